This design comes from an exercise in tuning for small area, a short achievable clock period and few clock cycles per item on the open sky130 flow, not from production work. At most, simulation tests tie the RTL to the original design; equivalence was not proved. Runs are listed by start time; runs that overlapped did not see each other's results, and the first one shown may already differ from the original design. Not every run is shown, and edits may drop behaviour that the tests do not exercise. Function not checked in runs 1, 4 to 6, 13 and 14: the RTL went through the layout flow alone. Power figures rest on the tool's default switching activity, not on a simulated workload.

==> design/flow/design.v <==
package fppt_pkg;
    localparam int FLOW_W  = 20;
    localparam int TIME_W  = 22;
    localparam int PHASE_W = TIME_W + 1;
    localparam int CYC_W   = 5;
    localparam int MINF_W  = 15;
    localparam int DIVD_W  = TIME_W + FLOW_W;
    localparam int PCT_W   = 27;
    localparam logic [0:0] REG_MAX_FLOW = 1'b0;
    localparam logic [0:0] REG_FLOW     = 1'b1;
    localparam logic [CYC_W-1:0] CYC_ONE    = 5'd1;
    localparam logic [CYC_W-1:0] CYC_FOUR   = 5'd4;
    localparam logic [CYC_W-1:0] CYC_FIFTEEN = 5'd15;
    localparam logic [CYC_W-1:0] CYC_THIRTY = 5'd30;
    localparam logic [PCT_W-1:0] PCT_FULL   = 27'd100;
    localparam logic [PCT_W-1:0] BAND_LOW   = 27'd5;
    localparam logic [PCT_W-1:0] BAND_MID   = 27'd10;
    localparam logic [PCT_W-1:0] BAND_HIGH  = 27'd25;
    localparam logic [PCT_W-1:0] BAND_TOP   = 27'd75;
    localparam logic [FLOW_W-1:0] MINUTES_PER_HOUR = 20'd60;
    typedef struct packed {
        logic              start;
        logic [DIVD_W-1:0] dividend;
        logic [FLOW_W-1:0] divisor;
    } t_div_req;
    typedef struct packed {
        logic              done;
        logic [DIVD_W-1:0] quotient;
    } t_div_rsp;
    typedef struct packed {
        logic [TIME_W-1:0] on_ms;
        logic [TIME_W-1:0] off_ms;
        logic [TIME_W-1:0] period_ms;
        logic [CYC_W-1:0]  cycles;
        logic [MINF_W-1:0] min_flow;
    } t_limits;
endpackage
module fppt_div (
    input  logic               i_clk,
    input  logic               i_rst_n,
    input  fppt_pkg::t_div_req i_req,
    output fppt_pkg::t_div_rsp o_rsp
);
    localparam int CNT_W = $clog2(fppt_pkg::DIVD_W);
    localparam logic [CNT_W-1:0] CNT_LAST = CNT_W'(fppt_pkg::DIVD_W - 1);
    logic                        r_busy;
    logic                        r_done;
    logic [CNT_W-1:0]            r_cnt;
    logic [fppt_pkg::DIVD_W-1:0] r_quo;
    logic [fppt_pkg::FLOW_W-1:0] r_rem;
    logic [fppt_pkg::FLOW_W-1:0] r_dvs;
    logic [fppt_pkg::FLOW_W:0]   w_rem_sh;
    logic [fppt_pkg::FLOW_W:0]   w_rem_sub;
    logic                        w_fit;
    assign w_rem_sh  = {r_rem, r_quo[fppt_pkg::DIVD_W-1]};
    assign w_fit     = (w_rem_sh >= {1'b0, r_dvs});
    assign w_rem_sub = w_rem_sh - {1'b0, r_dvs};
    always_ff @(posedge i_clk) begin
        if (!i_rst_n) begin
            r_busy <= 1'b0;
            r_done <= 1'b0;
            r_cnt  <= '0;
        end else begin
            r_done <= 1'b0;
            if (i_req.start) begin
                r_busy <= 1'b1;
                r_cnt  <= '0;
            end else if (r_busy) begin
                if (r_cnt == CNT_LAST) begin
                    r_busy <= 1'b0;
                    r_done <= 1'b1;
                end else begin
                    r_cnt <= r_cnt + 1'b1;
                end
            end
        end
    end
    always_ff @(posedge i_clk) begin
        if (i_req.start) begin
            r_quo <= i_req.dividend;
            r_rem <= '0;
            r_dvs <= i_req.divisor;
        end else if (r_busy) begin
            r_quo <= {r_quo[fppt_pkg::DIVD_W-2:0], w_fit};
            r_rem <= w_fit ? w_rem_sub[fppt_pkg::FLOW_W-1:0] : w_rem_sh[fppt_pkg::FLOW_W-1:0];
        end
    end
    assign o_rsp.done     = r_done;
    assign o_rsp.quotient = r_quo;
endmodule
module fppt_seq #(
    parameter int WINDOW_MS = 3600000
) (
    input  logic                        i_clk,
    input  logic                        i_rst_n,
    input  logic                        i_start,
    input  logic [fppt_pkg::FLOW_W-1:0] i_max_flow,
    input  logic [fppt_pkg::FLOW_W-1:0] i_flow,
    output logic                        o_busy,
    output fppt_pkg::t_limits           o_lim
);
    localparam logic [3:0] S_IDLE   = 4'd0;
    localparam logic [3:0] S_PREP   = 4'd1;
    localparam logic [3:0] S_BAND   = 4'd2;
    localparam logic [3:0] S_RUN_GO = 4'd3;
    localparam logic [3:0] S_RUN_WT = 4'd4;
    localparam logic [3:0] S_ON_GO  = 4'd5;
    localparam logic [3:0] S_ON_WT  = 4'd6;
    localparam logic [3:0] S_OFF_GO = 4'd7;
    localparam logic [3:0] S_OFF_WT = 4'd8;
    localparam logic [3:0] S_MIN_GO = 4'd9;
    localparam logic [3:0] S_MIN_WT = 4'd10;
    localparam logic [fppt_pkg::TIME_W-1:0] WINDOW = fppt_pkg::TIME_W'(WINDOW_MS);
    logic [3:0]                  r_state;
    logic [fppt_pkg::FLOW_W-1:0] r_fc;
    logic [fppt_pkg::DIVD_W-1:0] r_prod;
    logic [fppt_pkg::TIME_W-1:0] r_run;
    logic [fppt_pkg::TIME_W-1:0] r_on;
    logic [fppt_pkg::TIME_W-1:0] r_off;
    logic [fppt_pkg::TIME_W-1:0] r_period;
    logic [fppt_pkg::CYC_W-1:0]  r_n;
    logic [fppt_pkg::MINF_W-1:0] r_min;
    fppt_pkg::t_div_req          w_req;
    fppt_pkg::t_div_rsp          w_rsp;
    logic [fppt_pkg::PCT_W-1:0]  w_pct;
    logic [fppt_pkg::PCT_W-1:0]  w_mf;
    logic [fppt_pkg::CYC_W-1:0]  w_band;
    logic [fppt_pkg::TIME_W-1:0] w_q;
    logic [fppt_pkg::MINF_W-1:0] w_qmin;
    fppt_div u_div (
        .i_clk   (i_clk),
        .i_rst_n (i_rst_n),
        .i_req   (w_req),
        .o_rsp   (w_rsp)
    );
    assign w_pct  = fppt_pkg::PCT_W'(r_fc) * fppt_pkg::PCT_FULL;
    assign w_mf   = fppt_pkg::PCT_W'(i_max_flow);
    assign w_q    = w_rsp.quotient[fppt_pkg::TIME_W-1:0];
    assign w_qmin = w_rsp.quotient[fppt_pkg::MINF_W-1:0];
    always_comb begin
        if (r_fc == '0) begin
            w_band = fppt_pkg::CYC_ONE;
        end else if (w_pct <= w_mf * fppt_pkg::BAND_LOW) begin
            w_band = fppt_pkg::CYC_ONE;
        end else if (w_pct <= w_mf * fppt_pkg::BAND_MID) begin
            w_band = fppt_pkg::CYC_FOUR;
        end else if (w_pct <= w_mf * fppt_pkg::BAND_HIGH) begin
            w_band = fppt_pkg::CYC_FIFTEEN;
        end else if (w_pct <= w_mf * fppt_pkg::BAND_TOP) begin
            w_band = fppt_pkg::CYC_THIRTY;
        end else begin
            w_band = fppt_pkg::CYC_ONE;
        end
    end
    always_comb begin
        w_req.start    = 1'b0;
        w_req.dividend = '0;
        w_req.divisor  = '0;
        case (r_state)
            S_RUN_GO: begin
                w_req.start    = 1'b1;
                w_req.dividend = r_prod;
                w_req.divisor  = i_max_flow;
            end
            S_ON_GO: begin
                w_req.start    = 1'b1;
                w_req.dividend = fppt_pkg::DIVD_W'(r_run);
                w_req.divisor  = fppt_pkg::FLOW_W'(r_n);
            end
            S_OFF_GO: begin
                w_req.start    = 1'b1;
                w_req.dividend = fppt_pkg::DIVD_W'(WINDOW - r_run);
                w_req.divisor  = fppt_pkg::FLOW_W'(r_n);
            end
            S_MIN_GO: begin
                w_req.start    = 1'b1;
                w_req.dividend = fppt_pkg::DIVD_W'(i_max_flow);
                w_req.divisor  = fppt_pkg::MINUTES_PER_HOUR;
            end
            default: begin
                w_req.start = 1'b0;
            end
        endcase
    end
    always_ff @(posedge i_clk) begin
        if (!i_rst_n) begin
            r_state  <= S_PREP;
            r_on     <= '0;
            r_off    <= WINDOW;
            r_period <= WINDOW;
            r_n      <= fppt_pkg::CYC_ONE;
            r_min    <= '0;
        end else if (i_start) begin
            r_state <= S_PREP;
        end else begin
            case (r_state)
                S_IDLE: begin
                    r_state <= S_IDLE;
                end
                S_PREP: begin
                    r_state <= S_BAND;
                end
                S_BAND: begin
                    r_n     <= w_band;
                    r_state <= (i_max_flow == '0) ? S_ON_GO : S_RUN_GO;
                end
                S_RUN_GO: begin
                    r_state <= S_RUN_WT;
                end
                S_RUN_WT: begin
                    if (w_rsp.done) begin
                        r_state <= S_ON_GO;
                    end
                end
                S_ON_GO: begin
                    r_state <= S_ON_WT;
                end
                S_ON_WT: begin
                    if (w_rsp.done) begin
                        r_on    <= w_q;
                        r_state <= S_OFF_GO;
                    end
                end
                S_OFF_GO: begin
                    r_state <= S_OFF_WT;
                end
                S_OFF_WT: begin
                    if (w_rsp.done) begin
                        r_off    <= w_q;
                        r_period <= r_on + w_q;
                        r_state  <= S_MIN_GO;
                    end
                end
                S_MIN_GO: begin
                    r_state <= S_MIN_WT;
                end
                S_MIN_WT: begin
                    if (w_rsp.done) begin
                        r_min   <= (w_qmin == '0) ? '0 : w_qmin + 1'b1;
                        r_state <= S_IDLE;
                    end
                end
                default: begin
                    r_state <= S_PREP;
                end
            endcase
        end
    end
    always_ff @(posedge i_clk) begin
        if (r_state == S_PREP) begin
            r_fc <= (i_flow > i_max_flow) ? i_max_flow : i_flow;
        end
        if (r_state == S_BAND) begin
            r_prod <= fppt_pkg::DIVD_W'(WINDOW) * fppt_pkg::DIVD_W'(r_fc);
            r_run  <= '0;
        end
        if (r_state == S_RUN_WT && w_rsp.done) begin
            r_run <= w_q;
        end
    end
    assign o_busy          = (r_state != S_IDLE);
    assign o_lim.on_ms     = r_on;
    assign o_lim.off_ms    = r_off;
    assign o_lim.period_ms = r_period;
    assign o_lim.cycles    = r_n;
    assign o_lim.min_flow  = r_min;
endmodule
module flow_proportioned_pump_timer_unit #(
    parameter int WINDOW_MS = 3600000
) (
    input  logic                        i_clk,
    input  logic                        i_rst_n,
    input  logic                        i_tick_valid,
    output logic                        o_tick_ready,
    input  logic                        i_tick,
    output logic                        o_res_valid,
    input  logic                        i_res_ready,
    output logic                        o_pump_on,
    output logic [fppt_pkg::TIME_W-1:0] o_phase_ms,
    output logic [fppt_pkg::TIME_W-1:0] o_on_time_ms,
    output logic [fppt_pkg::TIME_W-1:0] o_off_time_ms,
    output logic [fppt_pkg::CYC_W-1:0]  o_cycles_per_hour,
    output logic [fppt_pkg::MINF_W-1:0] o_min_flow,
    input  logic                        i_cfg_we,
    input  logic [0:0]                  i_cfg_idx,
    input  logic [fppt_pkg::FLOW_W-1:0] i_cfg_wdata
);
    logic [fppt_pkg::FLOW_W-1:0]  r_max_flow;
    logic [fppt_pkg::FLOW_W-1:0]  r_flow;
    logic [fppt_pkg::PHASE_W-1:0] r_phase;
    logic                         r_pump;
    logic                         r_res_valid;
    logic                         r_out_pump;
    logic [fppt_pkg::TIME_W-1:0]  r_out_phase;
    logic [fppt_pkg::TIME_W-1:0]  r_out_on;
    logic [fppt_pkg::TIME_W-1:0]  r_out_off;
    logic [fppt_pkg::CYC_W-1:0]   r_out_cyc;
    logic [fppt_pkg::MINF_W-1:0]  r_out_min;
    logic                         n_pump;
    logic [fppt_pkg::PHASE_W-1:0] n_phase;
    logic                         w_busy;
    logic                         w_take;
    fppt_pkg::t_limits            w_lim;
    fppt_seq #(
        .WINDOW_MS (WINDOW_MS)
    ) u_seq (
        .i_clk      (i_clk),
        .i_rst_n    (i_rst_n),
        .i_start    (i_cfg_we),
        .i_max_flow (r_max_flow),
        .i_flow     (r_flow),
        .o_busy     (w_busy),
        .o_lim      (w_lim)
    );
    assign o_tick_ready = !w_busy && !i_cfg_we && (!r_res_valid || i_res_ready);
    assign w_take       = i_tick_valid && o_tick_ready;
    always_comb begin
        n_pump  = r_pump;
        n_phase = r_phase;
        if (i_tick) begin
            if (r_phase <= fppt_pkg::PHASE_W'(w_lim.on_ms)) begin
                n_pump  = 1'b1;
                n_phase = r_phase + 1'b1;
            end else if (r_phase <= fppt_pkg::PHASE_W'(w_lim.period_ms)) begin
                n_pump  = 1'b0;
                n_phase = r_phase + 1'b1;
            end else begin
                n_phase = '0;
            end
        end
    end
    always_ff @(posedge i_clk) begin
        if (!i_rst_n) begin
            r_max_flow  <= '0;
            r_flow      <= '0;
            r_phase     <= '0;
            r_pump      <= 1'b0;
            r_res_valid <= 1'b0;
        end else begin
            if (i_cfg_we) begin
                case (i_cfg_idx)
                    fppt_pkg::REG_MAX_FLOW: r_max_flow <= i_cfg_wdata;
                    fppt_pkg::REG_FLOW:     r_flow     <= i_cfg_wdata;
                    default:                r_flow     <= r_flow;
                endcase
                r_phase <= '0;
            end else if (w_take) begin
                r_phase <= n_phase;
                r_pump  <= n_pump;
            end
            if (w_take) begin
                r_res_valid <= 1'b1;
            end else if (i_res_ready) begin
                r_res_valid <= 1'b0;
            end
        end
    end
    always_ff @(posedge i_clk) begin
        if (w_take) begin
            r_out_pump  <= n_pump;
            r_out_phase <= r_phase[fppt_pkg::TIME_W-1:0];
            r_out_on    <= w_lim.on_ms;
            r_out_off   <= w_lim.off_ms;
            r_out_cyc   <= w_lim.cycles;
            r_out_min   <= w_lim.min_flow;
        end
    end
    assign o_res_valid       = r_res_valid;
    assign o_pump_on         = r_out_pump;
    assign o_phase_ms        = r_out_phase;
    assign o_on_time_ms      = r_out_on;
    assign o_off_time_ms     = r_out_off;
    assign o_cycles_per_hour = r_out_cyc;
    assign o_min_flow        = r_out_min;
endmodule
==> design/flow/run.sh <==
#!/bin/bash
# synth_recipe.tcl (not shown) runs the flow's synth.tcl, then flattens the netlist and writes it again
# the make line also repeats each setting of config.mk as NAME=value (left out here)
make -C /OpenROAD-flow-scripts/flow DESIGN_CONFIG=/design/flow/config.mk WORK_HOME=/design/flow/orfs CLKGATE_MAP_FILE= SYNTH_SCRIPT=/design/flow/synth_recipe.tcl finish
==> design/flow/config.mk <==
export PLATFORM = sky130hd
export DESIGN_NAME = flow_proportioned_pump_timer_unit
export DESIGN_NICKNAME = flow_proportioned_pump_timer_unit
export VERILOG_FILES = /design/flow/design.v
export SDC_FILE = /design/flow/constraint.sdc
export NUM_CORES = 4
export LEC_CHECK = 0
export CAP_MARGIN = 20
export CORE_MARGIN = 2
export CORE_UTILIZATION = 40
export PLACE_DENSITY = 0.6
export SLEW_MARGIN = 20
==> design/flow/constraint.sdc <==
create_clock -name core_clock -period 8.0 [get_ports {i_clk}]
set_input_delay 1.6000 -clock core_clock [delete_from_list [all_inputs] [get_ports {i_clk}]]
set_output_delay 1.6000 -clock core_clock [all_outputs]
set_load 0.01 [all_outputs]
==> reports/qor.yml, run 1 <==
outcome: "timing/DRC/antenna clean"
die_w_um: 297
path_class: "reg -> reg"
wirelength_um: 92500
period_share_pct: 85.1
cts_max_path_buffers: 3
postCtsHoldBufs: 0
min_to: "r_out_min[13]"
wl_per_cell_um: 19.1
regToRegEndpoint: "u_seq.r_n[4]"
dr.pass1.iters: 8
htree_num_levels: 2
yosysSeqAreaShare_pct: 30.2
fin_util_pct: 45.2
cpMaxStageDelayCell: "dfxtp_1"
cts_tree: "built"
dieArea_um2: 88300
post_cts_buffers: 0
num_rows: 107
grtUsageTotal_pct: 21.0
cpMostUsedCell: "ha_1"
synth_edf_count: 225
path_depth: 24
worstHoldStart: "u_seq.r_min[13]"
yosysWarnings: 3
root_buffer: "clkbuf_16"
io_pins: 116
worstRegToRegCells: 24
ys_ff_latch: 407
path_max_fanout: 10
p_leak_nw: 17.2
fin_setup_tns_ns: 0
period_minus_slack_ns: 6.80
ir_drop_mv: 0.893
numClockSinks: 407
grt_max_degree: 71
hold_depth: 0
synth-main-ff-cell: "edfxtp_1"
core_area_um2: 85100
first_global_vias: 25684
cp-startpoint: "r_max_flow[6]"
ctsResizeCount: 0
floorplan.initialDensity_pct: 40.4
layout_common_cells: "ha_1 (540), inv_1 (457), nand2_1 (344)"
synth_top_cell_area_share_pct: 19.7
critPathArrivalTime_ns: 7.29
path_delay_family: "compound AO/OA/AOI/OAI gates"
drive_above_1_share_pct: 4.40
die_y_um: 297
hold_path_class: "reg -> reg"
hold_viol: 0
syn-mean-instance-area_um2: 9.70
path_buf_inv: 3
syn-num-nets: 4326
reg2reg_slack_ns: 1.20
reg2reg_from: "r_max_flow[6]"
async_reset_ff_share_pct: 0
io_buffers: 115
start_kind: "flip-flop"
gp_congestion: 0.921
final_common_cell: "ha_1"
ant_nets: 0
clk_pin_slew_ns: 0.06
netlist_top_cells_area: "edfxtp_1 (20%), ha_1 (20%), fa_1 (13%)"
power_density_nw_per_um2: 433
via_per_inst: 5.38
setup_viol: 0
cts_made_buffers: 46
timing.slew.headroom_pct: 27.4
clk_latency_ns: 0.60
dp_hpwl_um: 72900
layout.nets: 4430
critical_path_required_ns: 8.48
netlist_area_um2: 34400
grt_pass1_wl_um: 147000
rsz0062_at_grt: "no"
grt_antenna_before_repair: 2
drv_cap: 0
fmax_ghz: 0.147
tightest_slew_ns: 1.09
drc_errors: 0
synth_cell_types: 91
vias: 25988
critPathCaptureType: "flip-flop"
grt.overflow.total: 0
area_delta_synth_final_pct: 12.0
synth_top_cell_by_area: "edfxtp_1"
drt_iter0_markers: 1760
path_cells: "inv_1, ha_1, ha_1, inv_1, fa_1, inv_1, ha_1, a211o_1, nor3_1, o21ai_0, a311oi_1, o21ai_0, a31o_2, a21oi_1, xor2_1, ha_1, a21o_1, a21oi_1, o21ai_0, a2111oi_0, a21oi_1, nor4b_2, nor2_1, a32o_1"
syn_inst: 3543
final_max_slew_viol_count: 0
critPathMaxStageDelay_ns: 0.72
fin_worst_skew_ns: 0.0429
==> cells by family (layout without fill, tap and decap cells) <==
family	count (synthesis)	after routing	share of synthesized area (%)
and+or+nand+nor	877	877	12.0
DFF	407	407	30.2
muxes	25	25	0.797
other	0	4	0
adders and majority gates	756	756	32.2
buffers and inverters	552	694	6.06
xor gates and xnor gates	184	184	4.71
AOI/OAI and AO/OA	742	742	14.0
==> per-layer routing <==
layer / vias to the layer above / track usage, % / part of all wire [%]
li1: 12609 / - / -
met5: - / 0 / 0.012
met4: 2 / 5.65 / 2.5
met2: 638 / 34.6 / 46
met1: 12611 / 28.9 / 46
met3: 128 / 3.00 / 5.3
==> registers in the layout (all words and copies together), names as in the netlist, 22 cells and up <==
register / count
r_out_off: 22
r_out_on: 22
r_out_phase: 22
r_phase: 23
u_seq.r_off: 22
u_seq.r_on: 22
u_seq.r_period: 22
u_seq.r_prod: 35
u_seq.r_run: 22
u_seq.u_div.r_quo: 42
==> metrics by stage <==
stage               cell area [µm²]  power [mW]  cells  setup WS (ns)  hold slack, ns
floorplan                     34400        12.1   3543           1.74           0.408
global placement              36900        14.3   4743           1.34           0.411
detailed placement            36900        14.4   4743           1.24           0.413
CTS                           38500        16.8   4829           1.21           0.407
global route                  38500        18.4   4829          0.804           0.412
finish                        38500        16.7   4833           1.20           0.401
==> cell type report <==
class	instances	area, µm²
Sequential cell	407	10400
Timing Repair Buffer	148	1400
Tap cell	1144	1430
Antenna cell	4	10.0
Fill cell	8253	46600
Clock buffer	58	1200
Multi-Input combinational cell	2584	22000
Clock inverter	28	403
Inverter	460	1730
==> synthesized netlist by cell type (64+ instances only) <==
master / number
nand2_1: 345
edfxtp_1: 225
xnor2_1: 109
inv_1: 457
clkbuf_1: 81
ha_1: 540
nand3_1: 64
nor2_1: 166
dfxtp_1: 182
xor2_1: 74
o21ai_0: 108
a21o_1: 92
a21oi_1: 266
fa_1: 216
nor3_1: 81
==> report_power, final <==
part	switching, mW	total (mW)	leakage (nW)	internal, mW
clock	0.917	2.25	0.764	1.33
sequential	0.196	3.09	3.47	2.90
combinational	6.31	11.3	13.0	5.00
total	7.43	16.7	17.2	9.23
==> worst reg2reg max path, cell delays in order, from the launching register on <==
cell and delay, ns:
dfxtp_1 0.72, inv_1 0.27, ha_1 0.36, ha_1 0.28, inv_1 0.05, fa_1 0.50
inv_1 0.04, ha_1 0.34, a211o_1 0.32, nor3_1 0.15, o21ai_0 0.16, a311oi_1 0.39
o21ai_0 0.21, a31o_2 0.27, a21oi_1 0.16, xor2_1 0.18, ha_1 0.26, a21o_1 0.16
a21oi_1 0.15, o21ai_0 0.15, a2111oi_0 0.39, a21oi_1 0.18, nor4b_2 0.64, nor2_1 0.10
a32o_1 0.28
==> worst max path at each step <==
stage / endpoint / slack, ns
5_1_grt: u_seq.r_n[4] / 0.80
2_1_floorplan: u_seq.r_prod[40] / 1.74
6_report: u_seq.r_n[4] / 1.20
3_3_place_gp: u_seq.r_prod[40] / 1.34
4_1_cts: u_seq.r_prod[40] / 1.21
3_5_place_dp: u_seq.r_prod[40] / 1.24
==> run 2, diff against run 1 <==
==> design/flow/design.v (replaced) <==
package fppt_pkg;
    localparam int FLOW_W  = 20;
    localparam int TIME_W  = 22;
    localparam int CYC_W   = 5;
    localparam int MINF_W  = 15;
    localparam logic [1:0] BAND_N1  = 2'd0;
    localparam logic [1:0] BAND_N4  = 2'd1;
    localparam logic [1:0] BAND_N15 = 2'd2;
    localparam logic [1:0] BAND_N30 = 2'd3;
endpackage
module fppt_div (
    input  logic [fppt_pkg::FLOW_W-1:0] i_rem,
    input  logic [1:0]                  i_bits,
    input  logic [fppt_pkg::FLOW_W-1:0] i_dvs,
    input  logic [fppt_pkg::FLOW_W+1:0] i_dvs3,
    input  logic [4:0]                  i_nrem,
    input  logic [1:0]                  i_band,
    output logic [fppt_pkg::FLOW_W-1:0] o_rem,
    output logic [4:0]                  o_nrem,
    output logic [1:0]                  o_digit
);
    localparam int FW = fppt_pkg::FLOW_W;
    logic [FW+1:0] w_t;
    logic [FW+2:0] w_d1, w_d2, w_d3;
    logic          w_ge1, w_ge2, w_ge3;
    logic [1:0]    w_q;
    logic [6:0]    w_n4;
    logic [6:0]    w_n1, w_n2, w_n3;
    assign w_t  = {i_rem, i_bits};
    assign w_d1 = {1'b0, w_t} - {3'b000, i_dvs};
    assign w_d2 = {1'b0, w_t} - {2'b00, i_dvs, 1'b0};
    assign w_d3 = {1'b0, w_t} - {1'b0, i_dvs3};
    assign w_ge1 = ~w_d1[FW+2];
    assign w_ge2 = ~w_d2[FW+2];
    assign w_ge3 = ~w_d3[FW+2];
    always_comb begin
        if (w_ge3) begin
            w_q   = 2'd3;
            o_rem = w_d3[FW-1:0];
        end else if (w_ge2) begin
            w_q   = 2'd2;
            o_rem = w_d2[FW-1:0];
        end else if (w_ge1) begin
            w_q   = 2'd1;
            o_rem = w_d1[FW-1:0];
        end else begin
            w_q   = 2'd0;
            o_rem = w_t[FW-1:0];
        end
    end
    always_comb begin
        case (i_band)
            fppt_pkg::BAND_N4:  begin w_n1 = 7'd4;  w_n2 = 7'd8;  w_n3 = 7'd12; end
            fppt_pkg::BAND_N15: begin w_n1 = 7'd15; w_n2 = 7'd30; w_n3 = 7'd45; end
            fppt_pkg::BAND_N30: begin w_n1 = 7'd30; w_n2 = 7'd60; w_n3 = 7'd90; end
            default:            begin w_n1 = 7'd1;  w_n2 = 7'd2;  w_n3 = 7'd3;  end
        endcase
    end
    assign w_n4 = {i_nrem, w_q};
    always_comb begin
        if (w_n4 >= w_n3) begin
            o_digit = 2'd3;
            o_nrem  = 5'(w_n4 - w_n3);
        end else if (w_n4 >= w_n2) begin
            o_digit = 2'd2;
            o_nrem  = 5'(w_n4 - w_n2);
        end else if (w_n4 >= w_n1) begin
            o_digit = 2'd1;
            o_nrem  = 5'(w_n4 - w_n1);
        end else begin
            o_digit = 2'd0;
            o_nrem  = w_n4[4:0];
        end
    end
endmodule
module fppt_seq #(
    parameter int WINDOW_MS = 3600000
) (
    input  logic                         i_clk,
    input  logic                         i_rst_n,
    input  logic                         i_we,
    input  logic [0:0]                   i_idx,
    input  logic [fppt_pkg::FLOW_W-1:0]  i_max_flow,
    input  logic [fppt_pkg::FLOW_W-1:0]  i_flow,
    output logic                         o_ready,
    output logic [fppt_pkg::TIME_W-1:0]  o_on,
    output logic                         o_rf,
    output logic [1:0]                   o_band,
    output logic [fppt_pkg::MINF_W-1:0]  o_q60
);
    localparam int FW = fppt_pkg::FLOW_W;
    localparam int TW = fppt_pkg::TIME_W;
    localparam logic [1:0] S_MUL  = 2'd0;
    localparam logic [1:0] S_DIV  = 2'd1;
    localparam logic [1:0] S_DONE = 2'd2;
    logic [1:0]    r_state;
    logic [3:0]    r_cnt;
    logic [FW-1:0] r_rem;
    logic [TW-1:0] r_quo;
    logic [4:0]    r_nrem;
    logic [1:0]    r_band;
    logic [FW+1:0] r_m3;
    logic [3:0]    r_m60_cnt;
    logic [5:0]    r_r60;
    logic [FW-1:0] r_q60;
    logic [FW+TW-1:0] w_prod;
    logic [FW+1:0] w_m3;
    logic [FW+2:0] w_f5;
    logic [1:0]    w_band;
    logic          w_mz, w_fz, w_ge;
    logic [FW-1:0] w_rem;
    logic [4:0]    w_nrem;
    logic [1:0]    w_digit;
    logic          w_last;
    logic          w_m60_done;
    logic [5:0]    w_r60;
    logic [1:0]    w_q60;
    localparam logic [FW+TW-1:0] WIN_W = (FW+TW)'(WINDOW_MS);
    generate
        if (WINDOW_MS == 3600000) begin : g_csd
            logic [FW+TW-1:0] w_f;
            assign w_f    = (FW+TW)'(i_flow);
            assign w_prod = (w_f << 22) - (w_f << 19) - (w_f << 16) - (w_f << 12) - (w_f << 8) - (w_f << 7);
        end else begin : g_mul
            assign w_prod = (FW+TW)'(i_flow) * WIN_W;
        end
    endgenerate
    assign w_m3   = {1'b0, i_max_flow, 1'b0} + {2'b00, i_max_flow};
    assign w_f5   = {1'b0, i_flow, 2'b00} + {3'b000, i_flow};
    assign w_mz   = (i_max_flow == '0);
    assign w_fz   = (i_flow == '0);
    assign w_ge   = (i_flow >= i_max_flow);
    always_comb begin
        if (w_fz)                                              w_band = fppt_pkg::BAND_N1;
        else if (w_f5 <= (FW+3)'(i_max_flow[FW-1:2]))           w_band = fppt_pkg::BAND_N1;
        else if (w_f5 <= (FW+3)'(i_max_flow[FW-1:1]))           w_band = fppt_pkg::BAND_N4;
        else if ({2'b00, i_flow} <= (FW+2)'(i_max_flow[FW-1:2])) w_band = fppt_pkg::BAND_N15;
        else if ({2'b00, i_flow} <= (FW+2)'(w_m3[FW+1:2]))     w_band = fppt_pkg::BAND_N30;
        else                                                   w_band = fppt_pkg::BAND_N1;
    end
    fppt_div u_step (
        .i_rem   (r_rem),
        .i_bits  (r_quo[TW-1:TW-2]),
        .i_dvs   (i_max_flow),
        .i_dvs3  (r_m3),
        .i_nrem  (r_nrem),
        .i_band  (r_band),
        .o_rem   (w_rem),
        .o_nrem  (w_nrem),
        .o_digit (w_digit)
    );
    assign w_last = (r_state == S_DIV) && (r_cnt == 4'd10);
    always_ff @(posedge i_clk) begin
        r_m3 <= w_m3;
    end
    always_ff @(posedge i_clk) begin
        if (!i_rst_n || i_we) begin
            r_state <= S_MUL;
        end else begin
            case (r_state)
                S_MUL:   r_state <= (w_ge || w_fz) ? S_DONE : S_DIV;
                S_DIV:   if (w_last) r_state <= S_DONE;
                default: ;
            endcase
        end
    end
    always_ff @(posedge i_clk) begin
        case (r_state)
            S_MUL: begin
                r_rem  <= w_prod[FW+TW-1:TW];
                r_quo  <= w_ge ? (w_mz ? '0 : TW'(WINDOW_MS)) : w_prod[TW-1:0];
                r_nrem <= '0;
                r_cnt  <= '0;
                r_band <= w_band;
            end
            S_DIV: begin
                r_rem  <= w_rem;
                r_quo  <= {r_quo[TW-3:0], w_digit};
                r_nrem <= w_nrem;
                r_cnt  <= r_cnt + 4'd1;
            end
            default: ;
        endcase
    end
    always_comb begin
        logic [6:0] r;
        r = {r_r60, r_q60[FW-1]};
        w_q60[1] = (r >= 7'd60);
        if (w_q60[1]) r = r - 7'd60;
        r = {r[5:0], r_q60[FW-2]};
        w_q60[0] = (r >= 7'd60);
        if (w_q60[0]) r = r - 7'd60;
        w_r60 = r[5:0];
    end
    assign w_m60_done = (r_m60_cnt == 4'd10);
    always_ff @(posedge i_clk) begin
        if (!i_rst_n || (i_we && i_idx == 1'b0)) begin
            r_m60_cnt <= 4'd15;
        end else if (r_m60_cnt == 4'd15) begin
            r_m60_cnt <= 4'd0;
        end else if (!w_m60_done) begin
            r_m60_cnt <= r_m60_cnt + 4'd1;
        end
    end
    always_ff @(posedge i_clk) begin
        if (r_m60_cnt == 4'd15) begin
            r_r60 <= '0;
            r_q60 <= i_max_flow;
        end else if (!w_m60_done) begin
            r_r60 <= w_r60;
            r_q60 <= {r_q60[FW-3:0], w_q60};
        end
    end
    assign o_ready = (w_last || (r_state == S_DONE)) && w_m60_done;
    assign o_on    = w_last ? {r_quo[TW-3:0], w_digit} : r_quo;
    assign o_rf    = w_last ? (w_nrem != '0) : (r_nrem != '0);
    assign o_band  = r_band;
    assign o_q60   = r_q60[fppt_pkg::MINF_W-1:0];
endmodule
module flow_proportioned_pump_timer_unit #(
    parameter int WINDOW_MS = 3600000
) (
    input  logic                        i_clk,
    input  logic                        i_rst_n,
    input  logic                        i_tick_valid,
    output logic                        o_tick_ready,
    input  logic                        i_tick,
    output logic                        o_res_valid,
    input  logic                        i_res_ready,
    output logic                        o_pump_on,
    output logic [fppt_pkg::TIME_W-1:0] o_phase_ms,
    output logic [fppt_pkg::TIME_W-1:0] o_on_time_ms,
    output logic [fppt_pkg::TIME_W-1:0] o_off_time_ms,
    output logic [fppt_pkg::CYC_W-1:0]  o_cycles_per_hour,
    output logic [fppt_pkg::MINF_W-1:0] o_min_flow,
    input  logic                        i_cfg_we,
    input  logic [0:0]                  i_cfg_idx,
    input  logic [fppt_pkg::FLOW_W-1:0] i_cfg_wdata
);
    localparam int FW = fppt_pkg::FLOW_W;
    localparam int TW = fppt_pkg::TIME_W;
    localparam logic [TW-1:0] BASE_N1  = TW'(WINDOW_MS);
    localparam logic [TW-1:0] BASE_N4  = TW'(WINDOW_MS / 4);
    localparam logic [TW-1:0] BASE_N15 = TW'(WINDOW_MS / 15);
    localparam logic [TW-1:0] BASE_N30 = TW'(WINDOW_MS / 30);
    logic [FW-1:0] r_max_flow;
    logic [FW-1:0] r_flow;
    logic [TW-1:0] r_p;
    logic          r_p_inc;
    logic          r_p_zero;
    logic          r_pump;
    logic          r_res_valid;
    logic [TW-1:0] r_on;
    logic          r_rf;
    logic [1:0]    r_band;
    logic [fppt_pkg::MINF_W-1:0] r_minf;
    logic          w_ready;
    logic [TW-1:0] w_on;
    logic          w_rf;
    logic [1:0]    w_band;
    logic          w_free;
    logic          w_take;
    logic [TW-1:0] w_phase;
    logic [TW-1:0] w_base;
    logic [TW-1:0] w_period;
    logic          w_le_on;
    logic          w_le_per;
    logic [fppt_pkg::MINF_W-1:0] w_q60;
    fppt_seq #(
        .WINDOW_MS (WINDOW_MS)
    ) u_seq (
        .i_clk      (i_clk),
        .i_rst_n    (i_rst_n),
        .i_we       (i_cfg_we),
        .i_idx      (i_cfg_idx),
        .i_max_flow (r_max_flow),
        .i_flow     (r_flow),
        .o_ready    (w_ready),
        .o_on       (w_on),
        .o_rf       (w_rf),
        .o_band     (w_band),
        .o_q60      (w_q60)
    );
    assign w_free       = !r_res_valid || i_res_ready;
    assign o_tick_ready = w_ready && !i_cfg_we && w_free;
    assign w_take       = i_tick_valid && o_tick_ready;
    always_comb begin
        if (r_p_zero)     w_phase = '0;
        else if (r_p_inc) w_phase = r_p + 1'b1;
        else              w_phase = r_p;
    end
    always_comb begin
        case (r_band)
            fppt_pkg::BAND_N4:  w_base = BASE_N4;
            fppt_pkg::BAND_N15: w_base = BASE_N15;
            fppt_pkg::BAND_N30: w_base = BASE_N30;
            default:            w_base = BASE_N1;
        endcase
    end
    assign w_period = w_base - TW'(r_rf);
    assign w_le_on  = (w_phase <= r_on);
    assign w_le_per = (w_phase <= w_period);
    always_ff @(posedge i_clk) begin
        if (!i_rst_n) begin
            r_max_flow  <= '0;
            r_flow      <= '0;
            r_p_zero    <= 1'b1;
            r_p_inc     <= 1'b0;
            r_pump      <= 1'b0;
            r_res_valid <= 1'b0;
        end else begin
            if (i_cfg_we) begin
                if (i_cfg_idx == 1'b0) r_max_flow <= i_cfg_wdata;
                else                   r_flow     <= i_cfg_wdata;
                r_p_zero <= 1'b1;
                r_p_inc  <= 1'b0;
            end else if (w_take) begin
                if (i_tick) begin
                    r_p_zero <= !w_le_per;
                    r_p_inc  <= w_le_per;
                    if (w_le_on)       r_pump <= 1'b1;
                    else if (w_le_per) r_pump <= 1'b0;
                end else begin
                    r_p_zero <= 1'b0;
                    r_p_inc  <= 1'b0;
                end
            end
            if (w_take) begin
                r_res_valid <= 1'b1;
            end else if (i_res_ready) begin
                r_res_valid <= 1'b0;
            end
        end
    end
    always_ff @(posedge i_clk) begin
        if (w_take) begin
            r_p <= w_phase;
        end
    end
    always_ff @(posedge i_clk) begin
        if (w_ready && w_free) begin
            r_on   <= w_on;
            r_rf   <= w_rf;
            r_band <= w_band;
            r_minf <= (w_q60 == '0) ? '0 : w_q60 + 1'b1;
        end
    end
    assign o_res_valid       = r_res_valid;
    assign o_pump_on         = r_pump;
    assign o_phase_ms        = r_p;
    assign o_on_time_ms      = r_on;
    assign o_off_time_ms     = w_period - r_on;
    assign o_min_flow        = r_minf;
    always_comb begin
        case (r_band)
            fppt_pkg::BAND_N4:  o_cycles_per_hour = 5'd4;
            fppt_pkg::BAND_N15: o_cycles_per_hour = 5'd15;
            fppt_pkg::BAND_N30: o_cycles_per_hour = 5'd30;
            default:            o_cycles_per_hour = 5'd1;
        endcase
    end
endmodule
==> reports/qor.yml, run 2 <==
period_minus_slack_ns: 6.35  # -0.450 ns
vias: 19068  # -27%
regToRegEndpoint: "u_seq.r_band[1]"
drv_cap: 0  # unchanged
ir_drop_mv: 0.184  # -79%
reg2reg_slack_ns: 1.87  # +0.67 ns
critPathArrivalTime_ns: 4.75  # -2.54 ns
grt_max_degree: 58  # -18%
syn-num-nets: 3032  # -30%
dp.cells: 3404  # -28%
cts_max_path_buffers: 3  # unchanged
fillers: 5339  # -35%
first_global_vias: 18762  # -27%
fin_area_um2: 25200  # -35%
yosysWarnings: 3  # unchanged
yosysSeqAreaShare_pct: 25.3  # -4.9 points
worstHoldStart: "u_seq.r_r60[4]"
fin_util_pct: 45.9  # +0.62 points
async_reset_ff_share_pct: 0  # unchanged
path_class: "reg -> out"
ant_nets: 0  # unchanged
post_cts_buffers: 0  # unchanged
netlist_area_um2: 22200  # -36%
synth_top_cell_by_area: "ha_1"
synth_top_cell_area_share_pct: 21.4  # +1.8 points
root_buffer: "clkbuf_16"
grt_antenna_before_repair: 0  # -2
outcome: "timing/DRC/antenna clean"
synth_cell_types: 78  # -14%
netlist_top_cells_area: "ha_1 (21%), edfxtp_1 (18%), dfxtp_1 (7.0%)"
clk_pin_slew_ns: 0.06  # about the same
ys_ff_latch: 213  # -48%
cpMaxStageDelayCell: "clkdlybuf4s50_1"
postCtsHoldBufs: 0  # unchanged
min_to: "u_seq.r_r60[4]"
synthMostInstantiatedCell: "ha_1"
setup_viol: 0  # unchanged
die_y_um: 239  # -19%
diodes: 0  # -4
syn-mean-instance-area_um2: 8.64  # -11%
drc_errors: 0  # unchanged
grt.overflow.total: 0  # unchanged
dr.pass1.iters: 6  # -2
grt_pass1_wl_um: 107000  # -27%
grtUsageTotal_pct: 24.2  # +3.2 points
path_max_fanout: 8  # -2
synth_edf_count: 135  # -40%
numClockSinks: 213  # -48%
fin_setup_tns_ns: 0  # unchanged
place_area_um2: 24300  # -34%
cts_made_buffers: 28  # -39%
wirelength_um: 69900  # -24%
dp_hpwl_um: 56400  # -23%
drt_iter0_markers: 1134  # -36%
num_rows: 86  # -20%
final_max_slew_viol_count: 0  # unchanged
ctsResizeCount: 0  # unchanged
layout_common_cells: "ha_1 (379), nand2_1 (286), inv_1 (282)"
floorplan.initialDensity_pct: 40.3  # -0.082 points
path_buf_inv: 2  # -1
via_per_inst: 5.52  # +2.6%
power_density_nw_per_um2: 292  # -32%
io_buffers: 115  # unchanged
io_pins: 116  # unchanged
drive_above_1_share_pct: 4.10  # -0.30 points
clk_latency_ns: 0.59  # about the same
fmax_ghz: 0.157  # +7.1%
path_delay_family: "compound AO/OA/AOI/OAI gates"
hold_viol: 0  # unchanged
core_area_um2: 55000  # -35%
wl_per_cell_um: 20.2  # +5.7%
reg2reg_from: "r_max_flow[1]"
stdcell_count: 3456  # -28%
period_share_pct: 79.4  # -5.6 points
area_delta_synth_final_pct: 13.8
rsz0062_at_grt: "no"
dp_slack_ns: 1.98  # +0.742 ns
hold_depth: 2  # +2
layout_setup_ws_ns: 1.65  # +0.450 ns
synth-main-ff-cell: "edfxtp_1"
critPathMaxStageDelay_ns: 0.55  # -0.17 ns
synth_commonest_cells: "ha_1 (379), nand2_1 (286), inv_1 (283), a21oi_1 (169), nor2_1 (165)"
worstRegToRegCells: 21  # -13%
gp_congestion: 0.996  # +8.1%
cpMostUsedCell: "o21ai_0"
die_w_um: 239  # -19%
timing.hold.ws_ns: 0.489  # +0.0875 ns
layout.nets: 3154  # -29%
dieArea_um2: 57300  # -35%
p_leak_nw: 11.2  # -35%
total_power_mw: 7.37  # -56%
critPathCaptureType: "output pin"
htree_num_levels: 1  # -1
timing.slew.headroom_pct: 22.3  # -5.1 points
final_common_cell: "ha_1"
fin_worst_skew_ns: 0.0134  # -0.0294 ns
tightest_slew_ns: 1.14  # +0.0472 ns
critical_path_required_ns: 6.40  # -2.08 ns
path_depth: 16  # -33%
cts_tree: "built"
cp-startpoint: "r_rf"
syn_inst: 2564  # -28%
start_kind: "flip-flop"
hold_path_class: "reg -> reg"
path_cells: "inv_1, ha_1, fa_1, nor2b_1, o21ai_0, a21boi_1, o21ai_0, a21boi_0, o21ai_1, a21oi_1, o31ai_1, o211ai_1, a31oi_1, o21bai_1, xor2_1, clkdlybuf4s50_1"
[run 2: cells by family (layout without fill, tap and decap cells)]
kind of cell               count (synthesis)  count (layout)  share of synthesized area, %
AOI/OAI and AO/OA                        655             655                          19.5
and+or+nand+nor                          760             760                          16.1
DFF                                      213             213                          25.3
buffers and inverters                    336             480                          5.71
adders and majority gates                441             441                          27.0
muxes                                     10              10                         0.457
xor gates and xnor gates                 149             149                          5.89
[run 2: metal layers]
layer | global-route usage, % | share of wire, %
met3 | 4.47 | 6.0
met2 | 40.5 | 46
met5 | 0 | 0
met4 | 8.22 | 3.5
met1 | 31.3 | 45
[run 2: worst max-delay path by stage]
stage | slack, ns | endpoint
floorplan | 0.97 | o_tick_ready
global placement | 2.04 | u_seq.r_band[1]
detailed placement | 1.98 | u_seq.r_band[1]
CTS | 1.62 | o_off_time_ms[20]
global route | 1.27 | o_off_time_ms[20]
finish | 1.65 | o_off_time_ms[20]
[run 2: layout make-up]
type	count	area (µm²)	share of cell area, %
multi-input combinational	2015	15300	60.7
sequential	213	5620	22.3
timing repair buffer	145	1380	5.49
inverter	283	1060	4.21
tap	748	936	3.71
clock buffer	36	776	3.08
clock inverter	16	139	0.551
[run 2: worst register-to-register path, cell delays in order (launching register included)]
cell and delay (ns):
dfxtp_1 0.69, inv_1 0.36, fa_1 0.53, nor2b_1 0.13, o21ai_0 0.10, a21boi_0 0.26, o21ai_0 0.15, a21boi_0 0.27
o21a_1 0.18, o21ai_0 0.09, a21oi_1 0.26, o41a_1 0.20, nand4_1 0.14, a31oi_1 0.42, a21oi_1 0.20, ha_1 0.34
nand4_1 0.13, nor4_1 0.52, o21ai_0 0.22, o211a_1 0.17, a221oi_1 0.43, a211oi_1 0.09
[run 2: power breakdown]
part | internal, mW | switching [mW] | total, mW
Combinational | 1.76 | 2.59 | 4.35
Clock | 0.722 | 0.536 | 1.26
Sequential | 1.48 | 0.283 | 1.76
Total | 3.96 | 3.41 | 7.37
Testbench counts for the RTL of run 2, summed over its fixed seeds: cycles 4,334, updates 320.
==> run 3, diff against run 2 <==
--- a/design/flow/config.mk
+++ b/design/flow/config.mk
@@ -9,4 +9,5 @@
 export CORE_MARGIN = 2
 export CORE_UTILIZATION = 40
 export PLACE_DENSITY = 0.6
+export SETUP_SLACK_MARGIN = 3.5
 export SLEW_MARGIN = 20
==> reports/qor.yml, run 3 <==
outcome: "timing/DRC/antenna clean"
netlist_area_um2: 22200  # unchanged
core_area_um2: 55000  # unchanged
period_minus_slack_ns: 5.32  # -1.04 ns
postCtsHoldBufs: 0  # unchanged
dp_slack_ns: 2.46  # +0.480 ns
async_reset_ff_share_pct: 0  # unchanged
clk_latency_ns: 0.58  # about the same
ir_drop_mv: 0.181  # -1.6%
path_cells: "ha_4, inv_2, ha_4, xor2_2, ha_4, and3_4, a211oi_4, nor4_4, o31ai_2, buf_4, a211oi_4, or2_1, o211ai_1, buf_2"
cpMaxStageDelayCell: "edfxtp_1"
hold_path_class: "reg -> reg"
multiInputGateArea_um2: 16500  # +7.7%
final_max_slew_viol_count: 0  # unchanged
period_share_pct: 66.5  # -13 points
wl_per_cell_um: 20.3  # +0.21%
critPathCaptureType: "output pin"
cts_made_buffers: 27  # -3.6%
place_area_um2: 24400  # +0.63%
dp_hpwl_um: 54200  # -4.0%
synth_commonest_cells: "ha_1 (379), nand2_1 (286), inv_1 (283), a21oi_1 (169), nor2_1 (165)"
cts_tree: "built"
wirelength_um: 72800  # +4.1%
dr.pass1.iters: 5  # -1
rsz0062_at_grt: "yes"
first_global_vias: 19330  # +3.0%
drt_iter0_markers: 1380  # +22%
start_kind: "flip-flop"
fin_setup_tns_ns: 0  # unchanged
gp_congestion: 0.938  # -5.8%
synth_top_cell_by_area: "ha_1"
vias: 19917  # +4.5%
final_common_cell: "ha_1"
ys_ff_latch: 213  # unchanged
layout.nets: 3290  # +4.3%
area_delta_synth_final_pct: 24.5
die_w_um: 239  # unchanged
numClockSinks: 213  # unchanged
fmax_ghz: 0.188  # +19%
p_leak_nw: 12.1  # +8.3%
synth_edf_count: 135  # unchanged
grt.overflow.total: 0  # unchanged
grt_antenna_before_repair: 0  # unchanged
io_buffers: 115  # unchanged
setup_viol: 0  # unchanged
die_y_um: 239  # unchanged
fin_worst_skew_ns: 0.0186  # +0.00515 ns
io_pins: 116  # unchanged
regArea_um2: 5710  # +1.6%
cpMostUsedCell: "ha_4"
critPathArrivalTime_ns: 3.72  # -1.03 ns
num_rows: 86  # unchanged
path_max_fanout: 4  # -4
hold_viol: 0  # unchanged
yosysSeqAreaShare_pct: 25.3  # unchanged
synth-main-ff-cell: "edfxtp_1"
synthMostInstantiatedCell: "ha_1"
power_density_nw_per_um2: 301  # +2.8%
fillers: 5184  # -2.9%
dp.cells: 3391  # -0.38%
synth_cell_types: 78  # unchanged
timing.slew.headroom_pct: 23.7  # +1.4 points
stdcell_count: 3590  # +3.9%
path_buf_inv: 3  # +1
root_buffer: "clkbuf_16"
synth_top_cell_area_share_pct: 21.4  # unchanged
critPathMaxStageDelay_ns: 0.45  # -0.10 ns
dieArea_um2: 57300  # unchanged
grt_pass1_wl_um: 111000  # +3.9%
htree_num_levels: 1  # unchanged
drive_above_1_share_pct: 17.2  # +13 points
syn-num-nets: 3032  # unchanged
grt_max_degree: 58  # unchanged
tightest_slew_ns: 1.12  # -0.0204 ns
syn_inst: 2564  # unchanged
layout_setup_ws_ns: 2.68  # +1.04 ns
drc_errors: 0  # unchanged
critical_path_required_ns: 6.40  # about the same
fin_area_um2: 27600  # +9.4%
cts_max_path_buffers: 3  # unchanged
ant_nets: 0  # unchanged
drv_cap: 0  # unchanged
path_delay_family: "compound AO/OA/AOI/OAI gates"
clk_pin_slew_ns: 0.06  # about the same
grtUsageTotal_pct: 25.0  # +0.77 points
netlist_top_cells_area: "ha_1 (21%), edfxtp_1 (18%), dfxtp_1 (7.0%)"
floorplan.initialDensity_pct: 40.3  # unchanged
path_class: "reg -> out"
yosysWarnings: 3  # unchanged
diodes: 0  # unchanged
via_per_inst: 5.55  # +0.55%
syn-mean-instance-area_um2: 8.64  # unchanged
layout_common_cells: "ha_1 (345), nand2_1 (283), inv_1 (239)"
[run 3: cell families (layout without fill, tap and decap cells)]
logic type               after synthesis  after routing  share of synthesized area (%)
AND/OR/NAND/NOR                      760            760                           16.1
AO/OA/AOI/OAI                        655            655                           19.5
adder cells (fa/ha/maj)              441            441                           27.0
buffers and inverters                336            614                           5.71
flip-flops                           213            213                           25.3
XOR/XNOR                             149            149                           5.89
multiplexers                          10             10                          0.457
[run 3: final timing paths]
path | start | to | slack (ns) | cells after the start
setup / recovery | r_band[0] | o_off_time_ms[21] | 2.68 | 14
hold / removal | r_max_flow[0] | u_seq.r_m3[0] | 0.44 | 0
setup reg to reg | u_seq.r_quo[21] | r_rf | 3.09 | 23
hold reg to reg | r_max_flow[0] | u_seq.r_m3[0] | 0.44 | 0
[run 3: stage by stage]
step | total power, mW | util, % | hold WS, ns
finish | 8.29 | 50.2 | 0.440
global route | 8.87 | 50.2 | 0.454
CTS | 7.76 | 48.6 | 0.444
detailed placement | 6.04 | 44.5 | 0.483
global placement | 6.00 | 44.5 | 0.477
floorplan | 4.95 | - | 0.414
[run 3: metal layers]
layer | vias to the layer above | share of wire [%] | track usage (%)
li1 | 9626 | - | -
met5 | - | 0 | 0
met1 | 9660 | 43 | 31.7
met4 | 0 | 4.2 | 8.94
met2 | 512 | 48 | 43.7
met3 | 119 | 4.8 | 2.82
[run 3: layout make-up]
cell class / instances / area share [%]
inverters: 283 / 4.17
multi-input cells: 2015 / 59.7
repair buffers: 282 / 8.66
flip-flops and latches: 213 / 20.7
clock buffers: 37 / 2.66
well taps: 748 / 3.39
clock inverters: 12 / 0.726
[run 3: what timing repair did]
| action | in CTS | in global routing |
|---|---|---|
| pin swaps | 80 | 77 |
| endpoints found under the setup margin | 46 | 40 |
| setup buffers | 106 | 44 |
| resized for setup | 218 | 117 |
| gates cloned | 0 | 0 |
[run 3: report_power, final]
part	leakage, nW	switching, mW	internal [mW]	total, mW
clock	0.453	0.515	0.804	1.32
sequential	2.05	0.298	1.48	1.77
combinational	9.62	2.86	2.34	5.20
==> run 4, diff against run 3 <==
--- a/design/flow/design.v
+++ b/design/flow/design.v
@@ -24,8 +24,7 @@
     logic [FW+2:0] w_d1, w_d2, w_d3;
     logic          w_ge1, w_ge2, w_ge3;
     logic [1:0]    w_q;
-    logic [6:0]    w_n4;
-    logic [6:0]    w_n1, w_n2, w_n3;
+    logic [6:0]    w_dn15, w_dn30;
     assign w_t  = {i_rem, i_bits};
     assign w_d1 = {1'b0, w_t} - {3'b000, i_dvs};
     assign w_d2 = {1'b0, w_t} - {2'b00, i_dvs, 1'b0};
@@ -49,29 +48,25 @@
         end
     end
     always_comb begin
-        case (i_band)
-            fppt_pkg::BAND_N4:  begin w_n1 = 7'd4;  w_n2 = 7'd8;  w_n3 = 7'd12; end
-            fppt_pkg::BAND_N15: begin w_n1 = 7'd15; w_n2 = 7'd30; w_n3 = 7'd45; end
-            fppt_pkg::BAND_N30: begin w_n1 = 7'd30; w_n2 = 7'd60; w_n3 = 7'd90; end
-            default:            begin w_n1 = 7'd1;  w_n2 = 7'd2;  w_n3 = 7'd3;  end
-        endcase
+        w_dn15 = '0;
+        for (int i = 0; i < 60; i++) begin
+            if ({i_nrem[3:0], w_q} == 6'(i)) w_dn15 = {2'(i / 15), 5'(i % 15)};
+        end
     end
-    assign w_n4 = {i_nrem, w_q};
     always_comb begin
-        if (w_n4 >= w_n3) begin
-            o_digit = 2'd3;
-            o_nrem  = 5'(w_n4 - w_n3);
-        end else if (w_n4 >= w_n2) begin
-            o_digit = 2'd2;
-            o_nrem  = 5'(w_n4 - w_n2);
-        end else if (w_n4 >= w_n1) begin
-            o_digit = 2'd1;
-            o_nrem  = 5'(w_n4 - w_n1);
-        end else begin
-            o_digit = 2'd0;
-            o_nrem  = w_n4[4:0];
+        w_dn30 = '0;
+        for (int i = 0; i < 120; i++) begin
+            if ({i_nrem, w_q} == 7'(i)) w_dn30 = {2'(i / 30), 5'(i % 30)};
         end
     end
+    always_comb begin
+        case (i_band)
+            fppt_pkg::BAND_N4:  {o_digit, o_nrem} = {i_nrem[1:0], 3'b000, w_q};
+            fppt_pkg::BAND_N15: {o_digit, o_nrem} = w_dn15;
+            fppt_pkg::BAND_N30: {o_digit, o_nrem} = w_dn30;
+            default:            {o_digit, o_nrem} = {w_q, 5'd0};
+        endcase
+    end
 endmodule
 module fppt_seq #(
     parameter int WINDOW_MS = 3600000
@@ -80,10 +75,14 @@
     input  logic                         i_rst_n,
     input  logic                         i_we,
     input  logic [0:0]                   i_idx,
+    input  logic [fppt_pkg::FLOW_W-1:0]  i_wdata,
     input  logic [fppt_pkg::FLOW_W-1:0]  i_max_flow,
     input  logic [fppt_pkg::FLOW_W-1:0]  i_flow,
+    input  logic                         i_free,
     output logic                         o_ready,
+    output logic                         o_commit,
     output logic [fppt_pkg::TIME_W-1:0]  o_on,
+    output logic [fppt_pkg::TIME_W-1:0]  o_off,
     output logic                         o_rf,
     output logic [1:0]                   o_band,
     output logic [fppt_pkg::MINF_W-1:0]  o_q60
@@ -92,7 +91,8 @@
     localparam int TW = fppt_pkg::TIME_W;
     localparam logic [1:0] S_MUL  = 2'd0;
     localparam logic [1:0] S_DIV  = 2'd1;
-    localparam logic [1:0] S_DONE = 2'd2;
+    localparam logic [1:0] S_SKIP = 2'd2;
+    localparam logic [1:0] S_DONE = 2'd3;
     logic [1:0]    r_state;
     logic [3:0]    r_cnt;
     logic [FW-1:0] r_rem;
@@ -103,40 +103,47 @@
     logic [3:0]    r_m60_cnt;
     logic [5:0]    r_r60;
     logic [FW-1:0] r_q60;
-    logic [FW+TW-1:0] w_prod;
-    logic [FW+1:0] w_m3;
-    logic [FW+2:0] w_f5;
+    logic [FW-1:0] w_fnext;
+    logic [FW-1:0] w_mnext;
+    logic [26:0]   w_y;
+    logic [26:0]   w_yr;
+    logic [34:0]   w_a;
     logic [1:0]    w_band;
     logic          w_mz, w_fz, w_ge;
+    logic          w_c1, w_c2, w_c3, w_c4;
     logic [FW-1:0] w_rem;
     logic [4:0]    w_nrem;
     logic [1:0]    w_digit;
     logic          w_last;
     logic          w_m60_done;
+    logic          w_commit;
     logic [5:0]    w_r60;
     logic [1:0]    w_q60;
-    localparam logic [FW+TW-1:0] WIN_W = (FW+TW)'(WINDOW_MS);
-    generate
-        if (WINDOW_MS == 3600000) begin : g_csd
-            logic [FW+TW-1:0] w_f;
-            assign w_f    = (FW+TW)'(i_flow);
-            assign w_prod = (w_f << 22) - (w_f << 19) - (w_f << 16) - (w_f << 12) - (w_f << 8) - (w_f << 7);
-        end else begin : g_mul
-            assign w_prod = (FW+TW)'(i_flow) * WIN_W;
-        end
-    endgenerate
-    assign w_m3   = {1'b0, i_max_flow, 1'b0} + {2'b00, i_max_flow};
-    assign w_f5   = {1'b0, i_flow, 2'b00} + {3'b000, i_flow};
-    assign w_mz   = (i_max_flow == '0);
-    assign w_fz   = (i_flow == '0);
-    assign w_ge   = (i_flow >= i_max_flow);
+    logic [FW-1:0] w_c4b;
+    logic [FW-1:0] w_h, w_hm1;
+    logic [2:0]    w_s;
+    logic [TW-1:0] w_off_div;
+    assign w_fnext = (i_we && i_idx == 1'b1) ? i_wdata : i_flow;
+    assign w_mnext = (i_we && i_idx == 1'b0) ? i_wdata : i_max_flow;
+    assign w_y     = {w_fnext, 7'd0} - {5'd0, w_fnext, 2'd0} + {7'd0, w_fnext};
+    always_ff @(posedge i_clk) begin
+        r_m3 <= {1'b0, w_mnext, 1'b0} + {2'b00, w_mnext};
+    end
+    assign w_yr = {r_rem[4:0], r_quo};
+    assign w_a  = {w_yr, 8'd0} - {3'd0, w_yr, 5'd0} + {8'd0, w_yr};
+    assign w_mz = (i_max_flow == '0);
+    assign w_fz = (i_flow == '0);
+    assign w_ge = (i_flow >= i_max_flow);
+    assign w_c1 = (({3'b000, i_flow, 2'b00} + {5'd0, i_flow}) <= {7'd0, i_max_flow[FW-1:2]});
+    assign w_c2 = (({3'b000, i_flow, 2'b00} + {5'd0, i_flow}) <= {6'd0, i_max_flow[FW-1:1]});
+    assign w_c3 = (i_flow <= {2'b00, i_max_flow[FW-1:2]});
+    assign w_c4 = ({i_flow, 2'b00} <= r_m3);
     always_comb begin
-        if (w_fz)                                              w_band = fppt_pkg::BAND_N1;
-        else if (w_f5 <= (FW+3)'(i_max_flow[FW-1:2]))           w_band = fppt_pkg::BAND_N1;
-        else if (w_f5 <= (FW+3)'(i_max_flow[FW-1:1]))           w_band = fppt_pkg::BAND_N4;
-        else if ({2'b00, i_flow} <= (FW+2)'(i_max_flow[FW-1:2])) w_band = fppt_pkg::BAND_N15;
-        else if ({2'b00, i_flow} <= (FW+2)'(w_m3[FW+1:2]))     w_band = fppt_pkg::BAND_N30;
-        else                                                   w_band = fppt_pkg::BAND_N1;
+        if (w_fz || w_c1) w_band = fppt_pkg::BAND_N1;
+        else if (w_c2)    w_band = fppt_pkg::BAND_N4;
+        else if (w_c3)    w_band = fppt_pkg::BAND_N15;
+        else if (w_c4)    w_band = fppt_pkg::BAND_N30;
+        else              w_band = fppt_pkg::BAND_N1;
     end
     fppt_div u_step (
         .i_rem   (r_rem),
@@ -149,39 +156,51 @@
         .o_nrem  (w_nrem),
         .o_digit (w_digit)
     );
-    assign w_last = (r_state == S_DIV) && (r_cnt == 4'd10);
-    always_ff @(posedge i_clk) begin
-        r_m3 <= w_m3;
-    end
+    assign w_last     = (r_state == S_DIV) && (r_cnt == 4'd10);
+    assign w_m60_done = (r_m60_cnt == 4'd10);
+    assign o_ready    = (r_state == S_DONE) || ((w_last || r_state == S_SKIP) && w_m60_done);
+    assign w_commit   = (w_last || r_state == S_SKIP) && w_m60_done && i_free;
     always_ff @(posedge i_clk) begin
         if (!i_rst_n || i_we) begin
             r_state <= S_MUL;
         end else begin
             case (r_state)
-                S_MUL:   r_state <= (w_ge || w_fz) ? S_DONE : S_DIV;
-                S_DIV:   if (w_last) r_state <= S_DONE;
+                S_MUL:   r_state <= (w_ge || w_fz) ? S_SKIP : S_DIV;
+                S_DIV:   if (w_commit) r_state <= S_DONE;
+                S_SKIP:  if (w_commit) r_state <= S_DONE;
                 default: ;
             endcase
         end
     end
     always_ff @(posedge i_clk) begin
-        case (r_state)
-            S_MUL: begin
-                r_rem  <= w_prod[FW+TW-1:TW];
-                r_quo  <= w_ge ? (w_mz ? '0 : TW'(WINDOW_MS)) : w_prod[TW-1:0];
-                r_nrem <= '0;
-                r_cnt  <= '0;
-                r_band <= w_band;
-            end
-            S_DIV: begin
-                r_rem  <= w_rem;
-                r_quo  <= {r_quo[TW-3:0], w_digit};
-                r_nrem <= w_nrem;
-                r_cnt  <= r_cnt + 4'd1;
-            end
-            default: ;
+        if (i_we) begin
+            r_rem <= FW'(w_y[26:TW]);
+            r_quo <= w_y[TW-1:0];
+        end else if (r_state == S_MUL) begin
+            r_rem  <= w_a[34:15];
+            r_quo  <= w_ge ? (w_mz ? '0 : TW'(WINDOW_MS)) : {w_a[14:0], 7'd0};
+            r_nrem <= '0;
+            r_cnt  <= '0;
+            r_band <= w_band;
+        end else if (r_state == S_DIV && !w_last) begin
+            r_rem  <= w_rem;
+            r_quo  <= {r_quo[TW-3:0], w_digit};
+            r_nrem <= w_nrem;
+            r_cnt  <= r_cnt + 4'd1;
+        end
+    end
+    always_comb begin
+        case (r_band)
+            fppt_pkg::BAND_N4:  w_c4b = FW'(WINDOW_MS / 16);
+            fppt_pkg::BAND_N15: w_c4b = FW'(WINDOW_MS / 60);
+            fppt_pkg::BAND_N30: w_c4b = FW'(WINDOW_MS / 120);
+            default:            w_c4b = FW'(WINDOW_MS / 4);
         endcase
     end
+    assign w_h       = w_c4b - r_quo[FW-1:0];
+    assign w_hm1     = w_c4b - r_quo[FW-1:0] - 1'b1;
+    assign w_s       = {1'b0, w_digit} + {2'b00, (w_nrem != '0)};
+    assign w_off_div = (w_s == 3'd0) ? {w_h, 2'b00} : {w_hm1, 2'(3'd4 - w_s)};
     always_comb begin
         logic [6:0] r;
         r = {r_r60, r_q60[FW-1]};
@@ -192,7 +211,6 @@
         if (w_q60[0]) r = r - 7'd60;
         w_r60 = r[5:0];
     end
-    assign w_m60_done = (r_m60_cnt == 4'd10);
     always_ff @(posedge i_clk) begin
         if (!i_rst_n || (i_we && i_idx == 1'b0)) begin
             r_m60_cnt <= 4'd15;
@@ -211,11 +229,12 @@
             r_q60 <= {r_q60[FW-3:0], w_q60};
         end
     end
-    assign o_ready = (w_last || (r_state == S_DONE)) && w_m60_done;
-    assign o_on    = w_last ? {r_quo[TW-3:0], w_digit} : r_quo;
-    assign o_rf    = w_last ? (w_nrem != '0) : (r_nrem != '0);
-    assign o_band  = r_band;
-    assign o_q60   = r_q60[fppt_pkg::MINF_W-1:0];
+    assign o_commit = w_commit;
+    assign o_on     = (r_state == S_SKIP) ? r_quo : {r_quo[TW-3:0], w_digit};
+    assign o_off    = (r_state == S_SKIP) ? (r_quo[TW-1] ? '0 : TW'(WINDOW_MS)) : w_off_div;
+    assign o_rf     = (r_state == S_SKIP) ? 1'b0 : (w_nrem != '0);
+    assign o_band   = r_band;
+    assign o_q60    = r_q60[fppt_pkg::MINF_W-1:0];
 endmodule
 module flow_proportioned_pump_timer_unit #(
     parameter int WINDOW_MS = 3600000
@@ -251,13 +270,17 @@
     logic          r_pump;
     logic          r_res_valid;
     logic [TW-1:0] r_on;
+    logic [TW-1:0] r_off;
     logic          r_rf;
     logic [1:0]    r_band;
     logic [fppt_pkg::MINF_W-1:0] r_minf;
     logic          w_ready;
+    logic          w_commit;
     logic [TW-1:0] w_on;
+    logic [TW-1:0] w_off;
     logic          w_rf;
     logic [1:0]    w_band;
+    logic [fppt_pkg::MINF_W-1:0] w_q60;
     logic          w_free;
     logic          w_take;
     logic [TW-1:0] w_phase;
@@ -265,7 +288,6 @@
     logic [TW-1:0] w_period;
     logic          w_le_on;
     logic          w_le_per;
-    logic [fppt_pkg::MINF_W-1:0] w_q60;
     fppt_seq #(
         .WINDOW_MS (WINDOW_MS)
     ) u_seq (
@@ -273,10 +295,14 @@
         .i_rst_n    (i_rst_n),
         .i_we       (i_cfg_we),
         .i_idx      (i_cfg_idx),
+        .i_wdata    (i_cfg_wdata),
         .i_max_flow (r_max_flow),
         .i_flow     (r_flow),
+        .i_free     (w_free),
         .o_ready    (w_ready),
+        .o_commit   (w_commit),
         .o_on       (w_on),
+        .o_off      (w_off),
         .o_rf       (w_rf),
         .o_band     (w_band),
         .o_q60      (w_q60)
@@ -298,8 +324,8 @@
         endcase
     end
     assign w_period = w_base - TW'(r_rf);
-    assign w_le_on  = (w_phase <= r_on);
-    assign w_le_per = (w_phase <= w_period);
+    assign w_le_on  = r_p_zero || (r_p < r_on) || (!r_p_inc && r_p == r_on);
+    assign w_le_per = r_p_zero || (r_p < w_period) || (!r_p_inc && r_p == w_period);
     always_ff @(posedge i_clk) begin
         if (!i_rst_n) begin
             r_max_flow  <= '0;
@@ -338,8 +364,9 @@
         end
     end
     always_ff @(posedge i_clk) begin
-        if (w_ready && w_free) begin
+        if (w_commit) begin
             r_on   <= w_on;
+            r_off  <= w_off;
             r_rf   <= w_rf;
             r_band <= w_band;
             r_minf <= (w_q60 == '0) ? '0 : w_q60 + 1'b1;
@@ -349,7 +376,7 @@
     assign o_pump_on         = r_pump;
     assign o_phase_ms        = r_p;
     assign o_on_time_ms      = r_on;
-    assign o_off_time_ms     = w_period - r_on;
+    assign o_off_time_ms     = r_off;
     assign o_min_flow        = r_minf;
     always_comb begin
         case (r_band)
--- a/design/flow/config.mk
+++ b/design/flow/config.mk
@@ -9,5 +9,5 @@
 export CORE_MARGIN = 2
 export CORE_UTILIZATION = 40
 export PLACE_DENSITY = 0.6
-export SETUP_SLACK_MARGIN = 3.5
+export SETUP_SLACK_MARGIN = 3.8
 export SLEW_MARGIN = 20
==> reports/qor.yml, run 4 <==
outcome: "timing/DRC/antenna clean"
root_buffer: "clkbuf_16"
power_density_nw_per_um2: 446  # +48%
drt_iter0_markers: 1803  # +31%
drive_above_1_share_pct: 19.6  # +2.4 points
grt_max_degree: 68  # +17%
syn_inst: 2861  # +12%
htree_num_levels: 1  # unchanged
dr.pass1.iters: 8  # +3
synth_cell_types: 89  # +14%
io_pins: 116  # unchanged
synth_commonest_cells: "ha_1 (353), inv_1 (246), nand2_1 (220), a21oi_1 (207), nor2_1 (197)"
cts_max_path_buffers: 3  # unchanged
clk_latency_ns: 0.59  # about the same
fin_setup_tns_ns: 0  # unchanged
timing.slew.headroom_pct: 24.6  # +0.89 points
timing.hold.ws_ns: 0.527  # +0.0867 ns
critPathArrivalTime_ns: 7.62  # +3.90 ns
first_global_vias: 22935  # +19%
dieArea_um2: 62600  # +9.3%
final_max_slew_viol_count: 0  # unchanged
rsz0062_at_grt: "yes"
drc_errors: 0  # unchanged
syn-mean-instance-area_um2: 8.48  # -1.9%
syn-num-nets: 3278  # +8.1%
ir_drop_mv: 0.257  # +42%
setup_viol: 0  # unchanged
reg2reg_from: "u_seq.r_rem[0]"
grtUsageTotal_pct: 27.0  # +2.0 points
drv_cap: 0  # unchanged
dr_wl_met3_um: 5260  # +51%
synth_fa_ha_area_share_pct: 21.3  # -5.7 points
fin_worst_skew_ns: 0.0119  # -0.00669 ns
grt_antenna_before_repair: 1  # +1
worstHoldStart: "u_seq.r_r60[2]"
async_reset_ff_share_pct: 0  # unchanged
yosysWarnings: 3  # unchanged
yosys.area_share.simple_pct: 17.7  # +1.5 points
yosysSeqAreaShare_pct: 25.3  # -0.086 points
grt.overflow.total: 0  # unchanged
synthMostInstantiatedCell: "ha_1"
top_layer: "met5"
synth_comb_area_leader: "compound AO/OA/AOI/OAI gates"
clk_pin_slew_ns: 0.06  # about the same
floorplan.initialDensity_pct: 40.3  # about the same
vias: 23354  # +17%
core_area_um2: 60100  # +9.4%
wl_per_cell_um: 22.0  # +8.5%
path_class: "reg -> reg"
multiInputGateArea_um2: 18600  # +13%
num_rows: 90  # +4.7%
wirelength_um: 87700  # +20%
layout_common_cells: "ha_1 (316), nand2_1 (216), buf_4 (212)"
critPathCaptureType: "flip-flop"
die_w_um: 250  # +4.5%
synth_edf_count: 142  # +5.2%
cts_made_buffers: 30  # +11%
via_per_inst: 5.86  # +5.6%
critical_path_required_ns: 8.34  # +1.94 ns
cpMaxStageDelayCell: "edfxtp_1"
cp-startpoint: "u_seq.r_rem[0]"
critPathMaxStageDelay_ns: 0.49  # +0.04 ns
cts_tree: "built"
hold_viol: 0  # unchanged
fmax_ghz: 0.137  # -27%
grt_pass1_wl_um: 133000  # +20%
period_share_pct: 91.0  # +25 points
period_minus_slack_ns: 7.28  # +1.96 ns
ant_nets: 0  # unchanged
synth_xor_area_share_pct: 6.46  # +0.57 points
stdcell_count: 3985  # +11%
netlist_area_um2: 24300  # +9.5%
hold_path_class: "reg -> reg"
tightest_slew_ns: 1.13  # +0.0155 ns
synth_top_cell_by_area: "ha_1"
io_buffers: 115  # unchanged
route.met2.wl_um: 40800  # +16%
ys_ff_latch: 235  # +10%
synth-main-ff-cell: "edfxtp_1"
final_common_cell: "ha_1"
fillers: 5660  # +9.2%
netlist_top_cells_area: "ha_1 (18%), edfxtp_1 (18%), dfxtp_1 (7.7%)"
numClockSinks: 235  # +10%
gp_congestion: 0.945  # +0.72%
dp_hpwl_um: 65100  # +20%
die_y_um: 250  # +4.5%
path_max_fanout: 8  # +4
area_delta_synth_final_pct: 28.0
dp.cells: 3746  # +10%
diodes: 0  # unchanged
synthMuxAreaShare_pct: 2.32  # +1.9 points
total_power_mw: 13.8  # +67%
regArea_um2: 6150  # +7.9%
start_kind: "flip-flop"
layout.nets: 3596  # +9.3%
p_leak_nw: 13.3  # +9.5%
wl_met1_um: 37900  # +22%
synth_top_cell_area_share_pct: 18.2  # -3.2 points
synth_compound_gate_area_share_pct: 21.8  # +2.4 points
run 4: cell count changes after synthesis, moves of 29 or more:
cell	previous run	this run
o21ai_0	113	159
a21oi_1	169	207
nor2b_1	39	71
a21boi_0	50	6
nand3_1	45	84
o21a_1	41	70
inv_1	283	246
nor2_1	165	197
nand2_1	286	220
run 4: cells by family (layout without fill, tap and decap cells):
family / count (synthesis) / count (layout)
xor gates and xnor gates: 179 / 179
muxes: 54 / 54
buffers and inverters: 334 / 674
DFF: 235 / 235
and+or+nand+nor: 868 / 870
AOI/OAI and AO/OA: 801 / 801
adders and majority gates: 390 / 390
run 4: area by class of cell:
cell class	count	share of cell area (%)
inverters	249	3.10
clock buffers	38	2.62
flip-flops and latches	235	19.8
well taps	782	3.15
multi-input cells	2294	60.0
clock inverters	18	0.572
repair buffers	369	10.8
run 4: metal layers:
layer  vias up  track usage [%]
li1      11092                -
met4         2             10.2
met3       198             3.08
met5         -                0
met1     11204             35.7
met2       858             45.3
run 4: per-stage QoR:
stage               setup WS, ns  utilization, %  instance area [µm²]
global route               0.418            51.6                31000
finish                     0.717            51.6                31000
global placement           0.267            45.3                27200
detailed placement         0.125            45.3                27200
CTS                        0.731            49.8                30000
floorplan                   1.09               -                25000
run 4: report_power, final:
group / total, mW / internal [mW] / switching, mW
Clock: 1.40 / 0.813 / 0.584
Combinational: 10.5 / 4.28 / 6.17
Sequential: 1.98 / 1.68 / 0.295
Total: 13.8 / 6.78 / 7.05
run 4: worst paths after layout:
check / endpoint / slack [ns] / cells after the start
hold reg to reg: u_seq.r_r60[2] / 0.53 / 2
setup / recovery: r_off[21] / 0.72 / 29
hold / removal: u_seq.r_r60[2] / 0.53 / 2
setup reg to reg: r_off[21] / 0.72 / 29
run 4: timing repair:
item / CTS / global route
cloned: 4 / 0
setup buffers: 118 / 60
resized for setup: 186 / 132
hold buffers: 0 / 0
pin swaps: 79 / 70
setup endpoints to repair: 74 / 57
run 4: worst max-delay path, delay by kind of cell, from the launching register on:
family                   cells  cell delay (ns)
adder cells (fa/ha/maj)      4             1.05
AO/OA/AOI/OAI                9             2.05
flip-flops                   1             0.49
buffers and inverters        2             0.22
XOR/XNOR                     1             0.13
AND/OR/NAND/NOR             13             3.09
==> run 5, diff against run 4 <==
--- a/design/flow/design.v
+++ b/design/flow/design.v
@@ -17,7 +17,8 @@
     input  logic [1:0]                  i_band,
     output logic [fppt_pkg::FLOW_W-1:0] o_rem,
     output logic [4:0]                  o_nrem,
-    output logic [1:0]                  o_digit
+    output logic [1:0]                  o_digit,
+    output logic [1:0]                  o_q
 );
     localparam int FW = fppt_pkg::FLOW_W;
     logic [FW+1:0] w_t;
@@ -26,6 +27,7 @@
     logic [1:0]    w_q;
     logic [6:0]    w_dn15, w_dn30;
     assign w_t  = {i_rem, i_bits};
+    assign o_q  = w_q;
     assign w_d1 = {1'b0, w_t} - {3'b000, i_dvs};
     assign w_d2 = {1'b0, w_t} - {2'b00, i_dvs, 1'b0};
     assign w_d3 = {1'b0, w_t} - {1'b0, i_dvs3};
@@ -121,9 +123,12 @@
     logic [1:0]    w_q60;
     logic [FW-1:0] w_c4b;
     logic [FW-1:0] w_h, w_hm1;
-    logic [2:0]    w_s;
+    logic          w_s0;
+    logic [1:0]    w_off_lo;
+    logic          w_rf;
+    logic [1:0]    w_q;
     logic [TW-1:0] w_off_div;
-    assign w_fnext = (i_we && i_idx == 1'b1) ? i_wdata : i_flow;
+    assign w_fnext = (i_idx == 1'b1) ? i_wdata : i_flow;
     assign w_mnext = (i_we && i_idx == 1'b0) ? i_wdata : i_max_flow;
     assign w_y     = {w_fnext, 7'd0} - {5'd0, w_fnext, 2'd0} + {7'd0, w_fnext};
     always_ff @(posedge i_clk) begin
@@ -154,9 +159,11 @@
         .i_band  (r_band),
         .o_rem   (w_rem),
         .o_nrem  (w_nrem),
-        .o_digit (w_digit)
+        .o_digit (w_digit),
+        .o_q     (w_q)
     );
     assign w_last     = (r_state == S_DIV) && (r_cnt == 4'd10);
+    assign w_rf       = (w_nrem != '0);
     assign w_m60_done = (r_m60_cnt == 4'd10);
     assign o_ready    = (r_state == S_DONE) || ((w_last || r_state == S_SKIP) && w_m60_done);
     assign w_commit   = (w_last || r_state == S_SKIP) && w_m60_done && i_free;
@@ -199,8 +206,16 @@
     end
     assign w_h       = w_c4b - r_quo[FW-1:0];
     assign w_hm1     = w_c4b - r_quo[FW-1:0] - 1'b1;
-    assign w_s       = {1'b0, w_digit} + {2'b00, (w_nrem != '0)};
-    assign w_off_div = (w_s == 3'd0) ? {w_h, 2'b00} : {w_hm1, 2'(3'd4 - w_s)};
+    assign w_s0      = (r_nrem == '0) && (w_q == 2'd0);
+    always_comb begin
+        case ({w_digit, w_rf})
+            3'b001, 3'b010: w_off_lo = 2'd3;
+            3'b011, 3'b100: w_off_lo = 2'd2;
+            3'b101, 3'b110: w_off_lo = 2'd1;
+            default:        w_off_lo = 2'd0;
+        endcase
+    end
+    assign w_off_div = w_s0 ? {w_h, 2'b00} : {w_hm1, w_off_lo};
     always_comb begin
         logic [6:0] r;
         r = {r_r60, r_q60[FW-1]};
@@ -232,7 +247,7 @@
     assign o_commit = w_commit;
     assign o_on     = (r_state == S_SKIP) ? r_quo : {r_quo[TW-3:0], w_digit};
     assign o_off    = (r_state == S_SKIP) ? (r_quo[TW-1] ? '0 : TW'(WINDOW_MS)) : w_off_div;
-    assign o_rf     = (r_state == S_SKIP) ? 1'b0 : (w_nrem != '0);
+    assign o_rf     = (r_state == S_SKIP) ? 1'b0 : w_rf;
     assign o_band   = r_band;
     assign o_q60    = r_q60[fppt_pkg::MINF_W-1:0];
 endmodule
--- a/design/flow/config.mk
+++ b/design/flow/config.mk
@@ -9,5 +9,5 @@
 export CORE_MARGIN = 2
 export CORE_UTILIZATION = 40
 export PLACE_DENSITY = 0.6
-export SETUP_SLACK_MARGIN = 3.8
+export SETUP_SLACK_MARGIN = 3.5
 export SLEW_MARGIN = 20
==> reports/qor.yml, run 5 <==
outcome: "timing/DRC/antenna clean"
drt_iter0_markers: 1925  # +6.8%
critPathArrivalTime_ns: 4.84  # -2.78 ns
grt_max_degree: 56  # -18%
grtUsageTotal_pct: 25.6  # -1.4 points
reg2reg_from: "u_seq.r_quo[20]"
final_max_slew_viol_count: 0  # unchanged
rsz0062_at_grt: "yes"
numClockSinks: 235  # unchanged
multiInputGateArea_um2: 18200  # -2.2%
core_area_um2: 60600  # +0.75%
power_density_nw_per_um2: 420  # -5.8%
timing.slew.headroom_pct: 36.4  # +12 points
layout_common_cells: "ha_1 (329), nand2_1 (238), inv_1 (216)"
synth_commonest_cells: "ha_1 (353), inv_1 (247), nand2_1 (240), nor2_1 (208), a21oi_1 (182)"
synth_edf_count: 142  # unchanged
grt_pass1_wl_um: 129000  # -3.4%
tightest_slew_ns: 0.953  # -0.179 ns
critPathCaptureType: "flip-flop"
fillers: 5716  # +0.99%
netlist_area_um2: 24600  # +1.3%
critical_path_required_ns: 8.30  # -0.04 ns
die_y_um: 252  # +0.63%
grt_antenna_before_repair: 2  # +1
path_class: "reg -> reg"
drc_errors: 0  # unchanged
fmax_ghz: 0.220  # +60%
syn_inst: 2894  # +1.2%
period_minus_slack_ns: 4.54  # -2.74 ns
path_max_fanout: 6  # -2
hold_path_class: "reg -> reg"
root_buffer: "clkbuf_16"
clk_latency_ns: 0.58  # about the same
synth_cell_types: 104  # +17%
synth_top_cell_area_share_pct: 18.0  # -0.23 points
area_delta_synth_final_pct: 21.1
synth-main-ff-cell: "edfxtp_1"
start_kind: "flip-flop"
cts_made_buffers: 29  # -3.3%
dieArea_um2: 63400  # +1.3%
via_per_inst: 5.90  # +0.62%
dr.pass1.iters: 7  # -1
num_rows: 90  # unchanged
io_buffers: 115  # unchanged
ant_nets: 0  # unchanged
wl_per_cell_um: 21.4  # -2.6%
yosysWarnings: 3  # unchanged
synth_top_cell_by_area: "ha_1"
htree_num_levels: 1  # unchanged
ir_drop_mv: 0.339  # +32%
worstHoldStart: "r_pump"
p_leak_nw: 12.7  # -4.1%
hold_viol: 0  # unchanged
fin_worst_skew_ns: 0.0152  # +0.00329 ns
dp_hpwl_um: 61800  # -5.1%
gp_congestion: 0.945  # about the same
cts_tree: "built"
async_reset_ff_share_pct: 0  # unchanged
diodes: 0  # unchanged
syn-mean-instance-area_um2: 8.49  # +0.13%
io_pins: 116  # unchanged
total_power_mw: 12.5  # -9.8%
first_global_vias: 22400  # -2.3%
layout.nets: 3515  # -2.3%
netlist_top_cells_area: "ha_1 (18%), edfxtp_1 (17%), dfxtp_1 (7.6%)"
grt.overflow.total: 0  # unchanged
syn-num-nets: 3311  # +1.0%
ys_ff_latch: 235  # unchanged
drive_above_1_share_pct: 13.8  # -5.8 points
wirelength_um: 83600  # -4.7%
period_share_pct: 56.8  # -34 points
floorplan.initialDensity_pct: 40.5  # +0.21 points
postCtsHoldBufs: 0  # unchanged
cts_max_path_buffers: 3  # unchanged
vias: 23009  # -1.5%
drv_cap: 0  # unchanged
yosysSeqAreaShare_pct: 24.9  # -0.32 points
regArea_um2: 6150  # about the same
cp-startpoint: "u_seq.r_quo[20]"
synthMostInstantiatedCell: "ha_1"
clk_pin_slew_ns: 0.06  # about the same
final_common_cell: "ha_1"
die_w_um: 252  # +0.63%
fin_setup_tns_ns: 0  # unchanged
setup_viol: 0  # unchanged
-- run 5: cell type report --
| type | instances | share of cell area, % |
|---|---|---|
| Multi-Input combinational cell | 2326 | 61.2 |
| Sequential cell | 235 | 20.7 |
| Timing Repair Buffer | 257 | 7.78 |
| Inverter | 249 | 3.37 |
| Tap cell | 782 | 3.29 |
| Clock buffer | 31 | 2.47 |
| Clock inverter | 22 | 1.19 |
-- run 5: worst paths after layout --
path | endpoint | slack (ns) | cells past startpoint
worst min register to register | r_pump | 0.48 | 2
worst max register to register | r_off[1] | 3.46 | 19
worst max-delay path | r_off[1] | 3.46 | 19
worst min-delay path | r_pump | 0.48 | 2
-- run 5: logic make-up after synthesis --
kind of cell / count (synthesis) / share of synthesized area [%]
fa+ha+maj: 395 / 21.2
buf+inv: 336 / 5.32
flops: 235 / 24.9
compound gates: 840 / 23.0
simple gates: 873 / 17.7
xor+xnor: 183 / 6.52
mux: 32 / 1.34
-- run 5: through the flow --
stage | instances | setup WS, ns | area, µm² | hold WS [ns] | utilization [%]
finish | 3902 | 3.46 | 29700 | 0.480 | 49.1
global route | 3902 | 3.31 | 29700 | 0.534 | 49.1
CTS | 3860 | 3.44 | 29100 | 0.495 | 48.0
detailed placement | 3729 | 1.60 | 26800 | 0.487 | 44.2
global placement | 3729 | 1.75 | 26800 | 0.472 | 44.2
floorplan | 2894 | 2.98 | 24900 | 0.460 | -
-- run 5: worst max-delay path, stage by stage (launching register included) --
cell       delay, ns
edfxtp_1        0.40
inv_2           0.09
ha_2            0.20
fa_2            0.42
nor2b_4         0.15
o31ai_2         0.09
a211o_1         0.35
and3_4          0.20
or4_4           0.65
buf_4           0.20
nand3_2         0.10
maj3_1          0.19
a21oi_1         0.07
a31oi_1         0.23
nor2b_4         0.21
buf_4           0.12
nand4_1         0.13
ha_2            0.22
nor3_2          0.17
a2111oi_2       0.09
-- run 5: routing by layer --
layer / global-route usage (%) / part of all wire (%)
met5: 0 / 0
met4: 10.7 / 4.6
met3: 2.81 / 6.0
met2: 41.8 / 45
met1: 34.6 / 44
-- run 5: repair_timing --
item	in CTS	in global routing
pin swaps	29	49
gates resized for setup	160	89
cloned	5	0
setup endpoints to repair	59	27
setup buffers	73	40
-- run 5: power by group --
group          total [mW]  switching [mW]  internal [mW]
logic                8.96            5.30           3.66
registers            2.01           0.350           1.66
clock network        1.51           0.562          0.952
total                12.5            6.21           6.27
==> run 6, diff against run 5 <==
--- a/design/flow/config.mk
+++ b/design/flow/config.mk
@@ -9,5 +9,5 @@
 export CORE_MARGIN = 2
 export CORE_UTILIZATION = 40
 export PLACE_DENSITY = 0.6
-export SETUP_SLACK_MARGIN = 3.5
+export SETUP_SLACK_MARGIN = 4.0
 export SLEW_MARGIN = 20
==> reports/qor.yml, run 6 <==
outcome: "timing/DRC/antenna clean"
timing.slew.headroom_pct: 30.8  # -5.6 points
gp_congestion: 0.968  # +2.4%
total_power_mw: 13.3  # +6.6%
wl_per_cell_um: 21.6  # +0.76%
cpMaxStageDelayCell: "dfxtp_1"
clk_pin_slew_ns: 0.07  # about the same
syn-mean-instance-area_um2: 8.49  # unchanged
fin_util_pct: 51.6  # +2.5 points
async_reset_ff_share_pct: 0  # unchanged
path_class: "reg -> reg"
drv_cap: 0  # unchanged
synth_top_cell_area_share_pct: 18.0  # unchanged
floorplan.initialDensity_pct: 40.5  # unchanged
rsz0062_at_grt: "yes"
yosysSeqAreaShare_pct: 24.9  # unchanged
die_y_um: 252  # unchanged
path_delay_family: "simple AND/OR/NAND/NOR gates"
fmax_ghz: 0.222  # +0.73%
period_share_pct: 56.4  # -0.41 points
ir_drop_mv: 0.334  # -1.4%
dp_hpwl_um: 62000  # +0.28%
io_pins: 116  # unchanged
tightest_slew_ns: 1.04  # +0.0821 ns
io_buffers: 115  # unchanged
ant_nets: 0  # unchanged
dieArea_um2: 63400  # unchanged
path_buf_inv: 1  # -2
postCtsHoldBufs: 0  # unchanged
start_kind: "flip-flop"
wirelength_um: 86100  # +3.0%
layout_setup_ws_ns: 3.49  # +0.0328 ns
drive_above_1_share_pct: 20.4  # +6.6 points
fin_setup_tns_ns: 0  # unchanged
fillers: 5546  # -3.0%
path_cells: "ha_2, a21oi_2, o21ai_2, or4_4, or3_4, nor4_4, buf_4, mux2_4, nand3_2, o2111a_2, a2bb2oi_4, and4_4, ha_4, nor3_2, a2111oi_2"
critPathCaptureType: "flip-flop"
path_max_fanout: 5  # -1
first_global_vias: 22641  # +1.1%
htree_num_levels: 1  # unchanged
drt_iter0_markers: 1955  # +1.6%
cts_made_buffers: 28  # -3.4%
power_density_nw_per_um2: 426  # +1.5%
critical_path_required_ns: 8.38  # +0.08 ns
synthMostInstantiatedCell: "ha_1"
grtUsageTotal_pct: 26.2  # +0.53 points
dp_slack_ns: 1.71  # +0.113 ns
synth_cell_types: 104  # unchanged
die_w_um: 252  # unchanged
dr.pass1.iters: 8  # +1
syn-num-nets: 3311  # unchanged
netlist_area_um2: 24600  # unchanged
vias: 23560  # +2.4%
syn_inst: 2894  # unchanged
regArea_um2: 6180  # +0.39%
synth-main-ff-cell: "edfxtp_1"
diodes: 0  # unchanged
synth_edf_count: 142  # unchanged
netlist_top_cells_area: "ha_1 (18%), edfxtp_1 (17%), dfxtp_1 (7.6%)"
grt_antenna_before_repair: 0  # -2
num_rows: 90  # unchanged
multiInputGateArea_um2: 19000  # +4.6%
root_buffer: "clkbuf_16"
layout.nets: 3603  # +2.5%
cts_tree: "built"
synth_top_cell_by_area: "ha_1"
fin_worst_skew_ns: 0.0236  # +0.00840 ns
critPathArrivalTime_ns: 4.90  # +0.06 ns
hold_viol: 0  # unchanged
grt_pass1_wl_um: 131000  # +1.6%
ys_ff_latch: 235  # unchanged
area_delta_synth_final_pct: 27.2
critPathMaxStageDelay_ns: 0.55  # -0.10 ns
via_per_inst: 5.90  # +0.14%
hold_path_class: "reg -> reg"
grt.overflow.total: 0  # unchanged
setup_viol: 0  # unchanged
period_minus_slack_ns: 4.51  # -0.0328 ns
synth_commonest_cells: "ha_1 (353), inv_1 (247), nand2_1 (240), nor2_1 (208), a21oi_1 (182)"
cts_max_path_buffers: 3  # unchanged
layout_common_cells: "ha_1 (306), nand2_1 (235), buf_4 (207)"
clk_latency_ns: 0.58  # about the same
drc_errors: 0  # unchanged
yosysWarnings: 3  # unchanged
grt_max_degree: 64  # +14%
p_leak_nw: 13.2  # +3.8%
core_area_um2: 60600  # unchanged
final_common_cell: "ha_1"
numClockSinks: 235  # unchanged
final_max_slew_viol_count: 0  # unchanged
[run 6: cell counts after synthesis]
Identical to the previous run, type by type.
[run 6: path summary, 6_finish.rpt]
path	slack, ns	from	to	cells past startpoint
max	3.49	u_seq.r_rem[14]	r_off[1]	15
max reg2reg	3.49	u_seq.r_rem[14]	r_off[1]	15
min	0.47	r_pump	r_pump	2
min reg2reg	0.47	r_pump	r_pump	2
[run 6: area by class of cell]
class	count	area share, %
Clock buffer	33	2.33
Clock inverter	19	0.861
Inverter	249	3.30
Multi-Input combinational cell	2326	60.9
Sequential cell	235	19.8
Tap cell	782	3.13
Timing Repair Buffer	346	9.70
[run 6: power breakdown]
| group | switching [mW] | internal, mW |
|---|---|---|
| Clock | 0.546 | 0.847 |
| Combinational | 5.70 | 4.21 |
| Sequential | 0.345 | 1.66 |
[run 6: timing repair]
| action | in CTS | in global routing |
|---|---|---|
| pin swaps | 79 | 89 |
| endpoints found under the setup margin | 80 | 52 |
| setup buffers | 132 | 73 |
| resized for setup | 270 | 168 |
| cloned | 6 | 0 |
[run 6: stage by stage]
step	instances	hold slack (ns)	area, µm²
6_report	3990	0.474	31300
5_1_grt	3990	0.523	31300
4_1_cts	3916	0.481	29900
3_5_place_dp	3726	0.473	26900
3_3_place_gp	3726	0.475	26900
2_1_floorplan	2894	0.460	25000
[run 6: per-layer routing]
metal  up-vias  global-route usage, %  wire length, µm
met4         0                   9.67             3640
met1     11330                   35.2            37800
li1      11210                      -                -
met5         -                      0                0
met2       846                   43.1            39300
met3       174                   3.12             5400
[run 6: logic make-up (layout without fill, tap and decap cells)]
group / Yosys count / count (layout) / share of synthesized area (%)
multiplexers: 32 / 32 / 1.34
buffers and inverters: 336 / 647 / 5.32
AO/OA/AOI/OAI: 840 / 840 / 23.0
AND/OR/NAND/NOR: 873 / 876 / 17.7
XOR/XNOR: 183 / 183 / 6.52
adder cells (fa/ha/maj): 395 / 395 / 21.2
flip-flops: 235 / 235 / 24.9
[run 6: tightest hold or removal path, delay by kind of cell (launching register included)]
family / cells / cell delay (ns)
flops: 1 / 0.31
compound gates: 1 / 0.06
simple gates: 1 / 0.05
==> run 7, diff against run 6 <==
--- a/design/flow/design.v
+++ b/design/flow/design.v
@@ -87,7 +87,8 @@
     output logic [fppt_pkg::TIME_W-1:0]  o_off,
     output logic                         o_rf,
     output logic [1:0]                   o_band,
-    output logic [fppt_pkg::MINF_W-1:0]  o_q60
+    output logic [fppt_pkg::MINF_W-1:0]  o_q60,
+    output logic                         o_on_zero
 );
     localparam int FW = fppt_pkg::FLOW_W;
     localparam int TW = fppt_pkg::TIME_W;
@@ -204,8 +205,8 @@
             default:            w_c4b = FW'(WINDOW_MS / 4);
         endcase
     end
-    assign w_h       = w_c4b - r_quo[FW-1:0];
     assign w_hm1     = w_c4b - r_quo[FW-1:0] - 1'b1;
+    assign w_h       = w_hm1 + 1'b1;
     assign w_s0      = (r_nrem == '0) && (w_q == 2'd0);
     always_comb begin
         case ({w_digit, w_rf})
@@ -249,6 +250,7 @@
     assign o_off    = (r_state == S_SKIP) ? (r_quo[TW-1] ? '0 : TW'(WINDOW_MS)) : w_off_div;
     assign o_rf     = (r_state == S_SKIP) ? 1'b0 : w_rf;
     assign o_band   = r_band;
+    assign o_on_zero = (r_quo[TW-3:0] == '0) && ((r_state == S_SKIP) ? (r_quo[TW-1:TW-2] == 2'b00) : (w_digit == 2'b00));
     assign o_q60    = r_q60[fppt_pkg::MINF_W-1:0];
 endmodule
 module flow_proportioned_pump_timer_unit #(
@@ -303,6 +305,11 @@
     logic [TW-1:0] w_period;
     logic          w_le_on;
     logic          w_le_per;
+    logic          w_on_zero;
+    logic          r_past_on;
+    logic          r_past_per;
+    logic          w_eq_on;
+    logic          w_eq_per;
     fppt_seq #(
         .WINDOW_MS (WINDOW_MS)
     ) u_seq (
@@ -320,7 +327,8 @@
         .o_off      (w_off),
         .o_rf       (w_rf),
         .o_band     (w_band),
-        .o_q60      (w_q60)
+        .o_q60      (w_q60),
+        .o_on_zero  (w_on_zero)
     );
     assign w_free       = !r_res_valid || i_res_ready;
     assign o_tick_ready = w_ready && !i_cfg_we && w_free;
@@ -339,26 +347,34 @@
         endcase
     end
     assign w_period = w_base - TW'(r_rf);
-    assign w_le_on  = r_p_zero || (r_p < r_on) || (!r_p_inc && r_p == r_on);
-    assign w_le_per = r_p_zero || (r_p < w_period) || (!r_p_inc && r_p == w_period);
+    assign w_le_on  = !r_past_on;
+    assign w_le_per = !r_past_per;
+    assign w_eq_on  = w_commit ? w_on_zero : (w_phase == r_on);
+    assign w_eq_per = !w_commit && (w_phase == w_period);
     always_ff @(posedge i_clk) begin
         if (!i_rst_n) begin
             r_max_flow  <= '0;
             r_flow      <= '0;
             r_p_zero    <= 1'b1;
             r_p_inc     <= 1'b0;
+            r_past_on   <= 1'b0;
+            r_past_per  <= 1'b0;
             r_pump      <= 1'b0;
             r_res_valid <= 1'b0;
         end else begin
             if (i_cfg_we) begin
                 if (i_cfg_idx == 1'b0) r_max_flow <= i_cfg_wdata;
                 else                   r_flow     <= i_cfg_wdata;
-                r_p_zero <= 1'b1;
-                r_p_inc  <= 1'b0;
+                r_p_zero   <= 1'b1;
+                r_p_inc    <= 1'b0;
+                r_past_on  <= 1'b0;
+                r_past_per <= 1'b0;
             end else if (w_take) begin
                 if (i_tick) begin
-                    r_p_zero <= !w_le_per;
-                    r_p_inc  <= w_le_per;
+                    r_p_zero   <= !w_le_per;
+                    r_p_inc    <= w_le_per;
+                    r_past_on  <= w_le_per && (!w_le_on || w_eq_on);
+                    r_past_per <= w_le_per && w_eq_per;
                     if (w_le_on)       r_pump <= 1'b1;
                     else if (w_le_per) r_pump <= 1'b0;
                 end else begin
--- a/design/flow/config.mk
+++ b/design/flow/config.mk
@@ -9,5 +9,5 @@
 export CORE_MARGIN = 2
 export CORE_UTILIZATION = 40
 export PLACE_DENSITY = 0.6
-export SETUP_SLACK_MARGIN = 4.0
+export SETUP_SLACK_MARGIN = 3.5
 export SLEW_MARGIN = 20
==> reports/qor.yml, run 7 <==
postCtsHoldBufs: 0  # unchanged
final_common_cell: "ha_1"
diodes: 0  # unchanged
dr.pass1.iters: 5  # -3
grt_max_degree: 78  # +22%
dp.cells: 3620  # -2.8%
yosysSeqAreaShare_pct: 26.0  # +1.0 points
drc_errors: 0  # unchanged
clk_latency_ns: 0.58  # about the same
die_w_um: 248  # -1.6%
drive_above_1_share_pct: 13.7  # -6.7 points
synth_cell_types: 96  # -7.7%
ys_ff_latch: 237  # +0.85%
dp_slack_ns: 1.69  # -0.0224 ns
reg2reg_slack_ns: 3.24  # -0.25 ns
die_y_um: 248  # -1.6%
syn-num-nets: 3180  # -4.0%
switching_power_mw: 6.26  # -5.0%
clk_pin_slew_ns: 0.06  # about the same
p_int_mw: 6.16  # -8.3%
final_max_slew_viol_count: 0  # unchanged
period_minus_slack_ns: 4.76  # +0.247 ns
cts_made_buffers: 29  # +3.6%
period_share_pct: 59.5  # +3.1 points
yosysWarnings: 3  # unchanged
io_buffers: 115  # unchanged
root_buffer: "clkbuf_16"
synthMostInstantiatedCell: "ha_1"
path_max_fanout: 10  # +5
fmax_ghz: 0.210  # -5.2%
netlist_area_um2: 23800  # -3.3%
synth_top_cell_area_share_pct: 17.9  # -0.033 points
via_per_inst: 5.89  # -0.23%
p_leak_nw: 11.9  # -9.5%
fin_worst_skew_ns: 0.0206  # -0.00296 ns
hold_viol: 0  # unchanged
route.met2.wl_um: 37700  # -4.1%
core_area_um2: 58900  # -2.8%
stdcell_count: 3794  # -4.9%
start_kind: "flip-flop"
htree_num_levels: 1  # unchanged
syn-mean-instance-area_um2: 8.47  # -0.18%
layout_common_cells: "ha_1 (289), nand2_1 (243), nor2_1 (222)"
clkPwrFrac_pct: 10.4  # about the same
io_pins: 116  # unchanged
top_layer: "met4"
wl_per_cell_um: 21.6  # +0.20%
grtUsageTotal_pct: 26.4  # +0.25 points
timing.slew.headroom_pct: 23.8  # -7.0 points
area_delta_synth_final_pct: 21.4
ir_drop_mv: 0.257  # -23%
critPathArrivalTime_ns: 5.02  # +0.12 ns
combPwrFrac_pct: 73.4  # -1.1 points
multiInputGateArea_um2: 17500  # -7.9%
cts_max_path_buffers: 3  # unchanged
numClockSinks: 237  # +0.85%
drt_iter0_markers: 1807  # -7.6%
reg2reg_from: "u_seq.r_quo[20]"
timing.hold.ws_ns: 0.495  # +0.0213 ns
grt.overflow.total: 0  # unchanged
cts_tree: "built"
hold_path_class: "reg -> reg"
worstRegToRegCells: 19  # +4
setup_viol: 0  # unchanged
layout_setup_ws_ns: 3.24  # -0.247 ns
seq_power_share_pct: 16.2  # +1.1 points
netlist_top_cells_area: "edfxtp_1 (18%), ha_1 (16%), dfxtp_1 (8.0%)"
dr_wl_met3_um: 5580  # +3.2%
regArea_um2: 6190  # +0.22%
switching_share_pct: 50.4  # +0.87 points
fin_setup_tns_ns: 0  # unchanged
cp-startpoint: "u_seq.r_quo[20]"
gp_congestion: 0.964  # -0.43%
dieArea_um2: 61400  # -3.2%
syn_inst: 2804  # -3.1%
grt_pass1_wl_um: 127000  # -3.1%
power_density_nw_per_um2: 430  # +1.1%
async_reset_ff_share_pct: 0  # unchanged
ant_nets: 0  # unchanged
synth-main-ff-cell: "edfxtp_1"
drv_cap: 0  # unchanged
layout.nets: 3377  # -6.3%
cp-endpoint: "r_off[1]"
total_power_mw: 12.4  # -6.7%
first_global_vias: 21753  # -3.9%
rsz0062_at_grt: "yes"
synth_top_cell_by_area: "edfxtp_1"
critPathCaptureType: "flip-flop"
fillers: 5478  # -1.2%
tightest_slew_ns: 1.13  # +0.0999 ns
path_class: "reg -> reg"
synth_edf_count: 142  # unchanged
vias: 22352  # -5.1%
grt_antenna_before_repair: 0  # unchanged
critical_path_required_ns: 8.26  # -0.12 ns
wl_met1_um: 35700  # -5.5%
regToRegEndpoint: "r_off[1]"
wirelength_um: 82100  # -4.7%
num_rows: 89  # -1.1%
outcome: "timing/DRC/antenna clean"
dp_hpwl_um: 60400  # -2.5%
floorplan.initialDensity_pct: 40.3  # -0.21 points
synth_commonest_cells: "ha_1 (311), nand2_1 (246), nor2_1 (227), inv_1 (218), a21oi_1 (182)"
-- run 7: cell types whose count changed after synthesis, sizes merged, moves of 11 or more --
| cell | previous run | this run |
|---|---|---|
| o21ai | 190 | 177 |
| nor2 | 208 | 229 |
| a211oi | 54 | 33 |
| xnor2 | 109 | 135 |
| a22oi | 8 | 20 |
| inv | 247 | 219 |
| nor3 | 54 | 77 |
| ha | 353 | 311 |
| nand2b | 43 | 30 |
| a21o | 85 | 69 |
| or3 | 26 | 15 |
| a21boi | 9 | 20 |
-- run 7: timing repair --
action                                  4_1_cts  5_1_grt
pin swaps                                    36       43
gates cloned                                  6        2
gates resized for setup                     165       99
setup buffers                                72       43
endpoints found under the setup margin       60       33
-- run 7: logic make-up after synthesis --
group / share of synthesized area, %
muxes: 1.19
adders and majority gates: 19.6
buffers and inverters: 4.99
DFF: 26.0
AOI/OAI and AO/OA: 22.7
and+or+nand+nor: 17.8
xor gates and xnor gates: 7.78
-- run 7: area by class of cell --
class | count | share of cell area (%)
Inverter | 220 | 3.04
Multi-Input combinational cell | 2259 | 60.8
Tap cell | 773 | 3.35
Timing Repair Buffer | 254 | 8.26
Clock inverter | 12 | 0.282
Sequential cell | 237 | 21.5
Clock buffer | 39 | 2.82
-- run 7: power by group through the flow --
stage | logic (mW) | clock network (mW) | registers [mW]
after floorplan | 5.96 | 0 | 1.89
after global placement | 7.70 | 0 | 2.07
after detailed placement | 7.81 | 0 | 2.08
after CTS | 8.68 | 1.31 | 2.00
after global routing | 10.0 | 1.35 | 2.04
final | 9.11 | 1.29 | 2.02
-- run 7: worst min-delay path by stage --
stage            endpoint  depth (start not counted)  slack [ns]  startpoint
6_report       r_past_per                          2        0.50  r_past_per
5_1_grt         r_past_on                          2        0.54   r_past_on
4_1_cts        r_past_per                          2        0.49  r_past_per
3_5_place_dp   r_past_per                          2        0.48  r_past_per
3_3_place_gp   r_past_per                          2        0.47  r_past_per
2_1_floorplan  r_past_per                          2        0.45  r_past_per
-- run 7: worst max-delay path, stage by stage (launching register included) --
cell and delay (ns):
edfxtp_1 0.37, inv_2 0.07, ha_4 0.17, fa_2 0.40, nor2b_4 0.15, o2111ai_2 0.17, a21bo_2 0.27, a211oi_4 0.22
buf_4 0.17, a221oi_4 0.07, buf_4 0.17, o21ai_4 0.17, nor2_2 0.15, o311a_1 0.39, a2111oi_4 0.30, o32ai_4 0.17
or4_4 0.60, ha_4 0.19, nor3_4 0.16, a2111oi_2 0.08
-- run 7: per-stage QoR --
step,util (%),cell area (µm²)
floorplan,-,24200
global placement,44.1,26000
global route,49.0,28900
finish,49.0,28900
detailed placement,44.1,26000
CTS,47.9,28200
-- run 7: metal layers --
layer  vias to the layer above  track usage, %
met5                         -               0
met4                         0            9.32
met3                       166            3.77
met2                       869            43.7
met1                     10671            35.1
li1                      10646               -
Testbench counts for the RTL of run 7, summed over its fixed seeds: cycles 4,334, updates 320.
==> run 8, diff against run 7 <==
--- a/design/flow/config.mk
+++ b/design/flow/config.mk
@@ -7,7 +7,7 @@
 export LEC_CHECK = 0
 export CAP_MARGIN = 20
 export CORE_MARGIN = 2
-export CORE_UTILIZATION = 40
-export PLACE_DENSITY = 0.6
+export CORE_UTILIZATION = 60
+export PLACE_DENSITY = 0.75
 export SETUP_SLACK_MARGIN = 3.5
 export SLEW_MARGIN = 20
==> reports/qor.yml, run 8 <==
async_reset_ff_share_pct: 0  # unchanged
grt_pass1_wl_um: 128000  # +1.0%
rsz0062_at_grt: "yes"
dr.pass1.iters: 8  # +3
io_pins: 116  # unchanged
critPathArrivalTime_ns: 5.16  # +0.14 ns
htree_num_levels: 1  # unchanged
drive_above_1_share_pct: 17.1  # +3.4 points
setup_viol: 0  # unchanged
yosysWarnings: 3  # unchanged
fin_setup_tns_ns: 0  # unchanged
grtUsageTotal_pct: 39.6  # +13 points
drc_errors: 0  # unchanged
postCtsHoldBufs: 0  # unchanged
critical_path_required_ns: 8.25  # about the same
layout_setup_ws_ns: 3.09  # -0.146 ns
synth_edf_count: 142  # unchanged
die_w_um: 203  # -18%
grt_max_degree: 79  # +1.3%
cts_tree: "built"
ir_drop_mv: 0.489  # +90%
grt_antenna_before_repair: 4  # +4
critPathCaptureType: "flip-flop"
wirelength_um: 85000  # +3.6%
netlist_top_cells_area: "edfxtp_1 (18%), ha_1 (16%), dfxtp_1 (8.0%)"
syn_inst: 2804  # unchanged
clk_latency_ns: 0.57  # about the same
outcome: "timing/DRC/antenna clean"
fmax_ghz: 0.204  # -3.0%
path_class: "reg -> reg"
hold_path_class: "reg -> reg"
vias: 23992  # +7.3%
period_share_pct: 61.3  # +1.8 points
first_global_vias: 22909  # +5.3%
gp_congestion: 1.02  # +6.3%
stdcell_count: 3610  # -4.8%
timing.slew.headroom_pct: 20.6  # -3.3 points
drv_cap: 0  # unchanged
grt.overflow.total: 0  # unchanged
syn-mean-instance-area_um2: 8.47  # unchanged
ant_nets: 0  # unchanged
root_buffer: "clkbuf_16"
netlist_area_um2: 23800  # unchanged
numClockSinks: 237  # unchanged
hold_viol: 0  # unchanged
dieArea_um2: 41200  # -33%
wl_per_cell_um: 23.6  # +8.9%
die_y_um: 203  # -18%
total_power_mw: 12.9  # +4.1%
synth_top_cell_by_area: "edfxtp_1"
fin_worst_skew_ns: 0.0218  # +0.00119 ns
tightest_slew_ns: 1.18  # +0.0486 ns
core_area_um2: 38800  # -34%
synth_top_cell_area_share_pct: 17.9  # unchanged
via_per_inst: 6.65  # +13%
synthMostInstantiatedCell: "ha_1"
drt_iter0_markers: 2795  # +55%
dp.cells: 3363  # -7.1%
p_leak_nw: 12.4  # +3.6%
synth_cell_types: 96  # unchanged
num_rows: 72  # -19%
start_kind: "flip-flop"
layout_common_cells: "ha_1 (285), nand2_1 (241), nor2_1 (221)"
yosysSeqAreaShare_pct: 26.0  # unchanged
final_common_cell: "ha_1"
layout.nets: 3443  # +2.0%
dp_slack_ns: 1.82  # +0.134 ns
path_max_fanout: 5  # -5
power_density_nw_per_um2: 439  # +1.9%
cts_made_buffers: 28  # -3.4%
period_minus_slack_ns: 4.91  # +0.146 ns
clk_pin_slew_ns: 0.06  # about the same
synth-main-ff-cell: "edfxtp_1"
ys_ff_latch: 237  # unchanged
dp_hpwl_um: 59300  # -1.8%
area_delta_synth_final_pct: 24.0
io_buffers: 115  # unchanged
floorplan.initialDensity_pct: 61.2  # +21 points
final_max_slew_viol_count: 0  # unchanged
syn-num-nets: 3180  # unchanged
cts_max_path_buffers: 3  # unchanged
synth_commonest_cells: "ha_1 (311), nand2_1 (246), nor2_1 (227), inv_1 (218), a21oi_1 (182)"
## run 8: cell types whose count changed in the layout (fill, tap and decap cells not counted), moves of 5 or more
cell	previous run	this run
a21oi_1	163	158
a21oi_2	16	23
buf_4	119	178
clkinvlp_4	11	20
ha_4	11	17
inv_1	193	181
inv_2	14	20
## run 8: stage by stage
stage / utilization [%] / hold slack [ns] / instance area (µm²)
2_1_floorplan: - / 0.453 / 24200
3_3_place_gp: 66.1 / 0.467 / 25700
3_5_place_dp: 66.1 / 0.478 / 25700
4_1_cts: 72.9 / 0.487 / 28300
5_1_grt: 75.9 / 0.529 / 29500
6_report: 75.9 / 0.489 / 29500
## run 8: repair_timing
action,4_1_cts,5_1_grt
setup buffers,100,80
pin swaps,63,77
endpoints found under the setup margin,63,38
gates resized for setup,204,117
cloned,9,2
## run 8: layout make-up
type / instances / area (µm²)
Antenna cell: 3 / 7.51
Clock buffer: 39 / 772
Clock inverter: 13 / 111
Fill cell: 2816 / 9370
Inverter: 220 / 897
Multi-Input combinational cell: 2257 / 17800
Sequential cell: 237 / 6190
Tap cell: 518 / 648
Timing Repair Buffer: 323 / 3070
## run 8: worst paths after layout
| kind | from | to | slack [ns] | depth (start not counted) |
|---|---|---|---|---|
| setup / recovery | u_seq.r_quo[20] | r_off[1] | 3.09 | 21 |
| hold / removal | r_past_per | r_past_per | 0.49 | 2 |
| setup reg to reg | u_seq.r_quo[20] | r_off[1] | 3.09 | 21 |
| hold reg to reg | r_past_per | r_past_per | 0.49 | 2 |
## run 8: power breakdown
group,total (mW),internal [mW],switching (mW)
Combinational,9.66,4.12,5.54
Clock,1.25,0.707,0.542
Sequential,2.02,1.66,0.357
Total,12.9,6.49,6.44
## run 8: critical path, cell delays in order (launching register included)
cell and delay [ns]:
edfxtp_1 0.38, inv_2 0.08, ha_4 0.17, fa_2 0.42
nor2b_4 0.17, o2111ai_4 0.13, a21bo_2 0.25, a211oi_4 0.37
a221o_2 0.30, buf_12 0.13, a211oi_4 0.06, buf_6 0.15
buf_6 0.12, a22oi_2 0.10, nor2_1 0.07, a31oi_1 0.19
a31oi_2 0.16, or2_4 0.27, or4_4 0.58, ha_4 0.19
nor3_4 0.20, a2111oi_2 0.10
## run 8: kinds of logic after synthesis
logic type	synth area share, %
fa+ha+maj	19.6
mux	1.19
flops	26.0
buf+inv	4.99
xor+xnor	7.78
simple gates	17.8
compound gates	22.7
## run 8: layer usage
| layer | track usage, % | vias up | routed length [µm] |
|---|---|---|---|
| li1 | - | 10791 | - |
| met1 | 51.0 | 11409 | 33000 |
| met2 | 63.9 | 1439 | 38000 |
| met3 | 7.59 | 351 | 8810 |
| met4 | 19.9 | 2 | 5190 |
| met5 | 0 | - | 12 |
==> run 9, diff against run 8 <==
--- a/design/flow/config.mk
+++ b/design/flow/config.mk
@@ -7,7 +7,7 @@
 export LEC_CHECK = 0
 export CAP_MARGIN = 20
 export CORE_MARGIN = 2
-export CORE_UTILIZATION = 60
-export PLACE_DENSITY = 0.75
-export SETUP_SLACK_MARGIN = 3.5
+export CORE_UTILIZATION = 40
+export PLACE_DENSITY = 0.6
+export SETUP_SLACK_MARGIN = 3.0
 export SLEW_MARGIN = 20
==> reports/qor.yml, run 9 <==
async_reset_ff_share_pct: 0  # unchanged
vias: 22032  # -8.2%
yosysWarnings: 3  # unchanged
dieArea_um2: 61400  # +49%
path_class: "in -> reg"
setup_viol: 0  # unchanged
critPathCaptureType: "flip-flop"
layout_setup_ws_ns: 3.03  # -0.0650 ns
dr.pass1.iters: 5  # -3
final_max_slew_viol_count: 0  # unchanged
io_pins: 116  # unchanged
ys_ff_latch: 237  # unchanged
period_minus_slack_ns: 4.97  # +0.0650 ns
cts_made_buffers: 29  # +3.6%
grt_antenna_before_repair: 0  # -4
cts_tree: "built"
yosysSeqAreaShare_pct: 26.0  # unchanged
netlist_area_um2: 23800  # unchanged
wirelength_um: 80300  # -5.5%
drc_errors: 0  # unchanged
rsz0062_at_grt: "yes"
drive_above_1_share_pct: 9.91  # -7.1 points
start_kind: "input port"
hold_path_class: "reg -> reg"
clk_latency_ns: 0.59  # +0.02 ns
wl_per_cell_um: 21.4  # -9.0%
grt.overflow.total: 0  # unchanged
outcome: "timing/DRC/antenna clean"
hold_depth: 2  # unchanged
ant_nets: 0  # unchanged
htree_num_levels: 1  # unchanged
first_global_vias: 20859  # -8.9%
fin_worst_skew_ns: 0.0174  # -0.00438 ns
root_buffer: "clkbuf_16"
timing.hold.ws_ns: 0.498  # +0.00882 ns
total_power_mw: 12.0  # -7.2%
synth_commonest_cells: "ha_1 (311), nand2_1 (246), nor2_1 (227), inv_1 (218), a21oi_1 (182)"
synth_edf_count: 142  # unchanged
cts_max_path_buffers: 3  # unchanged
via_per_inst: 5.88  # -12%
period_share_pct: 62.1  # +0.81 points
num_rows: 89  # +24%
reg2reg_slack_ns: 3.06  # -0.03 ns
grt_max_degree: 68  # -14%
worstRegToRegCells: 19  # -9.5%
syn-mean-instance-area_um2: 8.47  # unchanged
hold_viol: 0  # unchanged
final_common_cell: "ha_1"
diodes: 0  # -3
synth_top_cell_by_area: "edfxtp_1"
floorplan.initialDensity_pct: 40.3  # -21 points
gp_congestion: 0.962  # -6.1%
dp_slack_ns: 1.62  # -0.208 ns
grtUsageTotal_pct: 25.5  # -14 points
die_y_um: 248  # +22%
cp-startpoint: "i_cfg_wdata[15]"
netlist_top_cells_area: "edfxtp_1 (18%), ha_1 (16%), dfxtp_1 (8.0%)"
p_leak_nw: 11.7  # -5.4%
fillers: 5640  # +100%
fin_setup_tns_ns: 0  # unchanged
grt_pass1_wl_um: 123000  # -4.4%
dp_hpwl_um: 61000  # +2.8%
critical_path_required_ns: 8.33  # +0.08 ns
critPathArrivalTime_ns: 5.30  # +0.14 ns
ir_drop_mv: 0.243  # -50%
area_delta_synth_final_pct: 17.7
core_area_um2: 58900  # +52%
tightest_slew_ns: 1.05  # -0.138 ns
power_density_nw_per_um2: 429  # -2.2%
numClockSinks: 237  # unchanged
syn_inst: 2804  # unchanged
synth_top_cell_area_share_pct: 17.9  # unchanged
reg2reg_from: "r_max_flow[1]"
path_max_fanout: 4  # -1
cp-endpoint: "u_seq.r_rem[4]"
synthMostInstantiatedCell: "ha_1"
layout.nets: 3330  # -3.3%
synth-main-ff-cell: "edfxtp_1"
drv_cap: 0  # unchanged
multiInputGateArea_um2: 17100  # -3.8%
regToRegEndpoint: "r_off[1]"
die_w_um: 248  # +22%
regArea_um2: 6170  # -0.26%
timing.slew.headroom_pct: 29.9  # +9.3 points
syn-num-nets: 3180  # unchanged
fmax_ghz: 0.201  # -1.3%
drt_iter0_markers: 1621  # -42%
layout_common_cells: "ha_1 (297), nand2_1 (244), nor2_1 (223)"
synth_cell_types: 96  # unchanged
clk_pin_slew_ns: 0.07  # about the same
io_buffers: 115  # unchanged
-- run 9: metal layers --
layer	vias to the layer above	GRT usage [%]	wire length, µm
met5	-	0	0
met4	0	7.85	2550
met3	154	2.70	4680
met2	780	42.3	36800
met1	10559	34.8	36200
li1	10539	-	-
-- run 9: cell families after synthesis --
family          synth area share [%]
simple gates                    17.8
compound gates                  22.7
fa+ha+maj                       19.6
buf+inv                         4.99
flops                           26.0
xor+xnor                        7.78
mux                             1.19
-- run 9: repair_timing --
item,4_1_cts,5_1_grt
endpoints found under the setup margin,28,21
pin swaps,13,25
cloned,3,1
hold buffers,0,0
setup buffers,23,51
resized for setup,45,77
-- run 9: layout make-up --
class,instances,area share [%]
multi-input cells,2258,61.1
flip-flops and latches,237,22.1
repair buffers,208,6.97
well taps,773,3.46
inverters,220,3.08
clock buffers,33,2.69
clock inverters,20,0.591
-- run 9: how the worst min path moves through the flow --
stage | start | end | slack, ns
floorplan | r_past_per | r_past_per | 0.45
global route | r_past_per | r_past_per | 0.52
detailed placement | r_past_per | r_past_per | 0.49
global placement | r_past_per | r_past_per | 0.47
CTS | r_past_per | r_past_per | 0.49
finish | r_past_per | r_past_per | 0.50
-- run 9: per-stage QoR --
step	cells	cell area, µm²	utilization (%)
6_report	3749	28000	47.5
3_5_place_dp	3618	25900	44.0
5_1_grt	3749	28000	47.5
4_1_cts	3697	27200	46.2
3_3_place_gp	3618	25900	44.0
2_1_floorplan	2804	24100	-
-- run 9: power by group --
part	total [mW]	switching, mW	internal, mW
Combinational	8.64	5.13	3.51
Sequential	2.05	0.387	1.67
Clock	1.30	0.563	0.737
-- run 9: worst max-delay path: stages --
cell and delay (ns):
clkdlybuf4s50_1 0.54, mux2i_2 0.38, inv_1 0.14, fa_1 0.52
inv_1 0.05, ha_1 0.34, and2_1 0.18, a22o_1 0.22
a311oi_2 0.31, o21a_1 0.21, o2111ai_1 0.12, a21o_1 0.20
a21o_1 0.17, a21oi_2 0.13, xnor2_1 0.13, o21ai_1 0.07
==> run 10, diff against run 9 <==
--- a/design/flow/config.mk
+++ b/design/flow/config.mk
@@ -5,9 +5,9 @@
 export SDC_FILE = /design/flow/constraint.sdc
 export NUM_CORES = 4
 export LEC_CHECK = 0
-export CAP_MARGIN = 20
+export CAP_MARGIN = 5
 export CORE_MARGIN = 2
 export CORE_UTILIZATION = 40
 export PLACE_DENSITY = 0.6
-export SETUP_SLACK_MARGIN = 3.0
-export SLEW_MARGIN = 20
+export SETUP_SLACK_MARGIN = 3.5
+export SLEW_MARGIN = 5
==> reports/qor.yml, run 10 <==
outcome: "timing/DRC/antenna clean"
critPathCaptureType: "flip-flop"
vias: 22377  # +1.6%
io_pins: 116  # unchanged
diodes: 0  # unchanged
syn_inst: 2804  # unchanged
grt_max_degree: 78  # +15%
period_minus_slack_ns: 4.75  # -0.218 ns
hold_path_class: "reg -> reg"
grt_antenna_before_repair: 1  # +1
ys_ff_latch: 237  # unchanged
grt.overflow.total: 0  # unchanged
synth_cell_types: 96  # unchanged
synthMostInstantiatedCell: "ha_1"
stdcell_count: 3804  # +1.5%
io_buffers: 115  # unchanged
wl_per_cell_um: 21.6  # +0.85%
synth_edf_count: 142  # unchanged
fin_worst_skew_ns: 0.0232  # +0.00574 ns
critical_path_required_ns: 8.28  # -0.05 ns
core_area_um2: 58900  # unchanged
path_class: "reg -> reg"
htree_num_levels: 1  # unchanged
setup_viol: 0  # unchanged
power_density_nw_per_um2: 435  # +1.5%
drive_above_1_share_pct: 14.8  # +4.9 points
tightest_slew_ns: 1.19  # +0.149 ns
fmax_ghz: 0.210  # +4.6%
ant_nets: 0  # unchanged
floorplan.initialDensity_pct: 40.3  # unchanged
drc_errors: 0  # unchanged
grt_pass1_wl_um: 127000  # +3.8%
die_y_um: 248  # unchanged
netlist_area_um2: 23800  # unchanged
clk_latency_ns: 0.59  # about the same
critPathArrivalTime_ns: 5.03  # -0.27 ns
fillers: 5478  # -2.9%
reg2reg_from: "u_seq.r_quo[20]"
min_to: "r_past_per"
yosysSeqAreaShare_pct: 26.0  # unchanged
final_common_cell: "ha_1"
async_reset_ff_share_pct: 0  # unchanged
worstRegToRegCells: 19  # unchanged
postCtsHoldBufs: 0  # unchanged
synth-main-ff-cell: "edfxtp_1"
drv_cap: 0  # unchanged
path_max_fanout: 9  # +5
root_buffer: "clkbuf_16"
numClockSinks: 237  # unchanged
ir_drop_mv: 0.250  # +2.9%
p_leak_nw: 12.1  # +3.4%
synth_top_cell_area_share_pct: 17.9  # unchanged
die_w_um: 248  # unchanged
worstHoldStart: "r_past_per"
gp_congestion: 0.964  # +0.21%
first_global_vias: 21829  # +4.7%
regToRegEndpoint: "r_off[1]"
via_per_inst: 5.88  # about the same
layout.nets: 3385  # +1.7%
synth_commonest_cells: "ha_1 (311), nand2_1 (246), nor2_1 (227), inv_1 (218), a21oi_1 (182)"
cts_made_buffers: 29  # unchanged
layout_common_cells: "ha_1 (286), nand2_1 (243), nor2_1 (221)"
timing.slew.headroom_pct: 20.1  # -9.8 points
reg2reg_slack_ns: 3.25  # +0.19 ns
dp.cells: 3620  # +0.055%
dr.pass1.iters: 5  # unchanged
multiInputGateArea_um2: 17600  # +3.2%
syn-mean-instance-area_um2: 8.47  # unchanged
start_kind: "flip-flop"
wirelength_um: 82200  # +2.3%
area_delta_synth_final_pct: 23.1
dieArea_um2: 61400  # unchanged
cts_tree: "built"
netlist_top_cells_area: "edfxtp_1 (18%), ha_1 (16%), dfxtp_1 (8.0%)"
period_share_pct: 59.4  # -2.7 points
dp_hpwl_um: 60500  # -0.84%
rsz0062_at_grt: "yes"
hold_viol: 0  # unchanged
fin_setup_tns_ns: 0  # unchanged
grtUsageTotal_pct: 26.5  # +1.0 points
synth_top_cell_by_area: "edfxtp_1"
drt_iter0_markers: 1914  # +18%
clk_pin_slew_ns: 0.07  # about the same
final_max_slew_viol_count: 0  # unchanged
yosysWarnings: 3  # unchanged
syn-num-nets: 3180  # unchanged
num_rows: 89  # unchanged
regArea_um2: 6190  # +0.30%
cts_max_path_buffers: 3  # unchanged
hold_depth: 2  # unchanged
## run 10: cell count changes in the layout (fill, tap and decap cells not counted), moves of 7 or more
cell and change:
buf_4 +34, dlymetal6s2s_1 -12, a21oi_1 -11, ha_1 -11, buf_6 +10, inv_1 -9, a21oi_2 +8, nor3_1 -8
clkinv_1 -7, ha_4 +7, mux2i_4 +7, o21ai_0 -7
## run 10: worst max-delay path by stage
stage,end,cells past startpoint,slack (ns),start
CTS,r_off[1],21,3.29,u_seq.r_quo[20]
floorplan,u_seq.r_rem[4],19,2.89,i_cfg_idx[0]
detailed placement,u_seq.r_rem[3],16,1.69,i_cfg_idx[0]
finish,r_off[1],19,3.25,u_seq.r_quo[20]
global route,r_off[1],21,3.06,u_seq.r_quo[20]
global placement,u_seq.r_rem[3],16,1.87,i_cfg_idx[0]
## run 10: cell families (layout without fill, tap and decap cells)
logic type | after synthesis | after routing | share of synthesized area (%)
compound gates | 793 | 794 | 22.7
buf+inv | 312 | 536 | 4.99
xor+xnor | 211 | 211 | 7.78
simple gates | 874 | 876 | 17.8
fa+ha+maj | 349 | 349 | 19.6
mux | 28 | 28 | 1.19
flops | 237 | 237 | 26.0
## run 10: layer usage
| layer | wire [µm] | global-route usage [%] | vias to the layer above | part of all wire [%] |
|---|---|---|---|---|
| met3 | 5150 | 3.22 | 184 | 6.3 |
| met5 | 0 | 0 | - | 0 |
| met2 | 37500 | 43.7 | 843 | 46 |
| met4 | 3160 | 9.19 | 0 | 3.8 |
| li1 | - | - | 10670 | - |
| met1 | 36300 | 35.8 | 10680 | 44 |
## run 10: where the power goes
group	leakage (nW)	switching [mW]	internal, mW	total, mW
clock network	0.521	0.578	0.939	1.52
registers	2.20	0.350	1.66	2.01
logic	9.38	5.36	3.84	9.20
total	12.1	6.29	6.44	12.7
## run 10: final cells by class
cell class	count	share of cell area [%]
repair buffers	263	8.50
multi-input cells	2258	60.3
inverters	220	3.03
well taps	773	3.31
flip-flops and latches	237	21.2
clock buffers	32	2.59
clock inverters	21	1.09
## run 10: critical path, cell delays in order, from the launching register on
cell       delay, ns
edfxtp_1        0.38
inv_2           0.08
ha_4            0.17
fa_2            0.40
nor2b_4         0.17
o2111ai_4       0.15
a21bo_2         0.25
a211oi_4        0.27
a221o_2         0.28
a21oi_4         0.10
buf_12          0.17
buf_4           0.17
and4_1          0.23
nor3_2          0.22
a2bb2oi_2       0.22
nand3_2         0.17
or4_4           0.58
ha_4            0.18
nor3_4          0.16
a2111oi_2       0.09
## run 10: what timing repair did
| action | 4_1_cts | 5_1_grt |
|---|---|---|
| gates resized for setup | 175 | 119 |
| setup buffers | 73 | 50 |
| endpoints found under the setup margin | 60 | 33 |
| cloned | 6 | 2 |
| pin swaps | 42 | 57 |
## run 10: stage by stage
| step | power, mW | utilization [%] | setup slack (ns) | area, µm² | hold slack [ns] |
|---|---|---|---|---|---|
| 3_3_place_gp | 9.77 | 44.1 | 1.87 | 26000 | 0.468 |
| 3_5_place_dp | 9.89 | 44.1 | 1.69 | 26000 | 0.483 |
| 4_1_cts | 12.2 | 48.3 | 3.29 | 28400 | 0.492 |
| 6_report | 12.7 | 49.7 | 3.25 | 29300 | 0.492 |
| 5_1_grt | 13.7 | 49.7 | 3.06 | 29300 | 0.537 |
| 2_1_floorplan | 7.85 | - | 2.89 | 24200 | 0.453 |
==> run 11, diff against run 10 <==
--- a/design/flow/config.mk
+++ b/design/flow/config.mk
@@ -5,9 +5,10 @@
 export SDC_FILE = /design/flow/constraint.sdc
 export NUM_CORES = 4
 export LEC_CHECK = 0
-export CAP_MARGIN = 5
+export ABC_AREA = 1
+export CAP_MARGIN = 20
 export CORE_MARGIN = 2
 export CORE_UTILIZATION = 40
 export PLACE_DENSITY = 0.6
 export SETUP_SLACK_MARGIN = 3.5
-export SLEW_MARGIN = 5
+export SLEW_MARGIN = 20
==> reports/qor.yml, run 11 <==
outcome: "timing/DRC/antenna clean"
drc_errors: 0  # unchanged
yosysSeqAreaShare_pct: 26.1  # +0.14 points
dp.cells: 4068  # +12%
synth_edf_count: 142  # unchanged
first_global_vias: 23412  # +7.3%
period_minus_slack_ns: 5.83  # +1.08 ns
synth_cell_types: 69  # -28%
cpMostUsedCell: "inv_1"
via_per_inst: 5.62  # -4.5%
final_common_cell: "inv_1"
critPathArrivalTime_ns: 6.14  # +1.11 ns
synth-main-ff-cell: "edfxtp_1"
die_y_um: 247  # -0.26%
synthMostInstantiatedCell: "inv_1"
cts_tree: "built"
cpMaxStageDelayCell: "a2111oi_1"
area_delta_synth_final_pct: 36.6
tightest_slew_ns: 0.990  # -0.204 ns
cts_made_buffers: 29  # unchanged
synth_comb_area_leader: "adder cells"
syn_inst: 3206  # +14%
period_share_pct: 72.9  # +13 points
vias: 25125  # +12%
core_area_um2: 58700  # -0.38%
rsz0062_at_grt: "yes"
timing.hold.ws_ns: 0.499  # +0.00728 ns
htree_num_levels: 1  # unchanged
netlist_area_um2: 23600  # -0.52%
synth_commonest_cells: "inv_1 (553), nand2_1 (495), ha_1 (311), nor2_1 (311), o21ai_0 (265)"
drive_above_1_share_pct: 23.3  # +8.4 points
start_kind: "flip-flop"
wl_per_cell_um: 20.0  # -7.6%
gp_congestion: 1.02  # +5.7%
io_buffers: 115  # unchanged
seq_power_share_pct: 14.0  # -1.8 points
dp_hpwl_um: 63800  # +5.4%
syn-mean-instance-area_um2: 7.37  # -13%
clk_latency_ns: 0.60  # about the same
num_rows: 89  # unchanged
fin_util_pct: 55.0  # +5.3 points
layout.nets: 4050  # +20%
synth_top_cell_area_share_pct: 18.0  # +0.094 points
synth_compound_gate_area_share_pct: 18.8  # -3.9 points
synthMuxAreaShare_pct: 0.0423  # -1.1 points
hold_viol: 0  # unchanged
clkPwrFrac_pct: 10.1  # -1.8 points
fin_worst_skew_ns: 0.0433  # +0.0201 ns
yosys.area_share.simple_pct: 19.4  # +1.6 points
io_pins: 116  # unchanged
power_density_nw_per_um2: 439  # +0.84%
numClockSinks: 237  # unchanged
layout_setup_ws_ns: 2.17  # -1.08 ns
p_leak_nw: 14.7  # +22%
drv_cap: 0  # unchanged
critPathMaxStageDelay_ns: 0.41  # -0.17 ns
async_reset_ff_share_pct: 0  # unchanged
path_class: "reg -> reg"
dr.pass1.iters: 6  # +1
grtUsageTotal_pct: 27.8  # +1.3 points
fin_area_um2: 32300  # +10%
syn-num-nets: 3582  # +13%
postCtsHoldBufs: 0  # unchanged
die_w_um: 247  # -0.26%
switching_power_mw: 6.92  # +9.9%
synth_fa_ha_area_share_pct: 19.7  # +0.10 points
combPwrFrac_pct: 75.9  # +3.6 points
synth_xor_area_share_pct: 5.82  # -2.0 points
grt_max_degree: 61  # -22%
layout_common_cells: "inv_1 (497), nand2_1 (446), nor2_1 (288)"
cts_max_path_buffers: 3  # unchanged
clk_pin_slew_ns: 0.06  # about the same
p_int_mw: 7.25  # +13%
floorplan.initialDensity_pct: 40.3  # -0.058 points
netlist_top_cells_area: "edfxtp_1 (18%), ha_1 (16%), inv_1 (8.8%)"
grt_antenna_before_repair: 4  # +3
hold_path_class: "reg -> reg"
fmax_ghz: 0.172  # -18%
ant_nets: 0  # unchanged
fin_setup_tns_ns: 0  # unchanged
path_max_fanout: 6  # -3
switching_share_pct: 48.8  # -0.59 points
final_max_slew_viol_count: 0  # unchanged
yosysWarnings: 3  # unchanged
critPathCaptureType: "flip-flop"
grt.overflow.total: 0  # unchanged
ys_ff_latch: 237  # unchanged
grt_pass1_wl_um: 133000  # +4.3%
ir_drop_mv: 0.338  # +35%
timing.slew.headroom_pct: 33.9  # +14 points
dieArea_um2: 61100  # -0.51%
place_area_um2: 26000  # about the same
setup_viol: 0  # unchanged
synth_top_cell_by_area: "edfxtp_1"
dp_slack_ns: 1.39  # -0.301 ns
wirelength_um: 89300  # +8.6%
drt_iter0_markers: 2598  # +36%
stdcell_count: 4471  # +18%
root_buffer: "clkbuf_16"
total_power_mw: 14.2  # +11%
critical_path_required_ns: 8.31  # +0.03 ns
## run 11: cell types whose count changed in the layout (fill, tap and decap cells not counted), moves of 54 or more
cell	previous run	this run
inv_1	190	497
nand2_1	243	446
buf_4	121	238
buf_6	14	123
xnor2_1	134	49
nor2_1	221	288
a21o_1	69	15
## run 11: what timing repair did
item,4_1_cts,5_1_grt
setup buffers,246,96
pin swaps,112,176
gates cloned,6,0
endpoints found under the hold margin,0,0
resized for setup,329,349
setup endpoints to repair,69,54
## run 11: path summary, 6_finish.rpt
kind	startpoint	to	slack, ns	cells past startpoint
setup / recovery	r_max_flow[19]	r_off[1]	2.17	33
hold / removal	r_past_on	r_pump	0.50	1
setup reg to reg	r_max_flow[19]	r_off[1]	2.17	33
hold reg to reg	r_past_on	r_pump	0.50	1
## run 11: layer usage
metal	part of all wire, %	routed length (µm)	up-vias	global-route usage (%)
met5	0	0	-	0
met2	45	39900	1225	44.4
met3	9.3	8290	219	4.10
met1	42	37700	11818	38.4
met4	3.8	3360	0	8.97
li1	-	-	11863	-
## run 11: worst max-delay path, delay by kind of cell (launching register included)
family,cells,cell delay [ns]
simple gates,14,1.94
compound gates,10,1.84
fa+ha+maj,2,0.57
buf+inv,7,0.84
flops,1,0.35
## run 11: layout make-up
type                            instances  area (µm²)
Sequential cell                       237        6240
Timing Repair inverter                  3        26.3
Tap cell                              773         967
Clock buffer                           37         756
Antenna cell                            1        2.50
Multi-Input combinational cell       2345       17200
Clock inverter                         17         241
Fill cell                            5264       26400
Inverter                              568        2250
Timing Repair Buffer                  490        4620
## run 11: power by group through the flow
stage	logic [mW]	clock network (mW)	registers (mW)
2_1_floorplan	5.27	0	1.87
3_3_place_gp	7.09	0	1.99
3_5_place_dp	7.06	0	2.00
4_1_cts	8.87	1.44	1.96
5_1_grt	11.6	1.48	2.00
6_report	10.8	1.43	1.98
## run 11: kinds of logic after synthesis
logic type	Yosys count
adders and majority gates	349
xor gates and xnor gates	157
and+or+nand+nor	1075
AOI/OAI and AO/OA	763
DFF	237
buffers and inverters	624
muxes	1
==> run 12, diff against run 11 <==
--- a/design/flow/design.v
+++ b/design/flow/design.v
@@ -105,9 +105,9 @@
     logic [FW+1:0] r_m3;
     logic [3:0]    r_m60_cnt;
     logic [5:0]    r_r60;
-    logic [FW-1:0] r_q60;
+    logic [fppt_pkg::MINF_W-1:0] r_q60;
     logic [FW-1:0] w_fnext;
-    logic [FW-1:0] w_mnext;
+    logic [1:0]    w_mbits;
     logic [26:0]   w_y;
     logic [26:0]   w_yr;
     logic [34:0]   w_a;
@@ -130,10 +130,9 @@
     logic [1:0]    w_q;
     logic [TW-1:0] w_off_div;
     assign w_fnext = (i_idx == 1'b1) ? i_wdata : i_flow;
-    assign w_mnext = (i_we && i_idx == 1'b0) ? i_wdata : i_max_flow;
     assign w_y     = {w_fnext, 7'd0} - {5'd0, w_fnext, 2'd0} + {7'd0, w_fnext};
     always_ff @(posedge i_clk) begin
-        r_m3 <= {1'b0, w_mnext, 1'b0} + {2'b00, w_mnext};
+        if (i_we && i_idx == 1'b0) r_m3 <= {1'b0, i_wdata, 1'b0} + {2'b00, i_wdata};
     end
     assign w_yr = {r_rem[4:0], r_quo};
     assign w_a  = {w_yr, 8'd0} - {3'd0, w_yr, 5'd0} + {8'd0, w_yr};
@@ -145,7 +144,7 @@
     assign w_c3 = (i_flow <= {2'b00, i_max_flow[FW-1:2]});
     assign w_c4 = ({i_flow, 2'b00} <= r_m3);
     always_comb begin
-        if (w_fz || w_c1) w_band = fppt_pkg::BAND_N1;
+        if (w_fz || w_mz || w_c1) w_band = fppt_pkg::BAND_N1;
         else if (w_c2)    w_band = fppt_pkg::BAND_N4;
         else if (w_c3)    w_band = fppt_pkg::BAND_N15;
         else if (w_c4)    w_band = fppt_pkg::BAND_N30;
@@ -218,11 +217,17 @@
     end
     assign w_off_div = w_s0 ? {w_h, 2'b00} : {w_hm1, w_off_lo};
     always_comb begin
+        w_mbits = 2'b00;
+        for (int k = 0; k < 10; k++) begin
+            if (r_m60_cnt == 4'(k)) w_mbits = i_max_flow[FW-1-2*k -: 2];
+        end
+    end
+    always_comb begin
         logic [6:0] r;
-        r = {r_r60, r_q60[FW-1]};
+        r = {r_r60, w_mbits[1]};
         w_q60[1] = (r >= 7'd60);
         if (w_q60[1]) r = r - 7'd60;
-        r = {r[5:0], r_q60[FW-2]};
+        r = {r[5:0], w_mbits[0]};
         w_q60[0] = (r >= 7'd60);
         if (w_q60[0]) r = r - 7'd60;
         w_r60 = r[5:0];
@@ -239,10 +244,9 @@
     always_ff @(posedge i_clk) begin
         if (r_m60_cnt == 4'd15) begin
             r_r60 <= '0;
-            r_q60 <= i_max_flow;
         end else if (!w_m60_done) begin
             r_r60 <= w_r60;
-            r_q60 <= {r_q60[FW-3:0], w_q60};
+            r_q60 <= {r_q60[fppt_pkg::MINF_W-3:0], w_q60};
         end
     end
     assign o_commit = w_commit;
@@ -251,7 +255,7 @@
     assign o_rf     = (r_state == S_SKIP) ? 1'b0 : w_rf;
     assign o_band   = r_band;
     assign o_on_zero = (r_quo[TW-3:0] == '0) && ((r_state == S_SKIP) ? (r_quo[TW-1:TW-2] == 2'b00) : (w_digit == 2'b00));
-    assign o_q60    = r_q60[fppt_pkg::MINF_W-1:0];
+    assign o_q60    = r_q60;
 endmodule
 module flow_proportioned_pump_timer_unit #(
     parameter int WINDOW_MS = 3600000
--- a/design/flow/config.mk
+++ b/design/flow/config.mk
@@ -5,7 +5,6 @@
 export SDC_FILE = /design/flow/constraint.sdc
 export NUM_CORES = 4
 export LEC_CHECK = 0
-export ABC_AREA = 1
 export CAP_MARGIN = 20
 export CORE_MARGIN = 2
 export CORE_UTILIZATION = 40
==> reports/qor.yml, run 12 <==
gp_congestion: 0.942  # -7.5%
setup_viol: 0  # unchanged
critPathMaxStageDelay_ns: 0.52  # +0.11 ns
clk_latency_ns: 0.59  # about the same
grt_pass1_wl_um: 122000  # -8.3%
htree_num_levels: 1  # unchanged
synth_top_cell_area_share_pct: 20.1  # +2.1 points
switching_share_pct: 50.1  # +1.3 points
ant_nets: 0  # unchanged
hold_path_class: "reg -> reg"
total_power_mw: 11.3  # -20%
start_kind: "input port"
synthMostInstantiatedCell: "ha_1"
dp_slack_ns: 1.90  # +0.511 ns
core_area_um2: 58800  # +0.19%
first_global_vias: 21116  # -9.8%
wirelength_um: 80700  # -9.6%
fin_worst_skew_ns: 0.0237  # -0.0196 ns
cts_made_buffers: 29  # unchanged
clk_pin_slew_ns: 0.06  # about the same
period_share_pct: 58.7  # -14 points
die_y_um: 247  # +0.16%
cpMostUsedCell: "or3_4"
root_buffer: "clkbuf_16"
dr.pass1.iters: 5  # -1
netlist_top_cells_area: "edfxtp_1 (20%), ha_1 (16%), dfxtp_1 (6.2%)"
syn-num-nets: 3152  # -12%
p_int_mw: 5.66  # -22%
final_common_cell: "ha_1"
drive_above_1_share_pct: 11.2  # -12 points
grt.overflow.total: 0  # unchanged
ys_ff_latch: 232  # -2.1%
synth_top_cell_by_area: "edfxtp_1"
vias: 22267  # -11%
path_class: "in -> reg"
drt_iter0_markers: 1887  # -27%
path_max_fanout: 4  # -2
path_buf_inv: 2  # -5
timing.slew.headroom_pct: 26.2  # -7.7 points
ir_drop_mv: 0.267  # -21%
drv_cap: 0  # unchanged
layout_common_cells: "ha_1 (294), nand2_1 (240), nor2_1 (214)"
power_density_nw_per_um2: 403  # -8.2%
num_rows: 89  # unchanged
fmax_ghz: 0.213  # +24%
clkPwrFrac_pct: 11.5  # +1.4 points
place_area_um2: 25900  # -0.32%
critical_path_required_ns: 8.34  # +0.03 ns
synth_commonest_cells: "ha_1 (312), nand2_1 (243), inv_1 (226), nor2_1 (216), a21oi_1 (162)"
critPathArrivalTime_ns: 5.03  # -1.11 ns
synth_cell_types: 88  # +28%
netlist_area_um2: 23700  # +0.32%
io_buffers: 115  # unchanged
tightest_slew_ns: 1.10  # +0.110 ns
dp_hpwl_um: 61700  # -3.2%
grtUsageTotal_pct: 25.5  # -2.3 points
fin_area_um2: 28100  # -13%
path_cells: "clkdlybuf4s15_1, mux2i_4, fa_1, inv_1, ha_2, or3_4, or3_4, nor3_4, nor3_2, o41a_1, o21a_1, or3_1, a31o_1"
grt_max_degree: 72  # +18%
synth_edf_count: 159  # +12%
layout_setup_ws_ns: 3.30  # +1.13 ns
wl_per_cell_um: 21.6  # +8.1%
dieArea_um2: 61200  # +0.31%
fillers: 5703  # +8.3%
yosysWarnings: 3  # unchanged
via_per_inst: 5.95  # +5.9%
period_minus_slack_ns: 4.70  # -1.13 ns
yosysSeqAreaShare_pct: 26.3  # +0.21 points
syn-mean-instance-area_um2: 8.54  # +16%
layout.nets: 3323  # -18%
floorplan.initialDensity_pct: 40.3  # +0.051 points
area_delta_synth_final_pct: 18.6
die_w_um: 247  # +0.16%
p_leak_nw: 11.7  # -20%
grt_antenna_before_repair: 2  # -2
postCtsHoldBufs: 0  # unchanged
cpMaxStageDelayCell: "fa_1"
path_delay_family: "simple AND/OR/NAND/NOR gates"
critPathCaptureType: "flip-flop"
drc_errors: 0  # unchanged
switching_power_mw: 5.68  # -18%
io_pins: 116  # unchanged
fin_setup_tns_ns: 0  # unchanged
diodes: 0  # -1
async_reset_ff_share_pct: 0  # unchanged
synth-main-ff-cell: "edfxtp_1"
cts_tree: "built"
outcome: "timing/DRC/antenna clean"
cts_max_path_buffers: 3  # unchanged
final_max_slew_viol_count: 0  # unchanged
rsz0062_at_grt: "yes"
syn_inst: 2775  # -13%
combPwrFrac_pct: 70.7  # -5.2 points
stdcell_count: 3740  # -16%
hold_viol: 0  # unchanged
numClockSinks: 232  # -2.1%
seq_power_share_pct: 17.8  # +3.8 points
dp.cells: 3602  # -11%
-- run 12: changes by cell type after synthesis, moves of 51 or more --
cell	previous run	this run
a21o_1	15	66
a21oi_1	261	162
inv_1	553	226
nand2_1	495	243
nor2_1	311	216
o21a_1	4	59
o21ai_0	265	152
xnor2_1	49	128
-- run 12: worst reg2reg max path, cell delays in order (launching register included) --
cell and delay [ns]:
dfxtp_1 0.41, clkinvlp_4 0.22, ha_1 0.41, a211o_1 0.30
a21oi_2 0.22, o2111a_1 0.24, nand3_2 0.17, a21o_1 0.22
buf_6 0.20, o21ai_0 0.25, a31oi_1 0.17, a2111oi_2 0.53
a21o_2 0.29, inv_1 0.09, ha_1 0.19, nor3_1 0.25
a2111oi_2 0.11
-- run 12: power groups by stage --
stage                     sequential [mW]  combinational (mW)  clock (mW)
after floorplan                      1.87                5.62           0
after global routing                 2.03                8.76        1.37
after CTS                            2.00                7.69        1.33
after detailed placement             2.06                7.38           0
after global placement               2.06                7.27           0
final                                2.01                8.02        1.31
-- run 12: timing repair --
action | CTS | global route
gates cloned | 1 | 1
endpoints found under the setup margin | 46 | 24
setup buffers | 51 | 33
resized for setup | 107 | 87
pin swaps | 17 | 32
-- run 12: final timing paths --
kind,slack [ns],endpoint,cells past startpoint,start
setup / recovery,3.30,u_seq.r_rem[2],13,i_cfg_wdata[15]
hold / removal,0.50,r_max_flow[15],2,r_max_flow[15]
setup reg to reg,3.49,r_off[1],16,r_max_flow[14]
hold reg to reg,0.50,r_max_flow[15],2,r_max_flow[15]
-- run 12: area by class of cell --
type | count | area, µm² | area share (%)
timing repair buffer | 230 | 2060 | 7.33
clock buffer | 33 | 783 | 2.79
multi-input combinational | 2221 | 17000 | 60.4
clock inverter | 19 | 168 | 0.596
sequential | 232 | 6250 | 22.2
tap | 773 | 967 | 3.44
inverter | 232 | 908 | 3.23
-- run 12: logic make-up (layout without fill, tap and decap cells) --
family | count (synthesis) | after routing | synth area share [%]
AO/OA/AOI/OAI | 787 | 787 | 22.5
XOR/XNOR | 202 | 202 | 7.46
adder cells (fa/ha/maj) | 350 | 350 | 19.7
buffers and inverters | 322 | 514 | 5.23
flip-flops | 232 | 232 | 26.3
multiplexers | 34 | 34 | 1.55
AND/OR/NAND/NOR | 848 | 848 | 17.2
-- run 12: metrics by stage --
stage,hold slack [ns],util (%)
6_report,0.498,47.8
4_1_cts,0.493,47.0
5_1_grt,0.514,47.8
3_5_place_dp,0.484,44.0
3_3_place_gp,0.475,44.0
2_1_floorplan,0.453,-
-- run 12: routing by layer --
layer	vias up	share of wire (%)	GRT usage, %
li1	10573	-	-
met1	10712	45	35.3
met2	835	45	41.2
met3	145	7.4	3.90
met4	2	2.8	7.03
met5	-	0.017	0
Testbench counts for the RTL of run 12, summed over its fixed seeds: cycles 4,334, updates 320.
==> run 13, diff against run 12 <==
--- a/design/flow/design.v
+++ b/design/flow/design.v
@@ -92,11 +92,12 @@
 );
     localparam int FW = fppt_pkg::FLOW_W;
     localparam int TW = fppt_pkg::TIME_W;
-    localparam logic [1:0] S_MUL  = 2'd0;
-    localparam logic [1:0] S_DIV  = 2'd1;
-    localparam logic [1:0] S_SKIP = 2'd2;
-    localparam logic [1:0] S_DONE = 2'd3;
-    logic [1:0]    r_state;
+    localparam logic [2:0] S_MUL  = 3'd0;
+    localparam logic [2:0] S_DIV  = 3'd1;
+    localparam logic [2:0] S_SKIP = 3'd2;
+    localparam logic [2:0] S_DONE = 3'd3;
+    localparam logic [2:0] S_MUL0 = 3'd4;
+    logic [2:0]    r_state;
     logic [3:0]    r_cnt;
     logic [FW-1:0] r_rem;
     logic [TW-1:0] r_quo;
@@ -129,10 +130,10 @@
     logic          w_rf;
     logic [1:0]    w_q;
     logic [TW-1:0] w_off_div;
-    assign w_fnext = (i_idx == 1'b1) ? i_wdata : i_flow;
+    assign w_fnext = (r_state == S_MUL0) ? i_flow : i_wdata;
     assign w_y     = {w_fnext, 7'd0} - {5'd0, w_fnext, 2'd0} + {7'd0, w_fnext};
     always_ff @(posedge i_clk) begin
-        if (i_we && i_idx == 1'b0) r_m3 <= {1'b0, i_wdata, 1'b0} + {2'b00, i_wdata};
+        r_m3 <= {1'b0, i_max_flow, 1'b0} + {2'b00, i_max_flow};
     end
     assign w_yr = {r_rem[4:0], r_quo};
     assign w_a  = {w_yr, 8'd0} - {3'd0, w_yr, 5'd0} + {8'd0, w_yr};
@@ -168,10 +169,13 @@
     assign o_ready    = (r_state == S_DONE) || ((w_last || r_state == S_SKIP) && w_m60_done);
     assign w_commit   = (w_last || r_state == S_SKIP) && w_m60_done && i_free;
     always_ff @(posedge i_clk) begin
-        if (!i_rst_n || i_we) begin
-            r_state <= S_MUL;
+        if (!i_rst_n) begin
+            r_state <= S_MUL0;
+        end else if (i_we) begin
+            r_state <= (i_idx == 1'b0 || r_state == S_MUL0) ? S_MUL0 : S_MUL;
         end else begin
             case (r_state)
+                S_MUL0:  r_state <= S_MUL;
                 S_MUL:   r_state <= (w_ge || w_fz) ? S_SKIP : S_DIV;
                 S_DIV:   if (w_commit) r_state <= S_DONE;
                 S_SKIP:  if (w_commit) r_state <= S_DONE;
@@ -180,7 +184,7 @@
         end
     end
     always_ff @(posedge i_clk) begin
-        if (i_we) begin
+        if (i_we || r_state == S_MUL0) begin
             r_rem <= FW'(w_y[26:TW]);
             r_quo <= w_y[TW-1:0];
         end else if (r_state == S_MUL) begin
==> reports/qor.yml, run 13 <==
final_max_slew_viol_count: 0  # unchanged
io_buffers: 115  # unchanged
grt_util_met1_pct: 33.3  # -2.0 points
synth_edf_count: 137  # -14%
timing.slew.headroom_pct: 30.3  # +4.1 points
setup_viol: 0  # unchanged
switching_share_pct: 50.8  # +0.67 points
grt_antenna_before_repair: 0  # -2
postCtsHoldBufs: 0  # unchanged
path_cells: "buf_8, mux2i_4, inv_2, fa_1, inv_2, ha_4, or3_1, a211o_1, o211ai_2, o21ai_4, o31ai_4, o21ai_2, o31a_1, or4_1, a31oi_1, xor2_1, o21ai_1"
place_area_um2: 25600  # -1.3%
cts_tree: "built"
io_pins: 116  # unchanged
syn-num-nets: 3183  # +0.98%
combPwrFrac_pct: 72.8  # +2.1 points
cpMaxStageDelayCell: "fa_1"
drt_iter0_markers: 1706  # -9.6%
drc_errors: 0  # unchanged
root_buffer: "clkbuf_16"
rsz0062_at_grt: "yes"
wl_per_cell_um: 20.5  # -5.0%
switching_power_mw: 5.87  # +3.3%
period_minus_slack_ns: 4.75  # +0.0493 ns
via_per_inst: 5.83  # -2.0%
path_delay_family: "compound AO/OA/AOI/OAI gates"
worstHoldStart: "r_past_on"
grt.busiest_layer: "met2"
min_to: "r_past_on"
grtUsageMet2_pct: 39.9  # -1.3 points
tightest_slew_ns: 1.04  # -0.0569 ns
reg2reg_from: "u_seq.r_state[1]"
die_w_um: 247  # -0.37%
layout_common_cells: "ha_1 (308), nand2_1 (262), inv_1 (214)"
seq_power_share_pct: 16.3  # -1.5 points
clkPwrFrac_pct: 10.8  # -0.7 points
period_share_pct: 59.3  # +0.62 points
fin_setup_tns_ns: 0  # unchanged
path_buf_inv: 3  # +1
layout.nets: 3340  # +0.51%
grt_pass1_wl_um: 117000  # -4.3%
synth-main-ff-cell: "edfxtp_1"
dp_slack_ns: 1.88  # -0.0238 ns
area_delta_synth_final_pct: 18.0
num_rows: 88  # -1.1%
netlist_top_cells_area: "edfxtp_1 (17%), ha_1 (17%), dfxtp_1 (8.2%)"
grt.overflow.total: 0  # unchanged
synth_top_cell_by_area: "edfxtp_1"
hold_path_class: "reg -> reg"
syn-mean-instance-area_um2: 8.41  # -1.6%
path_max_fanout: 3  # -1
layout_setup_ws_ns: 3.25  # -0.0493 ns
ys_ff_latch: 233  # +0.43%
clk_pin_slew_ns: 0.06  # about the same
dieArea_um2: 60800  # -0.73%
regToRegEndpoint: "u_seq.r_rem[4]"
reg2reg_slack_ns: 3.35  # -0.14 ns
fmax_ghz: 0.211  # -1.0%
yosysWarnings: 3  # unchanged
path_class: "in -> reg"
yosysSeqAreaShare_pct: 25.6  # -0.65 points
drv_cap: 0  # unchanged
wirelength_um: 76800  # -4.9%
critPathCaptureType: "flip-flop"
diodes: 0  # unchanged
async_reset_ff_share_pct: 0  # unchanged
cts_made_buffers: 28  # -3.4%
ir_drop_mv: 0.242  # -9.5%
start_kind: "input port"
syn_inst: 2799  # +0.86%
outcome: "timing/DRC/antenna clean"
grt_use_met3_pct: 2.60  # -1.3 points
total_power_mw: 11.6  # +1.9%
stdcell_count: 3742  # +0.053%
critPathMaxStageDelay_ns: 0.52  # about the same
floorplan.initialDensity_pct: 40.6  # +0.31 points
worstRegToRegCells: 20  # +4
p_int_mw: 5.69  # +0.55%
synth_commonest_cells: "ha_1 (319), nand2_1 (264), inv_1 (229), a21oi_1 (204), nor2_1 (203)"
ant_nets: 0  # unchanged
synth_top_cell_area_share_pct: 17.5  # -2.7 points
die_y_um: 247  # -0.37%
hold_viol: 0  # unchanged
final_common_cell: "ha_1"
fin_area_um2: 27800  # -1.2%
grt_max_degree: 54  # -25%
clk_latency_ns: 0.59  # about the same
first_global_vias: 20641  # -2.2%
cpMostUsedCell: "inv_2"
fin_worst_skew_ns: 0.0237  # +0.0000568 ns
htree_num_levels: 1  # unchanged
synthMostInstantiatedCell: "ha_1"
critical_path_required_ns: 8.32  # -0.02 ns
power_density_nw_per_um2: 416  # +3.2%
dr.pass1.iters: 6  # +1
drive_above_1_share_pct: 10.5  # -0.68 points
vias: 21823  # -2.0%
core_area_um2: 57900  # -1.5%
cts_max_path_buffers: 3  # unchanged
gp_congestion: 0.925  # -1.8%
synth_cell_types: 93  # +5.7%
dp_hpwl_um: 58800  # -4.8%
dp.cells: 3609  # +0.19%
numClockSinks: 233  # +0.43%
netlist_area_um2: 23500  # -0.75%
hold_depth: 2  # unchanged
grtUsageTotal_pct: 24.2  # -1.3 points
critPathArrivalTime_ns: 5.06  # +0.03 ns
p_leak_nw: 11.6  # -1.1%
[run 13: cell count changes after synthesis, moves of 9 or more]
cell and change:
xor2_1 +10, o22ai_1 -12, edfxtp_1 -22, or3_1 -12, a21boi_0 +16, o31ai_1 -10
nand2b_1 +16, nor2_1 -13, dfxtp_1 +23, a21oi_1 +42, nand2_1 +21, o21bai_1 +9
o211a_1 -22, o21ai_0 +15
[run 13: cells by family after synthesis]
| group | after synthesis | share of synthesized area (%) |
|---|---|---|
| mux | 33 | 1.41 |
| fa+ha+maj | 357 | 20.2 |
| xor+xnor | 207 | 7.70 |
| buf+inv | 319 | 5.16 |
| simple gates | 852 | 17.5 |
| compound gates | 798 | 22.4 |
| flops | 233 | 25.6 |
[run 13: metal layers]
layer / wire length (µm) / share of wire (%) / vias to the layer above
li1: - / - / 10470
met1: 34300 / 45 / 10393
met2: 35300 / 46 / 831
met3: 4930 / 6.4 / 129
met4: 2250 / 2.9 / 0
met5: 0 / 0 / -
[run 13: what timing repair did]
action	in CTS	in global routing
setup buffers	32	48
gates resized for setup	136	66
setup endpoints to repair	45	29
cloned	1	1
pin swaps	28	40
[run 13: through the flow]
step	util, %	hold slack, ns
after floorplan	-	0.426
after global placement	44.1	0.449
after detailed placement	44.1	0.456
after CTS	46.8	0.473
after global routing	48.0	0.502
final	48.0	0.474
[run 13: worst reg2reg max path: stages, from the launching register on]
cell	delay, ns
dfxtp_2	0.41
nor3b_4	0.28
buf_12	0.19
buf_4	0.15
mux2i_4	0.29
inv_2	0.06
fa_1	0.49
inv_2	0.05
ha_4	0.21
a21o_1	0.22
a2111oi_4	0.35
nor4b_4	0.25
o211a_1	0.23
nor2_4	0.05
a221oi_4	0.29
a31oi_1	0.15
nand4_1	0.10
nand4b_1	0.14
o31ai_2	0.22
xnor2_1	0.15
a21oi_1	0.08
[run 13: worst max path at each step]
stage,slack (ns),endpoint,startpoint,depth (start not counted)
global placement,1.99,u_seq.r_rem[3],i_cfg_wdata[0],16
detailed placement,1.88,u_seq.r_rem[3],i_cfg_wdata[0],16
finish,3.25,u_seq.r_rem[3],i_cfg_wdata[7],17
global route,3.10,u_seq.r_rem[3],i_cfg_wdata[0],16
floorplan,2.88,u_seq.r_rem[3],i_cfg_wdata[5],16
CTS,3.22,u_seq.r_rem[3],i_cfg_wdata[7],17
[run 13: power groups by stage]
| stage | combinational [mW] | sequential (mW) | clock (mW) |
|---|---|---|---|
| finish | 8.42 | 1.89 | 1.25 |
| global route | 9.17 | 1.91 | 1.32 |
| CTS | 8.01 | 1.88 | 1.28 |
| detailed placement | 7.64 | 1.92 | 0 |
| global placement | 7.53 | 1.91 | 0 |
| floorplan | 5.80 | 1.76 | 0 |
[run 13: final cells by class]
class / instances / area [µm²]
Clock inverter: 15 / 136
Fill cell: 5577 / 30100
Inverter: 230 / 871
Multi-Input combinational cell: 2248 / 17000
Tap cell: 765 / 957
Clock buffer: 36 / 761
Timing Repair Buffer: 215 / 1950
Sequential cell: 233 / 6070
==> run 14, diff against run 13 <==
--- a/design/flow/design.v
+++ b/design/flow/design.v
@@ -92,12 +92,11 @@
 );
     localparam int FW = fppt_pkg::FLOW_W;
     localparam int TW = fppt_pkg::TIME_W;
-    localparam logic [2:0] S_MUL  = 3'd0;
-    localparam logic [2:0] S_DIV  = 3'd1;
-    localparam logic [2:0] S_SKIP = 3'd2;
-    localparam logic [2:0] S_DONE = 3'd3;
-    localparam logic [2:0] S_MUL0 = 3'd4;
-    logic [2:0]    r_state;
+    localparam logic [1:0] S_MUL  = 2'd0;
+    localparam logic [1:0] S_DIV  = 2'd1;
+    localparam logic [1:0] S_SKIP = 2'd2;
+    localparam logic [1:0] S_DONE = 2'd3;
+    logic [1:0]    r_state;
     logic [3:0]    r_cnt;
     logic [FW-1:0] r_rem;
     logic [TW-1:0] r_quo;
@@ -130,10 +129,10 @@
     logic          w_rf;
     logic [1:0]    w_q;
     logic [TW-1:0] w_off_div;
-    assign w_fnext = (r_state == S_MUL0) ? i_flow : i_wdata;
+    assign w_fnext = (i_idx == 1'b1) ? i_wdata : i_flow;
     assign w_y     = {w_fnext, 7'd0} - {5'd0, w_fnext, 2'd0} + {7'd0, w_fnext};
     always_ff @(posedge i_clk) begin
-        r_m3 <= {1'b0, i_max_flow, 1'b0} + {2'b00, i_max_flow};
+        if (i_we && i_idx == 1'b0) r_m3 <= {1'b0, i_wdata, 1'b0} + {2'b00, i_wdata};
     end
     assign w_yr = {r_rem[4:0], r_quo};
     assign w_a  = {w_yr, 8'd0} - {3'd0, w_yr, 5'd0} + {8'd0, w_yr};
@@ -169,13 +168,10 @@
     assign o_ready    = (r_state == S_DONE) || ((w_last || r_state == S_SKIP) && w_m60_done);
     assign w_commit   = (w_last || r_state == S_SKIP) && w_m60_done && i_free;
     always_ff @(posedge i_clk) begin
-        if (!i_rst_n) begin
-            r_state <= S_MUL0;
-        end else if (i_we) begin
-            r_state <= (i_idx == 1'b0 || r_state == S_MUL0) ? S_MUL0 : S_MUL;
+        if (!i_rst_n || i_we) begin
+            r_state <= S_MUL;
         end else begin
             case (r_state)
-                S_MUL0:  r_state <= S_MUL;
                 S_MUL:   r_state <= (w_ge || w_fz) ? S_SKIP : S_DIV;
                 S_DIV:   if (w_commit) r_state <= S_DONE;
                 S_SKIP:  if (w_commit) r_state <= S_DONE;
@@ -184,7 +180,7 @@
         end
     end
     always_ff @(posedge i_clk) begin
-        if (i_we || r_state == S_MUL0) begin
+        if (i_we) begin
             r_rem <= FW'(w_y[26:TW]);
             r_quo <= w_y[TW-1:0];
         end else if (r_state == S_MUL) begin
@@ -295,14 +291,12 @@
     logic          r_pump;
     logic          r_res_valid;
     logic [TW-1:0] r_on;
-    logic [TW-1:0] r_off;
     logic          r_rf;
     logic [1:0]    r_band;
     logic [fppt_pkg::MINF_W-1:0] r_minf;
     logic          w_ready;
     logic          w_commit;
     logic [TW-1:0] w_on;
-    logic [TW-1:0] w_off;
     logic          w_rf;
     logic [1:0]    w_band;
     logic [fppt_pkg::MINF_W-1:0] w_q60;
@@ -332,7 +326,7 @@
         .o_ready    (w_ready),
         .o_commit   (w_commit),
         .o_on       (w_on),
-        .o_off      (w_off),
+        .o_off      (),
         .o_rf       (w_rf),
         .o_band     (w_band),
         .o_q60      (w_q60),
@@ -405,7 +399,6 @@
     always_ff @(posedge i_clk) begin
         if (w_commit) begin
             r_on   <= w_on;
-            r_off  <= w_off;
             r_rf   <= w_rf;
             r_band <= w_band;
             r_minf <= (w_q60 == '0) ? '0 : w_q60 + 1'b1;
@@ -415,7 +408,7 @@
     assign o_pump_on         = r_pump;
     assign o_phase_ms        = r_p;
     assign o_on_time_ms      = r_on;
-    assign o_off_time_ms     = r_off;
+    assign o_off_time_ms     = w_period - r_on;
     assign o_min_flow        = r_minf;
     always_comb begin
         case (r_band)
==> reports/qor.yml, run 14 <==
outcome: "timing/DRC/antenna clean"
synth_commonest_cells: "ha_1 (307), nand2_1 (278), inv_1 (247), nor2_1 (226)"
critPathCaptureType: "output pin"
fin_setup_tns_ns: 0  # unchanged
synth-main-ff-cell: "edfxtp_1"
switching_power_mw: 5.17  # -12%
fin_worst_skew_ns: 0.0155  # -0.00824 ns
multiInputGateArea_um2: 17100  # +0.30%
seq_power_share_pct: 17.4  # +1.1 points
hold_path_class: "reg -> reg"
async_reset_ff_share_pct: 0  # unchanged
root_buffer: "clkbuf_16"
yosysSeqAreaShare_pct: 24.2  # -1.4 points
synth_cell_types: 97  # +4.3%
grt_antenna_before_repair: 0  # unchanged
fmax_ghz: 0.195  # -7.6%
critPathMaxStageDelay_ns: 0.49  # -0.03 ns
timing.slew.headroom_pct: 28.2  # -2.1 points
regArea_um2: 5580  # -8.1%
gp_congestion: 0.938  # +1.4%
layout.nets: 3335  # -0.15%
netlist_area_um2: 23000  # -2.2%
path_max_fanout: 4  # +1
floorplan.initialDensity_pct: 40.6  # about the same
critical_path_required_ns: 6.40  # -1.92 ns
total_power_mw: 10.2  # -11%
clkPwrFrac_pct: 11.7  # +0.9 points
cts_max_path_buffers: 3  # unchanged
io_pins: 116  # unchanged
grtUsageTotal_pct: 25.5  # +1.3 points
final_max_slew_viol_count: 0  # unchanged
synth_top_cell_by_area: "edfxtp_1"
wirelength_um: 78700  # +2.5%
dr.pass1.iters: 7  # +1
power_density_nw_per_um2: 373  # -10%
clk_pin_slew_ns: 0.07  # about the same
synth_top_cell_area_share_pct: 17.9  # +0.40 points
combPwrFrac_pct: 70.9  # -1.9 points
path_buf_inv: 3  # unchanged
ant_nets: 0  # unchanged
layout_common_cells: "ha_1 (287), nand2_1 (276), inv_1 (232)"
clk_latency_ns: 0.55  # -0.04 ns
ys_ff_latch: 210  # -9.9%
timing.hold.ws_ns: 0.487  # +0.0128 ns
drt_iter0_markers: 1745  # +2.3%
hold_viol: 0  # unchanged
fillers: 5398  # -3.2%
setup_viol: 0  # unchanged
dieArea_um2: 59400  # -2.2%
fin_area_um2: 27500  # -1.0%
die_y_um: 244  # -1.1%
synthMostInstantiatedCell: "ha_1"
tightest_slew_ns: 1.08  # +0.0338 ns
syn-mean-instance-area_um2: 8.26  # -1.8%
grt_max_degree: 71  # +31%
drc_errors: 0  # unchanged
first_global_vias: 21453  # +3.9%
cts_made_buffers: 25  # -11%
path_delay_family: "compound AO/OA/AOI/OAI gates"
reg2reg_slack_ns: 3.58  # +0.23 ns
grt.overflow.total: 0  # unchanged
path_class: "reg -> out"
dp_hpwl_um: 59700  # +1.6%
numClockSinks: 210  # -9.9%
htree_num_levels: 1  # unchanged
syn-num-nets: 3158  # -0.79%
drive_above_1_share_pct: 12.5  # +2.0 points
num_rows: 87  # -1.1%
p_leak_nw: 11.7  # +0.63%
switching_share_pct: 50.5  # -0.29 points
p_int_mw: 5.07  # -11%
wl_per_cell_um: 21.1  # +2.6%
via_per_inst: 5.90  # +1.2%
final_common_cell: "ha_1"
path_cells: "inv_2, ha_4, inv_2, ha_4, xor2_4, ha_4, a21o_1, o21ai_2, a21oi_2, o211ai_1, o2111ai_2, a31o_2, a21oi_2, xnor2_1, buf_2"
period_minus_slack_ns: 5.13  # +0.388 ns
netlist_top_cells_area: "edfxtp_1 (18%), ha_1 (17%), dfxtp_1 (6.4%)"
start_kind: "flip-flop"
grt_pass1_wl_um: 122000  # +4.2%
critPathArrivalTime_ns: 3.53  # -1.53 ns
period_share_pct: 64.2  # +4.8 points
io_buffers: 115  # unchanged
vias: 22078  # +1.2%
ir_drop_mv: 0.231  # -4.6%
cpMostUsedCell: "ha_4"
syn_inst: 2786  # -0.46%
yosysWarnings: 3  # unchanged
drv_cap: 0  # unchanged
cts_tree: "built"
synth_edf_count: 137  # unchanged
rsz0062_at_grt: "yes"
cpMaxStageDelayCell: "edfxtp_1"
area_delta_synth_final_pct: 19.5
die_w_um: 244  # -1.1%
core_area_um2: 56600  # -2.3%
place_area_um2: 25100  # -1.8%
## run 14: cell types whose count changed after synthesis, moves of 11 or more
cell and change:
nand2_1 +14, o21a_1 -11, o211ai_1 +12, dfxtp_1 -23
o211a_1 +20, ha_1 -12, a21boi_0 -17, inv_1 +18
o22ai_1 +11, nor2_1 +23, a21oi_1 -32, xor2_1 -17
a221oi_1 +12
## run 14: worst register-to-register path, stage by stage, from the launching register on
cell	delay [ns]
dfxtp_1	0.30
buf_6	0.15
ha_2	0.20
fa_2	0.35
a21o_1	0.18
a21oi_2	0.15
o21bai_1	0.10
a21oi_2	0.19
o21ai_2	0.10
nand4_1	0.17
nand2_1	0.09
o21ai_1	0.17
nor2b_4	0.19
xnor2_2	0.14
ha_1	0.28
a21o_1	0.17
a21o_1	0.18
a21oi_1	0.14
nor2b_1	0.06
o21ai_1	0.11
nand2b_1	0.10
a21oi_2	0.15
o21a_1	0.20
o21ai_2	0.11
nor3b_4	0.18
## run 14: cell type report
cell class | instances | area share [%]
Timing Repair Buffer | 235 | 7.59
Sequential cell | 210 | 20.3
Tap cell | 756 | 3.44
Clock buffer | 30 | 2.42
Inverter | 249 | 3.44
Antenna cell | 1 | 0.00910
Multi-Input combinational cell | 2242 | 62.2
Clock inverter | 16 | 0.669
## run 14: final timing paths
kind	endpoint	depth (start not counted)	start
setup / recovery	o_off_time_ms[21]	15	r_band[1]
hold reg to reg	r_past_per	2	r_past_per
hold / removal	r_past_per	2	r_past_per
setup reg to reg	u_seq.r_band[1]	24	r_flow[2]
## run 14: metrics by stage
step	setup slack (ns)	utilization, %	cells
2_1_floorplan	2.78	-	2786
5_1_grt	2.73	48.6	3738
4_1_cts	2.85	47.5	3706
3_3_place_gp	1.42	44.4	3605
3_5_place_dp	1.28	44.4	3605
6_report	2.87	48.6	3739
## run 14: metal layers
metal | up-vias | wire, µm | GRT usage (%) | share of wire [%]
li1 | 10502 | - | - | -
met1 | 10614 | 34200 | 34.2 | 43
met2 | 828 | 36900 | 43.3 | 47
met3 | 134 | 5340 | 3.14 | 6.8
met4 | 0 | 2260 | 6.71 | 2.9
met5 | - | 0 | 0 | 0
## run 14: logic make-up (layout without fill, tap and decap cells)
group | Yosys count | after routing | synth area share (%)
XOR/XNOR | 198 | 198 | 7.54
adder cells (fa/ha/maj) | 345 | 345 | 20.0
multiplexers | 28 | 28 | 1.28
other | 0 | 1 | 0
buffers and inverters | 334 | 530 | 5.63
flip-flops | 210 | 210 | 24.2
AO/OA/AOI/OAI | 796 | 796 | 23.3
AND/OR/NAND/NOR | 875 | 875 | 18.0
## run 14: what timing repair did
| item | CTS | global route |
|---|---|---|
| setup endpoints to repair | 65 | 65 |
| endpoints found under the hold margin | 0 | 0 |
| resized for setup | 235 | 90 |
| gates cloned | 1 | 0 |
| hold buffers | 0 | 0 |
| setup buffers | 54 | 32 |
| pin swaps | 61 | 78 |
## run 14: power by group through the flow
stage | Sequential, mW | Clock [mW] | Combinational (mW)
after floorplan | 1.66 | 0 | 5.08
after global placement | 1.82 | 0 | 6.65
after detailed placement | 1.82 | 0 | 6.73
after CTS | 1.78 | 1.22 | 6.95
after global routing | 1.80 | 1.26 | 7.97
final | 1.79 | 1.20 | 7.26
==> run 15, diff against run 14 <==
--- a/design/flow/design.v
+++ b/design/flow/design.v
@@ -291,12 +291,14 @@
     logic          r_pump;
     logic          r_res_valid;
     logic [TW-1:0] r_on;
+    logic [TW-1:0] r_off;
     logic          r_rf;
     logic [1:0]    r_band;
     logic [fppt_pkg::MINF_W-1:0] r_minf;
     logic          w_ready;
     logic          w_commit;
     logic [TW-1:0] w_on;
+    logic [TW-1:0] w_off;
     logic          w_rf;
     logic [1:0]    w_band;
     logic [fppt_pkg::MINF_W-1:0] w_q60;
@@ -326,7 +328,7 @@
         .o_ready    (w_ready),
         .o_commit   (w_commit),
         .o_on       (w_on),
-        .o_off      (),
+        .o_off      (w_off),
         .o_rf       (w_rf),
         .o_band     (w_band),
         .o_q60      (w_q60),
@@ -399,6 +401,7 @@
     always_ff @(posedge i_clk) begin
         if (w_commit) begin
             r_on   <= w_on;
+            r_off  <= w_off;
             r_rf   <= w_rf;
             r_band <= w_band;
             r_minf <= (w_q60 == '0) ? '0 : w_q60 + 1'b1;
@@ -408,7 +411,7 @@
     assign o_pump_on         = r_pump;
     assign o_phase_ms        = r_p;
     assign o_on_time_ms      = r_on;
-    assign o_off_time_ms     = w_period - r_on;
+    assign o_off_time_ms     = r_off;
     assign o_min_flow        = r_minf;
     always_comb begin
         case (r_band)
--- a/design/flow/config.mk
+++ b/design/flow/config.mk
@@ -11,3 +11,4 @@
 export PLACE_DENSITY = 0.6
 export SETUP_SLACK_MARGIN = 3.5
 export SLEW_MARGIN = 20
+export TNS_END_PERCENT = 10
==> reports/qor.yml, run 15 <==
timing.hold.ws_ns: 0.493  # +0.00531 ns
io_pins: 116  # unchanged
critical_path_required_ns: 8.34  # +1.94 ns
hold_depth: 2  # unchanged
vias: 22428  # +1.6%
layout_common_cells: "ha_1 (294), nand2_1 (240), nor2_1 (213)"
period_minus_slack_ns: 4.65  # -0.488 ns
start_kind: "input port"
grtUsageTotal_pct: 25.8  # +0.27 points
postCtsHoldBufs: 0  # unchanged
die_y_um: 247  # +1.5%
final_common_cell: "ha_1"
yosysWarnings: 3  # unchanged
async_reset_ff_share_pct: 0  # unchanged
htree_num_levels: 1  # unchanged
cts_tree: "built"
die_w_um: 247  # +1.5%
grt_max_degree: 71  # unchanged
synth_edf_count: 159  # +16%
critPathMaxStageDelay_ns: 0.50  # about the same
num_rows: 89  # +2.3%
layout.nets: 3323  # -0.36%
rsz0062_at_grt: "yes"
drc_errors: 0  # unchanged
wirelength_um: 81300  # +3.3%
clk_pin_slew_ns: 0.06  # about the same
ys_ff_latch: 232  # +10%
layout_setup_ws_ns: 3.35  # +0.488 ns
synth_commonest_cells: "ha_1 (312), nand2_1 (243), inv_1 (226), nor2_1 (216), a21oi_1 (162)"
period_share_pct: 58.1  # -6.1 points
hold_path_class: "reg -> reg"
power_density_nw_per_um2: 405  # +8.8%
p_leak_nw: 11.7  # +0.25%
grt_pass1_wl_um: 124000  # +2.0%
fmax_ghz: 0.215  # +11%
synth_top_cell_area_share_pct: 20.1  # +2.3 points
fin_area_um2: 28200  # +2.5%
wl_per_cell_um: 21.7  # +3.3%
path_buf_inv: 4  # +1
synth_cell_types: 88  # -9.3%
outcome: "timing/DRC/antenna clean"
path_depth: 15  # unchanged
dp_hpwl_um: 62200  # +4.2%
fin_setup_tns_ns: 0  # unchanged
setup_viol: 0  # unchanged
cpMostUsedCell: "or3_4"
cts_max_path_buffers: 3  # unchanged
drive_above_1_share_pct: 11.1  # -1.4 points
ant_nets: 0  # unchanged
final_max_slew_viol_count: 0  # unchanged
core_area_um2: 58800  # +3.9%
dieArea_um2: 61200  # +3.0%
syn-num-nets: 3152  # -0.19%
via_per_inst: 6.00  # +1.5%
netlist_area_um2: 23700  # +3.1%
worstRegToRegCells: 17  # -29%
critPathCaptureType: "flip-flop"
drv_cap: 0  # unchanged
grt_antenna_before_repair: 1  # +1
place_area_um2: 25900  # +3.0%
synth_top_cell_by_area: "edfxtp_1"
path_cells: "buf_16, mux2i_4, buf_4, buf_12, fa_1, inv_1, ha_2, or3_4, or3_4, nor3_4, nor3_2, o41a_1, o21a_1, or3_1, a31o_1"
cts_made_buffers: 28  # +12%
numClockSinks: 232  # +10%
yosysSeqAreaShare_pct: 26.3  # +2.1 points
gp_congestion: 0.931  # -0.75%
first_global_vias: 21581  # +0.60%
netlist_top_cells_area: "edfxtp_1 (20%), ha_1 (16%), dfxtp_1 (6.2%)"
ir_drop_mv: 0.228  # -1.3%
floorplan.initialDensity_pct: 40.3  # -0.31 points
total_power_mw: 11.4  # +12%
cpMaxStageDelayCell: "fa_1"
dp_slack_ns: 1.81  # +0.531 ns
tightest_slew_ns: 1.11  # +0.0370 ns
stdcell_count: 3741  # +0.053%
critPathArrivalTime_ns: 4.98  # +1.45 ns
io_buffers: 115  # unchanged
area_delta_synth_final_pct: 18.8
synth-main-ff-cell: "edfxtp_1"
fin_worst_skew_ns: 0.0375  # +0.0220 ns
path_max_fanout: 5  # +1
syn-mean-instance-area_um2: 8.54  # +3.5%
diodes: 0  # -1
path_class: "in -> reg"
drt_iter0_markers: 2067  # +18%
fin_util_pct: 47.9  # -0.66 points
grt.overflow.total: 0  # unchanged
root_buffer: "clkbuf_16"
clk_latency_ns: 0.58  # +0.03 ns
dp.cells: 3606  # +0.028%
timing.slew.headroom_pct: 25.3  # -2.9 points
path_delay_family: "simple AND/OR/NAND/NOR gates"
dr.pass1.iters: 5  # -2
syn_inst: 2775  # -0.39%
hold_viol: 0  # unchanged
synthMostInstantiatedCell: "ha_1"
-- run 15: final cells by class --
class	count	area (µm²)
inverters	232	901
fillers	5594	30600
multi-input cells	2221	17000
flip-flops and latches	232	6240
repair buffers	231	2140
well taps	773	967
clock buffers	36	793
clock inverters	16	168
-- run 15: cells by family after synthesis --
logic type      count (synthesis)  share of synthesized area [%]
fa+ha+maj                     350                           19.7
xor+xnor                      202                           7.46
flops                         232                           26.3
simple gates                  848                           17.2
mux                            34                           1.55
compound gates                787                           22.5
buf+inv                       322                           5.23
-- run 15: layer usage --
layer | vias up | wire length (µm) | track usage, %
met1 | 10855 | 36400 | 35.6
met3 | 160 | 5300 | 3.29
met4 | 2 | 2460 | 8.00
met2 | 843 | 37100 | 42.0
met5 | - | 19 | 0
li1 | 10568 | - | -
-- run 15: report_power, final --
part / switching, mW / leakage, nW / internal [mW]
Combinational: 4.78 / 9.10 / 3.31
Clock: 0.544 / 0.462 / 0.770
Sequential: 0.364 / 2.14 / 1.65
-- run 15: timing repair --
| action | in CTS | in global routing |
|---|---|---|
| resized for setup | 137 | 65 |
| cloned | 2 | 2 |
| setup buffers | 51 | 28 |
| pin swaps | 28 | 22 |
| endpoints found under the setup margin | 53 | 34 |
-- run 15: path summary, 6_finish.rpt --
path                       from             end  slack [ns]
hold reg to reg      r_past_per      r_past_per        0.49
setup reg to reg  r_max_flow[9]        r_off[1]        3.40
setup / recovery   i_cfg_idx[0]  u_seq.r_rem[2]        3.35
hold / removal       r_past_per      r_past_per        0.49
-- run 15: worst register-to-register path, delay by kind of cell, from the launching register on --
family	cells	cell delay [ns]
AND/OR/NAND/NOR	7	1.78
AO/OA/AOI/OAI	6	1.07
adder cells (fa/ha/maj)	2	0.67
flip-flops	1	0.42
buffers and inverters	2	0.40
Testbench counts for the RTL of run 15, summed over its fixed seeds: cycles 4,334, updates 320.
==> run 16, diff against run 15 <==
--- a/design/flow/config.mk
+++ b/design/flow/config.mk
@@ -11,4 +11,4 @@
 export PLACE_DENSITY = 0.6
 export SETUP_SLACK_MARGIN = 3.5
 export SLEW_MARGIN = 20
-export TNS_END_PERCENT = 10
+export TNS_END_PERCENT = 40
==> reports/qor.yml, run 16 <==
tightest_slew_ns: 1.11  # -0.00589 ns
synth_edf_count: 159  # unchanged
ant_nets: 0  # unchanged
syn_inst: 2775  # unchanged
layout_common_cells: "ha_1 (288), nand2_1 (238), nor2_1 (211)"
synthMuxAreaShare_pct: 1.55  # unchanged
dp_hpwl_um: 62200  # unchanged
ys_ff_latch: 232  # unchanged
final_max_slew_viol_count: 0  # unchanged
io_buffers: 115  # unchanged
dieArea_um2: 61200  # unchanged
final_common_cell: "ha_1"
switching_share_pct: 49.7  # -0.12 points
grt.overflow.total: 0  # unchanged
netlist_area_um2: 23700  # unchanged
netlist_top_cells_area: "edfxtp_1 (20%), ha_1 (16%), dfxtp_1 (6.2%)"
core_area_um2: 58800  # unchanged
diodes: 0  # unchanged
period_share_pct: 57.7  # -0.32 points
yosys.area_share.simple_pct: 17.2  # unchanged
synth_xor_area_share_pct: 7.46  # unchanged
die_y_um: 247  # unchanged
wl_per_cell_um: 21.6  # -0.54%
first_global_vias: 21587  # +0.028%
critPathCaptureType: "flip-flop"
timing.slew.headroom_pct: 25.7  # +0.39 points
floorplan.initialDensity_pct: 40.3  # unchanged
synth-main-ff-cell: "edfxtp_1"
critPathArrivalTime_ns: 4.96  # -0.02 ns
synth_fa_ha_area_share_pct: 19.7  # unchanged
vias: 22467  # +0.17%
drive_above_1_share_pct: 12.7  # +1.6 points
fmax_ghz: 0.216  # +0.56%
numClockSinks: 232  # unchanged
async_reset_ff_share_pct: 0  # unchanged
outcome: "timing/DRC/antenna clean"
path_class: "in -> reg"
via_per_inst: 5.97  # -0.36%
wirelength_um: 81300  # about the same
switching_power_mw: 5.73  # +0.64%
htree_num_levels: 1  # unchanged
area_delta_synth_final_pct: 20.1
combPwrFrac_pct: 71.2  # +0.3 points
rsz0062_at_grt: "yes"
cts_made_buffers: 28  # unchanged
critical_path_required_ns: 8.34  # about the same
path_cells: "buf_16, mux2i_4, buf_6, fa_1, inv_1, ha_2, or3_4, or3_4, nor3_4, nor3_2, o41a_1, o21a_1, or3_1, a31o_1"
grt_pass1_wl_um: 124000  # unchanged
fin_worst_skew_ns: 0.0375  # -0.0000303 ns
seq_power_share_pct: 17.4  # -0.2 points
clkPwrFrac_pct: 11.4  # about the same
p_leak_nw: 11.9  # +1.3%
layout.nets: 3343  # +0.60%
power_density_nw_per_um2: 404  # -0.24%
yosysSeqAreaShare_pct: 26.3  # unchanged
path_max_fanout: 6  # +1
drc_errors: 0  # unchanged
hold_viol: 0  # unchanged
dr.pass1.iters: 5  # unchanged
path_buf_inv: 3  # -1
synth_comb_area_leader: "compound AO/OA/AOI/OAI gates"
cts_tree: "built"
clk_latency_ns: 0.59  # about the same
period_minus_slack_ns: 4.62  # -0.0257 ns
yosysWarnings: 3  # unchanged
io_pins: 116  # unchanged
synth_top_cell_by_area: "edfxtp_1"
fin_util_pct: 48.5  # +0.54 points
p_int_mw: 5.80  # +1.1%
grt_max_degree: 71  # unchanged
grtUsageTotal_pct: 25.8  # about the same
cts_max_path_buffers: 3  # unchanged
synth_cell_types: 88  # unchanged
cpMaxStageDelayCell: "fa_1"
root_buffer: "clkbuf_16"
postCtsHoldBufs: 0  # unchanged
start_kind: "input port"
drv_cap: 0  # unchanged
synth_compound_gate_area_share_pct: 22.5  # unchanged
die_w_um: 247  # unchanged
synth_commonest_cells: "ha_1 (312), nand2_1 (243), inv_1 (226), nor2_1 (216), a21oi_1 (162)"
fin_setup_tns_ns: 0  # unchanged
setup_viol: 0  # unchanged
grt_antenna_before_repair: 1  # unchanged
hold_path_class: "reg -> reg"
path_delay_family: "simple AND/OR/NAND/NOR gates"
num_rows: 89  # unchanged
cpMostUsedCell: "or3_4"
clk_pin_slew_ns: 0.06  # about the same
synth_top_cell_area_share_pct: 20.1  # unchanged
gp_congestion: 0.931  # unchanged
syn-mean-instance-area_um2: 8.54  # unchanged
syn-num-nets: 3152  # unchanged
critPathMaxStageDelay_ns: 0.54  # +0.04 ns
drt_iter0_markers: 2038  # -1.4%
synthMostInstantiatedCell: "ha_1"
ir_drop_mv: 0.227  # -0.17%
[run 16: cell count changes in the layout (fill, tap and decap cells not counted), sizes merged]
cell and change:
buf +23, clkdlybuf4s15 -4, clkbuf +3, clkdlybuf4s50 -2
clkinvlp +2, dlygate4sd2 -2, dlymetal6s2s +2, inv -2
[run 16: tightest hold or removal path: stages (launching register included)]
cell     delay, ns
dfxtp_1       0.33
nand2_1       0.06
a21oi_1       0.05
[run 16: layout make-up]
cell class	count	area, µm²
tap	773	967
clock inverter	16	168
clock buffer	36	793
sequential	232	6250
inverter	232	908
fill	5568	30300
timing repair buffer	251	2280
multi-input combinational	2221	17100
[run 16: power groups by stage]
stage          logic [mW]  clock network (mW)  registers (mW)
5_1_grt              9.00                1.38            2.03
2_1_floorplan        5.60                   0            1.87
4_1_cts              7.69                1.34            2.00
3_3_place_gp         7.26                   0            2.05
3_5_place_dp         7.37                   0            2.06
6_report             8.20                1.31            2.01
[run 16: per-stage QoR]
step	hold WS (ns)	cell area (µm²)	setup WS (ns)	total power, mW	cells
2_1_floorplan	0.453	23900	2.85	7.47	2775
3_3_place_gp	0.475	25900	1.92	9.31	3605
3_5_place_dp	0.476	25900	1.81	9.43	3606
4_1_cts	0.495	27800	3.37	11.0	3713
5_1_grt	0.527	28500	3.31	12.4	3761
6_report	0.490	28500	3.38	11.5	3761
[run 16: routing by layer]
| layer | track usage (%) | part of all wire, % | wire length, µm |
|---|---|---|---|
| met5 | 0 | 0.023 | 19 |
| met3 | 3.23 | 6.5 | 5320 |
| met1 | 35.7 | 44 | 36200 |
| met2 | 41.9 | 46 | 37300 |
| met4 | 8.00 | 3.0 | 2480 |
[run 16: final timing paths]
path / from / to / slack [ns] / depth (start not counted)
hold / removal: r_past_per / r_past_per / 0.49 / 2
hold reg to reg: r_past_per / r_past_per / 0.49 / 2
setup reg to reg: r_max_flow[7] / r_off[1] / 3.48 / 17
setup / recovery: i_cfg_idx[0] / u_seq.r_rem[2] / 3.38 / 14
[run 16: logic make-up (layout without fill, tap and decap cells)]
| family | Yosys count | in the layout |
|---|---|---|
| xor gates and xnor gates | 202 | 202 |
| AOI/OAI and AO/OA | 787 | 787 |
| buffers and inverters | 322 | 535 |
| adders and majority gates | 350 | 350 |
| DFF | 232 | 232 |
| muxes | 34 | 34 |
| and+or+nand+nor | 848 | 848 |
[run 16: what timing repair did]
| item | 4_1_cts | 5_1_grt |
|---|---|---|
| gates cloned | 2 | 2 |
| setup buffers | 53 | 46 |
| pin swaps | 29 | 46 |
| endpoints found under the hold margin | 0 | 0 |
| gates resized for setup | 144 | 104 |
| endpoints found under the setup margin | 53 | 34 |
==> run 17, diff against run 16 <==
==> design/flow/flow/run.sh (new file) <==
#!/bin/bash
# The standard layout, with the port buffers that ORFS inserts before global placement made of
# plain buf_2 cells (buffer_ports otherwise picks a delay cell here). Every port keeps its buffer.
set -euo pipefail
export BUFFER_PORTS_ARGS="-buffer_cell sky130_fd_sc_hd__buf_2"
bash standard.sh > standard_make.log 2>&1
==> design/flow/standard.sh (new file) <==
#!/bin/bash
# synth_recipe.tcl (not shown) runs the flow's synth.tcl, then flattens the netlist and writes it again
# the make line also repeats each setting of config.mk as NAME=value (left out here)
make -C /OpenROAD-flow-scripts/flow DESIGN_CONFIG=/design/flow/config.mk WORK_HOME=/design/flow/orfs CLKGATE_MAP_FILE= SYNTH_SCRIPT=/design/flow/synth_recipe.tcl "${@:-finish}"
--- a/design/flow/config.mk
+++ b/design/flow/config.mk
@@ -11,4 +11,4 @@
 export PLACE_DENSITY = 0.6
 export SETUP_SLACK_MARGIN = 3.5
 export SLEW_MARGIN = 20
-export TNS_END_PERCENT = 40
+export TNS_END_PERCENT = 10
removed: design/flow/run.sh
==> reports/qor.yml, run 17 <==
synth_edf_count: 159  # unchanged
critPathArrivalTime_ns: 4.97  # about the same
num_rows: 89  # unchanged
fin_setup_tns_ns: 0  # unchanged
hold_depth: 2  # unchanged
layout_common_cells: "ha_1 (301), nand2_1 (240), nor2_1 (215)"
synthMuxAreaShare_pct: 1.55  # unchanged
final_max_slew_viol_count: 0  # unchanged
via_per_inst: 6.00  # +0.43%
synth_cell_types: 88  # unchanged
io_pins: 116  # unchanged
outcome: "timing/DRC/antenna clean"
grt_pass1_wl_um: 120000  # -3.4%
critical_path_required_ns: 8.35  # about the same
ys_ff_latch: 232  # unchanged
worstRegToRegCells: 17  # unchanged
vias: 22245  # -0.99%
synth-main-ff-cell: "edfxtp_1"
ir_drop_mv: 0.268  # +18%
grt_antenna_before_repair: 1  # unchanged
grtUsageTotal_pct: 24.8  # -0.99 points
floorplan.initialDensity_pct: 40.3  # unchanged
diodes: 0  # unchanged
fin_worst_skew_ns: 0.0224  # -0.0150 ns
dr.pass1.iters: 6  # +1
hold_viol: 0  # unchanged
netlist_top_cells_area: "edfxtp_1 (20%), ha_1 (16%), dfxtp_1 (6.2%)"
htree_num_levels: 1  # unchanged
area_delta_synth_final_pct: 14.1
numClockSinks: 232  # unchanged
fillers: 5738  # +3.1%
die_w_um: 247  # unchanged
place_area_um2: 25200  # -2.5%
fmax_ghz: 0.216  # -0.13%
wirelength_um: 78300  # -3.8%
final_common_cell: "ha_1"
drt_iter0_markers: 1783  # -13%
power_density_nw_per_um2: 413  # +2.1%
dp_hpwl_um: 60300  # -3.0%
first_global_vias: 21261  # -1.5%
die_y_um: 247  # unchanged
period_share_pct: 57.8  # +0.076 points
setup_viol: 0  # unchanged
fin_area_um2: 27100  # -5.0%
synth_fa_ha_area_share_pct: 19.7  # unchanged
io_buffers: 115  # unchanged
tightest_slew_ns: 0.958  # -0.150 ns
yosys.area_share.simple_pct: 17.2  # unchanged
drive_above_1_share_pct: 12.5  # -0.25 points
core_area_um2: 58800  # unchanged
wl_per_cell_um: 21.1  # -2.4%
rsz0062_at_grt: "yes"
netlist_area_um2: 23700  # unchanged
ant_nets: 0  # unchanged
synth_top_cell_by_area: "edfxtp_1"
synth_commonest_cells: "ha_1 (312), nand2_1 (243), inv_1 (226), nor2_1 (216), a21oi_1 (162)"
root_buffer: "clkbuf_16"
synth_comb_area_leader: "compound AO/OA/AOI/OAI gates"
layout.nets: 3290  # -1.6%
critPathCaptureType: "flip-flop"
synth_top_cell_area_share_pct: 20.1  # unchanged
clk_latency_ns: 0.60  # about the same
clk_pin_slew_ns: 0.06  # about the same
cts_max_path_buffers: 3  # unchanged
grt.overflow.total: 0  # unchanged
start_kind: "input port"
hold_path_class: "reg -> reg"
syn-num-nets: 3152  # unchanged
syn-mean-instance-area_um2: 8.54  # unchanged
timing.slew.headroom_pct: 35.7  # +10 points
synth_compound_gate_area_share_pct: 22.5  # unchanged
async_reset_ff_share_pct: 0  # unchanged
postCtsHoldBufs: 0  # unchanged
grt_max_degree: 70  # -1.4%
path_max_fanout: 4  # -2
p_leak_nw: 11.5  # -3.0%
period_minus_slack_ns: 4.63  # +0.00608 ns
synth_xor_area_share_pct: 7.46  # unchanged
drc_errors: 0  # unchanged
dieArea_um2: 61200  # unchanged
yosysSeqAreaShare_pct: 26.3  # unchanged
yosysWarnings: 3  # unchanged
gp_congestion: 0.954  # +2.4%
synthMostInstantiatedCell: "ha_1"
cts_tree: "built"
path_class: "in -> reg"
cts_made_buffers: 28  # unchanged
syn_inst: 2775  # unchanged
drv_cap: 0  # unchanged
## run 17: final timing paths
check | startpoint | end | slack [ns]
setup / recovery | i_cfg_wdata[14] | u_seq.r_rem[2] | 3.37
hold / removal | r_past_per | r_past_per | 0.49
setup reg to reg | u_seq.r_m3[0] | r_off[1] | 3.44
hold reg to reg | r_past_per | r_past_per | 0.49
## run 17: worst max-delay path, stage by stage
cell and delay (ns):
buf_2 0.22, mux2i_4 0.12, buf_6 0.15, fa_1 0.55
inv_2 0.05, ha_4 0.16, or3_4 0.40, or3_4 0.35
nor3_4 0.22, nor3_2 0.07, o41a_1 0.37, o21a_1 0.21
or3_1 0.30, a31o_1 0.21
## run 17: metal layers
layer  track usage (%)  wire length (µm)  vias up
met5                 0                 0        -
met4              8.38              2400        0
met3              2.43              4810      156
met2              40.3             35700      798
met1              34.5             35400    10781
li1                  -                 -    10510
## run 17: layout make-up
class / instances / area [µm²] / area share [%]
Timing Repair Buffer: 197 / 1260 / 4.68
Multi-Input combinational cell: 2222 / 16800 / 62.0
Inverter: 232 / 882 / 3.26
Clock buffer: 37 / 776 / 2.87
Tap cell: 773 / 967 / 3.58
Sequential cell: 232 / 6250 / 23.1
Clock inverter: 15 / 135 / 0.499
## run 17: report_power, final
group | leakage (nW) | switching (mW) | total (mW) | internal, mW
Clock | 0.446 | 0.548 | 1.27 | 0.720
Sequential | 2.14 | 0.361 | 2.01 | 1.65
Combinational | 8.91 | 4.72 | 7.89 | 3.17
## run 17: cells by family after synthesis
group / Yosys count
buffers and inverters: 322
XOR/XNOR: 202
AND/OR/NAND/NOR: 848
multiplexers: 34
adder cells (fa/ha/maj): 350
flip-flops: 232
AO/OA/AOI/OAI: 787
## run 17: stage by stage
step                setup WS [ns]  power, mW  instances  utilization [%]  hold WS (ns)
CTS                          3.38       11.0       3690             45.6         0.494
global placement             1.78       9.28       3593             42.9         0.477
finish                       3.37       11.2       3708             46.0         0.491
floorplan                    2.85       7.47       2775                -         0.453
detailed placement           1.74       9.42       3593             42.9         0.485
global route                 3.24       12.0       3708             46.0         0.519
## run 17: what timing repair did
action / in CTS / in global routing
pin swaps: 26 / 15
resized for setup: 72 / 32
gates cloned: 3 / 0
hold endpoints to repair: 0 / 0
setup buffers: 42 / 18
endpoints found under the setup margin: 51 / 37
==> run 18, diff against run 17 <==
--- a/design/flow/config.mk
+++ b/design/flow/config.mk
@@ -9,6 +9,6 @@
 export CORE_MARGIN = 2
 export CORE_UTILIZATION = 40
 export PLACE_DENSITY = 0.6
-export SETUP_SLACK_MARGIN = 3.5
+export SETUP_SLACK_MARGIN = 3.8
 export SLEW_MARGIN = 20
 export TNS_END_PERCENT = 10
==> reports/qor.yml, run 18 <==
synth-main-ff-cell: "edfxtp_1"
hold_depth: 2  # unchanged
fin_util_pct: 47.4  # +1.4 points
seq_power_share_pct: 17.2  # -0.8 points
critPathMaxStageDelay_ns: 0.55  # about the same
layout_common_cells: "ha_1 (291), nand2_1 (240), nor2_1 (213)"
grt_pass1_wl_um: 122000  # +1.6%
grt.overflow.total: 0  # unchanged
layout.nets: 3351  # +1.9%
fin_worst_skew_ns: 0.0170  # -0.00545 ns
reg2reg_slack_ns: 3.52  # +0.08 ns
critPathArrivalTime_ns: 4.97  # about the same
yosysWarnings: 3  # unchanged
timing.slew.headroom_pct: 31.1  # -4.6 points
switching_power_mw: 5.81  # +3.3%
cts_tree: "built"
synth_edf_count: 159  # unchanged
htree_num_levels: 1  # unchanged
syn-mean-instance-area_um2: 8.54  # unchanged
yosysSeqAreaShare_pct: 26.3  # unchanged
numClockSinks: 232  # unchanged
cpMaxStageDelayCell: "fa_1"
drive_above_1_share_pct: 16.4  # +4.0 points
path_max_fanout: 4  # unchanged
tightest_slew_ns: 1.03  # +0.0690 ns
root_buffer: "clkbuf_16"
num_rows: 89  # unchanged
syn_inst: 2775  # unchanged
floorplan.initialDensity_pct: 40.3  # unchanged
drt_iter0_markers: 1811  # +1.6%
dieArea_um2: 61200  # unchanged
period_share_pct: 57.8  # -0.071 points
via_per_inst: 5.99  # -0.23%
drc_errors: 0  # unchanged
critical_path_required_ns: 8.35  # about the same
total_power_mw: 11.6  # +4.3%
grt_max_degree: 70  # unchanged
ys_ff_latch: 232  # unchanged
reg2reg_from: "u_seq.r_band[1]"
ir_drop_mv: 0.267  # -0.62%
wirelength_um: 79700  # +1.8%
clk_pin_slew_ns: 0.06  # about the same
synth_commonest_cells: "ha_1 (312), nand2_1 (243), inv_1 (226), nor2_1 (216), a21oi_1 (162)"
vias: 22560  # +1.4%
netlist_area_um2: 23700  # unchanged
synthMostInstantiatedCell: "ha_1"
fillers: 5637  # -1.8%
path_class: "in -> reg"
clk_latency_ns: 0.59  # about the same
dp_slack_ns: 1.74  # unchanged
dp_hpwl_um: 60300  # unchanged
final_max_slew_viol_count: 0  # unchanged
setup_viol: 0  # unchanged
diodes: 0  # unchanged
fmax_ghz: 0.216  # +0.12%
outcome: "timing/DRC/antenna clean"
ant_nets: 0  # unchanged
path_cells: "buf_2, mux2i_4, buf_6, fa_1, inv_2, ha_4, or3_4, or3_4, nor3_4, nor3_2, o41a_1, o21a_1, or3_1, a31o_1"
wl_per_cell_um: 21.1  # +0.18%
synth_cell_types: 88  # unchanged
switching_share_pct: 49.9  # -0.49 points
start_kind: "input port"
p_leak_nw: 11.8  # +2.8%
power_density_nw_per_um2: 418  # +1.2%
final_common_cell: "ha_1"
postCtsHoldBufs: 0  # unchanged
hold_path_class: "reg -> reg"
cts_max_path_buffers: 3  # unchanged
drv_cap: 0  # unchanged
layout_setup_ws_ns: 3.38  # +0.00568 ns
worstRegToRegCells: 16  # -1
gp_congestion: 0.954  # unchanged
min_to: "r_past_per"
fin_area_um2: 27900  # +3.0%
regToRegEndpoint: "r_off[21]"
synth_top_cell_area_share_pct: 20.1  # unchanged
synth_top_cell_by_area: "edfxtp_1"
critPathCaptureType: "flip-flop"
cpMostUsedCell: "or3_4"
die_y_um: 247  # unchanged
hold_viol: 0  # unchanged
dr.pass1.iters: 5  # -1
grtUsageTotal_pct: 25.3  # +0.44 points
place_area_um2: 25200  # unchanged
io_buffers: 115  # unchanged
first_global_vias: 21454  # +0.91%
combPwrFrac_pct: 71.9  # +1.3 points
area_delta_synth_final_pct: 17.5
core_area_um2: 58800  # unchanged
io_pins: 116  # unchanged
grt_antenna_before_repair: 1  # unchanged
async_reset_ff_share_pct: 0  # unchanged
netlist_top_cells_area: "edfxtp_1 (20%), ha_1 (16%), dfxtp_1 (6.2%)"
worstHoldStart: "r_past_per"
rsz0062_at_grt: "yes"
period_minus_slack_ns: 4.62  # -0.00568 ns
p_int_mw: 5.83  # +5.3%
die_w_um: 247  # unchanged
cts_made_buffers: 28  # unchanged
syn-num-nets: 3152  # unchanged
clkPwrFrac_pct: 10.9  # -0.5 points
fin_setup_tns_ns: 0  # unchanged
## run 18: cell counts after synthesis
Identical to the previous run, type by type.
## run 18: final cells by class
cell class | count | area [µm²] | area share [%]
Tap cell | 773 | 967 | 3.47
Clock inverter | 15 | 135 | 0.485
Multi-Input combinational cell | 2222 | 17100 | 61.3
Inverter | 232 | 911 | 3.27
Clock buffer | 37 | 776 | 2.78
Sequential cell | 232 | 6260 | 22.5
Timing Repair Buffer | 258 | 1730 | 6.22
## run 18: repair_timing
| action | CTS | global route |
|---|---|---|
| resized for setup | 134 | 55 |
| gates cloned | 3 | 0 |
| pin swaps | 43 | 24 |
| setup endpoints to repair | 69 | 54 |
| setup buffers | 82 | 39 |
## run 18: worst max path at each step
stage / from / end / slack (ns) / cells after the start
2_1_floorplan: i_cfg_idx[0] / u_seq.r_rem[2] / 2.85 / 16
3_3_place_gp: i_cfg_idx[0] / u_seq.r_rem[3] / 1.78 / 15
3_5_place_dp: i_cfg_idx[0] / u_seq.r_rem[3] / 1.74 / 15
4_1_cts: i_cfg_idx[0] / u_seq.r_rem[2] / 3.38 / 15
5_1_grt: u_seq.r_band[1] / r_off[21] / 3.25 / 16
6_report: i_cfg_wdata[14] / u_seq.r_rem[2] / 3.38 / 14
## run 18: logic make-up after synthesis
kind of cell | count (synthesis) | share of synthesized area [%]
AO/OA/AOI/OAI | 787 | 22.5
XOR/XNOR | 202 | 7.46
AND/OR/NAND/NOR | 848 | 17.2
multiplexers | 34 | 1.55
flip-flops | 232 | 26.3
adder cells (fa/ha/maj) | 350 | 19.7
buffers and inverters | 322 | 5.23
## run 18: worst max-delay path, delay by kind of cell
kind                     cells  cell delay [ns]
AO/OA/AOI/OAI                3             0.80
multiplexers                 1             0.12
buffers and inverters        3             0.43
adder cells (fa/ha/maj)      2             0.70
AND/OR/NAND/NOR              5             1.33
## run 18: metrics by stage
step | instances | hold WS (ns)
floorplan | 2775 | 0.453
global placement | 3593 | 0.477
detailed placement | 3593 | 0.485
CTS | 3730 | 0.494
global route | 3769 | 0.518
finish | 3769 | 0.489
## run 18: layer usage
layer / vias to the layer above / global-route usage (%) / share of wire [%]
li1: 10631 / - / -
met1: 10872 / 35.1 / 44
met2: 900 / 41.0 / 45
met3: 157 / 2.58 / 7.1
met4: 0 / 8.38 / 3.2
met5: - / 0 / 0
## run 18: power by group through the flow
stage	logic, mW	registers [mW]	clock network, mW
after floorplan	5.60	1.87	0
after global placement	7.22	2.06	0
after detailed placement	7.36	2.07	0
after CTS	7.88	2.01	1.30
after global routing	9.14	2.03	1.34
final	8.37	2.00	1.27
==> run 19, diff against run 18 <==
--- a/design/flow/config.mk
+++ b/design/flow/config.mk
@@ -8,7 +8,8 @@
 export CAP_MARGIN = 20
 export CORE_MARGIN = 2
 export CORE_UTILIZATION = 40
+export CTS_BUF_LIST = sky130_fd_sc_hd__clkbuf_4 sky130_fd_sc_hd__clkbuf_8
 export PLACE_DENSITY = 0.6
-export SETUP_SLACK_MARGIN = 3.8
+export SETUP_SLACK_MARGIN = 3.5
 export SLEW_MARGIN = 20
 export TNS_END_PERCENT = 10
==> reports/qor.yml, run 19 <==
outcome: "timing/DRC/antenna clean"
wl_per_cell_um: 20.9  # -1.1%
via_per_inst: 5.93  # -0.97%
reg2reg_slack_ns: 3.39  # -0.13 ns
htree_num_levels: 2  # +1
dieArea_um2: 61200  # unchanged
clk_pin_slew_ns: 0.06  # about the same
syn-mean-instance-area_um2: 8.54  # unchanged
path_cells: "ha_2, fa_1, nand2b_1, a21oi_2, o211ai_1, nand2_1, nand4_1, buf_4, a21o_4, a311o_1, a211oi_2, o32a_1, and4_1, nand4_1, ha_1, nor3_1, a2111oi_1"
timing.hold.ws_ns: 0.491  # +0.00248 ns
dp_slack_ns: 1.74  # unchanged
critical_path_required_ns: 8.32  # -0.03 ns
cts_tree: "built"
ys_ff_latch: 232  # unchanged
layout_setup_ws_ns: 3.39  # +0.00895 ns
synth_commonest_cells: "ha_1 (312), nand2_1 (243), inv_1 (226), nor2_1 (216), a21oi_1 (162)"
first_global_vias: 21368  # -0.40%
layout_common_cells: "ha_1 (300), nand2_1 (240), nor2_1 (215)"
regToRegEndpoint: "r_off[1]"
hold_path_class: "reg -> reg"
die_w_um: 247  # unchanged
postCtsHoldBufs: 0  # unchanged
p_leak_nw: 11.6  # -2.0%
worstRegToRegCells: 17  # +1
io_pins: 116  # unchanged
cpMostUsedCell: "nand4_1"
num_rows: 89  # unchanged
fin_area_um2: 27200  # -2.5%
tightest_slew_ns: 0.997  # -0.0301 ns
yosysWarnings: 3  # unchanged
fmax_ghz: 0.217  # +0.19%
cp-endpoint: "r_off[1]"
grtUsageMet2_pct: 40.1  # -0.84 points
period_share_pct: 57.6  # -0.11 points
reg2reg_from: "u_seq.r_m3[0]"
clk_latency_ns: 0.64  # +0.05 ns
layout.nets: 3313  # -1.1%
grt_util_met1_pct: 34.2  # -0.88 points
synthMostInstantiatedCell: "ha_1"
dp_hpwl_um: 60300  # unchanged
period_minus_slack_ns: 4.61  # -0.00895 ns
critPathMaxStageDelay_ns: 0.48  # -0.07 ns
ir_drop_mv: 0.257  # -3.8%
total_power_mw: 11.2  # -3.6%
cts_max_path_buffers: 3  # unchanged
synth_top_cell_by_area: "edfxtp_1"
grt.busiest_layer: "met2"
final_max_slew_viol_count: 0  # unchanged
drc_errors: 0  # unchanged
wirelength_um: 78300  # -1.7%
grt_pass1_wl_um: 120000  # -1.5%
synth_edf_count: 159  # unchanged
path_max_fanout: 12  # +8
drt_iter0_markers: 1805  # -0.33%
synth_cell_types: 88  # unchanged
grt_max_degree: 70  # unchanged
ant_nets: 0  # unchanged
drive_above_1_share_pct: 13.7  # -2.7 points
yosysSeqAreaShare_pct: 26.3  # unchanged
cts_made_buffers: 45  # +61%
netlist_top_cells_area: "edfxtp_1 (20%), ha_1 (16%), dfxtp_1 (6.2%)"
power_density_nw_per_um2: 413  # -1.1%
path_class: "reg -> reg"
async_reset_ff_share_pct: 0  # unchanged
root_buffer: "clkbuf_8"
io_buffers: 115  # unchanged
fin_setup_tns_ns: 0  # unchanged
fin_worst_skew_ns: 0.0681  # +0.0512 ns
setup_viol: 0  # unchanged
start_kind: "flip-flop"
timing.slew.headroom_pct: 33.1  # +2.0 points
grt_antenna_before_repair: 2  # +1
area_delta_synth_final_pct: 14.6
core_area_um2: 58800  # unchanged
stdcell_count: 3747  # -0.58%
critPathCaptureType: "flip-flop"
synth_top_cell_area_share_pct: 20.1  # unchanged
floorplan.initialDensity_pct: 40.3  # unchanged
grtUsageTotal_pct: 25.0  # -0.31 points
final_common_cell: "ha_1"
die_y_um: 247  # unchanged
synth-main-ff-cell: "edfxtp_1"
grt_use_met3_pct: 3.34  # +0.76 points
grt.overflow.total: 0  # unchanged
critPathArrivalTime_ns: 4.93  # -0.04 ns
vias: 22211  # -1.5%
netlist_area_um2: 23700  # unchanged
drv_cap: 0  # unchanged
gp_congestion: 0.954  # unchanged
dr.pass1.iters: 5  # unchanged
rsz0062_at_grt: "yes"
syn_inst: 2775  # unchanged
cpMaxStageDelayCell: "edfxtp_1"
hold_viol: 0  # unchanged
syn-num-nets: 3152  # unchanged
place_area_um2: 25200  # unchanged
cp-startpoint: "u_seq.r_m3[0]"
fin_util_pct: 46.2  # -1.2 points
numClockSinks: 232  # unchanged
dp.cells: 3593  # unchanged
[run 19: timing repair]
item,in CTS,in global routing
endpoints found under the setup margin,51,35
setup buffers,40,26
pin swaps,24,30
cloned,3,0
gates resized for setup,70,35
[run 19: worst max-delay path, delay by kind of cell, from the launching register on]
family,cells,cell delay [ns]
buf+inv,1,0.19
compound gates,7,1.62
fa+ha+maj,3,0.93
simple gates,6,1.05
flops,1,0.48
[run 19: worst min-delay path by stage]
stage                  startpoint            end  slack (ns)  cells past startpoint
floorplan              r_past_per     r_past_per        0.45                      2
global placement       r_past_per     r_past_per        0.48                      2
detailed placement     r_past_per     r_past_per        0.49                      2
CTS                    r_past_per     r_past_per        0.49                      2
global route        r_max_flow[6]  r_max_flow[6]        0.52                      2
finish                 r_past_per     r_past_per        0.49                      2
[run 19: power breakdown]
group | total [mW] | leakage, nW | internal [mW] | switching (mW)
sequential | 2.01 | 2.14 | 1.65 | 0.358
clock | 1.27 | 0.499 | 0.703 | 0.564
combinational | 7.96 | 8.95 | 3.21 | 4.74
total | 11.2 | 11.6 | 5.57 | 5.66
[run 19: per-layer routing]
layer	wire length, µm	share of wire [%]	vias to the layer above
li1	-	-	10561
met1	35100	45	10713
met2	35600	45	771
met3	5040	6.4	166
met4	2590	3.3	0
met5	0	0	-
[run 19: layout make-up]
| type | instances | area, µm² |
|---|---|---|
| Sequential cell | 232 | 6240 |
| Timing Repair Buffer | 203 | 1310 |
| Tap cell | 773 | 967 |
| Multi-Input combinational cell | 2222 | 16800 |
| Fill cell | 5734 | 31600 |
| Clock inverter | 21 | 175 |
| Inverter | 232 | 882 |
| Clock buffer | 63 | 779 |
| Antenna cell | 1 | 2.50 |
[run 19: cell families (layout without fill, tap and decap cells)]
logic type | after synthesis | after routing | synth area share (%)
multiplexers | 34 | 34 | 1.55
other | 0 | 1 | 0
AO/OA/AOI/OAI | 787 | 788 | 22.5
XOR/XNOR | 202 | 202 | 7.46
AND/OR/NAND/NOR | 848 | 848 | 17.2
adder cells (fa/ha/maj) | 350 | 350 | 19.7
buffers and inverters | 322 | 519 | 5.23
flip-flops | 232 | 232 | 26.3

## separate check: timing with driven ports
Ports are ideal in the flow. The routed layouts listed here were re-timed in OpenROAD. Step 1 sets driving cells, clkbuf_16 on the clock port and buf_2 on the other inputs (assumed; they add their load-dependent delay and slew). Step 2 also shifts input and output timing later by t, the mid clock arrival at the registers, as if the neighbouring blocks saw the same clock. a / b / c = ideal ports / drivers / drivers and shift; a / b = the first two.
| run | t, ns | setup WS [ns] | worst register clock-pin slew, ns |
|---|---|---|---|
| run 1 | 0.637 | 1.195 / 1.195 / 1.195 | 0.07 / 0.07 |
| run 2 | 0.634 | 1.645 / 1.592 / 1.868 | 0.06 / 0.06 |
| run 3 | 0.629 | 2.680 / 2.626 / 3.088 | 0.07 / 0.07 |
| run 4 | 0.639 | 0.717 / 0.717 / 0.717 | 0.07 / 0.07 |
| run 5 | 0.617 | 3.455 / 3.324 / 2.707 | 0.07 / 0.07 |
| run 6 | 0.619 | 3.488 / 3.341 / 2.722 | 0.07 / 0.07 |
| run 7 | 0.629 | 3.241 / 3.241 / 2.628 | 0.07 / 0.07 |
| run 8 | 0.623 | 3.095 / 3.095 / 2.534 | 0.07 / 0.07 |
| run 9 | 0.633 | 3.030 / 3.062 / 2.430 | 0.07 / 0.07 |
| run 10 | 0.634 | 3.248 / 3.248 / 2.643 | 0.07 / 0.07 |
| run 11 | 0.640 | 2.170 / 2.170 / 1.912 | 0.07 / 0.07 |
| run 12 | 0.647 | 3.303 / 3.147 / 2.501 | 0.07 / 0.07 |
| run 13 | 0.635 | 3.254 / 3.272 / 2.637 | 0.07 / 0.07 |
| run 14 | 0.607 | 2.866 / 2.805 / 2.655 | 0.08 / 0.08 |
| run 15 | 0.627 | 3.355 / 3.216 / 2.590 | 0.06 / 0.06 |
| run 16 | 0.627 | 3.380 / 3.223 / 2.595 | 0.06 / 0.06 |
| run 17 | 0.651 | 3.374 / 3.219 / 2.568 | 0.07 / 0.07 |
| run 18 | 0.649 | 3.380 / 3.216 / 2.567 | 0.06 / 0.06 |
| run 19 | 0.668 | 3.389 / 3.256 / 2.587 | 0.07 / 0.07 |
After both steps every run listed still meets setup and hold. For run 18, which loses most, drivers alone change the setup slack by -0.164 ns; drivers and shift together by -0.813 ns.
